This design comes from an exercise in tuning for small area, a short achievable clock period and few clock cycles per item on the open sky130 flow, not from production work. Where RTL was checked, it was by simulation tests only, not by an equivalence proof against the original. The runs stand in the order in which they began. Some may have run side by side, so a run need not build on the results above it, and the first need not be the original design. Some runs may be left out. An edit can pass the tests and still lose a function that they never use. No functional check of the RTL was part of runs 2, 3, 5 and 9. Power and IR drop assume default switching activity.

## flow/run.sh

```bash
#!/bin/bash
# synth_recipe.tcl (not shown) runs the flow's synth.tcl, then flattens the netlist and writes it again
# the make line also repeats each setting of config.mk as NAME=value (left out here)
make -C /OpenROAD-flow-scripts/flow DESIGN_CONFIG=/design/flow/config.mk WORK_HOME=/design/flow/orfs CLKGATE_MAP_FILE= SYNTH_SCRIPT=/design/flow/synth_recipe.tcl finish
```

## flow/constraint.sdc

```tcl
create_clock -name core_clock -period 10.0 [get_ports {clock}]
set_input_delay 2.0000 -clock core_clock [delete_from_list [all_inputs] [get_ports {clock}]]
set_output_delay 2.0000 -clock core_clock [all_outputs]
set_load 0.01 [all_outputs]
```

## flow/config.mk

```make
export PLATFORM = sky130hd
export DESIGN_NAME = seq_alu
export DESIGN_NICKNAME = seq_alu
export VERILOG_FILES = /design/flow/design.v
export SDC_FILE = /design/flow/constraint.sdc
export NUM_CORES = 4
export LEC_CHECK = 0
export CAP_MARGIN = 20
export CORE_MARGIN = 2
export CORE_UTILIZATION = 40
export SLEW_MARGIN = 20
```

## flow/design.v

```verilog
module seq_alu #(
  parameter int W   = 32,
  parameter int SHW = $clog2(W)
) (
  input  logic           clock,
  input  logic           clear,
  input  logic           start,
  input  logic [3:0]     op,
  input  logic [W-1:0]   a,
  input  logic [W-1:0]   b,
  output logic           busy,
  output logic           done,
  output logic [2*W-1:0] result,
  output logic           div_by_zero,
  output logic           illegal_op
);
  localparam int CW = $clog2(W) + 1;
  localparam logic [3:0] OP_AND  = 4'd0;
  localparam logic [3:0] OP_OR   = 4'd1;
  localparam logic [3:0] OP_NEG  = 4'd2;
  localparam logic [3:0] OP_NOT  = 4'd3;
  localparam logic [3:0] OP_ADD  = 4'd4;
  localparam logic [3:0] OP_SUB  = 4'd5;
  localparam logic [3:0] OP_MUL  = 4'd6;
  localparam logic [3:0] OP_DIV  = 4'd7;
  localparam logic [3:0] OP_SHR  = 4'd8;
  localparam logic [3:0] OP_SHRA = 4'd9;
  localparam logic [3:0] OP_SHL  = 4'd10;
  localparam logic [3:0] OP_ROR  = 4'd11;
  localparam logic [3:0] OP_ROL  = 4'd12;
  typedef enum logic [2:0] {
    S_IDLE = 3'd0,
    S_MUL  = 3'd1,
    S_DIV  = 3'd2,
    S_FIX  = 3'd3,
    S_DONE = 3'd4
  } state_t;
  state_t         state_q;
  logic           busy_q;
  logic           done_q;
  logic [2*W-1:0] result_q;
  logic           dbz_q;
  logic           ill_q;
  logic [CW-1:0]  cnt_q;
  logic [2*W-1:0] mcand_q;
  logic [W-1:0]   mplier_q;
  logic           prev_q;
  logic [2*W-1:0] acc_q;
  logic [W-1:0]   dq_q;
  logic [W+1:0]   rem_q;
  logic [W-1:0]   dvs_q;
  logic           neg_q_q;
  logic           neg_r_q;
  logic [SHW-1:0] amt;
  logic [W-1:0]   single_val;
  logic           single_ill;
  logic [2*W-1:0] ror_t;
  logic [2*W-1:0] rol_t;
  assign amt = b[SHW-1:0];
  always_comb begin
    single_val = '0;
    single_ill = 1'b0;
    ror_t      = {a, a} >> amt;
    rol_t      = {a, a} << amt;
    case (op)
      OP_AND:  single_val = a & b;
      OP_OR:   single_val = a | b;
      OP_NEG:  single_val = -a;
      OP_NOT:  single_val = ~a;
      OP_ADD:  single_val = a + b;
      OP_SUB:  single_val = a - b;
      OP_SHR:  single_val = a >> amt;
      OP_SHRA: single_val = $signed(a) >>> amt;
      OP_SHL:  single_val = a << amt;
      OP_ROR:  single_val = ror_t[W-1:0];
      OP_ROL:  single_val = rol_t[2*W-1:W];
      OP_MUL, OP_DIV: single_val = '0;
      default: single_ill = 1'b1;
    endcase
  end
  logic [2:0]     triplet;
  logic [2*W-1:0] pp;
  logic [2*W-1:0] acc_next;
  assign triplet = {mplier_q[1:0], prev_q};
  always_comb begin
    pp = '0;
    case (triplet)
      3'b001, 3'b010: pp = mcand_q;
      3'b011:         pp = {mcand_q[2*W-2:0], 1'b0};
      3'b100:         pp = -{mcand_q[2*W-2:0], 1'b0};
      3'b101, 3'b110: pp = -mcand_q;
      default:        pp = '0;
    endcase
  end
  assign acc_next = acc_q + pp;
  logic [W-1:0]   a_mag;
  logic [W-1:0]   b_mag;
  logic [W+1:0]   rem_sh;
  logic [W+1:0]   rem_new;
  logic [W+1:0]   rem_fix;
  logic [W-1:0]   q_final;
  logic [W-1:0]   r_final;
  assign a_mag = a[W-1] ? -a : a;
  assign b_mag = b[W-1] ? -b : b;
  assign rem_sh  = {rem_q[W:0], dq_q[W-1]};
  assign rem_new = rem_q[W+1] ? (rem_sh + {2'b00, dvs_q})
                              : (rem_sh - {2'b00, dvs_q});
  assign rem_fix = rem_q[W+1] ? (rem_q + {2'b00, dvs_q}) : rem_q;
  assign q_final = neg_q_q ? -dq_q : dq_q;
  assign r_final = neg_r_q ? -rem_fix[W-1:0] : rem_fix[W-1:0];
  always_ff @(posedge clock) begin
    if (clear) begin
      state_q  <= S_IDLE;
      busy_q   <= 1'b0;
      done_q   <= 1'b0;
      result_q <= '0;
      dbz_q    <= 1'b0;
      ill_q    <= 1'b0;
      cnt_q    <= '0;
      mcand_q  <= '0;
      mplier_q <= '0;
      prev_q   <= 1'b0;
      acc_q    <= '0;
      dq_q     <= '0;
      rem_q    <= '0;
      dvs_q    <= '0;
      neg_q_q  <= 1'b0;
      neg_r_q  <= 1'b0;
    end else begin
      done_q <= 1'b0;
      case (state_q)
        S_IDLE: begin
          if (start) begin
            dbz_q <= 1'b0;
            ill_q <= 1'b0;
            cnt_q <= '0;
            if (op == OP_MUL) begin
              mcand_q  <= {{W{a[W-1]}}, a};
              mplier_q <= b;
              prev_q   <= 1'b0;
              acc_q    <= '0;
              busy_q   <= 1'b1;
              state_q  <= S_MUL;
            end else if (op == OP_DIV && b != '0) begin
              dq_q    <= a_mag;
              dvs_q   <= b_mag;
              rem_q   <= '0;
              neg_q_q <= a[W-1] ^ b[W-1];
              neg_r_q <= a[W-1];
              busy_q  <= 1'b1;
              state_q <= S_DIV;
            end else if (op == OP_DIV) begin
              result_q <= {a, {W{1'b1}}};
              dbz_q    <= 1'b1;
              done_q   <= 1'b1;
              state_q  <= S_DONE;
            end else begin
              result_q <= {{W{1'b0}}, single_val};
              ill_q    <= single_ill;
              done_q   <= 1'b1;
              state_q  <= S_DONE;
            end
          end
        end
        S_MUL: begin
          acc_q    <= acc_next;
          mcand_q  <= {mcand_q[2*W-3:0], 2'b00};
          mplier_q <= {2'b00, mplier_q[W-1:2]};
          prev_q   <= mplier_q[1];
          cnt_q    <= cnt_q + 1'b1;
          if (cnt_q == CW'(W/2 - 1)) begin
            result_q <= acc_next;
            done_q   <= 1'b1;
            busy_q   <= 1'b0;
            state_q  <= S_DONE;
          end
        end
        S_DIV: begin
          rem_q <= rem_new;
          dq_q  <= {dq_q[W-2:0], ~rem_new[W+1]};
          cnt_q <= cnt_q + 1'b1;
          if (cnt_q == CW'(W - 1)) begin
            state_q <= S_FIX;
          end
        end
        S_FIX: begin
          result_q <= {r_final, q_final};
          done_q   <= 1'b1;
          busy_q   <= 1'b0;
          state_q  <= S_DONE;
        end
        S_DONE: begin
          state_q <= S_IDLE;
        end
        default: begin
          state_q <= S_IDLE;
          busy_q  <= 1'b0;
        end
      endcase
    end
  end
  assign busy        = busy_q;
  assign done        = done_q;
  assign result      = result_q;
  assign div_by_zero = dbz_q;
  assign illegal_op  = ill_q;
endmodule
```

==> results.py, run 1 <==
metrics = {
    "outcome": {
        "status": "finished clean",
    },
    "power": {
        "powerDensity_nw_per_um2": 150,
        "peakVddDrop_mv": 0.116,
        "leakagePower_nw": 15.1,
    },
    "worst_setup_path": {
        "crit_type": "primary input to register",
        "r2r_start": "mcand_q[1]$_SDFFE_PP0P_",
        "start_kind": "primary input",
        "reg2reg_slack_ps": 2920,
        "required_ps": 10440,
        "arrival_ps": 7890,
        "endpoint_kind": "register",
        "crit_fanout": 35,
        "critPathLaunch": "b[0]",
    },
    "floorplanning": {
        "start_util": 0.402,
        "die_area_um2": 92800,
        "core-area_um2": 89900,
        "pin_count": 139,
        "row_count": 110,
        "die_w_um": 305,
        "die_h_um": 305,
    },
    "layout": {
        "n_fill_cell": 9303,
        "area_delta_synth_final_pct": 9.75,
        "drive_gt1_frac": 0.0702,
        "seq_area_um2": 6770,
        "final_nets": 5176,
        "fin_cells": 6141,
        "multi_input_area_um2": 27500,
    },
    "logic_synthesis": {
        "synth_top_area_frac": 0.187,
        "yosysSeqAreaShare": 0.187,
        "yosysTopAreaCell": "dfxtp_1",
        "synth_cell_types": 89,
        "synthArstFlopShare": 0,
        "synth_seq_cells": 338,
        "syn_nets": 5340,
        "syn_avg_cell_area_um2": 7.10,
        "synth_cells": 5093,
        "netlist_area_um2": 36200,
        "synthTopCellsByCount": "596 x nor2_1, 586 x nand2_1, 435 x a21oi_1",
        "synth-edff-count": 0,
        "ys.flop_type": "dfxtp_1",
        "yosys_warnings": 1,
        "synth.most_common_cell": "nor2_1",
        "netlist_top_cells_area": "dfxtp_1 19%, nor2_1 6.2%, nand2_1 6.1%",
    },
    "sta": {
        "setup_tns_ps": 0,
        "skew_ps": 19.3,
        "rsz0062_at_grt": "false",
        "hold_viol": 0,
        "fmax_mhz": 134,
        "slew_headroom": 0.193,
        "setup_violations": 0,
        "fin_ws_ps": 2550,
        "min_period_ps": 7450,
        "max_slew.worst_pin.slew_ps": 1210,
        "maxSlewViolCount": 0,
        "period_share": 0.745,
    },
    "grt": {
        "grt_overflow": 0,
        "first_global_vias": 35965,
        "grt_max_degree": 162,
        "grt.total_usage": 0.331,
        "grt_pass1_wl_um": 237000,
        "grt_antenna_before_repair": 6,
    },
    "drt": {
        "routed_wl_um": 161000,
        "vias": 39862,
        "firstDrtPassIters": 7,
        "vias_per_cell": 6.49,
        "detail_route.iter0.violations": 5111,
        "drcViolationCount": 0,
        "wl_per_cell_um": 26.2,
        "ant_nets": 0,
    },
    "clock_network": {
        "tritoncts": "done",
        "postCtsSetupRepairBufs": 0,
        "cts_buffers": 44,
        "cts.sinks": 338,
        "postCtsResizedCells": 0,
        "clkLatencyLatePin_ps": 600,
        "ctsRootBufferMaster": "clkbuf_16",
        "max-clock-path-buffers": 3,
        "cts_htree_levels": 2,
        "cts_hold_buf": 0,
        "clk_pin_slew_ps": 60,
    },
    "placement": {
        "dp_cells": 6057,
        "gp_congestion": 0.996,
        "portBuffers": 138,
        "dp_slack_ps": 1990,
        "dp_hpwl_um": 116000,
    },
    "hold_path": {
        "hold_class": "register to register",
        "min_from": "mplier_q[31]$_SDFFE_PP0P_",
    },
    "flow_run": {
        "maxCapViolCount": 0,
    },
}
-- flip-flops by register name, summed over array words and instances (netlist names) --
| name | count |
|---|---|
| mcand_q | 64 |
| mplier_q | 32 |
| acc_q | 64 |
| ill_q | 1 |
| state_q | 3 |
| cnt_q | 6 |
| result_q | 64 |
| dq_q | 32 |
| done_q | 1 |
| prev_q | 1 |
| neg_r_q | 1 |
| neg_q_q | 1 |
| dvs_q | 32 |
| rem_q | 34 |
| busy_q | 1 |
| dbz_q | 1 |
-- final cells by class --
class | count | area share
antenna | 5 | 0.000315
clock buffer | 61 | 0.0322
clock inverter | 16 | 0.00630
inverter | 74 | 0.00700
multi-input combinational | 4233 | 0.693
sequential | 338 | 0.171
tap | 1176 | 0.0371
timing repair buffer | 238 | 0.0534
-- stage by stage --
step | power, W | utilization | instance area, um2 | hold slack, ps
6_report | 0.00594 | 0.442 | 39700 | 453
2_1_floorplan | 0.00330 | - | 36200 | 432
5_1_grt | 0.00622 | 0.442 | 39700 | 476
3_5_place_dp | 0.00417 | 0.424 | 38100 | 449
4_1_cts | 0.00590 | 0.441 | 39600 | 456
3_3_place_gp | 0.00416 | 0.424 | 38100 | 441
-- cell usage in the layout, fill, tap and decap left out, types with 85 or more instances in the layout --
master and n:
dfxtp_1 334, mux2i_1 90, ha_1 172, a211oi_1 145
o21ai_0 322, xor2_1 213, xnor2_1 176, nor2_1 590
clkdlybuf4s50_1 124, a22oi_1 120, buf_4 100, nand3_1 85
nor3_1 160, a21oi_1 435, nand2_1 584
-- metal layers --
layer / GRT usage / routed length [um] / up-vias
li1: - / - / 18495
met1: 0.457 / 68000 / 19012
met2: 0.505 / 68700 / 1994
met3: 0.0528 / 15300 / 359
met4: 0.153 / 8590 / 2
met5: 0 / 11 / -
-- final timing paths --
kind	endpoint	cells past startpoint
max	result_q[25]$_SDFFE_PP0P_	23
min	mplier_q[31]$_SDFFE_PP0P_	2
max reg2reg	result_q[54]$_SDFFE_PP0P_	24
min reg2reg	mplier_q[31]$_SDFFE_PP0P_	2
-- power by group --
group	leakage (nW)	switching [W]	internal, W
clock	0.747	0.000677	0.00104
sequential	2.75	0.000215	0.00148
combinational	11.6	0.00162	0.000901
total	15.1	0.00252	0.00342
-- worst max-delay path, stage by stage --
cell and delay [ps]:
buf_4 260, clkinv_1 80, buf_4 260, ha_1 260
or3b_2 500, nor3_1 530, nand2_1 170, or3_1 370
or3_1 380, o31ai_1 260, xor2_1 190, ha_1 330
a21o_1 200, a21o_1 160, a21oi_1 190, nor2_1 60
a2111oi_0 710, o21ai_0 210, nor2b_1 180, a41oi_1 280
nand3_1 110, o211ai_1 100, a21oi_1 80
-- logic make-up (layout without fill, tap and decap cells) --
family,Yosys count,in the layout,synth area share
other,0,5,0
DFF,338,338,0.187
AOI/OAI and AO/OA,1675,1675,0.306
muxes,180,180,0.0663
and+or+nand+nor,1811,1811,0.229
adders and majority gates,178,178,0.0623
xor gates and xnor gates,389,389,0.0942
buffers and inverters,522,389,0.0549
Testbench counts, summed over its fixed seeds: cycles 52,359, ops 4,000.
==> run 2, diff against run 1 <==
==> flow/design.v (replaced) <==
module seq_alu (
  input  logic        clock,
  input  logic        clear,
  input  logic        start,
  input  logic [3:0]  op,
  input  logic [31:0] a,
  input  logic [31:0] b,
  output logic        busy,
  output logic        done,
  output logic [63:0] result,
  output logic        div_by_zero,
  output logic        illegal_op
);
  logic s_idle, s_sgl, s_mul, s_dv1, s_dvs, s_fxh, s_fxl, s_done;
  logic        busy_q;
  logic [31:0] B;
  logic [3:0]  opq;
  logic [33:0] H;
  logic [31:0] L;
  logic [4:0]  cnt;
  logic        sb, nq, nr, dbz_q, ill_q;
  logic [4:0]  lza, lzb, rs;
  logic        d0_one, d0_two, d0_neg, d1_one, d1_two, d1_neg;
  function automatic logic [4:0] lzc31(input logic [31:0] v);
    logic [15:0] z1; logic [15:0] c1;
    logic [7:0]  z2; logic [15:0] c2;
    logic [3:0]  z3; logic [11:0] c3;
    logic [1:0]  z4; logic [7:0]  c4;
    logic [31:0] w;
    w = {v[31:1], 1'b1};
    for (int g = 0; g < 16; g++) begin
      z1[g] = ~(w[2*g+1] | w[2*g]);
      c1[g] = ~w[2*g+1];
    end
    for (int g = 0; g < 8; g++) begin
      z2[g] = z1[2*g+1] & z1[2*g];
      c2[2*g +: 2] = z1[2*g+1] ? {1'b1, c1[2*g]} : {1'b0, c1[2*g+1]};
    end
    for (int g = 0; g < 4; g++) begin
      z3[g] = z2[2*g+1] & z2[2*g];
      c3[3*g +: 3] = z2[2*g+1] ? {1'b1, c2[2*(2*g) +: 2]} : {1'b0, c2[2*(2*g+1) +: 2]};
    end
    for (int g = 0; g < 2; g++) begin
      z4[g] = z3[2*g+1] & z3[2*g];
      c4[4*g +: 4] = z3[2*g+1] ? {1'b1, c3[3*(2*g) +: 3]} : {1'b0, c3[3*(2*g+1) +: 3]};
    end
    lzc31 = z4[1] ? {1'b1, c4[3:0]} : {1'b0, c4[7:4]};
  endfunction
  logic [4:0] lza_in, lzb_in, rs_in;
  logic       left_in;
  assign lza_in  = lzc31(a ^ {32{a[31]}});
  assign lzb_in  = lzc31(b ^ {32{b[31]}});
  assign left_in = (op == 4'd10) | (op == 4'd12);
  assign rs_in   = left_in ? b[4:0] : (5'd0 - b[4:0]);
  function automatic logic [5:0] booth2(input logic [3:0] m, input logic p);
    booth2[0] = m[0] ^ p;                                       
    booth2[1] = (m[1] & ~m[0] & ~p) | (~m[1] & m[0] & p);       
    booth2[2] = m[1];                                           
    booth2[3] = m[2] ^ m[1];                                    
    booth2[4] = (m[3] & ~m[2] & ~m[1]) | (~m[3] & m[2] & m[1]); 
    booth2[5] = m[3];                                           
  endfunction
  logic [6:0] sh_d;
  logic       b_zero;
  assign sh_d   = {2'b00, lzb} - {2'b00, lza} + {6'd0, L[31]};    
  assign b_zero = (B == '0);
  logic is_neg, is_sub;
  assign is_neg = (opq == 4'd2);
  assign is_sub = (opq == 4'd5);
  logic mul_first;    
  assign mul_first = s_mul & (cnt[2:0] == 3'd0);
  logic selx_h, selx_l, sely_b1, sely_b2, sely_l, sely_h, inv;
  assign selx_h  = (s_mul & ~mul_first) | s_dvs;
  assign selx_l  = s_sgl & ~is_neg;
  assign sely_b1 = (s_mul & d0_one) | s_dvs | (s_sgl & ~is_neg);
  assign sely_b2 = s_mul & d0_two;
  assign sely_l  = s_dv1 | s_fxl | (s_sgl & is_neg);
  assign sely_h  = s_fxh;
  assign inv     = (s_mul & d0_neg) | (s_dv1 & L[31] & ~b_zero) | (s_dvs & ~sb)
                 | s_fxh | s_fxl | (s_sgl & (is_neg | is_sub));
  logic bsx;    
  assign bsx = s_dvs ? sb : B[31];
  logic [33:0] X, Ys, p1;
  assign X  = ({34{selx_h}} & H) | ({34{selx_l}} & {{2{L[31]}}, L});
  assign Ys = ({34{sely_b1}} & {bsx, bsx, B})
            | ({34{sely_b2}} & {B[31], B, 1'b0})
            | ({34{sely_l}}  & {{2{L[31]}}, L})
            | ({34{sely_h}}  & H);
  assign p1 = (({34{d1_one}} & {{2{B[31]}}, B}) | ({34{d1_two}} & {B[31], B, 1'b0}))
              ^ {34{d1_neg}};
  logic [35:0] cx, cy, cz, csum, ccar, SS;
  logic [33:0] S;
  logic        inv1;
  assign inv1 = s_mul & d1_neg;
  assign cx   = {{2{X[33]}}, X};
  assign cy   = {{2{Ys[33] ^ inv}}, Ys ^ {34{inv}}};
  assign cz   = s_mul ? {p1, inv1, inv1} : 36'd0;
  assign csum = cx ^ cy ^ cz;
  assign ccar = {(cx[34:0] & cy[34:0]) | (cx[34:0] & cz[34:0]) | (cy[34:0] & cz[34:0]), inv};
  assign SS   = csum + ccar + {35'd0, inv1};
  assign S    = SS[33:0];
  logic [4:0]  amt, r;
  logic [31:0] rin, rot, m_hi, m_lo, rsh;
  assign rin = s_dv1 ? B : L;
  assign amt = s_dv1 ? sh_d[4:0] : B[4:0];
  assign r   = s_dv1 ? sh_d[4:0] : rs;
  always_comb begin
    logic [31:0] s0, s1, s2, s3;
    s0  = r[0] ? {rin[30:0], rin[31]}    : rin;
    s1  = r[1] ? {s0[29:0], s0[31:30]}   : s0;
    s2  = r[2] ? {s1[27:0], s1[31:28]}   : s1;
    s3  = r[3] ? {s2[23:0], s2[31:24]}   : s2;
    rot = r[4] ? {s3[15:0], s3[31:16]}   : s3;
  end
  always_comb
    for (int i = 0; i < 32; i++) begin
      m_hi[i] = 5'(i) >= amt;
      m_lo[31 - i] = 5'(i) >= amt;
    end
  always_comb begin
    case ({s_dv1, opq})
      {1'b0, 4'd8}:  rsh = rot & m_lo;                                
      {1'b0, 4'd9}:  rsh = (rot & m_lo) | ({32{L[31]}} & ~m_lo);      
      {1'b0, 4'd11}, {1'b0, 4'd12}: rsh = rot;                        
      default:       rsh = rot & m_hi;                                
    endcase
  end
  logic [31:0] sgl;
  always_comb begin
    case (opq)
      4'd0:    sgl = L & B;
      4'd1:    sgl = L | B;
      4'd3:    sgl = ~L;
      4'd2, 4'd4, 4'd5: sgl = S[31:0];
      4'd8, 4'd9, 4'd10, 4'd11, 4'd12: sgl = rsh;
      default: sgl = '0;
    endcase
  end
  logic q_bit, mul_last, dvs_last, dv1_steps, fin;
  assign q_bit     = ~S[33];
  assign mul_last  = (cnt[2:0] == 3'd7);
  assign dvs_last  = (cnt == 5'd0);
  assign dv1_steps = ~b_zero & ~sh_d[6];
  assign fin = s_sgl | s_fxl
             | (s_mul & mul_last)
             | (s_dv1 & (b_zero | (sh_d[6] & ~L[31] & ~B[31])))
             | (s_dvs & dvs_last & ~nr & ~nq)
             | (s_fxh & ~nq);
  always_ff @(posedge clock) begin
    if (clear) begin
      s_idle <= 1'b1;
      s_sgl  <= 1'b0;
      s_mul  <= 1'b0;
      s_dv1  <= 1'b0;
      s_dvs  <= 1'b0;
      s_fxh  <= 1'b0;
      s_fxl  <= 1'b0;
      s_done <= 1'b0;
      busy_q <= 1'b0;
    end else begin
      s_idle <= (s_idle & ~start) | s_done;
      s_sgl  <= s_idle & start & (op != 4'd6) & (op != 4'd7);
      s_mul  <= (s_idle & start & (op == 4'd6)) | (s_mul & ~mul_last);
      s_dv1  <= s_idle & start & (op == 4'd7);
      s_dvs  <= (s_dv1 & dv1_steps) | (s_dvs & ~dvs_last);
      s_fxh  <= (s_dv1 & ~b_zero & sh_d[6] & L[31]) | (s_dvs & dvs_last & nr);
      s_fxl  <= (s_dv1 & ~b_zero & sh_d[6] & ~L[31] & B[31])
              | (s_dvs & dvs_last & ~nr & nq) | (s_fxh & nq);
      s_done <= fin;
      busy_q <= (busy_q & ~fin) | (s_idle & start);
    end
  end
  always_ff @(posedge clock) begin
    if (s_idle) begin
      B   <= b;
      opq <= op;
      cnt <= '0;
      lza <= lza_in;
      lzb <= lzb_in;
      rs  <= rs_in;
      {d1_neg, d1_two, d1_one, d0_neg, d0_two, d0_one} <= booth2(a[3:0], 1'b0);
      if (start) L <= a;
    end
    if (s_sgl) begin
      H     <= '0;
      L     <= sgl;
      dbz_q <= 1'b0;
      ill_q <= (opq == 4'd13) | (opq == 4'd14) | (opq == 4'd15);
    end
    if (s_mul) begin
      H     <= {{2{SS[35]}}, SS[35:4]};
      L     <= {SS[3:0], L[31:4]};
      {d1_neg, d1_two, d1_one, d0_neg, d0_two, d0_one} <= booth2(L[7:4], L[3]);
      cnt   <= cnt + 5'd1;
      dbz_q <= 1'b0;
      ill_q <= 1'b0;
    end
    if (s_dv1) begin
      sb    <= B[31];
      nr    <= L[31];
      nq    <= L[31] ^ B[31];
      dbz_q <= b_zero;
      ill_q <= 1'b0;
      H     <= S;                   
      L     <= {32{b_zero}};
      B     <= rsh;
      cnt   <= sh_d[4:0];
    end
    if (s_dvs) begin
      if (q_bit) H <= S;
      L   <= {L[30:0], q_bit};
      B   <= {sb, B[31:1]};
      cnt <= cnt - 5'd1;
    end
    if (s_fxh) H <= S;
    if (s_fxl) L <= S[31:0];
  end
  assign busy        = busy_q;
  assign done        = s_done;
  assign result      = {H[31:0], L};
  assign div_by_zero = dbz_q;
  assign illegal_op  = ill_q;
endmodule
--- a/flow/config.mk
+++ b/flow/config.mk
@@ -8,4 +8,5 @@
 export CAP_MARGIN = 20
 export CORE_MARGIN = 2
 export CORE_UTILIZATION = 40
+export SETUP_SLACK_MARGIN = 5
 export SLEW_MARGIN = 20
==> run 2 against run 1 <==
Effect of this change: clock-buffer cell count shrank 44; global-route usage is 6.7 points higher; first-iteration DRC count decreased by 31%; wire length shrank 39%; clock power is 59% lower; via count decreased by 46%; die area fell by 49%.
==> results.py, run 2 <==
metrics = {
    "outcome": {
        "status": "finished clean",
    },
    "grt": {
        "grt_pass1_wl_um": 138000,
        "grt.total_usage": 0.398,
        "grt_antenna_before_repair": 0,
        "grt_max_degree": 79,
        "first_global_vias": 19667,
        "grt_overflow": 0,
    },
    "layout": {
        "seq_area_um2": 3830,
        "reg_top3": "H (34), B (32), L (32)",
        "multi_input_area_um2": 14800,
        "area_delta_synth_final_pct": 27.7,
        "final_nets": 2652,
        "mostFrequentLayoutCells": "291 x nand2_1, 200 x nor2_1, 155 x buf_4",
        "n_fill_cell": 4219,
        "drive_gt1_frac": 0.204,
        "final_common_cell": "nand2_1",
        "largest_reg_flops": 34,
        "largest-register": "H",
        "fin_cells": 3110,
    },
    "clock_network": {
        "ctsRootBufferMaster": "clkbuf_16",
        "cts_buffers": 17,
        "max-clock-path-buffers": 2,
        "cts.sinks": 142,
        "clkLatencyLatePin_ps": 490,
        "tritoncts": "done",
        "cts_htree_levels": 4,
        "clk_pin_slew_ps": 70,
    },
    "logic_synthesis": {
        "syn_nets": 2549,
        "netlist_top_cells_area": "edfxtp_1 16%, mux2i_1 7.2%, nand2_1 6.2%",
        "synthTopCellsByCount": "306 x nand2_1, 211 x nor2_1, 161 x clkbuf_1",
        "synth_seq_cells": 142,
        "synth_top_area_frac": 0.160,
        "synthArstFlopShare": 0,
        "yosys_warnings": 1,
        "synth-edff-count": 98,
        "synth.most_common_cell": "nand2_1",
        "netlist_area_um2": 18400,
        "yosysTopAreaCell": "edfxtp_1",
        "synth_cells": 2392,
        "synth_cell_types": 95,
        "syn_avg_cell_area_um2": 7.70,
        "ys.flop_type": "edfxtp_1",
        "yosysSeqAreaShare": 0.208,
    },
    "placement": {
        "dp_hpwl_um": 68900,
        "dp_cells": 2922,
        "gp_congestion": 1.02,
        "portBuffers": 138,
    },
    "sta": {
        "min_period_ps": 5690,
        "skew_ps": 17.3,
        "period_share": 0.569,
        "hold_viol": 0,
        "maxSlewViolCount": 0,
        "max_slew.worst_pin.slew_ps": 1320,
        "slew_headroom": 0.122,
        "setup_violations": 0,
        "fmax_mhz": 176,
        "rsz0062_at_grt": "true",
        "setup_tns_ps": 0,
    },
    "drt": {
        "drcViolationCount": 0,
        "vias_per_cell": 6.93,
        "vias": 21562,
        "detail_route.iter0.violations": 3535,
        "routed_wl_um": 98300,
        "firstDrtPassIters": 12,
        "wl_per_cell_um": 31.6,
        "ant_nets": 0,
    },
    "worst_setup_path": {
        "required_ps": 10370,
        "crit_type": "register to register",
        "start_kind": "register",
        "endpoint_kind": "register",
        "crit_fanout": 8,
        "arrival_ps": 6060,
    },
    "floorplanning": {
        "pin_count": 139,
        "die_w_um": 219,
        "start_util": 0.406,
        "die_area_um2": 47800,
        "row_count": 78,
        "core-area_um2": 45400,
        "die_h_um": 219,
    },
    "flow_run": {
        "maxCapViolCount": 0,
    },
    "power": {
        "peakVddDrop_mv": 0.148,
        "leakagePower_nw": 9.03,
        "powerDensity_nw_per_um2": 135,
    },
    "hold_path": {
        "hold_class": "register to register",
    },
}
-- run 2: worst paths after layout --
check / depth (start not counted) / endpoint / slack (ps) / startpoint
hold / removal: 2 / s_idle$_SDFF_PP1_ / 470 / s_done$_SDFF_PP0_
setup / recovery: 27 / H[32]$_DFF_P_ / 4310 / opq[0]$_DFFE_PP_
hold reg to reg: 2 / s_idle$_SDFF_PP1_ / 470 / s_done$_SDFF_PP0_
setup reg to reg: 27 / H[32]$_DFF_P_ / 4310 / opq[0]$_DFFE_PP_
-- run 2: routing by layer --
metal  vias to the layer above  part of all wire  global-route usage
met1                     10472              0.38               0.516
met5                         -                 0                   0
met3                       370              0.13               0.109
met2                      1633              0.42               0.589
met4                         0             0.070               0.235
li1                       9087                 -                   -
-- run 2: cell families (layout without fill, tap and decap cells) --
| logic type | after synthesis | count (layout) | synth area share |
|---|---|---|---|
| xor gates and xnor gates | 128 | 128 | 0.0631 |
| muxes | 164 | 164 | 0.0952 |
| DFF | 142 | 142 | 0.208 |
| buffers and inverters | 313 | 425 | 0.0762 |
| AOI/OAI and AO/OA | 772 | 776 | 0.292 |
| other | 0 | 2 | 0 |
| and+or+nand+nor | 787 | 787 | 0.192 |
| adders and majority gates | 86 | 86 | 0.0740 |
-- run 2: what timing repair did --
action / CTS / global route
pin swaps: 73 / 74
setup buffers: 107 / 34
gates resized for setup: 203 / 124
gates cloned: 12 / 1
hold buffers: 0 / 0
endpoints found under the setup margin: 66 / 67
-- run 2: worst max-delay path, cell delays in order (launching register included) --
cell and delay, ps:
edfxtp_1 430, nand2b_4 170, or2_4 250, nor2_4 110, nor2_4 50, buf_12 130, a211o_4 280, buf_12 140
a222oi_1 360, xnor2_1 190, fa_1 520, inv_2 40, fa_2 360, buf_6 130, nand2b_4 140, a21oi_4 160
o21ba_4 180, a41oi_4 160, o31a_1 400, o31a_1 300, o311ai_4 300, buf_12 160, buf_8 120, buf_12 100
o21ai_4 60, buf_6 200, nand2_2 60, o21ai_1 60
-- run 2: final cells by class --
type / instances / area share
multi-input cells: 1941 / 0.629
flip-flops and latches: 142 / 0.163
repair buffers: 341 / 0.142
well taps: 600 / 0.0319
clock buffers: 17 / 0.0181
inverters: 52 / 0.00857
clock inverters: 15 / 0.00713
diodes: 2 / 0.000213
-- run 2: where the power goes --
| part | internal, W | switching [W] |
|---|---|---|
| Sequential | 0.000701 | 0.000150 |
| Combinational | 0.000630 | 0.000996 |
| Clock | 0.000357 | 0.000342 |
| Total | 0.00169 | 0.00149 |
-- run 2: per-stage QoR --
step	instance area [um2]	utilization	worst slack (ps)	hold WS [ps]	power, W
after floorplan	18500	-	5000	455	0.00160
after global placement	19800	0.437	3030	449	0.00214
after detailed placement	19900	0.438	3070	458	0.00214
after CTS	22600	0.498	4520	468	0.00300
after global routing	23500	0.518	4160	489	0.00324
final	23500	0.518	4310	467	0.00317
==> run 3, diff against run 2 <==
==> flow/design.v (replaced) <==
module seq_alu (
  input  logic        clock,
  input  logic        clear,
  input  logic        start,
  input  logic [3:0]  op,
  input  logic [31:0] a,
  input  logic [31:0] b,
  output logic        busy,
  output logic        done,
  output logic [63:0] result,
  output logic        div_by_zero,
  output logic        illegal_op
);
  logic s_idle, s_sgl, s_mul, s_dv1, s_dvs, s_fxh, s_fxl, s_done;
  logic        busy_q;
  logic [31:0] B;
  logic [3:0]  opq;
  logic [33:0] H;
  logic [31:0] L;
  logic [4:0]  cnt;
  logic        sb, nq, nr, bz, dbz_q, ill_q;
  logic [4:0]  lza, lzb, rs;
  logic        c_xh, c_xl, c_yb1, c_yb2, c_yl, c_yh, c_inv, c_dvs;
  logic        d1_one, d1_two, d1_neg;
  function automatic logic [4:0] lzc31(input logic [31:0] v);
    lzc31 = 5'd31;
    for (int i = 1; i < 32; i++)
      if (v[i]) lzc31 = 5'(31 - i);
  endfunction
  function automatic logic [5:0] booth2(input logic [3:0] m, input logic p);
    booth2[0] = m[0] ^ p;                                       
    booth2[1] = (m[1] & ~m[0] & ~p) | (~m[1] & m[0] & p);       
    booth2[2] = m[1];                                           
    booth2[3] = m[2] ^ m[1];                                    
    booth2[4] = (m[3] & ~m[2] & ~m[1]) | (~m[3] & m[2] & m[1]); 
    booth2[5] = m[3];                                           
  endfunction
  logic [4:0] lza_in, lzb_in, rs_in;
  logic       left_in, neg_in, sub_in, mul_in, div_in, bz_in;
  assign lza_in  = lzc31(a ^ {32{a[31]}});
  assign lzb_in  = lzc31(b ^ {32{b[31]}});
  assign left_in = (op == 4'd10) | (op == 4'd12);
  assign rs_in   = left_in ? b[4:0] : (5'd0 - b[4:0]);
  assign neg_in  = (op == 4'd2);
  assign sub_in  = (op == 4'd5);
  assign mul_in  = (op == 4'd6);
  assign div_in  = (op == 4'd7);
  assign bz_in   = (b == '0);
  logic [6:0] sh_d;
  assign sh_d = {2'b00, lzb} - {2'b00, lza} + {6'd0, L[31]};    
  logic bsx;    
  assign bsx = c_dvs ? sb : B[31];
  logic [33:0] X, Ys, p1;
  assign X  = ({34{c_xh}} & H) | ({34{c_xl}} & {{2{L[31]}}, L});
  assign Ys = ({34{c_yb1}} & {bsx, bsx, B})
            | ({34{c_yb2}} & {B[31], B, 1'b0})
            | ({34{c_yl}}  & {{2{L[31]}}, L})
            | ({34{c_yh}}  & H);
  assign p1 = (({34{d1_one}} & {{2{B[31]}}, B}) | ({34{d1_two}} & {B[31], B, 1'b0}))
              ^ {34{d1_neg}};
  logic [35:0] cx, cy, cz, csum, ccar, SS;
  logic [36:0] sum1;
  logic [33:0] S;
  assign cx   = {{2{X[33]}}, X};
  assign cy   = {{2{Ys[33] ^ c_inv}}, Ys ^ {34{c_inv}}};
  assign cz   = {p1, d1_neg, d1_neg};
  assign csum = cx ^ cy ^ cz;
  assign ccar = {(cx[34:0] & cy[34:0]) | (cx[34:0] & cz[34:0]) | (cy[34:0] & cz[34:0]), c_inv};
  assign sum1 = {csum, 1'b1} + {ccar, d1_neg};
  assign SS   = sum1[36:1];
  assign S    = SS[33:0];
  logic [4:0]  amt, r;
  logic [31:0] rin, rot, m_hi, m_lo, rsh;
  assign rin = s_dv1 ? B : L;
  assign amt = s_dv1 ? sh_d[4:0] : B[4:0];
  assign r   = s_dv1 ? sh_d[4:0] : rs;
  always_comb begin
    logic [31:0] s0, s1, s2, s3;
    s0  = r[0] ? {rin[30:0], rin[31]}    : rin;
    s1  = r[1] ? {s0[29:0], s0[31:30]}   : s0;
    s2  = r[2] ? {s1[27:0], s1[31:28]}   : s1;
    s3  = r[3] ? {s2[23:0], s2[31:24]}   : s2;
    rot = r[4] ? {s3[15:0], s3[31:16]}   : s3;
  end
  always_comb
    for (int i = 0; i < 32; i++) begin
      m_hi[i] = 5'(i) >= amt;
      m_lo[31 - i] = 5'(i) >= amt;
    end
  always_comb begin
    case ({s_dv1, opq})
      {1'b0, 4'd8}:  rsh = rot & m_lo;                                
      {1'b0, 4'd9}:  rsh = (rot & m_lo) | ({32{L[31]}} & ~m_lo);      
      {1'b0, 4'd11}, {1'b0, 4'd12}: rsh = rot;                        
      default:       rsh = rot & m_hi;                                
    endcase
  end
  logic [31:0] sgl;
  always_comb begin
    case (opq)
      4'd0:    sgl = L & B;
      4'd1:    sgl = L | B;
      4'd3:    sgl = ~L;
      4'd2, 4'd4, 4'd5: sgl = S[31:0];
      4'd8, 4'd9, 4'd10, 4'd11, 4'd12: sgl = rsh;
      default: sgl = '0;
    endcase
  end
  logic q_bit, mul_last, dvs_last, dv1_steps, fin;
  assign q_bit     = ~S[33];
  assign mul_last  = (cnt[2:0] == 3'd7);
  assign dvs_last  = (cnt == 5'd0);
  assign dv1_steps = ~bz & ~sh_d[6];
  logic take, n_sgl, n_mul, n_dv1, n_dvs, n_fxh, n_fxl;
  assign take  = s_idle & start;
  assign n_sgl = take & ~mul_in & ~div_in;
  assign n_mul = (take & mul_in) | (s_mul & ~mul_last);
  assign n_dv1 = take & div_in;
  assign n_dvs = (s_dv1 & dv1_steps) | (s_dvs & ~dvs_last);
  assign n_fxh = (s_dv1 & ~bz & sh_d[6] & L[31]) | (s_dvs & dvs_last & nr);
  assign n_fxl = (s_dv1 & ~bz & sh_d[6] & ~L[31] & B[31])
               | (s_dvs & dvs_last & ~nr & nq) | (s_fxh & nq);
  assign fin = s_sgl | s_fxl
             | (s_mul & mul_last)
             | (s_dv1 & (bz | (sh_d[6] & ~L[31] & ~B[31])))
             | (s_dvs & dvs_last & ~nr & ~nq)
             | (s_fxh & ~nq);
  logic [5:0] nbooth;
  assign nbooth = s_idle ? booth2(a[3:0], 1'b0) : booth2(L[7:4], L[3]);
  logic nsb;    
  assign nsb = s_dv1 ? B[31] : sb;
  always_ff @(posedge clock) begin
    if (clear) begin
      s_idle <= 1'b1;
      s_sgl  <= 1'b0;
      s_mul  <= 1'b0;
      s_dv1  <= 1'b0;
      s_dvs  <= 1'b0;
      s_fxh  <= 1'b0;
      s_fxl  <= 1'b0;
      s_done <= 1'b0;
      busy_q <= 1'b0;
    end else begin
      s_idle <= (s_idle & ~start) | s_done;
      s_sgl  <= n_sgl;
      s_mul  <= n_mul;
      s_dv1  <= n_dv1;
      s_dvs  <= n_dvs;
      s_fxh  <= n_fxh;
      s_fxl  <= n_fxl;
      s_done <= fin;
      busy_q <= (busy_q & ~fin) | take;
    end
  end
  always_ff @(posedge clock) begin
    c_xh   <= (n_mul & s_mul) | n_dvs;
    c_xl   <= n_sgl & ~neg_in;
    c_yb1  <= (n_mul & nbooth[0]) | n_dvs | (n_sgl & ~neg_in);
    c_yb2  <= n_mul & nbooth[1];
    c_yl   <= n_dv1 | n_fxl | (n_sgl & neg_in);
    c_yh   <= n_fxh;
    c_inv  <= (n_mul & nbooth[2]) | (n_dv1 & a[31] & ~bz_in) | (n_dvs & ~nsb)
            | n_fxh | n_fxl | (n_sgl & (neg_in | sub_in));
    c_dvs  <= n_dvs;
    d1_one <= n_mul & nbooth[3];
    d1_two <= n_mul & nbooth[4];
    d1_neg <= n_mul & nbooth[5];
  end
  always_ff @(posedge clock) begin
    if (s_idle) begin
      B   <= b;
      opq <= op;
      cnt <= '0;
      lza <= lza_in;
      lzb <= lzb_in;
      rs  <= rs_in;
      bz  <= bz_in;
      if (start) L <= a;
    end
    if (s_sgl) begin
      H     <= '0;
      L     <= sgl;
      dbz_q <= 1'b0;
      ill_q <= (opq == 4'd13) | (opq == 4'd14) | (opq == 4'd15);
    end
    if (s_mul) begin
      H     <= {{2{SS[35]}}, SS[35:4]};
      L     <= {SS[3:0], L[31:4]};
      cnt   <= cnt + 5'd1;
      dbz_q <= 1'b0;
      ill_q <= 1'b0;
    end
    if (s_dv1) begin
      sb    <= B[31];
      nr    <= L[31];
      nq    <= L[31] ^ B[31];
      dbz_q <= bz;
      ill_q <= 1'b0;
      H     <= S;                   
      L     <= {32{bz}};
      B     <= rsh;
      cnt   <= sh_d[4:0];
    end
    if (s_dvs) begin
      if (q_bit) H <= S;
      L   <= {L[30:0], q_bit};
      B   <= {sb, B[31:1]};
      cnt <= cnt - 5'd1;
    end
    if (s_fxh) H <= S;
    if (s_fxl) L <= S[31:0];
  end
  assign busy        = busy_q;
  assign done        = s_done;
  assign result      = {H[31:0], L};
  assign div_by_zero = dbz_q;
  assign illegal_op  = ill_q;
endmodule
--- a/flow/config.mk
+++ b/flow/config.mk
@@ -10,3 +10,4 @@
 export CORE_UTILIZATION = 40
 export SETUP_SLACK_MARGIN = 5
 export SLEW_MARGIN = 20
+export TNS_END_PERCENT = 0
==> run 3 against run 2 <==
Effect of this change: still clean; via count decreased by 8.7%; first-iteration DRC count decreased by 28%; clock skew decreased by 1.7 ps; combinational power decreased by 9.8%; die area decreased by 0.48%; sequential share of layout area increased by 2.6 points; critical endpoint is now L[26]$_DFFE_PP_; largest power group unchanged.
==> results.py, run 3 <==
metrics = {
    "outcome": {
        "status": "finished clean",
    },
    "clock_network": {
        "tritoncts": "done",
        "cts_hold_buf": 0,
        "max-clock-path-buffers": 2,
        "clk_pin_slew_ps": 80,
        "cts_htree_levels": 4,
        "clkLatencyLatePin_ps": 470,
        "cts.sinks": 148,
        "ctsRootBufferMaster": "clkbuf_16",
        "cts_buffers": 17,
    },
    "floorplanning": {
        "die_w_um": 218,
        "die_area_um2": 47500,
        "row_count": 78,
        "start_util": 0.405,
        "pin_count": 139,
        "die_h_um": 218,
        "core-area_um2": 45300,
    },
    "hold_path": {
        "hold_class": "register to register",
    },
    "logic_synthesis": {
        "yosysSeqAreaShare": 0.212,
        "synth_cell_types": 87,
        "yosys_warnings": 1,
        "synth_cells": 2464,
        "synth-edff-count": 92,
        "synthArstFlopShare": 0,
        "syn_nets": 2623,
        "syn_avg_cell_area_um2": 7.43,
        "synth.most_common_cell": "nor2_1",
        "ys.flop_type": "edfxtp_1",
        "netlist_top_cells_area": "edfxtp_1 15%, dfxtp_1 6.1%, a21oi_1 5.8%",
        "synth_top_area_frac": 0.151,
        "netlist_area_um2": 18300,
        "synth_seq_cells": 148,
        "synthTopCellsByCount": "260 x nor2_1, 247 x nand2_1, 214 x a21oi_1",
        "yosysTopAreaCell": "edfxtp_1",
    },
    "drt": {
        "firstDrtPassIters": 9,
        "drcViolationCount": 0,
        "routed_wl_um": 80500,
        "detail_route.iter0.violations": 2528,
        "wl_per_cell_um": 26.6,
        "vias": 19678,
        "ant_nets": 0,
        "vias_per_cell": 6.50,
    },
    "worst_setup_path": {
        "required_ps": 10180,
        "start_kind": "register",
        "endpoint_kind": "register",
        "crit_type": "register to register",
        "crit_fanout": 8,
        "arrival_ps": 5350,
    },
    "sta": {
        "min_period_ps": 5170,
        "setup_tns_ps": 0,
        "skew_ps": 15.7,
        "fmax_mhz": 193,
        "max_slew.worst_pin.slew_ps": 1170,
        "period_share": 0.517,
        "rsz0062_at_grt": "true",
        "setup_violations": 0,
        "slew_headroom": 0.214,
        "maxSlewViolCount": 0,
        "hold_viol": 0,
    },
    "grt": {
        "grt_antenna_before_repair": 1,
        "grt.total_usage": 0.330,
        "first_global_vias": 17702,
        "grt_max_degree": 68,
        "grt_overflow": 0,
        "grt_pass1_wl_um": 117000,
    },
    "layout": {
        "fin_cells": 3028,
        "reg_top3": "H (34), B (32), L (32)",
        "final_nets": 2574,
        "area_delta_synth_final_pct": 12.4,
        "mostFrequentLayoutCells": "257 x nor2_1, 246 x nand2_1, 210 x a21oi_1",
        "final_common_cell": "nor2_1",
        "largest-register": "H",
        "largest_reg_flops": 34,
        "diodes": 0,
        "drive_gt1_frac": 0.0820,
    },
    "power": {
        "p_total_w": 0.00301,
        "peakVddDrop_mv": 0.0982,
        "powerDensity_nw_per_um2": 146,
        "leakagePower_nw": 7.86,
    },
    "placement": {
        "gp_congestion": 1.03,
        "dp_hpwl_um": 60700,
        "portBuffers": 138,
        "dp_cells": 2973,
    },
    "flow_run": {
        "maxCapViolCount": 0,
    },
}
-- run 3: cell count changes after synthesis, moves of 16 or more --
cell and change:
a221oi_1 +43, a222oi_1 -35, o21ai_0 +25, mux2i_1 -39, nor2_1 +49, a21oi_1 +61, xnor2_1 -26, nand2_1 -59
or3_1 +16, xor2_1 +26, inv_1 +67
-- run 3: path summary, 6_finish.rpt --
path / startpoint / endpoint / slack (ps) / cells past startpoint
setup / recovery: L[2]$_DFFE_PP_ / L[26]$_DFFE_PP_ / 4830 / 16
hold / removal: busy_q$_SDFF_PP0_ / busy_q$_SDFF_PP0_ / 460 / 2
setup reg to reg: L[2]$_DFFE_PP_ / L[26]$_DFFE_PP_ / 4830 / 16
hold reg to reg: busy_q$_SDFF_PP0_ / busy_q$_SDFF_PP0_ / 460 / 2
-- run 3: layout make-up --
| type | instances | area, um2 |
|---|---|---|
| clock buffer | 19 | 454 |
| timing repair buffer | 205 | 1900 |
| fill | 4576 | 24700 |
| tap | 600 | 751 |
| inverter | 119 | 447 |
| clock inverter | 13 | 133 |
| multi-input combinational | 1924 | 13000 |
| sequential | 148 | 3890 |
-- run 3: logic make-up after synthesis --
group                    count (synthesis)  share of synthesized area
buffers and inverters                  392                     0.0914
AO/OA/AOI/OAI                          852                      0.312
AND/OR/NAND/NOR                        732                      0.175
XOR/XNOR                               126                     0.0610
adder cells (fa/ha/maj)                 88                     0.0749
flip-flops                             148                      0.212
multiplexers                           126                     0.0732
-- run 3: worst max-delay path, cell delays in order, from the launching register on --
cell	delay [ps]
edfxtp_1	590
a22o_1	280
a221oi_1	280
xor2_1	140
fa_1	530
inv_1	40
ha_1	310
inv_1	50
o21bai_1	150
a21oi_1	140
o21ai_1	470
a311oi_4	160
buf_4	190
o21ai_4	270
a31oi_2	150
xnor2_1	910
o22ai_1	200
-- run 3: timing repair --
action | 4_1_cts | 5_1_grt
pin swaps | 2 | 6
setup buffers | 7 | 16
setup endpoints to repair | 52 | 69
gates resized for setup | 15 | 28
-- run 3: through the flow --
step / instance area, um2 / setup WS [ps] / utilization / hold slack, ps
after global placement: 19600 / 4190 / 0.433 / 446
after detailed placement: 19600 / 4080 / 0.433 / 455
after CTS: 20300 / 4860 / 0.448 / 466
after global routing: 20600 / 4690 / 0.455 / 482
after floorplan: 18300 / 5260 / - / 460
final: 20600 / 4830 / 0.455 / 460
-- run 3: power by group --
group,internal (W),total (W),switching [W]
Clock,0.000347,0.000678,0.000331
Combinational,0.000531,0.00147,0.000937
Sequential,0.000726,0.000868,0.000142
-- run 3: metal layers --
layer	share of wire	track usage
met2	0.45	0.519
met3	0.095	0.0481
met5	0	0
met1	0.41	0.448
met4	0.046	0.144
==> run 4, diff against run 3 <==
--- a/flow/design.v
+++ b/flow/design.v
@@ -22,6 +22,7 @@
   logic [4:0]  lza, lzb, rs;
   logic        c_xh, c_xl, c_yb1, c_yb2, c_yl, c_yh, c_inv, c_dvs;
   logic        d1_one, d1_two, d1_neg;
+  logic        m16;    
   function automatic logic [4:0] lzc31(input logic [31:0] v);
     lzc31 = 5'd31;
     for (int i = 1; i < 32; i++)
@@ -46,6 +47,13 @@
   assign mul_in  = (op == 4'd6);
   assign div_in  = (op == 4'd7);
   assign bz_in   = (b == '0);
+  logic a16_in, b16_in, swap_in;
+  logic [31:0] la_in, lb_in;
+  assign a16_in  = (a[31:15] == '0) | (a[31:15] == '1);
+  assign b16_in  = (b[31:15] == '0) | (b[31:15] == '1);
+  assign swap_in = mul_in & ~a16_in & b16_in;
+  assign la_in   = swap_in ? b : a;
+  assign lb_in   = swap_in ? a : b;
   logic [6:0] sh_d;
   assign sh_d = {2'b00, lzb} - {2'b00, lza} + {6'd0, L[31]};    
   logic bsx;    
@@ -108,7 +116,9 @@
   end
   logic q_bit, mul_last, dvs_last, dv1_steps, fin;
   assign q_bit     = ~S[33];
-  assign mul_last  = (cnt[2:0] == 3'd7);
+  logic mul_half;    
+  assign mul_half  = m16 & (cnt[2:0] == 3'd3);
+  assign mul_last  = (cnt[2:0] == 3'd7) | mul_half;
   assign dvs_last  = (cnt == 5'd0);
   assign dv1_steps = ~bz & ~sh_d[6];
   logic take, n_sgl, n_mul, n_dv1, n_dvs, n_fxh, n_fxl;
@@ -126,7 +136,7 @@
              | (s_dvs & dvs_last & ~nr & ~nq)
              | (s_fxh & ~nq);
   logic [5:0] nbooth;
-  assign nbooth = s_idle ? booth2(a[3:0], 1'b0) : booth2(L[7:4], L[3]);
+  assign nbooth = s_idle ? booth2(la_in[3:0], 1'b0) : booth2(L[7:4], L[3]);
   logic nsb;    
   assign nsb = s_dv1 ? B[31] : sb;
   always_ff @(posedge clock) begin
@@ -168,14 +178,15 @@
   end
   always_ff @(posedge clock) begin
     if (s_idle) begin
-      B   <= b;
+      B   <= lb_in;
       opq <= op;
+      m16 <= a16_in | b16_in;
       cnt <= '0;
       lza <= lza_in;
       lzb <= lzb_in;
       rs  <= rs_in;
       bz  <= bz_in;
-      if (start) L <= a;
+      if (start) L <= la_in;
     end
     if (s_sgl) begin
       H     <= '0;
@@ -184,8 +195,13 @@
       ill_q <= (opq == 4'd13) | (opq == 4'd14) | (opq == 4'd15);
     end
     if (s_mul) begin
-      H     <= {{2{SS[35]}}, SS[35:4]};
-      L     <= {SS[3:0], L[31:4]};
+      if (mul_half) begin
+        H <= {{18{SS[35]}}, SS[35:20]};
+        L <= {SS[19:0], L[31:20]};
+      end else begin
+        H <= {{2{SS[35]}}, SS[35:4]};
+        L <= {SS[3:0], L[31:4]};
+      end
       cnt   <= cnt + 5'd1;
       dbz_q <= 1'b0;
       ill_q <= 1'b0;
==> run 4 against run 3 <==
Effect of this change: via count grew 9.4%; maximum frequency rose by 0.89%; cell count up 4.6%; utilization is 1.8 points higher; power rose by 6.7%; clock-buffer cell count grew 1; largest power group unchanged; highest routed layer unchanged.
==> results.py, run 4 <==
metrics = {
    "outcome": {
        "status": "finished clean",
    },
    "worst_setup_path": {
        "crit_fanout": 5,
        "reg2reg_slack_ps": 4880,
        "start_kind": "register",
        "endpoint_kind": "register",
        "required_ps": 10210,
        "r2r_start": "B[0]$_DFFE_PP_",
        "crit_chain": "a222oi_1, xnor2_1, fa_1, ha_4, a21o_1, a21oi_2, o21bai_1, a21oi_2, o21ai_4, nand3_2, o21ai_2, a21bo_1, a2111o_1, a31oi_2, o21ai_1, xor2_1, buf_4, a211o_1, a21oi_4, nor3_2",
        "cpPeakStageDelay_ps": 570,
        "reg2reg_depth": 20,
        "crit_type": "register to register",
        "rr_endpoint": "L[22]$_DFFE_PP_",
        "arrival_ps": 5330,
        "critPathSlowestCell": "edfxtp_1",
        "cpMostUsedCell": "a21oi_2",
    },
    "logic_synthesis": {
        "netlist_top_cells_area": "edfxtp_1 15%, mux2i_1 8.6%, a21oi_1 7.1%",
        "synth_seq_cells": 149,
        "synth_top_area_frac": 0.146,
        "netlist_area_um2": 19100,
        "syn_avg_cell_area_um2": 7.65,
        "synth-edff-count": 93,
        "synth_cells": 2496,
        "yosysSeqAreaShare": 0.205,
        "synthTopCellsByCount": "271 x a21oi_1, 215 x o21ai_0, 213 x nor2_1",
        "synth_cell_types": 91,
        "yosysTopAreaCell": "edfxtp_1",
        "yosys_warnings": 1,
        "syn_nets": 2656,
        "synth.most_common_cell": "a21oi_1",
        "synthArstFlopShare": 0,
        "ys.flop_type": "edfxtp_1",
    },
    "drt": {
        "routed_wl_um": 92800,
        "detail_route.iter0.violations": 3605,
        "ant_nets": 0,
        "vias": 21535,
        "drcViolationCount": 0,
        "vias_per_cell": 6.80,
        "firstDrtPassIters": 12,
        "wl_per_cell_um": 29.3,
    },
    "clock_network": {
        "tritoncts": "done",
        "cts.sinks": 149,
        "cts_htree_levels": 4,
        "max-clock-path-buffers": 2,
        "clk_pin_slew_ps": 70,
        "cts_buffers": 17,
        "clkLatencyLatePin_ps": 460,
        "ctsRootBufferMaster": "clkbuf_16",
    },
    "grt": {
        "grt_overflow": 0,
        "grt_antenna_before_repair": 1,
        "grt_max_degree": 84,
        "first_global_vias": 19445,
        "grt_pass1_wl_um": 133000,
        "grt.total_usage": 0.360,
    },
    "layout": {
        "reg_top3": "H (34), B (32), L (32)",
        "drive_gt1_frac": 0.134,
        "design_area_um2": 22400,
        "final_nets": 2696,
        "largest-register": "H",
        "area_delta_synth_final_pct": 17.4,
        "mostFrequentLayoutCells": "264 x a21oi_1, 212 x nor2_1, 210 x o21ai_0",
        "final_common_cell": "a21oi_1",
        "largest_reg_flops": 34,
    },
    "flow_run": {
        "maxCapViolCount": 0,
    },
    "floorplanning": {
        "die_h_um": 223,
        "pin_count": 139,
        "die_w_um": 223,
        "core-area_um2": 47400,
        "die_area_um2": 49500,
        "row_count": 80,
        "start_util": 0.403,
    },
    "placement": {
        "portBuffers": 138,
        "dp_slack_ps": 3960,
        "post_dp_cell_area_um2": 20600,
        "gp_congestion": 1.03,
        "dp_hpwl_um": 65700,
    },
    "sta": {
        "min_period_ps": 5120,
        "skew_ps": 14.3,
        "fin_ws_ps": 4880,
        "fmax_mhz": 195,
        "maxSlewViolCount": 0,
        "hold_ws_ps": 460,
        "slew_headroom": 0.201,
        "hold_viol": 0,
        "setup_tns_ps": 0,
        "period_share": 0.512,
        "rsz0062_at_grt": "true",
        "setup_violations": 0,
        "max_slew.worst_pin.slew_ps": 1190,
    },
    "hold_path": {
        "hold-path-cell-count": 2,
        "min_to": "s_idle$_SDFF_PP1_",
        "min_from": "s_done$_SDFF_PP0_",
        "hold_class": "register to register",
    },
    "power": {
        "intPower_w": 0.00170,
        "switching_share": 0.470,
        "p_sw_w": 0.00151,
        "powerDensity_nw_per_um2": 143,
        "pwr-share-seq": 0.267,
        "leakagePower_nw": 8.69,
        "peakVddDrop_mv": 0.120,
        "combPwrFrac": 0.529,
        "clkPwrFrac": 0.204,
    },
}
## run 4: through the flow
step	utilization	power, W	instances
final	0.473	0.00321	3166
after global routing	0.473	0.00332	3164
after CTS	0.457	0.00307	3123
after detailed placement	0.434	0.00237	3054
after global placement	0.434	0.00235	3054
after floorplan	-	0.00175	2496
## run 4: power by group through the flow
stage	registers, W	logic, W	clock network (W)
after global placement	0.000885	0.00147	0
final	0.000858	0.00170	0.000657
after CTS	0.000852	0.00156	0.000658
after global routing	0.000857	0.00178	0.000680
after floorplan	0.000798	0.000957	0
after detailed placement	0.000886	0.00148	0
## run 4: timing repair
| item | in CTS | in global routing |
|---|---|---|
| hold buffers | 0 | 0 |
| cloned | 4 | 2 |
| pin swaps | 16 | 40 |
| gates resized for setup | 34 | 77 |
| setup endpoints to repair | 85 | 75 |
| setup buffers | 33 | 38 |
## run 4: cells by family after synthesis
group	count (synthesis)	synth area share
compound gates	902	0.305
xor+xnor	131	0.0622
fa+ha+maj	89	0.0725
flops	149	0.205
buf+inv	364	0.0818
mux	226	0.124
simple gates	635	0.149
## run 4: worst max path at each step
stage,from,to,slack (ps)
5_1_grt,B[0]$_DFFE_PP_,L[22]$_DFFE_PP_,4730
4_1_cts,c_yl$_DFF_P_,L[9]$_DFFE_PP_,4900
2_1_floorplan,L[7]$_DFFE_PP_,L[22]$_DFFE_PP_,5090
6_report,B[0]$_DFFE_PP_,L[22]$_DFFE_PP_,4880
3_3_place_gp,b[23],L[29]$_DFFE_PP_,3960
3_5_place_dp,b[21],L[29]$_DFFE_PP_,3960
## run 4: metal layers
metal / vias to the layer above / track usage / part of all wire
li1: 9227 / - / -
met2: 1757 / 0.522 / 0.41
met4: 0 / 0.199 / 0.070
met5: - / 0 / 0
met1: 10202 / 0.477 / 0.38
met3: 349 / 0.104 / 0.14
## run 4: layout make-up
cell class	count	area (um2)
diodes	2	5.00
clock buffers	20	447
clock inverters	12	120
fillers	4694	25000
inverters	110	413
multi-input cells	1984	14100
flip-flops and latches	149	3930
well taps	615	769
repair buffers	274	2600
## run 4: worst max-delay path: cells and delay by family (launching register included)
family | cells | cell delay [ps]
compound gates | 13 | 2810
flops | 1 | 570
fa+ha+maj | 2 | 790
simple gates | 2 | 150
buf+inv | 1 | 180
xor+xnor | 2 | 370
Testbench counts for the RTL of run 4, summed over its fixed seeds: cycles 23,246, ops 4,000.
==> run 5, diff against run 4 <==
--- a/flow/design.v
+++ b/flow/design.v
@@ -22,7 +22,6 @@
   logic [4:0]  lza, lzb, rs;
   logic        c_xh, c_xl, c_yb1, c_yb2, c_yl, c_yh, c_inv, c_dvs;
   logic        d1_one, d1_two, d1_neg;
-  logic        m16;    
   function automatic logic [4:0] lzc31(input logic [31:0] v);
     lzc31 = 5'd31;
     for (int i = 1; i < 32; i++)
@@ -47,13 +46,6 @@
   assign mul_in  = (op == 4'd6);
   assign div_in  = (op == 4'd7);
   assign bz_in   = (b == '0);
-  logic a16_in, b16_in, swap_in;
-  logic [31:0] la_in, lb_in;
-  assign a16_in  = (a[31:15] == '0) | (a[31:15] == '1);
-  assign b16_in  = (b[31:15] == '0) | (b[31:15] == '1);
-  assign swap_in = mul_in & ~a16_in & b16_in;
-  assign la_in   = swap_in ? b : a;
-  assign lb_in   = swap_in ? a : b;
   logic [6:0] sh_d;
   assign sh_d = {2'b00, lzb} - {2'b00, lza} + {6'd0, L[31]};    
   logic bsx;    
@@ -116,9 +108,7 @@
   end
   logic q_bit, mul_last, dvs_last, dv1_steps, fin;
   assign q_bit     = ~S[33];
-  logic mul_half;    
-  assign mul_half  = m16 & (cnt[2:0] == 3'd3);
-  assign mul_last  = (cnt[2:0] == 3'd7) | mul_half;
+  assign mul_last  = (cnt[2:0] == 3'd7);
   assign dvs_last  = (cnt == 5'd0);
   assign dv1_steps = ~bz & ~sh_d[6];
   logic take, n_sgl, n_mul, n_dv1, n_dvs, n_fxh, n_fxl;
@@ -136,7 +126,7 @@
              | (s_dvs & dvs_last & ~nr & ~nq)
              | (s_fxh & ~nq);
   logic [5:0] nbooth;
-  assign nbooth = s_idle ? booth2(la_in[3:0], 1'b0) : booth2(L[7:4], L[3]);
+  assign nbooth = s_idle ? booth2(a[3:0], 1'b0) : booth2(L[7:4], L[3]);
   logic nsb;    
   assign nsb = s_dv1 ? B[31] : sb;
   always_ff @(posedge clock) begin
@@ -178,15 +168,14 @@
   end
   always_ff @(posedge clock) begin
     if (s_idle) begin
-      B   <= lb_in;
+      B   <= b;
       opq <= op;
-      m16 <= a16_in | b16_in;
       cnt <= '0;
       lza <= lza_in;
       lzb <= lzb_in;
       rs  <= rs_in;
       bz  <= bz_in;
-      if (start) L <= la_in;
+      if (start) L <= a;
     end
     if (s_sgl) begin
       H     <= '0;
@@ -195,13 +184,8 @@
       ill_q <= (opq == 4'd13) | (opq == 4'd14) | (opq == 4'd15);
     end
     if (s_mul) begin
-      if (mul_half) begin
-        H <= {{18{SS[35]}}, SS[35:20]};
-        L <= {SS[19:0], L[31:20]};
-      end else begin
-        H <= {{2{SS[35]}}, SS[35:4]};
-        L <= {SS[3:0], L[31:4]};
-      end
+      H     <= {{2{SS[35]}}, SS[35:4]};
+      L     <= {SS[3:0], L[31:4]};
       cnt   <= cnt + 5'd1;
       dbz_q <= 1'b0;
       ill_q <= 1'b0;
--- a/flow/config.mk
+++ b/flow/config.mk
@@ -5,6 +5,7 @@
 export SDC_FILE = /design/flow/constraint.sdc
 export NUM_CORES = 4
 export LEC_CHECK = 0
+export ABC_AREA = 1
 export CAP_MARGIN = 20
 export CORE_MARGIN = 2
 export CORE_UTILIZATION = 40
==> run 5 against run 4 <==
Effect of this change: non-clock buffer count shrank 64; critical path type unchanged; utilization decreased by 1.2 points; flip-flop and latch count decreased by 1; synthesized cell count rose by 15%; critical endpoint is now H[19]$_DFF_P_; sequential power fell by 3.0%; still clean; clock skew is 0.86 ps lower; power fell by 4.4%.
==> results.py, run 5 <==
metrics = {
    "logic_synthesis": {
        "syn_avg_cell_area_um2": 6.40,
        "synth-edff-count": 92,
        "yosysTopAreaCell": "edfxtp_1",
        "synth_top_area_frac": 0.151,
        "ys.flop_type": "edfxtp_1",
        "synth_cell_types": 61,
        "synthArstFlopShare": 0,
        "synthTopCellsByCount": "713 x nand2_1, 407 x inv_1, 201 x o21ai_0",
        "syn_nets": 3020,
        "synth.most_common_cell": "nand2_1",
        "synth_cells": 2861,
        "yosys_warnings": 1,
        "netlist_top_cells_area": "edfxtp_1 15%, nand2_1 15%, inv_1 8.3%",
        "yosysSeqAreaShare": 0.212,
        "netlist_area_um2": 18300,
        "synth_seq_cells": 148,
    },
    "sta": {
        "fmax_mhz": 208,
        "setup_tns_ps": 0,
        "fin_ws_ps": 5190,
        "period_share": 0.481,
        "maxSlewViolCount": 0,
        "hold_viol": 0,
        "setup_violations": 0,
        "max_slew.worst_pin.slew_ps": 1050,
        "skew_ps": 13.4,
        "slew_headroom": 0.291,
        "rsz0062_at_grt": "true",
        "min_period_ps": 4810,
    },
    "layout": {
        "area_delta_synth_final_pct": 14.0,
        "largest-register": "H",
        "drive_gt1_frac": 0.0734,
        "final_util": 0.461,
        "final_common_cell": "nand2_1",
        "final_nets": 3077,
        "reg_top3": "H (34), B (32), L (32)",
        "largest_reg_flops": 34,
        "fin_cells": 3532,
        "mostFrequentLayoutCells": "710 x nand2_1, 391 x inv_1, 200 x o21ai_0",
    },
    "clock_network": {
        "clk_pin_slew_ps": 80,
        "cts_buffers": 17,
        "max-clock-path-buffers": 2,
        "clkLatencyLatePin_ps": 470,
        "cts_hold_buf": 0,
        "cts_htree_levels": 4,
        "tritoncts": "done",
        "cts.sinks": 148,
        "ctsRootBufferMaster": "clkbuf_16",
    },
    "flow_run": {
        "maxCapViolCount": 0,
    },
    "outcome": {
        "status": "finished clean",
    },
    "drt": {
        "vias": 21231,
        "ant_nets": 0,
        "detail_route.iter0.violations": 2919,
        "drcViolationCount": 0,
        "wl_per_cell_um": 24.8,
        "vias_per_cell": 6.01,
        "routed_wl_um": 87700,
        "firstDrtPassIters": 7,
    },
    "grt": {
        "grt.total_usage": 0.361,
        "first_global_vias": 19717,
        "grt_antenna_before_repair": 1,
        "grt_max_degree": 66,
        "grt_pass1_wl_um": 127000,
        "grt_overflow": 0,
    },
    "placement": {
        "dp_cells": 3461,
        "gp_congestion": 1.03,
        "dp_slack_ps": 4360,
        "dp_hpwl_um": 67100,
        "portBuffers": 138,
    },
    "floorplanning": {
        "start_util": 0.404,
        "die_h_um": 218,
        "die_w_um": 218,
        "pin_count": 139,
        "core-area_um2": 45300,
        "die_area_um2": 47500,
        "row_count": 78,
    },
    "power": {
        "p_total_w": 0.00307,
        "powerDensity_nw_per_um2": 147,
        "peakVddDrop_mv": 0.112,
        "leakagePower_nw": 9.19,
    },
    "worst_setup_path": {
        "endpoint_kind": "register",
        "crit_type": "register to register",
        "start_kind": "register",
        "crit_chain": "clkinvlp_4, o211ai_1, a21oi_1, xor2_1, fa_1, inv_1, ha_1, nand2_1, nor2_1, inv_1, nor2_1, and3_1, o21ai_0, nand3_1, xor2_2, nand2_2, nand2_2, inv_4, a221o_1",
        "arrival_ps": 5170,
        "reg2reg_depth": 19,
        "required_ps": 10360,
        "critPathSlowestCell": "fa_1",
        "crit_fanout": 27,
        "r2r_start": "B[31]$_DFFE_PP_",
        "reg2reg_slack_ps": 5190,
        "cpPeakStageDelay_ps": 540,
        "rr_endpoint": "H[19]$_DFF_P_",
    },
    "hold_path": {
        "hold-path-cell-count": 2,
        "hold_class": "register to register",
        "min_to": "busy_q$_SDFF_PP0_",
        "min_from": "busy_q$_SDFF_PP0_",
    },
}
[run 5: changes by cell type after synthesis, sizes merged, moves of 42 or more]
cell,previous run,this run
a22oi,76,17
o22ai,24,142
a21oi,279,149
clkbuf,164,88
mux2,59,0
mux2i,165,7
nand3,42,84
inv,108,420
o21ai,225,362
nand2,208,715
[run 5: how the worst max path moves through the flow]
stage | from | endpoint | slack (ps) | cells past startpoint
2_1_floorplan | c_yb2$_DFF_P_ | L[20]$_DFFE_PP_ | 5980 | 25
3_3_place_gp | c_yb1$_DFF_P_ | H[30]$_DFF_P_ | 4450 | 19
3_5_place_dp | c_yb2$_DFF_P_ | H[19]$_DFF_P_ | 4360 | 17
4_1_cts | c_xh$_DFF_P_ | H[19]$_DFF_P_ | 4920 | 18
5_1_grt | d1_two$_DFF_P_ | H[29]$_DFF_P_ | 4960 | 22
6_report | B[31]$_DFFE_PP_ | H[19]$_DFF_P_ | 5190 | 19
[run 5: critical path: cells and delay by family, from the launching register on]
kind / cells / cell delay [ps]
adders and majority gates: 2 / 890
AOI/OAI and AO/OA: 4 / 930
xor gates and xnor gates: 2 / 490
DFF: 1 / 530
buffers and inverters: 4 / 530
and+or+nand+nor: 7 / 1320
[run 5: cells by family (layout without fill, tap and decap cells)]
kind of cell / after synthesis / count (layout) / synth area share
flops: 148 / 148 / 0.212
mux: 7 / 7 / 0.00383
xor+xnor: 151 / 151 / 0.0722
compound gates: 821 / 821 / 0.269
fa+ha+maj: 88 / 88 / 0.0749
other cells: 0 / 1 / 0
buf+inv: 602 / 672 / 0.139
simple gates: 1044 / 1044 / 0.229
[run 5: power breakdown]
group / leakage [nW] / switching, W / total [W] / internal, W
combinational: 7.50 / 0.00103 / 0.00153 / 0.000496
sequential: 1.39 / 0.000106 / 0.000832 / 0.000726
clock: 0.306 / 0.000344 / 0.000713 / 0.000369
[run 5: cell type report]
class                   count  area, um2
diodes                      1       2.50
clock buffers              20        489
clock inverters            12        128
fillers                  4799      24400
inverters                 424       1650
multi-input cells        2111      11900
flip-flops and latches    148       3890
well taps                 600        751
repair buffers            210       1970
repair inverters            6       42.5
[run 5: stage by stage]
step	cell area [um2]	hold slack (ps)
after global placement	19800	442
after detailed placement	19800	456
final	20900	470
after CTS	20600	470
after global routing	20900	503
after floorplan	18300	465
[run 5: routing by layer]
metal	vias up	track usage	share of wire	routed length (um)
met5	-	0	0	0
met4	0	0.155	0.047	4130
met3	238	0.0628	0.11	9380
met2	1358	0.561	0.44	38300
met1	9965	0.491	0.41	35900
li1	9670	-	-	-
[run 5: timing repair]
action | in CTS | in global routing
endpoints found under the setup margin | 50 | 50
setup buffers | 15 | 17
resized for setup | 15 | 30
gates cloned | 4 | 2
pin swaps | 0 | 2
==> run 6, diff against run 5 <==
--- a/flow/design.v
+++ b/flow/design.v
@@ -22,6 +22,7 @@
   logic [4:0]  lza, lzb, rs;
   logic        c_xh, c_xl, c_yb1, c_yb2, c_yl, c_yh, c_inv, c_dvs;
   logic        d1_one, d1_two, d1_neg;
+  logic        m16;    
   function automatic logic [4:0] lzc31(input logic [31:0] v);
     lzc31 = 5'd31;
     for (int i = 1; i < 32; i++)
@@ -46,6 +47,13 @@
   assign mul_in  = (op == 4'd6);
   assign div_in  = (op == 4'd7);
   assign bz_in   = (b == '0);
+  logic a16_in, b16_in, swap_in;
+  logic [31:0] la_in, lb_in;
+  assign a16_in  = (a[31:15] == '0) | (a[31:15] == '1);
+  assign b16_in  = (b[31:15] == '0) | (b[31:15] == '1);
+  assign swap_in = mul_in & ~a16_in & b16_in;
+  assign la_in   = swap_in ? b : a;
+  assign lb_in   = swap_in ? a : b;
   logic [6:0] sh_d;
   assign sh_d = {2'b00, lzb} - {2'b00, lza} + {6'd0, L[31]};    
   logic bsx;    
@@ -108,7 +116,9 @@
   end
   logic q_bit, mul_last, dvs_last, dv1_steps, fin;
   assign q_bit     = ~S[33];
-  assign mul_last  = (cnt[2:0] == 3'd7);
+  logic mul_half;    
+  assign mul_half  = m16 & (cnt[2:0] == 3'd3);
+  assign mul_last  = (cnt[2:0] == 3'd7) | mul_half;
   assign dvs_last  = (cnt == 5'd0);
   assign dv1_steps = ~bz & ~sh_d[6];
   logic take, n_sgl, n_mul, n_dv1, n_dvs, n_fxh, n_fxl;
@@ -126,7 +136,7 @@
              | (s_dvs & dvs_last & ~nr & ~nq)
              | (s_fxh & ~nq);
   logic [5:0] nbooth;
-  assign nbooth = s_idle ? booth2(a[3:0], 1'b0) : booth2(L[7:4], L[3]);
+  assign nbooth = s_idle ? booth2(la_in[3:0], 1'b0) : booth2(L[7:4], L[3]);
   logic nsb;    
   assign nsb = s_dv1 ? B[31] : sb;
   always_ff @(posedge clock) begin
@@ -168,14 +178,15 @@
   end
   always_ff @(posedge clock) begin
     if (s_idle) begin
-      B   <= b;
+      B   <= lb_in;
       opq <= op;
+      m16 <= a16_in | b16_in;
       cnt <= '0;
       lza <= lza_in;
       lzb <= lzb_in;
       rs  <= rs_in;
       bz  <= bz_in;
-      if (start) L <= a;
+      if (start) L <= la_in;
     end
     if (s_sgl) begin
       H     <= '0;
@@ -184,8 +195,13 @@
       ill_q <= (opq == 4'd13) | (opq == 4'd14) | (opq == 4'd15);
     end
     if (s_mul) begin
-      H     <= {{2{SS[35]}}, SS[35:4]};
-      L     <= {SS[3:0], L[31:4]};
+      if (mul_half) begin
+        H <= {{18{SS[35]}}, SS[35:20]};
+        L <= {SS[19:0], L[31:20]};
+      end else begin
+        H <= {{2{SS[35]}}, SS[35:4]};
+        L <= {SS[3:0], L[31:4]};
+      end
       cnt   <= cnt + 5'd1;
       dbz_q <= 1'b0;
       ill_q <= 1'b0;
==> run 6 against run 5 <==
Effect of this change: sequential share of layout area down 1.2 points; power is 5.3% higher; setup slack got worse by 180 ps; via count increased by 13%; flip-flop and latch count rose by 1; largest cell class unchanged; still clean on timing, DRC and antenna; sequential power rose by 2%; critical endpoint is now L[28]$_DFFE_PP_; design area increased by 7.9%.
==> results.py, run 6 <==
metrics = {
    "outcome": {
        "status": "finished clean",
    },
    "sta": {
        "max_slew.worst_pin.slew_ps": 1220,
        "slew_headroom": 0.183,
        "fmax_mhz": 200,
        "fin_ws_ps": 5010,
        "setup_violations": 0,
        "maxSlewViolCount": 0,
        "skew_ps": 16.0,
        "rsz0062_at_grt": "true",
        "setup_tns_ps": 0,
        "period_share": 0.499,
        "min_period_ps": 4990,
        "hold_viol": 0,
    },
    "layout": {
        "reg_top3": "H (34), B (32), L (32)",
        "largest_reg_flops": 34,
        "multi_input_area_um2": 13500,
        "largest-register": "H",
        "seq_area_um2": 3920,
        "final_nets": 3368,
        "final_common_cell": "nand2_1",
        "n_fill_cell": 5273,
        "mostFrequentLayoutCells": "804 x nand2_1, 396 x inv_1, 286 x o21ai_0",
        "drive_gt1_frac": 0.0711,
        "area_delta_synth_final_pct": 12.9,
    },
    "clock_network": {
        "max-clock-path-buffers": 2,
        "cts_htree_levels": 4,
        "cts.sinks": 149,
        "cts_hold_buf": 0,
        "clk_pin_slew_ps": 70,
        "cts_buffers": 17,
        "clkLatencyLatePin_ps": 460,
        "tritoncts": "done",
        "ctsRootBufferMaster": "clkbuf_16",
    },
    "logic_synthesis": {
        "synth-edff-count": 93,
        "synthTopCellsByCount": "807 x nand2_1, 414 x inv_1, 294 x o21ai_0",
        "syn_nets": 3346,
        "yosysTopAreaCell": "nand2_1",
        "netlist_area_um2": 19900,
        "yosys_warnings": 1,
        "yosysSeqAreaShare": 0.196,
        "syn_avg_cell_area_um2": 6.26,
        "synth_cell_types": 69,
        "synth_seq_cells": 149,
        "netlist_top_cells_area": "nand2_1 15%, edfxtp_1 14%, inv_1 7.8%",
        "synth_cells": 3186,
        "ys.flop_type": "edfxtp_1",
        "synth.most_common_cell": "nand2_1",
        "synthArstFlopShare": 0,
        "synth_top_area_frac": 0.152,
    },
    "grt": {
        "grt.total_usage": 0.391,
        "first_global_vias": 22051,
        "grt_pass1_wl_um": 148000,
        "grt_overflow": 0,
        "grt_antenna_before_repair": 6,
        "grt_max_degree": 83,
    },
    "drt": {
        "firstDrtPassIters": 13,
        "ant_nets": 0,
        "wl_per_cell_um": 26.4,
        "vias_per_cell": 6.16,
        "drcViolationCount": 0,
        "routed_wl_um": 103000,
        "detail_route.iter0.violations": 3418,
        "vias": 23927,
    },
    "hold_path": {
        "min_from": "s_done$_SDFF_PP0_",
        "hold_class": "register to register",
    },
    "floorplanning": {
        "row_count": 81,
        "start_util": 0.406,
        "pin_count": 139,
        "die_w_um": 227,
        "die_area_um2": 51600,
        "core-area_um2": 49100,
        "die_h_um": 227,
    },
    "worst_setup_path": {
        "critPathLaunch": "b[20]",
        "cpPeakStageDelay_ps": 490,
        "r2r_start": "B[12]$_DFFE_PP_",
        "crit_type": "primary input to register",
        "crit_fanout": 35,
        "crit_chain": "clkdlybuf4s50_1, inv_1, nand3_1, nor4_4, inv_2, o32ai_4, nand3_2, buf_12, nor2_1, buf_6, clkinvlp_4, o211ai_1, nand2_1, a21oi_2, nand2_1, nand3_1, o21ai_0",
        "required_ps": 10160,
        "critPathSlowestCell": "clkdlybuf4s50_1",
        "start_kind": "primary input",
        "arrival_ps": 5150,
        "endpoint_kind": "register",
    },
    "placement": {
        "dp_hpwl_um": 79500,
        "dp_slack_ps": 3670,
        "portBuffers": 138,
        "gp_congestion": 1.06,
    },
    "flow_run": {
        "maxCapViolCount": 0,
    },
    "power": {
        "powerDensity_nw_per_um2": 144,
        "p_total_w": 0.00323,
        "peakVddDrop_mv": 0.119,
        "leakagePower_nw": 9.72,
    },
}
## run 6: layer usage
metal / share of wire / track usage
met1: 0.39 / 0.510
met2: 0.42 / 0.584
met3: 0.12 / 0.0977
met4: 0.071 / 0.229
met5: 0.00053 / 0
## run 6: final cells by class
type,count,area share
flip-flops and latches,149,0.174
multi-input cells,2400,0.600
inverters,432,0.0749
clock inverters,11,0.00478
repair inverters,4,0.00133
clock buffers,21,0.0220
repair buffers,204,0.0858
diodes,1,0.000111
well taps,664,0.0369
## run 6: final timing paths
check / endpoint / slack, ps / cells past startpoint
hold / removal: s_idle$_SDFF_PP1_ / 460 / 2
setup / recovery: L[28]$_DFFE_PP_ / 5010 / 17
setup reg to reg: H[7]$_DFF_P_ / 5050 / 20
hold reg to reg: s_idle$_SDFF_PP1_ / 460 / 2
## run 6: report_power, final
part           switching [W]  total [W]  internal (W)
Clock               0.000326   0.000691      0.000366
Combinational        0.00117    0.00170      0.000530
Sequential          0.000114   0.000847      0.000734
## run 6: metrics by stage
stage	cell area (um2)	std cells	hold slack, ps	utilization
global route	22500	3885	492	0.459
detailed placement	21400	3818	447	0.435
CTS	22100	3862	461	0.451
finish	22500	3886	460	0.459
floorplan	19900	3186	450	-
global placement	21400	3818	445	0.435
## run 6: cells by family (layout without fill, tap and decap cells)
logic type / after synthesis / in the layout / synth area share
adder cells (fa/ha/maj): 89 / 89 / 0.0694
flip-flops: 149 / 149 / 0.196
XOR/XNOR: 149 / 149 / 0.0655
AND/OR/NAND/NOR: 1263 / 1263 / 0.261
AO/OA/AOI/OAI: 890 / 890 / 0.268
buffers and inverters: 637 / 672 / 0.135
multiplexers: 9 / 9 / 0.00452
other: 0 / 1 / 0
## run 6: timing repair
item                                   CTS  global route
resized for setup                       26            55
cloned                                   3             1
setup endpoints to repair               82            68
endpoints found under the hold margin    0             0
pin swaps                                2             7
setup buffers                            9            22
## run 6: worst max-delay path, delay by kind of cell
kind            cells  cell delay, ps
compound gates      4            1070
buf+inv             6            1100
simple gates        7             950
Testbench counts for the RTL of run 6, summed over its fixed seeds: cycles 23,246, ops 4,000.
==> run 7, diff against run 6 <==
--- a/flow/design.v
+++ b/flow/design.v
@@ -14,12 +14,11 @@
   logic s_idle, s_sgl, s_mul, s_dv1, s_dvs, s_fxh, s_fxl, s_done;
   logic        busy_q;
   logic [31:0] B;
-  logic [3:0]  opq;
   logic [33:0] H;
   logic [31:0] L;
   logic [4:0]  cnt;
   logic        sb, nq, nr, bz, dbz_q, ill_q;
-  logic [4:0]  lza, lzb, rs;
+  logic [4:0]  lza, lzb;
   logic        c_xh, c_xl, c_yb1, c_yb2, c_yl, c_yh, c_inv, c_dvs;
   logic        d1_one, d1_two, d1_neg;
   logic        m16;    
@@ -36,17 +35,18 @@
     booth2[4] = (m[3] & ~m[2] & ~m[1]) | (~m[3] & m[2] & m[1]); 
     booth2[5] = m[3];                                           
   endfunction
-  logic [4:0] lza_in, lzb_in, rs_in;
-  logic       left_in, neg_in, sub_in, mul_in, div_in, bz_in;
+  logic [4:0] lza_in, lzb_in;
+  logic       left_in, neg_in, sub_in, mul_in, div_in, bz_in, fast_in, ill_in;
   assign lza_in  = lzc31(a ^ {32{a[31]}});
   assign lzb_in  = lzc31(b ^ {32{b[31]}});
   assign left_in = (op == 4'd10) | (op == 4'd12);
-  assign rs_in   = left_in ? b[4:0] : (5'd0 - b[4:0]);
+  assign ill_in  = (op == 4'd13) | (op == 4'd14) | (op == 4'd15);
   assign neg_in  = (op == 4'd2);
   assign sub_in  = (op == 4'd5);
   assign mul_in  = (op == 4'd6);
   assign div_in  = (op == 4'd7);
   assign bz_in   = (b == '0);
+  assign fast_in = ~neg_in & ~sub_in & (op != 4'd4) & ~mul_in & ~div_in;
   logic a16_in, b16_in, swap_in;
   logic [31:0] la_in, lb_in;
   assign a16_in  = (a[31:15] == '0) | (a[31:15] == '1);
@@ -78,17 +78,20 @@
   assign SS   = sum1[36:1];
   assign S    = SS[33:0];
   logic [4:0]  amt, r;
-  logic [31:0] rin, rot, m_hi, m_lo, rsh;
-  assign rin = s_dv1 ? B : L;
-  assign amt = s_dv1 ? sh_d[4:0] : B[4:0];
-  assign r   = s_dv1 ? sh_d[4:0] : rs;
+  logic [31:0] rin, pre, rot, m_hi, m_lo, rsh;
+  logic        left;
+  assign rin  = s_dv1 ? B : a;
+  assign amt  = s_dv1 ? sh_d[4:0] : b[4:0];
+  assign left = s_dv1 | left_in;
+  assign r    = left ? ~amt : amt;
+  assign pre  = left ? {rin[0], rin[31:1]} : rin;
   always_comb begin
     logic [31:0] s0, s1, s2, s3;
-    s0  = r[0] ? {rin[30:0], rin[31]}    : rin;
-    s1  = r[1] ? {s0[29:0], s0[31:30]}   : s0;
-    s2  = r[2] ? {s1[27:0], s1[31:28]}   : s1;
-    s3  = r[3] ? {s2[23:0], s2[31:24]}   : s2;
-    rot = r[4] ? {s3[15:0], s3[31:16]}   : s3;
+    s0  = r[0] ? {pre[0], pre[31:1]}       : pre;
+    s1  = r[1] ? {s0[1:0], s0[31:2]}       : s0;
+    s2  = r[2] ? {s1[3:0], s1[31:4]}       : s1;
+    s3  = r[3] ? {s2[7:0], s2[31:8]}       : s2;
+    rot = r[4] ? {s3[15:0], s3[31:16]}     : s3;
   end
   always_comb
     for (int i = 0; i < 32; i++) begin
@@ -96,22 +99,21 @@
       m_lo[31 - i] = 5'(i) >= amt;
     end
   always_comb begin
-    case ({s_dv1, opq})
+    case ({s_dv1, op})
       {1'b0, 4'd8}:  rsh = rot & m_lo;                                
-      {1'b0, 4'd9}:  rsh = (rot & m_lo) | ({32{L[31]}} & ~m_lo);      
+      {1'b0, 4'd9}:  rsh = (rot & m_lo) | ({32{a[31]}} & ~m_lo);      
       {1'b0, 4'd11}, {1'b0, 4'd12}: rsh = rot;                        
       default:       rsh = rot & m_hi;                                
     endcase
   end
-  logic [31:0] sgl;
+  logic [31:0] fast;
   always_comb begin
-    case (opq)
-      4'd0:    sgl = L & B;
-      4'd1:    sgl = L | B;
-      4'd3:    sgl = ~L;
-      4'd2, 4'd4, 4'd5: sgl = S[31:0];
-      4'd8, 4'd9, 4'd10, 4'd11, 4'd12: sgl = rsh;
-      default: sgl = '0;
+    case (op)
+      4'd0:    fast = a & b;
+      4'd1:    fast = a | b;
+      4'd3:    fast = ~a;
+      4'd8, 4'd9, 4'd10, 4'd11, 4'd12: fast = rsh;
+      default: fast = '0;
     endcase
   end
   logic q_bit, mul_last, dvs_last, dv1_steps, fin;
@@ -123,7 +125,7 @@
   assign dv1_steps = ~bz & ~sh_d[6];
   logic take, n_sgl, n_mul, n_dv1, n_dvs, n_fxh, n_fxl;
   assign take  = s_idle & start;
-  assign n_sgl = take & ~mul_in & ~div_in;
+  assign n_sgl = take & (neg_in | sub_in | (op == 4'd4));
   assign n_mul = (take & mul_in) | (s_mul & ~mul_last);
   assign n_dv1 = take & div_in;
   assign n_dvs = (s_dv1 & dv1_steps) | (s_dvs & ~dvs_last);
@@ -158,8 +160,8 @@
       s_dvs  <= n_dvs;
       s_fxh  <= n_fxh;
       s_fxl  <= n_fxl;
-      s_done <= fin;
-      busy_q <= (busy_q & ~fin) | take;
+      s_done <= fin | (take & fast_in);
+      busy_q <= (busy_q & ~fin) | (take & ~fast_in);
     end
   end
   always_ff @(posedge clock) begin
@@ -179,20 +181,25 @@
   always_ff @(posedge clock) begin
     if (s_idle) begin
       B   <= lb_in;
-      opq <= op;
       m16 <= a16_in | b16_in;
       cnt <= '0;
       lza <= lza_in;
       lzb <= lzb_in;
-      rs  <= rs_in;
       bz  <= bz_in;
-      if (start) L <= la_in;
+      if (start) begin
+        L <= fast_in ? fast : la_in;
+        if (fast_in) begin
+          H     <= '0;
+          dbz_q <= 1'b0;
+          ill_q <= ill_in;
+        end
+      end
     end
     if (s_sgl) begin
       H     <= '0;
-      L     <= sgl;
+      L     <= S[31:0];
       dbz_q <= 1'b0;
-      ill_q <= (opq == 4'd13) | (opq == 4'd14) | (opq == 4'd15);
+      ill_q <= 1'b0;
     end
     if (s_mul) begin
       if (mul_half) begin
==> run 7 against run 6 <==
Effect of this change: hold slack better by 12 ps; non-clock buffer count up 6; clock-buffer cell count stayed put; sequential share of layout area down 1.8 points; die area grew 1.0%; combinational power shrank 25%; synthesized cell count increased by 4.6%; design area increased by 3.6%; critical path depth decreased by 5; via count grew 4.6%; first-iteration DRC count is 14% higher; cell count increased by 3.7%; critical path type unchanged; critical endpoint is now L[10]$_DFFE_PP_; highest routed layer is now met4.
==> results.py, run 7 <==
metrics = {
    "worst_setup_path": {
        "cpMostUsedCell": "nand2_1",
        "required_ps": 10220,
        "cpPeakStageDelay_ps": 740,
        "endpoint_kind": "register",
        "critPathSlowestCell": "clkdlybuf4s50_1",
        "crit_fanout": 11,
        "start_kind": "primary input",
        "crit_chain": "clkdlybuf4s50_1, inv_1, nand4_1, nor4_1, a21oi_2, nand3_2, o21ai_0, o21ai_0, o21bai_1, nand2_1, nand2_1, nand2_1",
        "crit_type": "primary input to register",
        "arrival_ps": 5280,
    },
    "layout": {
        "mostFrequentLayoutCells": "805 x nand2_1, 442 x inv_1, 246 x o21ai_0",
        "final_common_cell": "nand2_1",
        "largest-register": "H",
        "largest_reg_flops": 34,
        "design_area_um2": 23300,
        "final_nets": 3500,
        "reg_top3": "H (34), B (32), L (32)",
        "diodes": 0,
        "area_delta_synth_final_pct": 15.9,
        "drive_gt1_frac": 0.0846,
        "n_fill_cell": 5321,
    },
    "power": {
        "switching_share": 0.468,
        "powerDensity_nw_per_um2": 115,
        "peakVddDrop_mv": 0.129,
        "p_sw_w": 0.00125,
        "pwr-share-seq": 0.279,
        "intPower_w": 0.00143,
        "p_total_w": 0.00268,
        "combPwrFrac": 0.479,
        "leakagePower_nw": 10.2,
        "clkPwrFrac": 0.242,
    },
    "sta": {
        "slew_headroom": 0.272,
        "setup_tns_ps": 0,
        "maxSlewViolCount": 0,
        "period_share": 0.506,
        "setup_violations": 0,
        "hold_viol": 0,
        "rsz0062_at_grt": "true",
        "min_period_ps": 5060,
        "fmax_mhz": 198,
        "skew_ps": 17.1,
        "max_slew.worst_pin.slew_ps": 1080,
    },
    "logic_synthesis": {
        "ys.flop_type": "edfxtp_1",
        "yosys_warnings": 1,
        "synthArstFlopShare": 0,
        "synth-edff-count": 84,
        "synth_cells": 3332,
        "netlist_top_cells_area": "nand2_1 15%, edfxtp_1 13%, inv_1 8.4%",
        "synth_cell_types": 64,
        "synth_top_area_frac": 0.153,
        "syn_avg_cell_area_um2": 6.04,
        "netlist_area_um2": 20100,
        "synth_seq_cells": 140,
        "synthTopCellsByCount": "822 x nand2_1, 453 x inv_1, 256 x o21ai_0",
        "yosysTopAreaCell": "nand2_1",
        "yosysSeqAreaShare": 0.181,
        "syn_nets": 3488,
        "synth.most_common_cell": "nand2_1",
    },
    "drt": {
        "drcViolationCount": 0,
        "firstDrtPassIters": 7,
        "vias_per_cell": 6.21,
        "detail_route.iter0.violations": 3907,
        "vias": 25026,
        "wl_per_cell_um": 26.0,
        "ant_nets": 0,
        "routed_wl_um": 105000,
    },
    "grt": {
        "first_global_vias": 22535,
        "grt_overflow": 0,
        "grt_pass1_wl_um": 151000,
        "grt_antenna_before_repair": 0,
        "grt_max_degree": 80,
        "grt.total_usage": 0.386,
    },
    "clock_network": {
        "cts_htree_levels": 4,
        "cts.sinks": 140,
        "cts_hold_buf": 0,
        "cts_buffers": 17,
        "clkLatencyLatePin_ps": 470,
        "clk_pin_slew_ps": 70,
        "tritoncts": "done",
        "ctsRootBufferMaster": "clkbuf_16",
        "max-clock-path-buffers": 2,
    },
    "floorplanning": {
        "row_count": 82,
        "pin_count": 139,
        "start_util": 0.403,
        "die_h_um": 228,
        "die_w_um": 228,
        "die_area_um2": 52100,
        "core-area_um2": 50000,
    },
    "placement": {
        "post_dp_cell_area_um2": 21500,
        "dp_hpwl_um": 80200,
        "gp_congestion": 1.03,
        "portBuffers": 138,
    },
    "outcome": {
        "status": "finished clean",
    },
    "hold_path": {
        "hold_class": "register to register",
    },
    "flow_run": {
        "maxCapViolCount": 0,
    },
}
-- run 7: path summary, 6_finish.rpt --
kind | slack, ps | cells past startpoint | start | endpoint
worst min register to register | 470 | 2 | busy_q$_SDFF_PP0_ | busy_q$_SDFF_PP0_
worst min-delay path | 470 | 2 | busy_q$_SDFF_PP0_ | busy_q$_SDFF_PP0_
worst max-delay path | 4940 | 12 | a[26] | L[10]$_DFFE_PP_
worst max register to register | 5130 | 21 | c_xh$_DFF_P_ | L[0]$_DFFE_PP_
-- run 7: layer usage --
layer,GRT usage,up-vias,part of all wire
met4,0.169,0,0.050
met5,0,-,0
met3,0.0968,278,0.13
met2,0.571,1698,0.42
met1,0.529,11902,0.40
li1,-,11148,-
-- run 7: worst max-delay path: cells and delay by family --
family,cells,cell delay (ps)
AOI/OAI and AO/OA,4,1450
buffers and inverters,2,910
and+or+nand+nor,6,900
-- run 7: logic make-up (layout without fill, tap and decap cells) --
family	Yosys count	in the layout	synth area share
xor+xnor	150	150	0.0669
flops	140	140	0.181
simple gates	1400	1403	0.289
compound gates	862	863	0.254
fa+ha+maj	85	85	0.0662
buf+inv	695	716	0.143
-- run 7: repair_timing --
item | 4_1_cts | 5_1_grt
setup buffers | 16 | 19
gates cloned | 7 | 2
pin swaps | 12 | 19
setup endpoints to repair | 101 | 79
gates resized for setup | 124 | 91
-- run 7: per-stage QoR --
stage,instances,hold WS [ps],utilization,setup WS [ps]
3_5_place_dp,3953,465,0.431,3210
4_1_cts,4008,476,0.456,4950
6_report,4029,471,0.467,4940
3_3_place_gp,3953,444,0.431,3150
5_1_grt,4029,498,0.467,4950
2_1_floorplan,3332,470,-,5690
-- run 7: power by group through the flow --
stage | Clock [W] | Combinational [W] | Sequential (W)
after floorplan | 0 | 0.000718 | 0.000730
after global placement | 0 | 0.00115 | 0.000758
after detailed placement | 0 | 0.00115 | 0.000758
after CTS | 0.000645 | 0.00120 | 0.000746
after global routing | 0.000662 | 0.00136 | 0.000751
final | 0.000649 | 0.00128 | 0.000748
-- run 7: final cells by class --
type / count / area, um2 / area share
repair buffers: 210 / 2110 / 0.0903
well taps: 672 / 841 / 0.0360
clock buffers: 21 / 483 / 0.0207
multi-input cells: 2501 / 14300 / 0.614
clock inverters: 11 / 78.8 / 0.00338
inverters: 472 / 1840 / 0.0788
repair inverters: 2 / 15.0 / 0.000644
flip-flops and latches: 140 / 3650 / 0.157
Testbench counts for the RTL of run 7, summed over its fixed seeds: cycles 21,830, ops 4,000.
==> run 8, diff against run 7 <==
--- a/flow/design.v
+++ b/flow/design.v
@@ -21,7 +21,6 @@
   logic [4:0]  lza, lzb;
   logic        c_xh, c_xl, c_yb1, c_yb2, c_yl, c_yh, c_inv, c_dvs;
   logic        d1_one, d1_two, d1_neg;
-  logic        m16;    
   function automatic logic [4:0] lzc31(input logic [31:0] v);
     lzc31 = 5'd31;
     for (int i = 1; i < 32; i++)
@@ -47,13 +46,6 @@
   assign div_in  = (op == 4'd7);
   assign bz_in   = (b == '0);
   assign fast_in = ~neg_in & ~sub_in & (op != 4'd4) & ~mul_in & ~div_in;
-  logic a16_in, b16_in, swap_in;
-  logic [31:0] la_in, lb_in;
-  assign a16_in  = (a[31:15] == '0) | (a[31:15] == '1);
-  assign b16_in  = (b[31:15] == '0) | (b[31:15] == '1);
-  assign swap_in = mul_in & ~a16_in & b16_in;
-  assign la_in   = swap_in ? b : a;
-  assign lb_in   = swap_in ? a : b;
   logic [6:0] sh_d;
   assign sh_d = {2'b00, lzb} - {2'b00, lza} + {6'd0, L[31]};    
   logic bsx;    
@@ -118,9 +110,7 @@
   end
   logic q_bit, mul_last, dvs_last, dv1_steps, fin;
   assign q_bit     = ~S[33];
-  logic mul_half;    
-  assign mul_half  = m16 & (cnt[2:0] == 3'd3);
-  assign mul_last  = (cnt[2:0] == 3'd7) | mul_half;
+  assign mul_last  = (cnt[2:0] == 3'd7);
   assign dvs_last  = (cnt == 5'd0);
   assign dv1_steps = ~bz & ~sh_d[6];
   logic take, n_sgl, n_mul, n_dv1, n_dvs, n_fxh, n_fxl;
@@ -138,7 +128,7 @@
              | (s_dvs & dvs_last & ~nr & ~nq)
              | (s_fxh & ~nq);
   logic [5:0] nbooth;
-  assign nbooth = s_idle ? booth2(la_in[3:0], 1'b0) : booth2(L[7:4], L[3]);
+  assign nbooth = s_idle ? booth2(a[3:0], 1'b0) : booth2(L[7:4], L[3]);
   logic nsb;    
   assign nsb = s_dv1 ? B[31] : sb;
   always_ff @(posedge clock) begin
@@ -180,14 +170,13 @@
   end
   always_ff @(posedge clock) begin
     if (s_idle) begin
-      B   <= lb_in;
-      m16 <= a16_in | b16_in;
+      B   <= b;
       cnt <= '0;
       lza <= lza_in;
       lzb <= lzb_in;
       bz  <= bz_in;
       if (start) begin
-        L <= fast_in ? fast : la_in;
+        L <= fast_in ? fast : a;
         if (fast_in) begin
           H     <= '0;
           dbz_q <= 1'b0;
@@ -202,13 +191,8 @@
       ill_q <= 1'b0;
     end
     if (s_mul) begin
-      if (mul_half) begin
-        H <= {{18{SS[35]}}, SS[35:20]};
-        L <= {SS[19:0], L[31:20]};
-      end else begin
-        H <= {{2{SS[35]}}, SS[35:4]};
-        L <= {SS[3:0], L[31:4]};
-      end
+      H     <= {{2{SS[35]}}, SS[35:4]};
+      L     <= {SS[3:0], L[31:4]};
       cnt   <= cnt + 5'd1;
       dbz_q <= 1'b0;
       ill_q <= 1'b0;
==> run 8 against run 7 <==
Effect of this change: area after synthesis down 8.9%; clock skew up 4.1 ps; power down 4.2%; non-clock buffer count down 23.
==> results.py, run 8 <==
metrics = {
    "power": {
        "pwr-share-seq": 0.288,
        "p_total_w": 0.00257,
        "peakVddDrop_mv": 0.145,
        "p_sw_w": 0.00117,
        "switching_share": 0.454,
        "combPwrFrac": 0.450,
        "clkPwrFrac": 0.262,
        "leakagePower_nw": 9.10,
        "intPower_w": 0.00140,
        "powerDensity_nw_per_um2": 122,
    },
    "sta": {
        "max_slew.worst_pin.slew_ps": 1050,
        "maxSlewViolCount": 0,
        "fin_ws_ps": 4780,
        "skew_ps": 21.2,
        "setup_tns_ps": 0,
        "min_period_ps": 5220,
        "period_share": 0.522,
        "slew_headroom": 0.297,
        "rsz0062_at_grt": "true",
        "fmax_mhz": 192,
        "hold_viol": 0,
        "setup_violations": 0,
    },
    "worst_setup_path": {
        "reg2reg_slack_ps": 4960,
        "rr_endpoint": "H[31]$_DFF_P_",
        "arrival_ps": 5430,
        "required_ps": 10210,
        "critPathSlowestCell": "clkdlybuf4s50_1",
        "cpPeakStageDelay_ps": 470,
        "cpMostUsedCell": "nand3_1",
        "start_kind": "primary input",
        "crit_fanout": 8,
        "endpoint_kind": "register",
        "crit_chain": "clkdlybuf4s50_1, nand2_1, inv_1, nand2_4, nand3_4, buf_12, o21ai_2, nand2_1, nand3_1, o21ai_1, or2_2, nand3_1, nand3_1, nand3_1, nand2_1, nand2_1, nand3_1, nand3_1, a22oi_1",
        "reg2reg_depth": 23,
        "crit_type": "primary input to register",
        "r2r_start": "c_xl$_DFF_P_",
    },
    "floorplanning": {
        "start_util": 0.405,
        "die_w_um": 218,
        "die_h_um": 218,
        "die_area_um2": 47600,
        "core-area_um2": 45300,
        "row_count": 78,
        "pin_count": 139,
    },
    "logic_synthesis": {
        "netlist_top_cells_area": "edfxtp_1 14%, nand2_1 13%, inv_1 8.1%",
        "yosysTopAreaCell": "edfxtp_1",
        "synth_seq_cells": 139,
        "yosys_warnings": 1,
        "synthMuxAreaShare": 0,
        "synth_comb_area_leader": "compound AO/OA/AOI/OAI gates",
        "synth_compound_area_frac": 0.260,
        "synthArstFlopShare": 0,
        "yosysSeqAreaShare": 0.197,
        "syn_avg_cell_area_um2": 6.40,
        "synth_cell_types": 63,
        "synth_cells": 2867,
        "syn_nets": 3022,
        "netlist_area_um2": 18300,
        "synthTopCellsByCount": "639 x nand2_1, 396 x inv_1, 220 x a21oi_1",
        "synth.most_common_cell": "nand2_1",
        "synth-edff-count": 83,
        "ys.flop_type": "edfxtp_1",
        "synthAdderAreaFrac": 0.0720,
        "synth-xor-area-share": 0.0783,
        "synth_top_area_frac": 0.136,
        "synth-simple-area-share": 0.253,
    },
    "grt": {
        "met3_usage": 0.0736,
        "first_global_vias": 19785,
        "grt.total_usage": 0.386,
        "grt_pass1_wl_um": 135000,
        "grt_max_degree": 65,
        "grt-busiest-layer": "met2",
        "grt_overflow": 0,
        "grt_antenna_before_repair": 3,
        "use_met2": 0.566,
        "grtUsageMet1": 0.557,
    },
    "clock_network": {
        "clkLatencyLatePin_ps": 490,
        "cts_buffers": 17,
        "cts.sinks": 139,
        "clk_pin_slew_ps": 70,
        "ctsRootBufferMaster": "clkbuf_16",
        "tritoncts": "done",
        "cts_htree_levels": 4,
        "max-clock-path-buffers": 2,
    },
    "placement": {
        "dp_slack_ps": 3270,
        "gp_congestion": 0.999,
        "post_dp_cell_area_um2": 19700,
        "portBuffers": 138,
        "dp_hpwl_um": 71000,
    },
    "drt": {
        "detail_route.iter0.violations": 3402,
        "firstDrtPassIters": 6,
        "routed_wl_um": 93100,
        "vias": 21734,
        "wl_per_cell_um": 26.6,
        "drcViolationCount": 0,
        "vias_per_cell": 6.20,
        "ant_nets": 0,
    },
    "layout": {
        "area_delta_synth_final_pct": 14.7,
        "final_nets": 3043,
        "final_common_cell": "nand2_1",
        "drive_gt1_frac": 0.0762,
        "largest-register": "H",
        "reg_top3": "H (34), B (32), L (32)",
        "mostFrequentLayoutCells": "630 x nand2_1, 395 x inv_1, 213 x a21oi_1",
        "largest_reg_flops": 34,
        "design_area_um2": 21000,
    },
    "hold_path": {
        "min_from": "busy_q$_SDFF_PP0_",
        "hold-path-cell-count": 2,
        "hold_class": "register to register",
        "min_to": "busy_q$_SDFF_PP0_",
    },
    "outcome": {
        "status": "finished clean",
    },
    "flow_run": {
        "maxCapViolCount": 0,
    },
}
-- run 8: cell count changes in the layout (fill, tap and decap cells not counted), moves of 18 or more --
| cell | change |
|---|---|
| nand2_1 | -175 |
| o21ai_0 | -86 |
| o211ai_1 | -57 |
| nor2_1 | -48 |
| inv_1 | -47 |
| o221ai_1 | +42 |
| nand3_1 | -35 |
| nand4_1 | -33 |
| buf_4 | -22 |
| a21oi_1 | +18 |
-- run 8: through the flow --
step	utilization	hold slack, ps	cells
after global routing	0.464	493	3501
after floorplan	-	483	2867
after global placement	0.436	451	3453
final	0.464	469	3506
after detailed placement	0.436	460	3453
after CTS	0.455	471	3491
-- run 8: metal layers --
metal  up-vias  share of wire
li1       9709              -
met1     10259           0.43
met2      1565           0.42
met3       201           0.11
met4         0          0.039
met5         -              0
-- run 8: kinds of logic (layout without fill, tap and decap cells) --
family,after synthesis,in the layout
XOR/XNOR,160,160
AO/OA/AOI/OAI,769,769
flip-flops,139,139
other,0,5
AND/OR/NAND/NOR,1111,1113
buffers and inverters,604,636
adder cells (fa/ha/maj),84,84
-- run 8: final cells by class --
class / instances / area [um2]
diodes: 5 / 12.5
clock buffers: 20 / 457
clock inverters: 12 / 126
fillers: 4802 / 24300
inverters: 417 / 1630
multi-input cells: 2126 / 12500
flip-flops and latches: 139 / 3620
well taps: 600 / 751
repair buffers: 187 / 1900
-- run 8: power by group through the flow --
stage	Combinational (W)	Sequential, W	Clock, W
floorplan	0.000667	0.000725	0
global placement	0.00107	0.000746	0
detailed placement	0.00107	0.000747	0
CTS	0.00110	0.000735	0.000670
global route	0.00124	0.000741	0.000694
finish	0.00116	0.000738	0.000673
-- run 8: worst max path at each step --
stage | depth (start not counted) | end | start | slack [ps]
after floorplan | 19 | L[20]$_DFFE_PP_ | b[0] | 5820
after global placement | 17 | L[1]$_DFFE_PP_ | op[1] | 3270
after detailed placement | 16 | L[17]$_DFFE_PP_ | op[1] | 3270
after CTS | 23 | L[25]$_DFFE_PP_ | op[1] | 4670
after global routing | 21 | L[22]$_DFFE_PP_ | op[2] | 4740
final | 19 | L[28]$_DFFE_PP_ | op[2] | 4780
-- run 8: repair_timing --
item | 4_1_cts | 5_1_grt
hold buffers | 0 | 0
gates resized for setup | 53 | 72
gates cloned | 2 | 2
endpoints found under the setup margin | 100 | 98
pin swaps | 3 | 9
setup buffers | 4 | 8
-- run 8: worst max-delay path, delay by kind of cell --
kind | cells | cell delay (ps)
buffers and inverters | 3 | 820
and+or+nand+nor | 13 | 2050
AOI/OAI and AO/OA | 3 | 540
Testbench counts for the RTL of run 8, summed over its fixed seeds: cycles 23,682, ops 4,000.
==> run 9, diff against run 8 <==
--- a/flow/design.v
+++ b/flow/design.v
@@ -22,9 +22,29 @@
   logic        c_xh, c_xl, c_yb1, c_yb2, c_yl, c_yh, c_inv, c_dvs;
   logic        d1_one, d1_two, d1_neg;
   function automatic logic [4:0] lzc31(input logic [31:0] v);
-    lzc31 = 5'd31;
-    for (int i = 1; i < 32; i++)
-      if (v[i]) lzc31 = 5'(31 - i);
+    logic [15:0] z1; logic [15:0] c1;
+    logic [7:0]  z2; logic [15:0] c2;
+    logic [3:0]  z3; logic [11:0] c3;
+    logic [1:0]  z4; logic [7:0]  c4;
+    logic [31:0] w;
+    w = {v[31:1], 1'b1};
+    for (int g = 0; g < 16; g++) begin
+      z1[g] = ~(w[2*g+1] | w[2*g]);
+      c1[g] = ~w[2*g+1];
+    end
+    for (int g = 0; g < 8; g++) begin
+      z2[g] = z1[2*g+1] & z1[2*g];
+      c2[2*g +: 2] = z1[2*g+1] ? {1'b1, c1[2*g]} : {1'b0, c1[2*g+1]};
+    end
+    for (int g = 0; g < 4; g++) begin
+      z3[g] = z2[2*g+1] & z2[2*g];
+      c3[3*g +: 3] = z2[2*g+1] ? {1'b1, c2[2*(2*g) +: 2]} : {1'b0, c2[2*(2*g+1) +: 2]};
+    end
+    for (int g = 0; g < 2; g++) begin
+      z4[g] = z3[2*g+1] & z3[2*g];
+      c4[4*g +: 4] = z3[2*g+1] ? {1'b1, c3[3*(2*g) +: 3]} : {1'b0, c3[3*(2*g+1) +: 3]};
+    end
+    lzc31 = z4[1] ? {1'b1, c4[3:0]} : {1'b0, c4[7:4]};
   endfunction
   function automatic logic [5:0] booth2(input logic [3:0] m, input logic p);
     booth2[0] = m[0] ^ p;                                       
==> flow/flow/run.sh (new file) <==
#!/bin/bash
set -euo pipefail
bash standard.sh ABC_AREA=1 TNS_END_PERCENT=0 SETUP_SLACK_MARGIN=6 finish > make.log 2>&1
==> flow/standard.sh (new file) <==
#!/bin/bash
# synth_recipe.tcl (not shown) runs the flow's synth.tcl, then flattens the netlist and writes it again
# the make line also repeats each setting of config.mk as NAME=value (left out here)
make -C /OpenROAD-flow-scripts/flow DESIGN_CONFIG=/design/flow/config.mk WORK_HOME=/design/flow/orfs CLKGATE_MAP_FILE= SYNTH_SCRIPT=/design/flow/synth_recipe.tcl "${@:-finish}"
removed: flow/run.sh
==> run 9 against run 8 <==
Effect of this change: clock-buffer cell count down 2; synthesized cell count up 7.8%; power up 5.0%; die area up 3.0%; sequential share of layout area down 2.2 points; design area up 15%; wire length up 17%; flip-flop and latch count unchanged; non-clock buffer count up 104; highest routed layer unchanged; clock skew down 5.6 ps.
==> results.py, run 9 <==
metrics = {
    "outcome": {
        "status": "finished clean",
    },
    "drt": {
        "firstDrtPassIters": 8,
        "vias": 24323,
        "vias_per_cell": 6.33,
        "wl_per_cell_um": 28.3,
        "detail_route.iter0.violations": 3356,
        "drcViolationCount": 0,
        "routed_wl_um": 109000,
        "ant_nets": 0,
    },
    "layout": {
        "drive_gt1_frac": 0.175,
        "mostFrequentLayoutCells": "655 x nand2_1, 412 x inv_1, 283 x nand3_1",
        "final_nets": 3379,
        "reg_top3": "H (34), B (32), L (32)",
        "largest_reg_flops": 34,
        "final_common_cell": "nand2_1",
        "largest-register": "H",
        "diodes": 0,
        "area_delta_synth_final_pct": 28.0,
    },
    "logic_synthesis": {
        "yosysTopAreaCell": "nand2_1",
        "synth-edff-count": 83,
        "yosys_warnings": 1,
        "synth-simple-area-share": 0.321,
        "synthMuxAreaShare": 0,
        "synth_comb_area_leader": "simple AND/OR/NAND/NOR gates",
        "synth_compound_area_frac": 0.228,
        "synthTopCellsByCount": "716 x nand2_1, 456 x inv_1, 408 x nand3_1",
        "syn_nets": 3247,
        "synth.most_common_cell": "nand2_1",
        "yosysSeqAreaShare": 0.191,
        "synth_cell_types": 62,
        "synth_top_area_frac": 0.142,
        "synth_seq_cells": 139,
        "synthAdderAreaFrac": 0.0706,
        "synthArstFlopShare": 0,
        "ys.flop_type": "edfxtp_1",
        "syn_avg_cell_area_um2": 6.11,
        "synth_cells": 3091,
        "netlist_top_cells_area": "nand2_1 14%, edfxtp_1 13%, nand3_1 11%",
        "netlist_area_um2": 18900,
        "synth-xor-area-share": 0.0449,
    },
    "sta": {
        "rsz0062_at_grt": "true",
        "hold_viol": 0,
        "fmax_mhz": 226,
        "slew_headroom": 0.212,
        "max_slew.worst_pin.slew_ps": 1180,
        "setup_tns_ps": 0,
        "maxSlewViolCount": 0,
        "skew_ps": 15.6,
        "min_period_ps": 4420,
        "setup_violations": 0,
        "period_share": 0.442,
    },
    "placement": {
        "gp_congestion": 1.04,
        "dp_hpwl_um": 79600,
        "portBuffers": 138,
    },
    "clock_network": {
        "clkLatencyLatePin_ps": 470,
        "cts_buffers": 17,
        "clk_pin_slew_ps": 70,
        "cts_htree_levels": 4,
        "cts.sinks": 139,
        "tritoncts": "done",
        "ctsRootBufferMaster": "clkbuf_16",
        "max-clock-path-buffers": 2,
    },
    "power": {
        "powerDensity_nw_per_um2": 111,
        "peakVddDrop_mv": 0.110,
        "p_total_w": 0.00269,
        "leakagePower_nw": 10.8,
    },
    "worst_setup_path": {
        "cpMostUsedCell": "nand2_1",
        "required_ps": 10190,
        "cpPeakStageDelay_ps": 360,
        "crit_chain": "clkdlybuf4s15_1, inv_1, nand2_1, nand2_2, nand4_1, nand2_1, nand2_1, nand3_1, nand3_1, nand3_1, nand3_2, nand3b_1, nand2_2, nand2_1, nand3_2, nand2_1, a22oi_2",
        "crit_fanout": 6,
        "start_kind": "primary input",
        "endpoint_kind": "register",
        "critPathSlowestCell": "clkdlybuf4s15_1",
        "arrival_ps": 4610,
        "crit_type": "primary input to register",
    },
    "grt": {
        "grt.total_usage": 0.427,
        "grt_antenna_before_repair": 2,
        "grt_pass1_wl_um": 154000,
        "grt_overflow": 0,
        "grt_max_degree": 62,
        "first_global_vias": 22875,
    },
    "floorplanning": {
        "core-area_um2": 46600,
        "die_w_um": 221,
        "start_util": 0.406,
        "die_area_um2": 49000,
        "pin_count": 139,
        "row_count": 79,
        "die_h_um": 221,
    },
    "hold_path": {
        "hold_class": "register to register",
    },
    "flow_run": {
        "maxCapViolCount": 0,
    },
}
run 9: cell count changes in the layout (fill, tap and decap cells not counted), moves of 18 or more:
| cell | change |
|---|---|
| buf_4 | +81 |
| xor2_1 | -18 |
| nor2_1 | -24 |
| clkinvlp_4 | +23 |
| nand2_1 | +25 |
| inv_2 | +24 |
| nand3_2 | +101 |
| nand4_1 | +34 |
| xnor2_1 | -47 |
| clkdlybuf4s50_1 | -18 |
| nand3_1 | +86 |
| nand2_2 | +37 |
run 9: critical path, delay by kind of cell:
kind | cells | cell delay [ps]
buffers and inverters | 2 | 650
AO/OA/AOI/OAI | 1 | 50
AND/OR/NAND/NOR | 14 | 1880
run 9: layout make-up:
| type | count | area, um2 |
|---|---|---|
| Clock buffer | 18 | 439 |
| Tap cell | 607 | 759 |
| Fill cell | 4674 | 22400 |
| Multi-Input combinational cell | 2302 | 14400 |
| Clock inverter | 14 | 146 |
| Timing Repair Buffer | 291 | 2970 |
| Timing Repair inverter | 8 | 60.1 |
| Sequential cell | 139 | 3640 |
| Inverter | 464 | 1810 |
run 9: through the flow:
step	utilization	area [um2]	worst slack, ps	cells	hold slack (ps)
floorplan	-	18900	6060	3091	460
global placement	0.437	20300	2890	3673	444
detailed placement	0.437	20300	2890	3673	453
CTS	0.493	23000	5710	3820	472
global route	0.519	24200	5550	3843	486
finish	0.519	24200	5580	3843	470
run 9: layer usage:
metal  part of all wire  track usage
met5                  0            0
met4              0.095        0.325
met3               0.11       0.0902
met2               0.43        0.664
met1               0.37        0.518
run 9: cell families (layout without fill, tap and decap cells):
group | count (synthesis) | in the layout
XOR/XNOR | 96 | 97
AND/OR/NAND/NOR | 1399 | 1408
AO/OA/AOI/OAI | 711 | 712
adder cells (fa/ha/maj) | 85 | 85
flip-flops | 139 | 139
buffers and inverters | 661 | 795
run 9: path summary, 6_finish.rpt:
| check | start | endpoint | slack, ps | cells after the start |
|---|---|---|---|---|
| min reg2reg | busy_q$_SDFF_PP0_ | busy_q$_SDFF_PP0_ | 470 | 2 |
| max | a[1] | L[4]$_DFFE_PP_ | 5580 | 17 |
| min | busy_q$_SDFF_PP0_ | busy_q$_SDFF_PP0_ | 470 | 2 |
| max reg2reg | c_yb1$_DFF_P_ | L[20]$_DFFE_PP_ | 5750 | 21 |
run 9: power breakdown:
group	switching (W)	internal [W]
Clock	0.000318	0.000340
Sequential	0.0000765	0.000670
Combinational	0.000859	0.000430
Total	0.00125	0.00144
run 9: timing repair:
item	4_1_cts	5_1_grt
endpoints found under the setup margin	105	107
resized for setup	267	238
hold buffers	0	0
setup buffers	90	21
pin swaps	39	36
cloned	25	1
==> run 10, diff against run 9 <==
--- a/flow/design.v
+++ b/flow/design.v
@@ -14,37 +14,18 @@
   logic s_idle, s_sgl, s_mul, s_dv1, s_dvs, s_fxh, s_fxl, s_done;
   logic        busy_q;
   logic [31:0] B;
-  logic [33:0] H;
+  logic [35:0] H;
+  logic        hm;    
   logic [31:0] L;
   logic [4:0]  cnt;
   logic        sb, nq, nr, bz, dbz_q, ill_q;
   logic [4:0]  lza, lzb;
-  logic        c_xh, c_xl, c_yb1, c_yb2, c_yl, c_yh, c_inv, c_dvs;
+  logic        c_xh, c_xm, c_xl, c_yb1, c_yb2, c_yl, c_yh, c_inv, c_dvs;
   logic        d1_one, d1_two, d1_neg;
   function automatic logic [4:0] lzc31(input logic [31:0] v);
-    logic [15:0] z1; logic [15:0] c1;
-    logic [7:0]  z2; logic [15:0] c2;
-    logic [3:0]  z3; logic [11:0] c3;
-    logic [1:0]  z4; logic [7:0]  c4;
-    logic [31:0] w;
-    w = {v[31:1], 1'b1};
-    for (int g = 0; g < 16; g++) begin
-      z1[g] = ~(w[2*g+1] | w[2*g]);
-      c1[g] = ~w[2*g+1];
-    end
-    for (int g = 0; g < 8; g++) begin
-      z2[g] = z1[2*g+1] & z1[2*g];
-      c2[2*g +: 2] = z1[2*g+1] ? {1'b1, c1[2*g]} : {1'b0, c1[2*g+1]};
-    end
-    for (int g = 0; g < 4; g++) begin
-      z3[g] = z2[2*g+1] & z2[2*g];
-      c3[3*g +: 3] = z2[2*g+1] ? {1'b1, c2[2*(2*g) +: 2]} : {1'b0, c2[2*(2*g+1) +: 2]};
-    end
-    for (int g = 0; g < 2; g++) begin
-      z4[g] = z3[2*g+1] & z3[2*g];
-      c4[4*g +: 4] = z3[2*g+1] ? {1'b1, c3[3*(2*g) +: 3]} : {1'b0, c3[3*(2*g+1) +: 3]};
-    end
-    lzc31 = z4[1] ? {1'b1, c4[3:0]} : {1'b0, c4[7:4]};
+    lzc31 = 5'd31;
+    for (int i = 1; i < 32; i++)
+      if (v[i]) lzc31 = 5'(31 - i);
   endfunction
   function automatic logic [5:0] booth2(input logic [3:0] m, input logic p);
     booth2[0] = m[0] ^ p;                                       
@@ -71,11 +52,12 @@
   logic bsx;    
   assign bsx = c_dvs ? sb : B[31];
   logic [33:0] X, Ys, p1;
-  assign X  = ({34{c_xh}} & H) | ({34{c_xl}} & {{2{L[31]}}, L});
+  assign X  = ({34{c_xh}} & H[33:0]) | ({34{c_xm}} & {{2{H[35]}}, H[35:4]})
+            | ({34{c_xl}} & {{2{L[31]}}, L});
   assign Ys = ({34{c_yb1}} & {bsx, bsx, B})
             | ({34{c_yb2}} & {B[31], B, 1'b0})
             | ({34{c_yl}}  & {{2{L[31]}}, L})
-            | ({34{c_yh}}  & H);
+            | ({34{c_yh}}  & H[33:0]);
   assign p1 = (({34{d1_one}} & {{2{B[31]}}, B}) | ({34{d1_two}} & {B[31], B, 1'b0}))
               ^ {34{d1_neg}};
   logic [35:0] cx, cy, cz, csum, ccar, SS;
@@ -175,7 +157,8 @@
     end
   end
   always_ff @(posedge clock) begin
-    c_xh   <= (n_mul & s_mul) | n_dvs;
+    c_xh   <= n_dvs;
+    c_xm   <= n_mul & s_mul;
     c_xl   <= n_sgl & ~neg_in;
     c_yb1  <= (n_mul & nbooth[0]) | n_dvs | (n_sgl & ~neg_in);
     c_yb2  <= n_mul & nbooth[1];
@@ -199,6 +182,7 @@
         L <= fast_in ? fast : a;
         if (fast_in) begin
           H     <= '0;
+          hm    <= 1'b0;
           dbz_q <= 1'b0;
           ill_q <= ill_in;
         end
@@ -206,12 +190,14 @@
     end
     if (s_sgl) begin
       H     <= '0;
+      hm    <= 1'b0;
       L     <= S[31:0];
       dbz_q <= 1'b0;
       ill_q <= 1'b0;
     end
     if (s_mul) begin
-      H     <= {{2{SS[35]}}, SS[35:4]};
+      H     <= SS;
+      hm    <= 1'b1;
       L     <= {SS[3:0], L[31:4]};
       cnt   <= cnt + 5'd1;
       dbz_q <= 1'b0;
@@ -223,23 +209,24 @@
       nq    <= L[31] ^ B[31];
       dbz_q <= bz;
       ill_q <= 1'b0;
-      H     <= S;                   
+      H     <= SS;                  
+      hm    <= 1'b0;
       L     <= {32{bz}};
       B     <= rsh;
       cnt   <= sh_d[4:0];
     end
     if (s_dvs) begin
-      if (q_bit) H <= S;
+      if (q_bit) H <= SS;
       L   <= {L[30:0], q_bit};
       B   <= {sb, B[31:1]};
       cnt <= cnt - 5'd1;
     end
-    if (s_fxh) H <= S;
+    if (s_fxh) H <= SS;
     if (s_fxl) L <= S[31:0];
   end
   assign busy        = busy_q;
   assign done        = s_done;
-  assign result      = {H[31:0], L};
+  assign result      = {hm ? H[35:4] : H[31:0], L};
   assign div_by_zero = dbz_q;
   assign illegal_op  = ill_q;
 endmodule
==> flow/run.sh (new file) <==
#!/bin/bash
# synth_recipe.tcl (not shown) runs the flow's synth.tcl, then flattens the netlist and writes it again
# the make line also repeats each setting of config.mk as NAME=value (left out here)
make -C /OpenROAD-flow-scripts/flow DESIGN_CONFIG=/design/flow/config.mk WORK_HOME=/design/flow/orfs CLKGATE_MAP_FILE= SYNTH_SCRIPT=/design/flow/synth_recipe.tcl finish
removed: flow/flow/run.sh
removed: flow/standard.sh
==> run 10 against run 9 <==
Effect of this change: cell count decreased by 6.1%; still clean on timing, DRC and antenna; first-iteration DRC count decreased by 10%; wire length decreased by 19%; largest power group unchanged; synthesized cell count is 5.4% lower; critical endpoint is now L[21]$_DFFE_PP_.
==> results.py, run 10 <==
metrics = {
    "worst_setup_path": {
        "rr_endpoint": "H[28]$_DFF_P_",
        "r2r_start": "B[0]$_DFFE_PP_",
        "reg2reg_slack_ps": 5140,
        "crit_chain": "clkdlybuf4s50_1, inv_1, o21ai_4, inv_1, nand2_1, inv_1, o21ai_0, a22oi_1, nand3_1, nand2_2, nand2_1, nand3_2, nand3_1, nand2_1, o211ai_1, nand2_1",
        "crit_fanout": 7,
        "reg2reg_depth": 23,
        "endpoint_kind": "register",
        "arrival_ps": 5240,
        "cpMostUsedCell": "nand2_1",
        "critPathLaunch": "b[2]",
        "cpPeakStageDelay_ps": 700,
        "crit_type": "primary input to register",
        "start_kind": "primary input",
        "critPathSlowestCell": "clkdlybuf4s50_1",
        "setup.worst_path.end": "L[21]$_DFFE_PP_",
        "required_ps": 10230,
    },
    "layout": {
        "final_common_cell": "nand2_1",
        "largest_reg_flops": 36,
        "reg_top3": "H (36), B (32), L (32)",
        "diodes": 0,
        "multi_input_area_um2": 13100,
        "mostFrequentLayoutCells": "853 x nand2_1, 311 x inv_1, 206 x nand3_1",
        "seq_area_um2": 3680,
        "n_fill_cell": 4741,
        "drive_gt1_frac": 0.0957,
        "final_util": 0.477,
        "largest-register": "H",
        "final_nets": 3151,
        "area_delta_synth_final_pct": 18.3,
    },
    "sta": {
        "setup_tns_ps": 0,
        "maxSlewViolCount": 0,
        "hold_viol": 0,
        "max_slew.worst_pin.slew_ps": 1080,
        "slew_headroom": 0.277,
        "min_period_ps": 5010,
        "fmax_mhz": 200,
        "rsz0062_at_grt": "true",
        "skew_ps": 16.3,
        "setup_violations": 0,
        "period_share": 0.501,
    },
    "logic_synthesis": {
        "synthMuxAreaShare": 0.00385,
        "synthArstFlopShare": 0,
        "synthTopCellsByCount": "872 x nand2_1, 321 x inv_1, 212 x nand3_1",
        "syn_avg_cell_area_um2": 6.22,
        "yosysTopAreaCell": "nand2_1",
        "yosys_warnings": 1,
        "synth.most_common_cell": "nand2_1",
        "netlist_top_cells_area": "nand2_1 18%, edfxtp_1 14%, inv_1 6.6%",
        "synth_comb_area_leader": "simple AND/OR/NAND/NOR gates",
        "ys.flop_type": "edfxtp_1",
        "synthAdderAreaFrac": 0.0727,
        "yosysSeqAreaShare": 0.202,
        "syn_nets": 3078,
        "synth_top_area_frac": 0.180,
        "synth-edff-count": 83,
        "synth-simple-area-share": 0.297,
        "synth_compound_area_frac": 0.239,
        "netlist_area_um2": 18200,
        "synth-xor-area-share": 0.0764,
        "synth_seq_cells": 142,
        "synth_cell_types": 58,
        "synth_cells": 2923,
    },
    "drt": {
        "wl_per_cell_um": 24.3,
        "detail_route.iter0.violations": 3005,
        "vias": 21943,
        "vias_per_cell": 6.08,
        "routed_wl_um": 87600,
        "ant_nets": 0,
        "drcViolationCount": 0,
        "firstDrtPassIters": 8,
    },
    "clock_network": {
        "ctsRootBufferMaster": "clkbuf_16",
        "clkLatencyLatePin_ps": 490,
        "cts_buffers": 17,
        "tritoncts": "done",
        "cts_hold_buf": 0,
        "max-clock-path-buffers": 2,
        "cts.sinks": 142,
        "cts_htree_levels": 4,
        "clk_pin_slew_ps": 70,
    },
    "floorplanning": {
        "start_util": 0.403,
        "row_count": 78,
        "die_h_um": 217,
        "pin_count": 139,
        "core-area_um2": 45100,
        "die_area_um2": 47200,
        "die_w_um": 217,
    },
    "grt": {
        "grt_antenna_before_repair": 0,
        "grt_max_degree": 65,
        "first_global_vias": 20024,
        "grt.total_usage": 0.362,
        "grt_overflow": 0,
        "grt_pass1_wl_um": 127000,
    },
    "placement": {
        "portBuffers": 138,
        "dp_hpwl_um": 64700,
        "gp_congestion": 1.02,
    },
    "power": {
        "peakVddDrop_mv": 0.122,
        "powerDensity_nw_per_um2": 118,
        "leakagePower_nw": 9.66,
    },
    "hold_path": {
        "hold_class": "register to register",
        "min_from": "s_done$_SDFF_PP0_",
    },
    "flow_run": {
        "maxCapViolCount": 0,
    },
    "outcome": {
        "status": "finished clean",
    },
}
run 10: stage by stage:
step	hold WS [ps]	total power [W]	cell area, um2	cells	worst slack [ps]
final	454	0.00254	21500	3609	4990
after global routing	492	0.00266	21500	3609	4930
after CTS	461	0.00247	20900	3582	4940
after detailed placement	451	0.00179	19900	3528	3470
after global placement	434	0.00178	19900	3528	3480
after floorplan	438	0.00138	18200	2923	5780
run 10: power by group:
group          total (W)  switching, W  internal (W)  leakage, nW
clock           0.000647      0.000322      0.000325        0.280
sequential      0.000768     0.0000851      0.000683         1.32
combinational    0.00113      0.000751      0.000378         8.06
run 10: critical path, delay by kind of cell:
family / cells / cell delay [ps]
AO/OA/AOI/OAI: 4 / 1160
buffers and inverters: 4 / 1210
AND/OR/NAND/NOR: 8 / 870
run 10: what timing repair did:
| action | in CTS | in global routing |
|---|---|---|
| setup endpoints to repair | 100 | 121 |
| setup buffers | 14 | 24 |
| gates cloned | 8 | 3 |
| pin swaps | 9 | 21 |
| gates resized for setup | 97 | 139 |
run 10: routing by layer:
metal	vias up	GRT usage	part of all wire	wire length, um
met5	-	0	0	0
met1	10327	0.487	0.41	35900
met2	1376	0.549	0.43	37700
met3	258	0.0685	0.10	9150
li1	9982	-	-	-
met4	0	0.187	0.055	4810
run 10: final cells by class:
class | count | area share
Clock buffer | 17 | 0.0198
Timing Repair Buffer | 213 | 0.0986
Tap cell | 600 | 0.0349
Inverter | 331 | 0.0597
Timing Repair inverter | 4 | 0.00116
Clock inverter | 15 | 0.00576
Multi-Input combinational cell | 2287 | 0.609
Sequential cell | 142 | 0.171
run 10: cell families after synthesis:
group	after synthesis
muxes	7
and+or+nand+nor	1309
DFF	142
adders and majority gates	84
xor gates and xnor gates	157
buffers and inverters	499
AOI/OAI and AO/OA	725
run 10: worst min path at each step:
stage | to | slack [ps] | cells after the start
global route | s_idle$_SDFF_PP1_ | 490 | 2
global placement | s_idle$_SDFF_PP1_ | 430 | 2
detailed placement | s_idle$_SDFF_PP1_ | 450 | 2
CTS | s_idle$_SDFF_PP1_ | 460 | 2
floorplan | H[35]$_DFF_P_ | 440 | 2
finish | s_idle$_SDFF_PP1_ | 450 | 2
Testbench counts for the RTL of run 10, summed over its fixed seeds: cycles 23,682, ops 4,000.
==> run 11, diff against run 10 <==
--- a/flow/design.v
+++ b/flow/design.v
@@ -14,18 +14,38 @@
   logic s_idle, s_sgl, s_mul, s_dv1, s_dvs, s_fxh, s_fxl, s_done;
   logic        busy_q;
   logic [31:0] B;
-  logic [35:0] H;
-  logic        hm;    
+  logic [33:0] H;
   logic [31:0] L;
   logic [4:0]  cnt;
   logic        sb, nq, nr, bz, dbz_q, ill_q;
   logic [4:0]  lza, lzb;
-  logic        c_xh, c_xm, c_xl, c_yb1, c_yb2, c_yl, c_yh, c_inv, c_dvs;
+  logic        c_xh, c_xl, c_yb1, c_yb2, c_yl, c_yh, c_inv, c_dvs;
   logic        d1_one, d1_two, d1_neg;
+  logic        m16;    
   function automatic logic [4:0] lzc31(input logic [31:0] v);
-    lzc31 = 5'd31;
-    for (int i = 1; i < 32; i++)
-      if (v[i]) lzc31 = 5'(31 - i);
+    logic [15:0] z1; logic [15:0] c1;
+    logic [7:0]  z2; logic [15:0] c2;
+    logic [3:0]  z3; logic [11:0] c3;
+    logic [1:0]  z4; logic [7:0]  c4;
+    logic [31:0] w;
+    w = {v[31:1], 1'b1};
+    for (int g = 0; g < 16; g++) begin
+      z1[g] = ~(w[2*g+1] | w[2*g]);
+      c1[g] = ~w[2*g+1];
+    end
+    for (int g = 0; g < 8; g++) begin
+      z2[g] = z1[2*g+1] & z1[2*g];
+      c2[2*g +: 2] = z1[2*g+1] ? {1'b1, c1[2*g]} : {1'b0, c1[2*g+1]};
+    end
+    for (int g = 0; g < 4; g++) begin
+      z3[g] = z2[2*g+1] & z2[2*g];
+      c3[3*g +: 3] = z2[2*g+1] ? {1'b1, c2[2*(2*g) +: 2]} : {1'b0, c2[2*(2*g+1) +: 2]};
+    end
+    for (int g = 0; g < 2; g++) begin
+      z4[g] = z3[2*g+1] & z3[2*g];
+      c4[4*g +: 4] = z3[2*g+1] ? {1'b1, c3[3*(2*g) +: 3]} : {1'b0, c3[3*(2*g+1) +: 3]};
+    end
+    lzc31 = z4[1] ? {1'b1, c4[3:0]} : {1'b0, c4[7:4]};
   endfunction
   function automatic logic [5:0] booth2(input logic [3:0] m, input logic p);
     booth2[0] = m[0] ^ p;                                       
@@ -47,17 +67,23 @@
   assign div_in  = (op == 4'd7);
   assign bz_in   = (b == '0);
   assign fast_in = ~neg_in & ~sub_in & (op != 4'd4) & ~mul_in & ~div_in;
+  logic a16_in, b16_in, swap_in;
+  logic [31:0] la_in, lb_in;
+  assign a16_in  = (a[31:15] == '0) | (a[31:15] == '1);
+  assign b16_in  = (b[31:15] == '0) | (b[31:15] == '1);
+  assign swap_in = mul_in & ~a16_in & b16_in;
+  assign la_in   = swap_in ? b : a;
+  assign lb_in   = swap_in ? a : b;
   logic [6:0] sh_d;
   assign sh_d = {2'b00, lzb} - {2'b00, lza} + {6'd0, L[31]};    
   logic bsx;    
   assign bsx = c_dvs ? sb : B[31];
   logic [33:0] X, Ys, p1;
-  assign X  = ({34{c_xh}} & H[33:0]) | ({34{c_xm}} & {{2{H[35]}}, H[35:4]})
-            | ({34{c_xl}} & {{2{L[31]}}, L});
+  assign X  = ({34{c_xh}} & H) | ({34{c_xl}} & {{2{L[31]}}, L});
   assign Ys = ({34{c_yb1}} & {bsx, bsx, B})
             | ({34{c_yb2}} & {B[31], B, 1'b0})
             | ({34{c_yl}}  & {{2{L[31]}}, L})
-            | ({34{c_yh}}  & H[33:0]);
+            | ({34{c_yh}}  & H);
   assign p1 = (({34{d1_one}} & {{2{B[31]}}, B}) | ({34{d1_two}} & {B[31], B, 1'b0}))
               ^ {34{d1_neg}};
   logic [35:0] cx, cy, cz, csum, ccar, SS;
@@ -112,7 +138,9 @@
   end
   logic q_bit, mul_last, dvs_last, dv1_steps, fin;
   assign q_bit     = ~S[33];
-  assign mul_last  = (cnt[2:0] == 3'd7);
+  logic mul_half;    
+  assign mul_half  = m16 & (cnt[2:0] == 3'd3);
+  assign mul_last  = (cnt[2:0] == 3'd7) | mul_half;
   assign dvs_last  = (cnt == 5'd0);
   assign dv1_steps = ~bz & ~sh_d[6];
   logic take, n_sgl, n_mul, n_dv1, n_dvs, n_fxh, n_fxl;
@@ -130,7 +158,7 @@
              | (s_dvs & dvs_last & ~nr & ~nq)
              | (s_fxh & ~nq);
   logic [5:0] nbooth;
-  assign nbooth = s_idle ? booth2(a[3:0], 1'b0) : booth2(L[7:4], L[3]);
+  assign nbooth = s_idle ? booth2(la_in[3:0], 1'b0) : booth2(L[7:4], L[3]);
   logic nsb;    
   assign nsb = s_dv1 ? B[31] : sb;
   always_ff @(posedge clock) begin
@@ -157,8 +185,7 @@
     end
   end
   always_ff @(posedge clock) begin
-    c_xh   <= n_dvs;
-    c_xm   <= n_mul & s_mul;
+    c_xh   <= (n_mul & s_mul) | n_dvs;
     c_xl   <= n_sgl & ~neg_in;
     c_yb1  <= (n_mul & nbooth[0]) | n_dvs | (n_sgl & ~neg_in);
     c_yb2  <= n_mul & nbooth[1];
@@ -173,16 +200,16 @@
   end
   always_ff @(posedge clock) begin
     if (s_idle) begin
-      B   <= b;
+      B   <= lb_in;
+      m16 <= a16_in | b16_in;
       cnt <= '0;
       lza <= lza_in;
       lzb <= lzb_in;
       bz  <= bz_in;
       if (start) begin
-        L <= fast_in ? fast : a;
+        L <= fast_in ? fast : la_in;
         if (fast_in) begin
           H     <= '0;
-          hm    <= 1'b0;
           dbz_q <= 1'b0;
           ill_q <= ill_in;
         end
@@ -190,15 +217,18 @@
     end
     if (s_sgl) begin
       H     <= '0;
-      hm    <= 1'b0;
       L     <= S[31:0];
       dbz_q <= 1'b0;
       ill_q <= 1'b0;
     end
     if (s_mul) begin
-      H     <= SS;
-      hm    <= 1'b1;
-      L     <= {SS[3:0], L[31:4]};
+      if (mul_half) begin
+        H <= {{18{SS[35]}}, SS[35:20]};
+        L <= {SS[19:0], L[31:20]};
+      end else begin
+        H <= {{2{SS[35]}}, SS[35:4]};
+        L <= {SS[3:0], L[31:4]};
+      end
       cnt   <= cnt + 5'd1;
       dbz_q <= 1'b0;
       ill_q <= 1'b0;
@@ -209,24 +239,23 @@
       nq    <= L[31] ^ B[31];
       dbz_q <= bz;
       ill_q <= 1'b0;
-      H     <= SS;                  
-      hm    <= 1'b0;
+      H     <= S;                   
       L     <= {32{bz}};
       B     <= rsh;
       cnt   <= sh_d[4:0];
     end
     if (s_dvs) begin
-      if (q_bit) H <= SS;
+      if (q_bit) H <= S;
       L   <= {L[30:0], q_bit};
       B   <= {sb, B[31:1]};
       cnt <= cnt - 5'd1;
     end
-    if (s_fxh) H <= SS;
+    if (s_fxh) H <= S;
     if (s_fxl) L <= S[31:0];
   end
   assign busy        = busy_q;
   assign done        = s_done;
-  assign result      = {hm ? H[35:4] : H[31:0], L};
+  assign result      = {H[31:0], L};
   assign div_by_zero = dbz_q;
   assign illegal_op  = ill_q;
 endmodule
==> flow/flow/run.sh (new file) <==
#!/bin/bash
set -euo pipefail
bash standard.sh ABC_AREA=1 TNS_END_PERCENT=0 SETUP_SLACK_MARGIN=6 finish > make.log 2>&1
==> flow/standard.sh (new file) <==
#!/bin/bash
# synth_recipe.tcl (not shown) runs the flow's synth.tcl, then flattens the netlist and writes it again
# the make line also repeats each setting of config.mk as NAME=value (left out here)
make -C /OpenROAD-flow-scripts/flow DESIGN_CONFIG=/design/flow/config.mk WORK_HOME=/design/flow/orfs CLKGATE_MAP_FILE= SYNTH_SCRIPT=/design/flow/synth_recipe.tcl "${@:-finish}"
removed: flow/run.sh
==> run 11 against run 10 <==
Effect of this change: still clean; design area increased by 30%; global-route usage increased by 8.3 points; register-to-register slack improved by 500 ps; setup slack improved by 590 ps; first-iteration DRC count increased by 70%; clock skew increased by 2.2 ps; largest power group unchanged.
==> results.py, run 11 <==
metrics = {
    "sta": {
        "fin_ws_ps": 5590,
        "min_period_ps": 4410,
        "max_slew.worst_pin.slew_ps": 1050,
        "slew_headroom": 0.300,
        "fmax_mhz": 227,
        "hold_viol": 0,
        "maxSlewViolCount": 0,
        "rsz0062_at_grt": "true",
        "setup_tns_ps": 0,
        "setup_violations": 0,
        "skew_ps": 18.6,
        "period_share": 0.441,
    },
    "drt": {
        "routed_wl_um": 124000,
        "drcViolationCount": 0,
        "firstDrtPassIters": 9,
        "ant_nets": 0,
        "wl_per_cell_um": 28.2,
        "detail_route.iter0.violations": 5116,
        "vias": 28377,
        "vias_per_cell": 6.43,
    },
    "power": {
        "powerDensity_nw_per_um2": 109,
        "p_total_w": 0.00304,
        "leakagePower_nw": 12.3,
        "peakVddDrop_mv": 0.138,
    },
    "logic_synthesis": {
        "synthArstFlopShare": 0,
        "synth_cell_types": 60,
        "yosysSeqAreaShare": 0.175,
        "synth.most_common_cell": "nand2_1",
        "yosysTopAreaCell": "nand2_1",
        "syn_nets": 3715,
        "yosys_warnings": 1,
        "synth_top_area_frac": 0.165,
        "syn_avg_cell_area_um2": 5.86,
        "synth-edff-count": 84,
        "synthTopCellsByCount": "916 x nand2_1, 511 x inv_1, 446 x nand3_1",
        "synth_cells": 3558,
        "synth_seq_cells": 140,
        "netlist_top_cells_area": "nand2_1 16%, edfxtp_1 12%, nand3_1 11%",
        "netlist_area_um2": 20900,
        "ys.flop_type": "edfxtp_1",
    },
    "grt": {
        "grt_overflow": 0,
        "first_global_vias": 25429,
        "grt_max_degree": 66,
        "grt-busiest-layer": "met2",
        "grt.total_usage": 0.444,
        "grtUsageMet1": 0.591,
        "use_met2": 0.606,
        "met3_usage": 0.183,
        "grt_antenna_before_repair": 2,
        "grt_pass1_wl_um": 175000,
    },
    "worst_setup_path": {
        "crit_buf_inv": 3,
        "endpoint_kind": "register",
        "crit_type": "primary input to register",
        "cpPeakStageDelay_ps": 240,
        "reg2reg_slack_ps": 5640,
        "crit_family": "simple AND/OR/NAND/NOR gates",
        "start_kind": "primary input",
        "rr_endpoint": "L[30]$_DFFE_PP_",
        "arrival_ps": 4650,
        "required_ps": 10230,
        "r2r_start": "c_yb2$_DFF_P_",
        "cpMostUsedCell": "nand2_1",
        "setup.worst_path.end": "L[20]$_DFFE_PP_",
        "reg2reg_depth": 24,
        "crit_cells": 21,
        "crit_fanout": 11,
        "critPathSlowestCell": "nand2_1",
        "critPathLaunch": "op[3]",
        "crit_chain": "buf_6, inv_1, nor2_4, nand2_8, buf_4, nand3_2, nand2_1, nand2_1, nand2_1, nand3_2, nand3_1, nand3_2, nand3_1, nand3_2, o21ai_1, nand2_1, nand3b_1, nand2_1, nand2_1, nand2_1, nand2_1",
    },
    "clock_network": {
        "cts_htree_levels": 4,
        "max-clock-path-buffers": 2,
        "tritoncts": "done",
        "cts.sinks": 140,
        "cts_hold_buf": 0,
        "ctsRootBufferMaster": "clkbuf_16",
        "clk_pin_slew_ps": 80,
        "cts_buffers": 17,
        "clkLatencyLatePin_ps": 470,
    },
    "placement": {
        "gp_congestion": 1.09,
        "dp_hpwl_um": 89400,
        "dp_cells": 4198,
        "portBuffers": 138,
        "dp_slack_ps": 2990,
    },
    "layout": {
        "final_common_cell": "nand2_1",
        "mostFrequentLayoutCells": "828 x nand2_1, 436 x inv_1, 295 x nand3_1",
        "largest_reg_flops": 34,
        "area_delta_synth_final_pct": 33.7,
        "drive_gt1_frac": 0.220,
        "largest-register": "H",
        "n_fill_cell": 5191,
        "final_nets": 3876,
        "fin_cells": 4413,
        "reg_top3": "H (34), B (32), L (32)",
    },
    "flow_run": {
        "maxCapViolCount": 0,
    },
    "floorplanning": {
        "die_w_um": 232,
        "core-area_um2": 51400,
        "die_h_um": 232,
        "start_util": 0.406,
        "row_count": 83,
        "die_area_um2": 54000,
        "pin_count": 139,
    },
    "outcome": {
        "status": "finished clean",
    },
    "hold_path": {
        "hold_class": "register to register",
    },
}
## run 11: cell count changes after synthesis, moves of 32 or more
| cell | change |
|---|---|
| nand3_1 | +234 |
| nand2_1 | +44 |
| o21ai_0 | +98 |
| inv_1 | +190 |
| o211ai_1 | +41 |
| xnor2_1 | -52 |
| nand4_1 | +32 |
## run 11: area by class of cell
cell class / count / area [um2] / share of cell area
inverters: 523 / 2080 / 0.0745
flip-flops and latches: 140 / 3660 / 0.131
repair inverters: 2 / 15.0 / 0.000539
diodes: 1 / 2.50 / 0.0000898
well taps: 680 / 851 / 0.0305
clock buffers: 19 / 475 / 0.0171
multi-input cells: 2682 / 17000 / 0.609
clock inverters: 13 / 121 / 0.00435
repair buffers: 353 / 3700 / 0.133
## run 11: cells by family after synthesis
group | after synthesis | synth area share
and+or+nand+nor | 1656 | 0.341
AOI/OAI and AO/OA | 831 | 0.232
xor gates and xnor gates | 94 | 0.0406
DFF | 140 | 0.175
buffers and inverters | 751 | 0.147
adders and majority gates | 86 | 0.0646
## run 11: metal layers
metal | part of all wire | up-vias | wire (um)
li1 | - | 12272 | -
met1 | 0.38 | 13056 | 47100
met2 | 0.38 | 2473 | 47700
met3 | 0.17 | 570 | 20700
met4 | 0.069 | 6 | 8590
met5 | 0.00081 | - | 101
## run 11: power by group
| group | leakage, nW | internal [W] | total, W | switching (W) |
|---|---|---|---|---|
| Clock | 0.287 | 0.000357 | 0.000679 | 0.000321 |
| Combinational | 10.7 | 0.000517 | 0.00160 | 0.00108 |
| Sequential | 1.31 | 0.000676 | 0.000758 | 0.0000820 |
## run 11: stage by stage
step           cell area, um2  hold slack [ps]   util
2_1_floorplan           20900              483      -
3_3_place_gp            22400              457  0.436
3_5_place_dp            22400              456  0.437
4_1_cts                 26800              465  0.521
5_1_grt                 27900              476  0.542
6_report                27900              460  0.542
## run 11: how the worst min path moves through the flow
stage / endpoint / slack, ps / from / cells after the start
detailed placement: busy_q$_SDFF_PP0_ / 460 / busy_q$_SDFF_PP0_ / 2
CTS: busy_q$_SDFF_PP0_ / 460 / busy_q$_SDFF_PP0_ / 2
global route: busy_q$_SDFF_PP0_ / 480 / busy_q$_SDFF_PP0_ / 2
global placement: busy_q$_SDFF_PP0_ / 460 / busy_q$_SDFF_PP0_ / 2
floorplan: busy_q$_SDFF_PP0_ / 480 / busy_q$_SDFF_PP0_ / 2
finish: busy_q$_SDFF_PP0_ / 460 / busy_q$_SDFF_PP0_ / 2
## run 11: timing repair
item | 4_1_cts | 5_1_grt
gates cloned | 28 | 3
pin swaps | 99 | 72
resized for setup | 624 | 193
setup buffers | 133 | 18
endpoints found under the setup margin | 113 | 107
## run 11: tightest hold or removal path: cells and delay by family (launching register included)
| kind | cells | cell delay, ps |
|---|---|---|
| compound gates | 1 | 50 |
| flops | 1 | 310 |
| simple gates | 1 | 60 |
Testbench counts for the RTL of run 11, summed over its fixed seeds: cycles 21,830, ops 4,000.
==> run 12, diff against run 11 <==
--- a/flow/design.v
+++ b/flow/design.v
@@ -14,14 +14,14 @@
   logic s_idle, s_sgl, s_mul, s_dv1, s_dvs, s_fxh, s_fxl, s_done;
   logic        busy_q;
   logic [31:0] B;
-  logic [33:0] H;
+  logic [35:0] H;
+  logic        hm;    
   logic [31:0] L;
   logic [4:0]  cnt;
   logic        sb, nq, nr, bz, dbz_q, ill_q;
   logic [4:0]  lza, lzb;
-  logic        c_xh, c_xl, c_yb1, c_yb2, c_yl, c_yh, c_inv, c_dvs;
+  logic        c_xh, c_xm, c_xl, c_yb1, c_yb2, c_yl, c_yh, c_inv, c_dvs;
   logic        d1_one, d1_two, d1_neg;
-  logic        m16;    
   function automatic logic [4:0] lzc31(input logic [31:0] v);
     logic [15:0] z1; logic [15:0] c1;
     logic [7:0]  z2; logic [15:0] c2;
@@ -67,23 +67,17 @@
   assign div_in  = (op == 4'd7);
   assign bz_in   = (b == '0);
   assign fast_in = ~neg_in & ~sub_in & (op != 4'd4) & ~mul_in & ~div_in;
-  logic a16_in, b16_in, swap_in;
-  logic [31:0] la_in, lb_in;
-  assign a16_in  = (a[31:15] == '0) | (a[31:15] == '1);
-  assign b16_in  = (b[31:15] == '0) | (b[31:15] == '1);
-  assign swap_in = mul_in & ~a16_in & b16_in;
-  assign la_in   = swap_in ? b : a;
-  assign lb_in   = swap_in ? a : b;
   logic [6:0] sh_d;
   assign sh_d = {2'b00, lzb} - {2'b00, lza} + {6'd0, L[31]};    
   logic bsx;    
   assign bsx = c_dvs ? sb : B[31];
   logic [33:0] X, Ys, p1;
-  assign X  = ({34{c_xh}} & H) | ({34{c_xl}} & {{2{L[31]}}, L});
+  assign X  = ({34{c_xh}} & H[33:0]) | ({34{c_xm}} & {{2{H[35]}}, H[35:4]})
+            | ({34{c_xl}} & {{2{L[31]}}, L});
   assign Ys = ({34{c_yb1}} & {bsx, bsx, B})
             | ({34{c_yb2}} & {B[31], B, 1'b0})
             | ({34{c_yl}}  & {{2{L[31]}}, L})
-            | ({34{c_yh}}  & H);
+            | ({34{c_yh}}  & H[33:0]);
   assign p1 = (({34{d1_one}} & {{2{B[31]}}, B}) | ({34{d1_two}} & {B[31], B, 1'b0}))
               ^ {34{d1_neg}};
   logic [35:0] cx, cy, cz, csum, ccar, SS;
@@ -138,9 +132,7 @@
   end
   logic q_bit, mul_last, dvs_last, dv1_steps, fin;
   assign q_bit     = ~S[33];
-  logic mul_half;    
-  assign mul_half  = m16 & (cnt[2:0] == 3'd3);
-  assign mul_last  = (cnt[2:0] == 3'd7) | mul_half;
+  assign mul_last  = (cnt[2:0] == 3'd7);
   assign dvs_last  = (cnt == 5'd0);
   assign dv1_steps = ~bz & ~sh_d[6];
   logic take, n_sgl, n_mul, n_dv1, n_dvs, n_fxh, n_fxl;
@@ -158,7 +150,7 @@
              | (s_dvs & dvs_last & ~nr & ~nq)
              | (s_fxh & ~nq);
   logic [5:0] nbooth;
-  assign nbooth = s_idle ? booth2(la_in[3:0], 1'b0) : booth2(L[7:4], L[3]);
+  assign nbooth = s_idle ? booth2(a[3:0], 1'b0) : booth2(L[7:4], L[3]);
   logic nsb;    
   assign nsb = s_dv1 ? B[31] : sb;
   always_ff @(posedge clock) begin
@@ -185,7 +177,8 @@
     end
   end
   always_ff @(posedge clock) begin
-    c_xh   <= (n_mul & s_mul) | n_dvs;
+    c_xh   <= n_dvs;
+    c_xm   <= n_mul & s_mul;
     c_xl   <= n_sgl & ~neg_in;
     c_yb1  <= (n_mul & nbooth[0]) | n_dvs | (n_sgl & ~neg_in);
     c_yb2  <= n_mul & nbooth[1];
@@ -200,16 +193,16 @@
   end
   always_ff @(posedge clock) begin
     if (s_idle) begin
-      B   <= lb_in;
-      m16 <= a16_in | b16_in;
+      B   <= b;
       cnt <= '0;
       lza <= lza_in;
       lzb <= lzb_in;
       bz  <= bz_in;
       if (start) begin
-        L <= fast_in ? fast : la_in;
+        L <= fast_in ? fast : a;
         if (fast_in) begin
           H     <= '0;
+          hm    <= 1'b0;
           dbz_q <= 1'b0;
           ill_q <= ill_in;
         end
@@ -217,18 +210,15 @@
     end
     if (s_sgl) begin
       H     <= '0;
+      hm    <= 1'b0;
       L     <= S[31:0];
       dbz_q <= 1'b0;
       ill_q <= 1'b0;
     end
     if (s_mul) begin
-      if (mul_half) begin
-        H <= {{18{SS[35]}}, SS[35:20]};
-        L <= {SS[19:0], L[31:20]};
-      end else begin
-        H <= {{2{SS[35]}}, SS[35:4]};
-        L <= {SS[3:0], L[31:4]};
-      end
+      H     <= SS;
+      hm    <= 1'b1;
+      L     <= {SS[3:0], L[31:4]};
       cnt   <= cnt + 5'd1;
       dbz_q <= 1'b0;
       ill_q <= 1'b0;
@@ -239,23 +229,24 @@
       nq    <= L[31] ^ B[31];
       dbz_q <= bz;
       ill_q <= 1'b0;
-      H     <= S;                   
+      H     <= SS;                  
+      hm    <= 1'b0;
       L     <= {32{bz}};
       B     <= rsh;
       cnt   <= sh_d[4:0];
     end
     if (s_dvs) begin
-      if (q_bit) H <= S;
+      if (q_bit) H <= SS;
       L   <= {L[30:0], q_bit};
       B   <= {sb, B[31:1]};
       cnt <= cnt - 5'd1;
     end
-    if (s_fxh) H <= S;
+    if (s_fxh) H <= SS;
     if (s_fxl) L <= S[31:0];
   end
   assign busy        = busy_q;
   assign done        = s_done;
-  assign result      = {H[31:0], L};
+  assign result      = {hm ? H[35:4] : H[31:0], L};
   assign div_by_zero = dbz_q;
   assign illegal_op  = ill_q;
 endmodule
==> run 12 against run 11 <==
Effect of this change: clock skew is 1.4 ps lower; sequential share of layout area is 1.7 points higher; critical path type is now register to register; setup slack better by 47 ps; critical endpoint is now H[3]$_DFF_P_; clock power is 5.2% lower; highest routed layer is now met4.
==> results.py, run 12 <==
metrics = {
    "placement": {
        "gp_congestion": 1.03,
        "dp_slack_ps": 3490,
        "portBuffers": 138,
        "dp_hpwl_um": 72900,
        "post_dp_cell_area_um2": 20400,
    },
    "worst_setup_path": {
        "reg2reg_depth": 27,
        "required_ps": 10380,
        "crit_fanout": 12,
        "crit_type": "register to register",
        "critPathLaunch": "c_yb1$_DFF_P_",
        "r2r_start": "c_yb1$_DFF_P_",
        "reg2reg_slack_ps": 5630,
        "arrival_ps": 4740,
        "endpoint_kind": "register",
        "rr_endpoint": "H[3]$_DFF_P_",
        "start_kind": "register",
    },
    "clock_network": {
        "tritoncts": "done",
        "max-clock-path-buffers": 2,
        "clk_pin_slew_ps": 70,
        "clkLatencyLatePin_ps": 500,
        "cts_buffers": 17,
        "cts_htree_levels": 4,
        "cts_hold_buf": 0,
        "cts.sinks": 142,
        "ctsRootBufferMaster": "clkbuf_16",
    },
    "logic_synthesis": {
        "yosysTopAreaCell": "nand2_1",
        "synthArstFlopShare": 0,
        "syn_avg_cell_area_um2": 6.16,
        "syn_nets": 3196,
        "synth_cells": 3040,
        "synth_cell_types": 62,
        "yosysSeqAreaShare": 0.196,
        "synth_top_area_frac": 0.148,
        "synth.most_common_cell": "nand2_1",
        "netlist_top_cells_area": "nand2_1 15%, edfxtp_1 13%, nand3_1 11%",
        "ys.flop_type": "edfxtp_1",
        "synthTopCellsByCount": "737 x nand2_1, 423 x nand3_1, 391 x inv_1",
        "yosys_warnings": 1,
        "netlist_area_um2": 18700,
        "synth_seq_cells": 142,
        "synth-edff-count": 83,
    },
    "floorplanning": {
        "die_h_um": 220,
        "pin_count": 139,
        "start_util": 0.404,
        "row_count": 79,
        "die_area_um2": 48500,
        "die_w_um": 220,
        "core-area_um2": 46400,
    },
    "layout": {
        "multi_input_area_um2": 15300,
        "reg_top3": "H (36), B (32), L (32)",
        "drive_gt1_frac": 0.217,
        "mostFrequentLayoutCells": "681 x nand2_1, 351 x inv_1, 236 x nand3_1",
        "seq_area_um2": 3690,
        "final_common_cell": "nand2_1",
        "n_fill_cell": 4682,
        "largest_reg_flops": 36,
        "largest-register": "H",
        "diodes": 0,
        "final_nets": 3357,
        "design_area_um2": 25000,
        "area_delta_synth_final_pct": 33.4,
    },
    "power": {
        "powerDensity_nw_per_um2": 110,
        "peakVddDrop_mv": 0.137,
        "leakagePower_nw": 11.0,
    },
    "sta": {
        "maxSlewViolCount": 0,
        "rsz0062_at_grt": "true",
        "min_period_ps": 4370,
        "fmax_mhz": 229,
        "slew_headroom": 0.289,
        "max_slew.worst_pin.slew_ps": 1060,
        "hold_ws_ps": 472,
        "fin_ws_ps": 5630,
        "period_share": 0.437,
        "setup_tns_ps": 0,
        "skew_ps": 17.1,
        "setup_violations": 0,
        "hold_viol": 0,
    },
    "grt": {
        "grt_max_degree": 72,
        "grt_overflow": 0,
        "grt_antenna_before_repair": 0,
        "grt_pass1_wl_um": 143000,
        "first_global_vias": 21423,
        "grt.total_usage": 0.401,
    },
    "hold_path": {
        "hold_class": "register to register",
        "hold-path-cell-count": 2,
        "min_from": "s_done$_SDFF_PP0_",
        "min_to": "s_idle$_SDFF_PP1_",
    },
    "drt": {
        "routed_wl_um": 104000,
        "wl_per_cell_um": 27.1,
        "detail_route.iter0.violations": 3534,
        "vias_per_cell": 6.42,
        "ant_nets": 0,
        "firstDrtPassIters": 8,
        "drcViolationCount": 0,
        "vias": 24542,
    },
    "flow_run": {
        "maxCapViolCount": 0,
    },
    "outcome": {
        "status": "finished clean",
    },
}
[run 12: changes by cell type after synthesis, sizes merged, moves of 26 or more]
cell,change
nand2,-174
inv,-118
o21ai,-55
o211ai,-47
buf,-46
a22o,+26
nor2,-26
o221ai,+26
[run 12: kinds of logic (layout without fill, tap and decap cells)]
| group | Yosys count | after routing | synth area share |
|---|---|---|---|
| adders and majority gates | 85 | 85 | 0.0713 |
| buffers and inverters | 576 | 732 | 0.123 |
| DFF | 142 | 142 | 0.196 |
| xor gates and xnor gates | 97 | 98 | 0.0462 |
| AOI/OAI and AO/OA | 738 | 739 | 0.237 |
| and+or+nand+nor | 1402 | 1418 | 0.326 |
[run 12: critical path, stage by stage (launching register included)]
cell and delay [ps]:
dfxtp_2 340, clkinvlp_4 100, buf_8 160, clkbuf_16 170
o22ai_1 180, a221oi_2 60, xor2_1 190, fa_1 520
inv_1 60, ha_4 280, nand2_1 60, inv_2 90
nand2_2 80, o21ai_2 190, nand2_2 100, nand3_4 150
nand3_4 80, o211ai_4 110, nand2_2 110, nand3_4 90
nand3_4 80, nand2_2 80, nand2_2 90, nand3_4 250
buf_12 180, nand2_8 140, nand2_1 190, o21ai_2 70
[run 12: worst max-delay path by stage]
stage,endpoint,slack (ps),cells after the start
floorplan,L[6]$_DFFE_PP_,6010,18
CTS,L[14]$_DFFE_PP_,5330,21
global placement,L[24]$_DFFE_PP_,3470,20
detailed placement,L[24]$_DFFE_PP_,3490,20
finish,H[3]$_DFF_P_,5630,27
global route,H[30]$_DFF_P_,5510,24
[run 12: per-stage QoR]
| step | instances | power [W] | utilization |
|---|---|---|---|
| floorplan | 3040 | 0.00137 | - |
| global placement | 3645 | 0.00179 | 0.439 |
| detailed placement | 3646 | 0.00179 | 0.439 |
| CTS | 3745 | 0.00251 | 0.480 |
| global route | 3821 | 0.00284 | 0.539 |
| finish | 3821 | 0.00274 | 0.539 |
[run 12: repair_timing]
item	4_1_cts	5_1_grt
pin swaps	21	84
cloned	17	16
setup endpoints to repair	133	141
setup buffers	50	59
gates resized for setup	174	446
[run 12: cell type report]
| type | instances | area share |
|---|---|---|
| Tap cell | 607 | 0.0304 |
| Multi-Input combinational cell | 2340 | 0.613 |
| Clock buffer | 17 | 0.0170 |
| Clock inverter | 15 | 0.00496 |
| Inverter | 404 | 0.0648 |
| Timing Repair inverter | 4 | 0.00125 |
| Sequential cell | 142 | 0.148 |
| Timing Repair Buffer | 292 | 0.121 |
[run 12: where the power goes]
group	internal [W]	total (W)	switching (W)
clock network	0.000324	0.000644	0.000319
registers	0.000682	0.000767	0.0000856
logic	0.000448	0.00133	0.000883
[run 12: per-layer routing]
| layer | vias to the layer above | GRT usage | wire length, um |
|---|---|---|---|
| met1 | 11661 | 0.544 | 40500 |
| li1 | 10743 | - | - |
| met3 | 372 | 0.0870 | 12900 |
| met5 | - | 0 | 0 |
| met4 | 0 | 0.213 | 6610 |
| met2 | 1766 | 0.592 | 43600 |
Testbench counts for the RTL of run 12, summed over its fixed seeds: cycles 23,682, ops 4,000.
==> run 13, diff against run 12 <==
--- a/flow/design.v
+++ b/flow/design.v
@@ -16,6 +16,8 @@
   logic [31:0] B;
   logic [35:0] H;
   logic        hm;    
+  logic        hh;    
+  logic        m16;   
   logic [31:0] L;
   logic [4:0]  cnt;
   logic        sb, nq, nr, bz, dbz_q, ill_q;
@@ -23,29 +25,9 @@
   logic        c_xh, c_xm, c_xl, c_yb1, c_yb2, c_yl, c_yh, c_inv, c_dvs;
   logic        d1_one, d1_two, d1_neg;
   function automatic logic [4:0] lzc31(input logic [31:0] v);
-    logic [15:0] z1; logic [15:0] c1;
-    logic [7:0]  z2; logic [15:0] c2;
-    logic [3:0]  z3; logic [11:0] c3;
-    logic [1:0]  z4; logic [7:0]  c4;
-    logic [31:0] w;
-    w = {v[31:1], 1'b1};
-    for (int g = 0; g < 16; g++) begin
-      z1[g] = ~(w[2*g+1] | w[2*g]);
-      c1[g] = ~w[2*g+1];
-    end
-    for (int g = 0; g < 8; g++) begin
-      z2[g] = z1[2*g+1] & z1[2*g];
-      c2[2*g +: 2] = z1[2*g+1] ? {1'b1, c1[2*g]} : {1'b0, c1[2*g+1]};
-    end
-    for (int g = 0; g < 4; g++) begin
-      z3[g] = z2[2*g+1] & z2[2*g];
-      c3[3*g +: 3] = z2[2*g+1] ? {1'b1, c2[2*(2*g) +: 2]} : {1'b0, c2[2*(2*g+1) +: 2]};
-    end
-    for (int g = 0; g < 2; g++) begin
-      z4[g] = z3[2*g+1] & z3[2*g];
-      c4[4*g +: 4] = z3[2*g+1] ? {1'b1, c3[3*(2*g) +: 3]} : {1'b0, c3[3*(2*g+1) +: 3]};
-    end
-    lzc31 = z4[1] ? {1'b1, c4[3:0]} : {1'b0, c4[7:4]};
+    lzc31 = 5'd31;
+    for (int i = 1; i < 32; i++)
+      if (v[i]) lzc31 = 5'(31 - i);
   endfunction
   function automatic logic [5:0] booth2(input logic [3:0] m, input logic p);
     booth2[0] = m[0] ^ p;                                       
@@ -66,6 +48,13 @@
   assign mul_in  = (op == 4'd6);
   assign div_in  = (op == 4'd7);
   assign bz_in   = (b == '0);
+  logic a16_in, b16_in, swap_in;
+  logic [31:0] la_in, lb_in;
+  assign a16_in  = (a[31:15] == '0) | (a[31:15] == '1);
+  assign b16_in  = (b[31:15] == '0) | (b[31:15] == '1);
+  assign swap_in = mul_in & ~a16_in & b16_in;
+  assign la_in   = swap_in ? b : a;
+  assign lb_in   = swap_in ? a : b;
   assign fast_in = ~neg_in & ~sub_in & (op != 4'd4) & ~mul_in & ~div_in;
   logic [6:0] sh_d;
   assign sh_d = {2'b00, lzb} - {2'b00, lza} + {6'd0, L[31]};    
@@ -132,7 +121,9 @@
   end
   logic q_bit, mul_last, dvs_last, dv1_steps, fin;
   assign q_bit     = ~S[33];
-  assign mul_last  = (cnt[2:0] == 3'd7);
+  logic mul_half;    
+  assign mul_half  = m16 & (cnt[2:0] == 3'd3);
+  assign mul_last  = (cnt[2:0] == 3'd7) | mul_half;
   assign dvs_last  = (cnt == 5'd0);
   assign dv1_steps = ~bz & ~sh_d[6];
   logic take, n_sgl, n_mul, n_dv1, n_dvs, n_fxh, n_fxl;
@@ -150,7 +141,7 @@
              | (s_dvs & dvs_last & ~nr & ~nq)
              | (s_fxh & ~nq);
   logic [5:0] nbooth;
-  assign nbooth = s_idle ? booth2(a[3:0], 1'b0) : booth2(L[7:4], L[3]);
+  assign nbooth = s_idle ? booth2(la_in[3:0], 1'b0) : booth2(L[7:4], L[3]);
   logic nsb;    
   assign nsb = s_dv1 ? B[31] : sb;
   always_ff @(posedge clock) begin
@@ -193,13 +184,14 @@
   end
   always_ff @(posedge clock) begin
     if (s_idle) begin
-      B   <= b;
+      B   <= lb_in;
+      m16 <= a16_in | b16_in;
       cnt <= '0;
       lza <= lza_in;
       lzb <= lzb_in;
       bz  <= bz_in;
       if (start) begin
-        L <= fast_in ? fast : a;
+        L <= fast_in ? fast : la_in;
         if (fast_in) begin
           H     <= '0;
           hm    <= 1'b0;
@@ -218,7 +210,8 @@
     if (s_mul) begin
       H     <= SS;
       hm    <= 1'b1;
-      L     <= {SS[3:0], L[31:4]};
+      hh    <= mul_half;
+      L     <= mul_half ? {SS[19:0], L[31:20]} : {SS[3:0], L[31:4]};
       cnt   <= cnt + 5'd1;
       dbz_q <= 1'b0;
       ill_q <= 1'b0;
@@ -246,7 +239,7 @@
   end
   assign busy        = busy_q;
   assign done        = s_done;
-  assign result      = {hm ? H[35:4] : H[31:0], L};
+  assign result      = {hm ? (hh ? {{16{H[35]}}, H[35:20]} : H[35:4]) : H[31:0], L};
   assign div_by_zero = dbz_q;
   assign illegal_op  = ill_q;
 endmodule
==> flow/run.sh (new file) <==
#!/bin/bash
# synth_recipe.tcl (not shown) runs the flow's synth.tcl, then flattens the netlist and writes it again
# the make line also repeats each setting of config.mk as NAME=value (left out here)
make -C /OpenROAD-flow-scripts/flow DESIGN_CONFIG=/design/flow/config.mk WORK_HOME=/design/flow/orfs CLKGATE_MAP_FILE= SYNTH_SCRIPT=/design/flow/synth_recipe.tcl finish
removed: flow/flow/run.sh
removed: flow/standard.sh
==> run 13 against run 12 <==
Effect of this change: non-clock buffer count fell by 69; clock-buffer cell count rose by 3; critical path depth shrank 11; synthesized cell count increased by 5.7%; power down 2.5%; first-iteration DRC count decreased by 1.2%; clock power rose by 5.0%; cell count grew 3.4%; design area down 7.1%.
==> results.py, run 13 <==
metrics = {
    "worst_setup_path": {
        "rr_endpoint": "L[25]$_DFFE_PP_",
        "crit_chain": "clkdlybuf4s50_1, o21ai_0, o21ai_0, o21ai_1, mux2i_1, or2_1, nand3_1, nand3_1, o211ai_1, o21ai_1, nand2_1, nand3_1, nand2_1, nand3b_1, nand2_1, nand2_1",
        "crit_type": "primary input to register",
        "crit_buf_inv": 1,
        "critPathLaunch": "a[18]",
        "crit_family": "compound AO/OA/AOI/OAI gates",
        "reg2reg_slack_ps": 5170,
        "cpMostUsedCell": "nand2_1",
        "critPathSlowestCell": "clkdlybuf4s50_1",
        "crit_fanout": 8,
        "endpoint_kind": "register",
        "required_ps": 10270,
        "reg2reg_depth": 20,
        "start_kind": "primary input",
        "arrival_ps": 5300,
        "r2r_start": "c_yb1$_DFF_P_",
        "cpPeakStageDelay_ps": 710,
    },
    "clock_network": {
        "cts_buffers": 17,
        "max-clock-path-buffers": 2,
        "tritoncts": "done",
        "cts_htree_levels": 4,
        "clk_pin_slew_ps": 80,
        "ctsRootBufferMaster": "clkbuf_16",
        "clkLatencyLatePin_ps": 500,
        "cts_hold_buf": 0,
        "cts.sinks": 144,
    },
    "grt": {
        "grt_pass1_wl_um": 146000,
        "first_global_vias": 22284,
        "grt_max_degree": 72,
        "grt_overflow": 0,
        "grt_antenna_before_repair": 0,
        "grt.total_usage": 0.389,
    },
    "sta": {
        "hold_ws_ps": 465,
        "period_share": 0.504,
        "slew_headroom": 0.172,
        "hold_viol": 0,
        "min_period_ps": 5040,
        "skew_ps": 19.8,
        "maxSlewViolCount": 0,
        "rsz0062_at_grt": "true",
        "fmax_mhz": 199,
        "max_slew.worst_pin.slew_ps": 1240,
        "setup_violations": 0,
        "setup_tns_ps": 0,
    },
    "logic_synthesis": {
        "yosysTopAreaCell": "nand2_1",
        "yosysSeqAreaShare": 0.189,
        "netlist_area_um2": 19800,
        "syn_nets": 3370,
        "synth_seq_cells": 144,
        "synth-edff-count": 85,
        "synth_compound_area_frac": 0.279,
        "synthTopCellsByCount": "845 x nand2_1, 397 x inv_1, 289 x o21ai_0",
        "synth.most_common_cell": "nand2_1",
        "synthMuxAreaShare": 0.00152,
        "synth-xor-area-share": 0.0703,
        "yosys_warnings": 1,
        "syn_avg_cell_area_um2": 6.16,
        "synth_cell_types": 61,
        "synth_top_area_frac": 0.160,
        "synth-simple-area-share": 0.270,
        "synthAdderAreaFrac": 0.0674,
        "netlist_top_cells_area": "nand2_1 16%, edfxtp_1 13%, inv_1 7.5%",
        "synth_comb_area_leader": "compound AO/OA/AOI/OAI gates",
        "synth_cells": 3214,
        "synthArstFlopShare": 0,
        "ys.flop_type": "edfxtp_1",
    },
    "layout": {
        "area_delta_synth_final_pct": 17.1,
        "drive_gt1_frac": 0.0825,
        "final_nets": 3429,
        "seq_area_um2": 3740,
        "n_fill_cell": 5230,
        "reg_top3": "H (36), B (32), L (32)",
        "diodes": 0,
        "largest-register": "H",
        "mostFrequentLayoutCells": "834 x nand2_1, 373 x inv_1, 281 x o21ai_0",
        "final_common_cell": "nand2_1",
        "largest_reg_flops": 36,
        "multi_input_area_um2": 14200,
    },
    "flow_run": {
        "maxCapViolCount": 0,
    },
    "placement": {
        "dp_hpwl_um": 75800,
        "gp_congestion": 1.02,
        "portBuffers": 138,
    },
    "power": {
        "leakagePower_nw": 10.3,
        "peakVddDrop_mv": 0.128,
        "powerDensity_nw_per_um2": 115,
    },
    "hold_path": {
        "hold_class": "register to register",
        "min_from": "busy_q$_SDFF_PP0_",
        "hold-path-cell-count": 2,
        "min_to": "busy_q$_SDFF_PP0_",
    },
    "floorplanning": {
        "die_h_um": 226,
        "die_area_um2": 51300,
        "pin_count": 139,
        "start_util": 0.404,
        "core-area_um2": 49000,
        "row_count": 81,
        "die_w_um": 226,
    },
    "drt": {
        "drcViolationCount": 0,
        "vias": 24164,
        "detail_route.iter0.violations": 3492,
        "wl_per_cell_um": 25.7,
        "vias_per_cell": 6.12,
        "firstDrtPassIters": 7,
        "ant_nets": 0,
        "routed_wl_um": 102000,
    },
    "outcome": {
        "status": "finished clean",
    },
}
==> run 13: changes by cell type in the layout (fill, tap and decap cells not counted), moves of 42 or more <==
| cell | before | now |
|---|---|---|
| nand3_2 | 181 | 4 |
| nand2_1 | 681 | 834 |
| o21ai_0 | 183 | 281 |
| nand3_1 | 236 | 168 |
| o21ai_1 | 33 | 89 |
| nor2_1 | 132 | 187 |
| buf_4 | 111 | 65 |
| xnor2_1 | 11 | 53 |
==> run 13: final cells by class <==
cell class / count / area share
Timing Repair inverter: 3 / 0.000971
Timing Repair Buffer: 223 / 0.0972
Sequential cell: 144 / 0.161
Tap cell: 664 / 0.0358
Clock inverter: 12 / 0.00437
Multi-Input combinational cell: 2477 / 0.611
Clock buffer: 20 / 0.0202
Inverter: 407 / 0.0686
==> run 13: per-layer routing <==
metal  vias up  routed length, um  track usage
li1      10978                  -            -
met1     11292              40300        0.507
met2      1604              43600        0.593
met3       290              10700       0.0745
met4         0               6940        0.241
met5         -                  0            0
==> run 13: power by group <==
part	total (W)	leakage [nW]	internal (W)	switching, W
sequential	0.000782	1.34	0.000693	0.0000890
clock	0.000676	0.280	0.000363	0.000312
combinational	0.00122	8.63	0.000397	0.000820
==> run 13: worst max path at each step <==
stage / depth (start not counted) / to / slack [ps]
3_3_place_gp: 19 / L[4]$_DFFE_PP_ / 2750
3_5_place_dp: 22 / L[4]$_DFFE_PP_ / 2830
5_1_grt: 21 / L[22]$_DFFE_PP_ / 4880
2_1_floorplan: 23 / L[22]$_DFFE_PP_ / 5750
4_1_cts: 23 / L[28]$_DFFE_PP_ / 4820
6_report: 16 / L[31]$_DFFE_PP_ / 4960
==> run 13: cells by family (layout without fill, tap and decap cells) <==
logic type / count (synthesis) / count (layout)
simple gates: 1303 / 1308
compound gates: 919 / 923
buf+inv: 604 / 665
xor+xnor: 156 / 158
flops: 144 / 144
fa+ha+maj: 85 / 85
mux: 3 / 3
==> run 13: worst register-to-register path, cell delays in order, from the launching register on <==
cell and delay (ps):
dfxtp_2 360, inv_2 120, buf_12 190, o22ai_1 120, a221oi_2 210, xor2_1 120, fa_1 530, inv_1 40
ha_1 360, nand3_1 100, nand2_1 130, a21boi_2 100, o311ai_0 570, a21oi_1 200, o21ai_0 260, xnor2_1 220
inv_1 170, o21ai_0 470, nand4_1 150, nand2_1 120, nand2_1 60
==> run 13: per-stage QoR <==
stage          setup slack (ps)  instances  total power (W)  utilization  area [um2]
2_1_floorplan              5750       3214          0.00144            -       19800
3_3_place_gp               2750       3858          0.00189        0.438       21400
3_5_place_dp               2830       3859          0.00190        0.439       21500
4_1_cts                    4820       3921          0.00261        0.460       22500
5_1_grt                    4880       3950          0.00278        0.474       23200
6_report                   4960       3950          0.00267        0.474       23200
==> run 13: timing repair <==
action / CTS / global route
cloned: 11 / 4
gates resized for setup: 58 / 107
setup buffers: 19 / 24
hold endpoints to repair: 0 / 0
pin swaps: 6 / 11
setup endpoints to repair: 128 / 114
Testbench counts for the RTL of run 13, summed over its fixed seeds: cycles 21,830, ops 4,000.
==> run 14, diff against run 13 <==
==> flow/design.v: back to that of run 10 <==
--- a/flow/config.mk
+++ b/flow/config.mk
@@ -8,7 +8,8 @@
 export ABC_AREA = 1
 export CAP_MARGIN = 20
 export CORE_MARGIN = 2
-export CORE_UTILIZATION = 40
+export CORE_UTILIZATION = 55
+export PLACE_DENSITY = 0.7
 export SETUP_SLACK_MARGIN = 5
 export SLEW_MARGIN = 20
 export TNS_END_PERCENT = 0
==> run 14 against run 13 <==
Effect of this change: synthesized cell count is 9.1% lower; hold slack got worse by 1.1 ps; sequential share of layout area is 0.92 points higher; non-clock buffer count is 12 lower; highest routed layer unchanged.
==> results.py, run 14 <==
metrics = {
    "outcome": {
        "status": "finished clean",
    },
    "logic_synthesis": {
        "syn_avg_cell_area_um2": 6.22,
        "synthArstFlopShare": 0,
        "netlist_area_um2": 18200,
        "synth_compound_area_frac": 0.239,
        "yosysSeqAreaShare": 0.202,
        "ys.flop_type": "edfxtp_1",
        "synth_seq_cells": 142,
        "synth-xor-area-share": 0.0764,
        "synthMuxAreaShare": 0.00385,
        "synth-simple-area-share": 0.297,
        "synth.most_common_cell": "nand2_1",
        "synth_top_area_frac": 0.180,
        "netlist_top_cells_area": "nand2_1 18%, edfxtp_1 14%, inv_1 6.6%",
        "yosysTopAreaCell": "nand2_1",
        "synthAdderAreaFrac": 0.0727,
        "yosys_warnings": 1,
        "synth-edff-count": 83,
        "synth_cell_types": 58,
        "synth_cells": 2923,
        "syn_nets": 3078,
        "synth_comb_area_leader": "simple AND/OR/NAND/NOR gates",
        "synthTopCellsByCount": "872 x nand2_1, 321 x inv_1, 212 x nand3_1",
    },
    "grt": {
        "grt_max_degree": 82,
        "grt.total_usage": 0.482,
        "grt_pass1_wl_um": 125000,
        "first_global_vias": 21035,
        "grt_overflow": 0,
        "grt_antenna_before_repair": 0,
    },
    "worst_setup_path": {
        "r2r_start": "B[11]$_DFFE_PP_",
        "crit_chain": "clkdlybuf4s50_1, inv_1, o21ai_4, buf_4, xor2_2, buf_12, nand3_1, nand3_1, nand3_1, nand3_1, nand2_1, nand2_1, nand3_1, nand2_1, nand3_1, nand2_1, nand3_1",
        "reg2reg_slack_ps": 5020,
        "arrival_ps": 5230,
        "cpPeakStageDelay_ps": 700,
        "rr_endpoint": "L[28]$_DFFE_PP_",
        "critPathLaunch": "b[2]",
        "critPathSlowestCell": "clkdlybuf4s50_1",
        "cpMostUsedCell": "nand3_1",
        "setup.worst_path.end": "L[25]$_DFFE_PP_",
        "crit_type": "primary input to register",
        "crit_fanout": 39,
        "reg2reg_depth": 20,
        "endpoint_kind": "register",
        "required_ps": 10220,
        "start_kind": "primary input",
    },
    "clock_network": {
        "max-clock-path-buffers": 2,
        "cts.sinks": 142,
        "clk_pin_slew_ps": 70,
        "clkLatencyLatePin_ps": 470,
        "ctsRootBufferMaster": "clkbuf_16",
        "tritoncts": "done",
        "cts_buffers": 17,
        "cts_htree_levels": 4,
    },
    "drt": {
        "vias": 23006,
        "firstDrtPassIters": 10,
        "detail_route.iter0.violations": 4099,
        "wl_per_cell_um": 24.6,
        "ant_nets": 0,
        "routed_wl_um": 84900,
        "drcViolationCount": 0,
        "vias_per_cell": 6.67,
    },
    "sta": {
        "fmax_mhz": 199,
        "setup_violations": 0,
        "min_period_ps": 5020,
        "period_share": 0.502,
        "setup_tns_ps": 0,
        "maxSlewViolCount": 0,
        "rsz0062_at_grt": "true",
        "skew_ps": 17.8,
        "slew_headroom": 0.160,
        "max_slew.worst_pin.slew_ps": 1260,
        "hold_viol": 0,
    },
    "placement": {
        "dp_hpwl_um": 60400,
        "gp_congestion": 1.07,
        "portBuffers": 138,
    },
    "floorplanning": {
        "pin_count": 139,
        "die_area_um2": 34500,
        "core-area_um2": 32500,
        "row_count": 66,
        "start_util": 0.559,
        "die_h_um": 186,
        "die_w_um": 186,
    },
    "layout": {
        "final_common_cell": "nand2_1",
        "diodes": 0,
        "final_util": 0.663,
        "area_delta_synth_final_pct": 18.6,
        "largest_reg_flops": 36,
        "n_fill_cell": 2964,
        "drive_gt1_frac": 0.103,
        "reg_top3": "H (36), B (32), L (32)",
        "largest-register": "H",
        "final_nets": 3148,
        "mostFrequentLayoutCells": "851 x nand2_1, 307 x inv_1, 197 x nand3_1",
    },
    "power": {
        "powerDensity_nw_per_um2": 122,
        "leakagePower_nw": 9.76,
        "peakVddDrop_mv": 0.141,
    },
    "flow_run": {
        "maxCapViolCount": 0,
    },
    "hold_path": {
        "hold_class": "register to register",
    },
}
## run 14: changes by cell type after synthesis, moves of 22 or more
| cell | previous run | this run |
|---|---|---|
| nor2_1 | 193 | 143 |
| a21oi_1 | 185 | 207 |
| nand2_1 | 845 | 872 |
| o21ai_0 | 289 | 208 |
| o21ai_1 | 100 | 40 |
| inv_1 | 397 | 321 |
| nand3_1 | 170 | 212 |
## run 14: critical path, delay by kind of cell
kind            cells  cell delay, ps
buf+inv             4            1370
simple gates       11            1300
compound gates      1             360
xor+xnor            1             180
## run 14: cells by family after synthesis
family	after synthesis
simple gates	1309
mux	7
flops	142
buf+inv	499
compound gates	725
fa+ha+maj	84
xor+xnor	157
## run 14: cell type report
type	instances	area (um2)	area share
Multi-Input combinational cell	2288	13300	0.615
Sequential cell	142	3680	0.171
Timing Repair Buffer	211	2140	0.0994
Inverter	331	1290	0.0597
Tap cell	442	553	0.0257
Clock buffer	19	475	0.0221
Clock inverter	13	145	0.00673
Timing Repair inverter	2	15.0	0.000696
## run 14: stage by stage
step           std cells  cell area [um2]  setup WS (ps)  total power, W  hold WS [ps]
3_5_place_dp        3367            19600           3390         0.00177           447
3_3_place_gp        3367            19600           3390         0.00176           431
2_1_floorplan       2923            18200           5780         0.00138           438
6_report            3448            21600           4980         0.00264           464
5_1_grt             3448            21600           4930         0.00272           503
4_1_cts             3419            20700           4950         0.00249           471
## run 14: timing repair
action | CTS | global route
hold buffers | 0 | 0
gates resized for setup | 86 | 190
endpoints found under the setup margin | 96 | 91
gates cloned | 9 | 1
setup buffers | 11 | 27
pin swaps | 13 | 32
## run 14: how the worst min path moves through the flow
stage                        from                  to  slack, ps  depth (start not counted)
4_1_cts        ill_q$_SDFFE_PP0P_  ill_q$_SDFFE_PP0P_        470                          2
5_1_grt         busy_q$_SDFF_PP0_   busy_q$_SDFF_PP0_        500                          2
2_1_floorplan       H[35]$_DFF_P_       H[35]$_DFF_P_        440                          2
3_3_place_gp    s_done$_SDFF_PP0_   s_idle$_SDFF_PP1_        430                          2
3_5_place_dp    s_done$_SDFF_PP0_   s_idle$_SDFF_PP1_        450                          2
6_report        s_done$_SDFF_PP0_   s_idle$_SDFF_PP1_        460                          2
## run 14: layer usage
layer  GRT usage  share of wire  up-vias
met2       0.698           0.40     2118
li1            -              -     9971
met5           0              0        -
met4       0.308          0.087        0
met1       0.605           0.36    10373
met3       0.171           0.15      544
## run 14: power by group
group          internal, W  total (W)  leakage [nW]  switching (W)
registers         0.000683   0.000768          1.32      0.0000852
clock network     0.000383   0.000708         0.308       0.000325
logic             0.000385    0.00116          8.13       0.000778
Testbench counts for the RTL of run 14, summed over its fixed seeds: cycles 23,682, ops 4,000.
==> run 15, diff against run 14 <==
--- a/flow/config.mk
+++ b/flow/config.mk
@@ -8,8 +8,8 @@
 export ABC_AREA = 1
 export CAP_MARGIN = 20
 export CORE_MARGIN = 2
-export CORE_UTILIZATION = 55
-export PLACE_DENSITY = 0.7
+export CORE_UTILIZATION = 40
+export PLACE_DENSITY = 0.5
 export SETUP_SLACK_MARGIN = 5
 export SLEW_MARGIN = 20
 export TNS_END_PERCENT = 0
==> run 15 against run 14 <==
Effect of this change: highest routed layer is now met5; still clean on timing, DRC and antenna; largest power group unchanged; clock skew increased by 1.1 ps; wire length increased by 5.8%; power decreased by 1.7%.
==> results.py, run 15 <==
metrics = {
    "outcome": {
        "status": "finished clean",
    },
    "worst_setup_path": {
        "crit_buf_inv": 4,
        "rr_endpoint": "H[5]$_DFF_P_",
        "cpPeakStageDelay_ps": 370,
        "critPathSlowestCell": "dlygate4sd2_1",
        "cpMostUsedCell": "nand2_1",
        "crit_family": "simple AND/OR/NAND/NOR gates",
        "arrival_ps": 5380,
        "endpoint_kind": "register",
        "r2r_start": "c_yb1$_DFF_P_",
        "crit_chain": "dlygate4sd2_1, nor2_4, nand2_4, nand3_4, buf_12, buf_4, o21ai_4, buf_6, nand2_1, o21ai_1, nand2_1, o21ai_1, nand2_1, nand3_1, nand4_1, o21ai_1, nand2_1, nand3_1, nand3_1, nand2_1, nand2_1, nand2_1",
        "required_ps": 10370,
        "reg2reg_depth": 24,
        "reg2reg_slack_ps": 5200,
        "start_kind": "primary input",
        "crit_fanout": 14,
        "crit_type": "primary input to register",
    },
    "clock_network": {
        "cts_htree_levels": 4,
        "tritoncts": "done",
        "clk_pin_slew_ps": 80,
        "cts_hold_buf": 0,
        "ctsRootBufferMaster": "clkbuf_16",
        "clkLatencyLatePin_ps": 500,
        "cts.sinks": 142,
        "max-clock-path-buffers": 2,
        "cts_buffers": 17,
    },
    "sta": {
        "slew_headroom": 0.306,
        "setup_tns_ps": 0,
        "skew_ps": 19.0,
        "hold_ws_ps": 463,
        "period_share": 0.501,
        "setup_violations": 0,
        "maxSlewViolCount": 0,
        "fmax_mhz": 200,
        "rsz0062_at_grt": "true",
        "hold_viol": 0,
        "max_slew.worst_pin.slew_ps": 1030,
        "min_period_ps": 5010,
    },
    "floorplanning": {
        "core-area_um2": 45100,
        "die_w_um": 217,
        "pin_count": 139,
        "die_h_um": 217,
        "row_count": 78,
        "die_area_um2": 47200,
        "start_util": 0.403,
    },
    "drt": {
        "vias_per_cell": 6.02,
        "vias": 21731,
        "firstDrtPassIters": 7,
        "dr_wl_met2_um": 38900,
        "ant_nets": 0,
        "wl_met3_um": 9430,
        "detail_route.iter0.violations": 2790,
        "wl_per_cell_um": 24.9,
        "drcViolationCount": 0,
        "wl_met1_um": 38000,
        "highest_layer": "met5",
        "routed_wl_um": 89800,
    },
    "layout": {
        "final_common_cell": "nand2_1",
        "largest-register": "H",
        "largest_reg_flops": 36,
        "drive_gt1_frac": 0.102,
        "area_delta_synth_final_pct": 18.9,
        "reg_top3": "H (36), B (32), L (32)",
        "mostFrequentLayoutCells": "843 x nand2_1, 312 x inv_1, 195 x a21oi_1",
        "final_nets": 3150,
    },
    "power": {
        "leakagePower_nw": 9.73,
        "peakVddDrop_mv": 0.0943,
        "powerDensity_nw_per_um2": 120,
    },
    "flow_run": {
        "maxCapViolCount": 0,
    },
    "logic_synthesis": {
        "synthTopCellsByCount": "872 x nand2_1, 321 x inv_1, 212 x nand3_1",
        "yosysTopAreaCell": "nand2_1",
        "netlist_area_um2": 18200,
        "syn_nets": 3078,
        "yosysSeqAreaShare": 0.202,
        "netlist_top_cells_area": "nand2_1 18%, edfxtp_1 14%, inv_1 6.6%",
        "synth_top_area_frac": 0.180,
        "synth_seq_cells": 142,
        "syn_avg_cell_area_um2": 6.22,
        "synth_cells": 2923,
        "ys.flop_type": "edfxtp_1",
        "synth_cell_types": 58,
        "synth.most_common_cell": "nand2_1",
        "synth-edff-count": 83,
        "yosys_warnings": 1,
        "synthArstFlopShare": 0,
    },
    "grt": {
        "grt_max_degree": 65,
        "grt_overflow": 0,
        "grt_pass1_wl_um": 131000,
        "first_global_vias": 19566,
        "grt.total_usage": 0.374,
        "grt_antenna_before_repair": 1,
    },
    "hold_path": {
        "min_from": "s_done$_SDFF_PP0_",
        "hold-path-cell-count": 2,
        "min_to": "s_idle$_SDFF_PP1_",
        "hold_class": "register to register",
    },
    "placement": {
        "gp_congestion": 0.992,
        "dp_hpwl_um": 67200,
        "portBuffers": 138,
    },
}
## run 15: what timing repair did
action                     CTS  global route
cloned                       6             2
setup endpoints to repair   97            97
setup buffers               12            24
gates resized for setup     73           159
pin swaps                    7            44
## run 15: per-layer routing
metal	GRT usage	vias up
li1	-	9970
met1	0.527	10258
met2	0.563	1321
met3	0.0751	180
met4	0.138	2
met5	0	-
## run 15: final cells by class
cell class                      instances  area (um2)
Antenna cell                            1        2.50
Clock buffer                           18         450
Clock inverter                         14         133
Fill cell                            4785       23500
Inverter                              331        1270
Multi-Input combinational cell       2288       13200
Sequential cell                       142        3680
Tap cell                              600         751
Timing Repair Buffer                  214        2140
Timing Repair inverter                  1        7.51
## run 15: cell families (layout without fill, tap and decap cells)
kind of cell,Yosys count,count (layout),synth area share
AND/OR/NAND/NOR,1309,1313,0.297
AO/OA/AOI/OAI,725,726,0.239
buffers and inverters,499,578,0.109
XOR/XNOR,157,158,0.0764
flip-flops,142,142,0.202
adder cells (fa/ha/maj),84,84,0.0727
multiplexers,7,7,0.00385
other,0,1,0
## run 15: worst max path at each step
stage	cells past startpoint	startpoint	slack (ps)	end
5_1_grt	18	a[30]	4850	L[6]$_DFFE_PP_
6_report	22	op[0]	4990	L[30]$_DFFE_PP_
3_5_place_dp	18	op[1]	3030	L[30]$_DFFE_PP_
2_1_floorplan	20	op[1]	5780	L[16]$_DFFE_PP_
3_3_place_gp	18	op[1]	3120	L[30]$_DFFE_PP_
4_1_cts	26	op[3]	4890	L[12]$_DFFE_PP_
## run 15: per-stage QoR
step / std cells / total power, W / setup slack, ps / instance area, um2 / util
final: 3609 / 0.00259 / 4990 / 21600 / 0.480
after global routing: 3608 / 0.00271 / 4850 / 21600 / 0.480
after floorplan: 2923 / 0.00138 / 5780 / 18200 / -
after global placement: 3532 / 0.00180 / 3120 / 19900 / 0.441
after CTS: 3582 / 0.00250 / 4890 / 20900 / 0.463
after detailed placement: 3532 / 0.00180 / 3030 / 19900 / 0.441
## run 15: worst min-delay path, delay by kind of cell, from the launching register on
family          cells  cell delay, ps
flops               1             330
compound gates      1              50
simple gates        1              40
## run 15: power breakdown
part / internal (W) / total, W / leakage [nW] / switching (W)
combinational: 0.000382 / 0.00115 / 8.11 / 0.000768
clock: 0.000346 / 0.000678 / 0.294 / 0.000332
sequential: 0.000683 / 0.000766 / 1.32 / 0.0000825
==> run 16, diff against run 15 <==
--- a/flow/config.mk
+++ b/flow/config.mk
@@ -9,7 +9,6 @@
 export CAP_MARGIN = 20
 export CORE_MARGIN = 2
 export CORE_UTILIZATION = 40
-export PLACE_DENSITY = 0.5
-export SETUP_SLACK_MARGIN = 5
+export SETUP_SLACK_MARGIN = 4.5
 export SLEW_MARGIN = 20
 export TNS_END_PERCENT = 0
==> run 16 against run 15 <==
Effect of this change: flip-flop and latch count unchanged; critical path depth decreased by 1; first-iteration DRC count increased by 8.7%; utilization decreased by 1.9 points; sequential power about the same; critical endpoint is now L[26]$_DFFE_PP_; highest routed layer unchanged.
==> results.py, run 16 <==
metrics = {
    "worst_setup_path": {
        "crit_chain": "clkdlybuf4s50_1, inv_1, nor2_1, nand2_4, nand3_4, buf_4, nor2_1, a21oi_2, o21ai_0, o21ai_0, o21ai_1, mux2i_1, nand2_1, nand3_1, nand2_2, nand2_1, nand3_1, nand3_1, nand2_1, nand2_1, nand2_1",
        "endpoint_kind": "register",
        "arrival_ps": 5630,
        "crit_buf_inv": 3,
        "critPathSlowestCell": "clkdlybuf4s50_1",
        "crit_type": "primary input to register",
        "required_ps": 10250,
        "cpPeakStageDelay_ps": 500,
        "cpMostUsedCell": "nand2_1",
        "crit_fanout": 7,
        "start_kind": "primary input",
        "crit_family": "simple AND/OR/NAND/NOR gates",
    },
    "grt": {
        "grt_pass1_wl_um": 125000,
        "grt_overflow": 0,
        "grt.total_usage": 0.355,
        "grt_max_degree": 65,
        "first_global_vias": 19757,
        "grt_antenna_before_repair": 2,
    },
    "floorplanning": {
        "start_util": 0.403,
        "die_w_um": 217,
        "pin_count": 139,
        "row_count": 78,
        "die_area_um2": 47200,
        "die_h_um": 217,
        "core-area_um2": 45100,
    },
    "logic_synthesis": {
        "netlist_top_cells_area": "nand2_1 18%, edfxtp_1 14%, inv_1 6.6%",
        "netlist_area_um2": 18200,
        "yosysTopAreaCell": "nand2_1",
        "yosysSeqAreaShare": 0.202,
        "yosys_warnings": 1,
        "synth-edff-count": 83,
        "synth_cell_types": 58,
        "syn_avg_cell_area_um2": 6.22,
        "synthTopCellsByCount": "872 x nand2_1, 321 x inv_1, 212 x nand3_1",
        "synth_cells": 2923,
        "synth_top_area_frac": 0.180,
        "synth_seq_cells": 142,
        "syn_nets": 3078,
        "synth.most_common_cell": "nand2_1",
        "ys.flop_type": "edfxtp_1",
        "synthArstFlopShare": 0,
    },
    "sta": {
        "skew_ps": 18.5,
        "maxSlewViolCount": 0,
        "period_share": 0.539,
        "min_period_ps": 5390,
        "setup_tns_ps": 0,
        "rsz0062_at_grt": "true",
        "fmax_mhz": 186,
        "slew_headroom": 0.256,
        "setup_violations": 0,
        "hold_viol": 0,
        "max_slew.worst_pin.slew_ps": 1110,
    },
    "drt": {
        "detail_route.iter0.violations": 3034,
        "firstDrtPassIters": 9,
        "drcViolationCount": 0,
        "ant_nets": 0,
        "vias_per_cell": 6.06,
        "wl_per_cell_um": 24.1,
        "vias": 21697,
        "routed_wl_um": 86400,
    },
    "layout": {
        "final_common_cell": "nand2_1",
        "drive_gt1_frac": 0.0607,
        "largest_reg_flops": 36,
        "final_util": 0.461,
        "mostFrequentLayoutCells": "864 x nand2_1, 316 x inv_1, 211 x nand3_1",
        "largest-register": "H",
        "final_nets": 3123,
        "design_area_um2": 20800,
        "diodes": 0,
        "area_delta_synth_final_pct": 14.3,
        "reg_top3": "H (36), B (32), L (32)",
    },
    "clock_network": {
        "clk_pin_slew_ps": 70,
        "cts_buffers": 17,
        "cts_hold_buf": 0,
        "ctsRootBufferMaster": "clkbuf_16",
        "tritoncts": "done",
        "cts.sinks": 142,
        "cts_htree_levels": 4,
        "clkLatencyLatePin_ps": 490,
        "max-clock-path-buffers": 2,
    },
    "hold_path": {
        "hold_class": "register to register",
    },
    "placement": {
        "gp_congestion": 1.02,
        "portBuffers": 138,
        "dp_hpwl_um": 64700,
        "post_dp_cell_area_um2": 19900,
    },
    "outcome": {
        "status": "finished clean",
    },
    "power": {
        "p_total_w": 0.00248,
        "powerDensity_nw_per_um2": 119,
        "peakVddDrop_mv": 0.122,
        "leakagePower_nw": 9.37,
    },
    "flow_run": {
        "maxCapViolCount": 0,
    },
}
run 16: cell families (layout without fill, tap and decap cells):
group | after synthesis | count (layout) | share of synthesized area
simple gates | 1309 | 1314 | 0.297
buf+inv | 499 | 552 | 0.109
flops | 142 | 142 | 0.202
xor+xnor | 157 | 157 | 0.0764
compound gates | 725 | 725 | 0.239
fa+ha+maj | 84 | 84 | 0.0727
mux | 7 | 7 | 0.00385
run 16: per-layer routing:
metal	global-route usage	part of all wire	wire, um	vias up
met5	0	0.00013	11	-
met3	0.0667	0.11	9270	277
met2	0.537	0.43	37000	1343
li1	-	-	-	9926
met1	0.482	0.41	35200	10149
met4	0.183	0.057	4940	2
run 16: report_power, final:
group	total, W	internal (W)	switching, W
sequential	0.000768	0.000683	0.0000844
combinational	0.00107	0.000346	0.000720
clock	0.000647	0.000325	0.000322
run 16: layout make-up:
class | instances | area, um2
clock buffer | 17 | 425
clock inverter | 15 | 124
fill | 4784 | 24300
inverter | 331 | 1260
multi-input combinational | 2287 | 12700
sequential | 142 | 3680
tap | 600 | 751
timing repair buffer | 186 | 1790
timing repair inverter | 3 | 22.5
run 16: worst min-delay path: stages (launching register included):
cell,delay (ps)
dfxtp_1,330
nor2_1,40
o21ai_0,50
run 16: stage by stage:
stage / instances / worst slack (ps) / hold WS, ps
after floorplan: 2923 / 5780 / 438
after global placement: 3528 / 3480 / 434
after detailed placement: 3528 / 3470 / 451
after CTS: 3566 / 4270 / 461
after global routing: 3581 / 4460 / 491
final: 3581 / 4610 / 455
run 16: worst paths after layout:
| kind | from | end | slack, ps | depth (start not counted) |
|---|---|---|---|---|
| worst min-delay path | s_done$_SDFF_PP0_ | s_idle$_SDFF_PP1_ | 450 | 2 |
| worst min register to register | s_done$_SDFF_PP0_ | s_idle$_SDFF_PP1_ | 450 | 2 |
| worst max register to register | d1_neg$_DFF_P_ | H[22]$_DFF_P_ | 4660 | 20 |
| worst max-delay path | op[3] | L[26]$_DFFE_PP_ | 4610 | 21 |
run 16: timing repair:
action | in CTS | in global routing
resized for setup | 5 | 70
cloned | 3 | 5
setup endpoints to repair | 87 | 100
setup buffers | 3 | 10
pin swaps | 2 | 4

==> re-timing with driven ports <==
Ports are ideal in the flow. The routed layouts listed here were re-timed in OpenROAD.
Step 1 (the two cells are an assumption about what drives the block):
set clk [get_ports {clock}]
set_driving_cell -lib_cell sky130_fd_sc_hd__clkbuf_16 $clk
set_driving_cell -lib_cell sky130_fd_sc_hd__buf_2 [delete_from_list [all_inputs] $clk]
Step 2 also shifts input and output timing later by t, the mid clock arrival at the registers, as if the neighbouring blocks saw the same clock.
Slacks: no drivers / after step 1 / after step 2; pairs: no drivers / after step 1.
run | t (ns) | setup slack, ns | worst hold slack (ns) | worst data-port slew with drivers (ns) | cell pins on the clock port's net
run 1 | 0.652 | 2.548 / 2.590 / 1.938 | 0.453 / 0.453 / 0.453 | 0.24 | 1
run 2 | 0.538 | 4.314 / 4.314 / 4.314 | 0.467 / 0.467 / 0.467 | 0.04 | 1
run 3 | 0.525 | 4.832 / 4.832 / 4.832 | 0.460 / 0.460 / 0.460 | 0.04 | 1
run 4 | 0.516 | 4.877 / 4.877 / 4.456 | 0.460 / 0.460 / 0.460 | 0.06 | 1
run 5 | 0.520 | 5.191 / 5.191 / 4.936 | 0.470 / 0.470 / 0.470 | 0.05 | 1
run 6 | 0.503 | 5.010 / 5.039 / 4.536 | 0.460 / 0.460 / 0.460 | 0.04 | 1
run 7 | 0.514 | 4.940 / 4.965 / 4.451 | 0.471 / 0.471 / 0.471 | 0.06 | 1
run 8 | 0.534 | 4.778 / 4.813 / 4.279 | 0.469 / 0.469 / 0.469 | 0.05 | 1
run 9 | 0.520 | 5.580 / 5.615 / 5.095 | 0.470 / 0.470 / 0.470 | 0.06 | 1
run 10 | 0.544 | 4.994 / 5.031 / 4.488 | 0.454 / 0.454 / 0.454 | 0.05 | 1
run 11 | 0.522 | 5.587 / 5.594 / 5.072 | 0.460 / 0.460 / 0.460 | 0.06 | 1
run 12 | 0.542 | 5.634 / 5.622 / 5.131 | 0.472 / 0.472 / 0.472 | 0.04 | 1
run 13 | 0.554 | 4.962 / 4.959 / 4.447 | 0.465 / 0.465 / 0.465 | 0.05 | 1
run 14 | 0.521 | 4.985 / 5.015 / 4.495 | 0.464 / 0.464 / 0.464 | 0.04 | 1
run 15 | 0.546 | 4.990 / 5.024 / 4.477 | 0.463 / 0.463 / 0.463 | 0.04 | 1
run 16 | 0.546 | 4.613 / 4.641 / 4.095 | 0.455 / 0.455 / 0.455 | 0.05 | 1
After both steps every run listed still meets setup and hold. The setup slack of run 1, which loses most, moves by +0.042 ns with the drivers and by -0.610 ns with both steps.
